This is an optimization exercise on Yosys and OpenROAD, whose aim is small area and a short achievable clock period, not a production implementation.
Where RTL was checked, it was by simulation tests only, not by an equivalence proof against the original.
Order is by start time. A run may have started before the one above it ended, and the first run may already hold edits.
Not every run is shown, and edits may drop behaviour that the tests do not exercise.
Function not checked in runs 6 to 9: the RTL went through the layout flow alone.

`design/flow/run.sh`:
```
#!/bin/bash
# synth_recipe.tcl (not shown) runs the flow's synth.tcl, then flattens the netlist and writes it again
# the make line also repeats each setting of config.mk as NAME=value (left out here)
make -C /OpenROAD-flow-scripts/flow DESIGN_CONFIG=/design/flow/config.mk WORK_HOME=/design/flow/orfs CLKGATE_MAP_FILE= SYNTH_SCRIPT=/design/flow/synth_recipe.tcl finish
```
`design/flow/config.mk`:
```
export PLATFORM = sky130hd
export DESIGN_NAME = alu
export DESIGN_NICKNAME = alu
export VERILOG_FILES = /design/flow/design.v
export SDC_FILE = /design/flow/constraint.sdc
export NUM_CORES = 4
export LEC_CHECK = 0
export CAP_MARGIN = 20
export CORE_MARGIN = 2
export CORE_UTILIZATION = 40
export SLEW_MARGIN = 20
```
`design/flow/constraint.sdc`:
```
create_clock -name core_clock -period 100.0 [get_ports {clk}]
set_input_delay 20.0000 -clock core_clock [delete_from_list [all_inputs] [get_ports {clk}]]
set_output_delay 20.0000 -clock core_clock [all_outputs]
set_load 0.01 [all_outputs]
```
`design/flow/design.v`:
```
module alu #(
   parameter int unsigned WIDTH = 32
) (
   input  logic             clk,
   input  logic             rst,
   input  logic [WIDTH-1:0] A,
   input  logic [WIDTH-1:0] B,
   input  logic [2:0]       Opcode,
   output logic [WIDTH-1:0] Result,
   output logic             Error
);
   typedef enum logic [2:0] {
      OP_ADD = 3'b000,
      OP_SUB = 3'b001,
      OP_MUL = 3'b010,
      OP_DIV = 3'b011,
      OP_AND = 3'b100,
      OP_OR  = 3'b101,
      OP_XOR = 3'b110,
      OP_NOT = 3'b111
   } op_e;
   localparam logic [WIDTH-1:0] MIN_INT = {1'b1, {(WIDTH-1){1'b0}}};
   logic [WIDTH-1:0]          sum;
   logic [WIDTH-1:0]          diff;
   logic signed [2*WIDTH-1:0] prod;
   logic [WIDTH:0]            prod_hi;
   logic [WIDTH-1:0]          res_d;
   logic                      err_d;
   assign sum     = A + B;
   assign diff    = A - B;
   assign prod    = (2*WIDTH)'($signed(A)) * (2*WIDTH)'($signed(B));
   assign prod_hi = prod[2*WIDTH-1:WIDTH-1];
   always_comb begin
      res_d = '0;
      err_d = 1'b0;
      case (Opcode)
         OP_ADD: begin
            res_d = sum;
            err_d = (A[WIDTH-1] == B[WIDTH-1]) && (sum[WIDTH-1] != A[WIDTH-1]);
         end
         OP_SUB: begin
            res_d = diff;
            err_d = (A[WIDTH-1] != B[WIDTH-1]) && (diff[WIDTH-1] != A[WIDTH-1]);
         end
         OP_MUL: begin
            res_d = prod[WIDTH-1:0];
            err_d = !((&prod_hi) || !(|prod_hi));
         end
         OP_DIV: begin
            if (B == '0) begin
               res_d = '0;
               err_d = 1'b1;
            end else if ((A == MIN_INT) && (B == '1)) begin
               res_d = MIN_INT;
               err_d = 1'b1;
            end else begin
               res_d = $signed(A) / $signed(B);
            end
         end
         OP_AND: res_d = A & B;
         OP_OR:  res_d = A | B;
         OP_XOR: res_d = A ^ B;
         OP_NOT: res_d = ~A;
         default: begin
            res_d = '0;
            err_d = 1'b1;
         end
      endcase
   end
   always_ff @(posedge clk) begin
      if (rst) begin
         Result <= '0;
         Error  <= 1'b0;
      end else begin
         Result <= res_d;
         Error  <= err_d;
      end
   end
endmodule
```
==> results of run 1 <==
## per-layer routing
layer,global-route usage (%),routed length (microns),vias up
li1,-,-,31385
met2,56.0,147000,3777
met4,19.2,22400,4
met3,6.42,31300,840
met1,48.1,138000,36059
met5,0,26,-
## cells by family after synthesis
logic type	share of synthesized area, %
flip-flops	0.917
adder cells (fa/ha/maj)	44.2
XOR/XNOR	5.96
AND/OR/NAND/NOR	19.5
multiplexers	2.22
buffers and inverters	9.47
AO/OA/AOI/OAI	17.7
## critical path, delay by kind of cell
family	cells	cell delay, ns
fa+ha+maj	33	9.79
xor+xnor	3	0.74
simple gates	86	18.03
compound gates	181	37.54
buf+inv	40	7.73
mux	7	2.34
## cell type report
type	instances	area share, %
clock buffers	6	0.163
well taps	2355	3.72
multi-input cells	7511	83.1
inverters	1379	6.53
repair buffers	553	5.66
clock inverters	2	0.0126
flip-flops and latches	33	0.834
diodes	7	0.0221
## stage by stage
stage | hold WS [ns] | util, %
detailed placement | 20.74 | 43.5
global route | 20.55 | 44.3
floorplan | 20.30 | -
finish | 20.56 | 44.3
CTS | 20.51 | 43.7
global placement | 20.74 | 43.5
## worst min-delay path by stage
stage               slack [ns]        from          to
finish                   20.56   Opcode[2]  Result[31]
detailed placement       20.74  Result[17]  Result[17]
floorplan                20.30       Error       Error
global route             20.55   Opcode[2]  Result[31]
global placement         20.74  Result[17]  Result[17]
CTS                      20.51   Opcode[2]  Result[31]
## state kept, by name, summed over array words and instances, names as in the netlist
name / count
Error: 1
Result: 32
## cell usage in the layout (no fill, tap or decap), drive strengths merged, types with 65 or more instances in the layout
cell type,instances
nor3,236
nand3,147
a31oi,86
a21oi,471
nor2,1187
ha,812
a211oi,74
nand2,895
fa,1084
xor2,151
o31ai,89
o21a,168
nor2b,81
clkdlybuf4s50,85
mux2,65
inv,1354
o21ai,353
a21o,215
nand2b,70
nand4,77
buf,463
xnor2,339
or3,95
## timing repair
action,in CTS,in global routing
setup endpoints to repair,32,32
pin swaps,3,38
gates cloned,0,1
setup buffers,5,31
gates resized for setup,38,208
==> qor.csv, run 1 <==
metric,value,unit
worst_ep_arrival_time,96.42,ns
final_cells,11846,
area_delta_synth_final,9.99,%
place_area,0.0777,sq mm
ys.flop_type,dfxtp_1,
seq_area,661,sq um
tns,0,ns
synth_nets,11297,
worstHoldPathCells,5,
routed_wl,338,mm
grt_max_degree,55,
routed_via_density,6.08,
endpoint,Result[18],
synth_most_common_cell,inv_1,
worst_path_most_repeated_cell,ha_1,
fmaxAchievable,10.4,MHz
crit_type,primary input to flip-flop,
fin_crit_sh,96.3,%
synth_cell_type_count,119,
drive_gt1_share,9.53,%
worst_hold_path_type,primary input to flip-flop,
dp_hpwl,270,mm
gp_congestion,1.05,
max_slew.worst_pin.slew,1.20,ns
synth_area_leaders,"fa_1, ha_1, inv_1, nor2_1, nand2_1",
grt_pass1_wl,493,mm
vias,72065,
grt_usage,36.2,%
io_pins,102,
min_period,96.27,ns
placed_cells,11794,
synth_commonest_cells,"inv_1, nor2_1, fa_1",
ctsHoldBuffers,0,
dr.first_iter.drc_count,7154,
initial_core_util,40.3,%
cts_max_path_buffers,2,
grt_pass1_vias,72217,
fillers,18194,
synth_top_area_share,30.1,%
cts_tree,done,
synth_area_per_cell,7.72,sq um
async_reset_ff_share,0,%
htree_levels,2,
slowest_stage,clkdlybuf4s50_1,
critical_path.max_fanout,33,
wl_per_cell,28.6,microns
required,100.15,ns
io_buffers,101,
setup_ws,3.73,ns
final_cell_area,0.0792,sq mm
yosysTopAreaCell,fa_1,
setup.worst_path.start,A[0],
antenna_found_initial,21,
coreArea,0.179,sq mm
final_nets,11448,
status,no timing/DRC/antenna violations,
die_w,428,microns
cts_root_buffer,clkbuf_16,
worstSetupStartpointType,primary input,
hold_viol,0,
clkTransAtPathRegs,0.09,ns
grt_overflow,0,
drc,0,
multi_input_area,0.0658,sq mm
die_y,428,microns
syn_inst,9332,
cp-end-kind,flip-flop,
die-area,0.183,sq mm
rows,155,
relSlewSlack,19.4,%
setup_viol,0,
cts.sinks,33,
postRouteAntennaNets,0,
syn_area,0.0720,sq mm
critPathMaxStageDelay,0.82,ns
synth_edf_count,0,
post-place-ws,-3.84,ns
yosysWarnings,1,
first_pass_iters,7,
finalMaxSlewViolations,0,
seq_area_frac_synth,0.917,%
cts_buffers,5,
ys_seq_elements,33,
cap_viol_max_count,0,
Power of run 1 is left out: the tool's default activity adds up to more than one toggle a clock period on the data nets, which glitch-free logic cannot reach.
==> inputs of run 2 (changes only) <==
==> design/flow/design.v (replaced) <==
module alu #(
   parameter int unsigned WIDTH = 32
) (
   input  logic             clk,
   input  logic             rst,
   input  logic [WIDTH-1:0] A,
   input  logic [WIDTH-1:0] B,
   input  logic [2:0]       Opcode,
   output logic [WIDTH-1:0] Result,
   output logic             Error
);
   localparam int W = WIDTH;
   localparam int LW = 6;        
   localparam logic DIV_EN = 1'b1;
   logic is_div;
   assign is_div = DIV_EN && (Opcode == 3'b011);
   logic          sa, sb, neg;
   logic [W-1:0]  ma, mb;
   assign sa  = A[W-1];
   assign sb  = B[W-1];
   assign neg = sa ^ sb;
   assign ma  = sa ? (~A + 1'b1) : A;
   assign mb  = sb ? (~B + 1'b1) : B;
   logic [W-1:0]  x;
   assign x = is_div ? ~mb : ma;
   logic [W-1:0]  mb_hi_zero;
   always_comb begin
      mb_hi_zero[W-1] = 1'b1;
      for (int k = W - 2; k >= 0; k--)
         mb_hi_zero[k] = mb_hi_zero[k+1] & ~mb[k+1];
   end
   logic [W-1:0]  r   [W+1];    
   logic [W-1:0]  q;            
   assign r[0] = '0;
   for (genvar k = 0; k < W; k++) begin : g_row
      logic [k:0]   rin, s;
      logic         c, sel;
      if (k == 0) begin : g_first
         assign rin = is_div & ma[W-1];
      end else begin : g_rest
         assign rin = {r[k][k-1:0], is_div & ma[W-1-k]};
      end
      assign {c, s} = {1'b0, rin} + {1'b0, x[k:0]} + is_div;
      assign q[W-1-k] = c & mb_hi_zero[k];
      assign sel = is_div ? q[W-1-k] : mb[W-1-k];
      if (k == W - 1) begin : g_last
         assign r[k+1] = sel ? s : rin;
      end else begin : g_mid
         assign r[k+1] = {{(W-1-k){1'b0}}, sel ? s : rin};
      end
   end
   logic [W-1:0]  p;            
   assign p = r[W];
   logic          bz;
   logic [W-1:0]  v, md;
   assign bz = (B == '0);
   assign v  = is_div ? (q & {W{~bz}}) : p;
   assign md = neg ? (~v + 1'b1) : v;
   function automatic logic [LW-1:0] bitlen(input logic [W-1:0] val);
      bitlen = '0;
      for (int i = 0; i < W; i++)
         if (val[i]) bitlen = LW'(i + 1);
   endfunction
   logic [LW:0]   lsum;
   logic          p_min, mul_ovf, div_err;
   assign lsum    = bitlen(ma) + bitlen(mb);
   assign p_min   = p[W-1] & ~(|p[W-2:0]);
   assign mul_ovf = (lsum >= LW'(W + 2)) ||
                    ((lsum == LW'(W + 1)) && !(neg && p_min)) ||
                    ((lsum == LW'(W)) && p[W-1] && !(neg && p_min));
   assign div_err = bz | (q[W-1] & ~neg);
   logic          sub;
   logic [W-1:0]  bx, as;
   assign sub = Opcode[0];
   assign bx  = B ^ {W{sub}};
   assign as  = A + bx + sub;
   logic [W-1:0]  res_d;
   logic          err_d;
   always_comb begin
      res_d = '0;
      err_d = 1'b0;
      case (Opcode)
         3'b000, 3'b001: begin
            res_d = as;
            err_d = (A[W-1] == bx[W-1]) && (as[W-1] != A[W-1]);
         end
         3'b010: begin
            res_d = md;
            err_d = mul_ovf;
         end
         3'b011: begin
            if (DIV_EN) begin
               res_d = md;
               err_d = div_err;
            end else begin
               res_d = '0;
               err_d = 1'b1;
            end
         end
         3'b100: res_d = A & B;
         3'b101: res_d = A | B;
         3'b110: res_d = A ^ B;
         3'b111: res_d = ~A;
         default: begin
            res_d = '0;
            err_d = 1'b1;
         end
      endcase
   end
   always_ff @(posedge clk) begin
      if (rst) begin
         Result <= '0;
         Error  <= 1'b0;
      end else begin
         Result <= res_d;
         Error  <= err_d;
      end
   end
endmodule
--- a/design/flow/config.mk
+++ b/design/flow/config.mk
@@ -5,6 +5,7 @@
 export SDC_FILE = /design/flow/constraint.sdc
 export NUM_CORES = 4
 export LEC_CHECK = 0
+export ABC_AREA = 1
 export CAP_MARGIN = 20
 export CORE_MARGIN = 2
 export CORE_UTILIZATION = 40
==> qor.csv, run 2 <==
metric,value,unit
status,no timing/DRC/antenna violations,
grt_overflow,0,
yosysTopAreaCell,ha_1,
dr.first_iter.drc_count,3030,
cts.sinks,33,
fmaxAchievable,10.7,MHz
synth_area_per_cell,5.94,sq um
clkTransAtPathRegs,0.06,ns
cts_max_path_buffers,2,
drc,0,
cp-end-kind,flip-flop,
worstHoldPathCells,4,
syn_inst,6653,
drive_gt1_share,10.1,%
finalMaxSlewViolations,0,
final_cell_area,0.0439,sq mm
synth_most_common_cell,nand2_1,
final_common_cell,nand2_1,
synth_commonest_cells,"nand2_1, inv_1, a21oi_1",
routed_wl,149,mm
critical_path.max_fanout,47,
die_y,318,microns
dp_hpwl,121,mm
htree_levels,2,
async_reset_ff_share,0,%
synth_edf_count,0,
hold_end,Result[2],
gp_congestion,1.05,
worst_ep_arrival_time,93.78,ns
ys.flop_type,dfxtp_1,
multi_input_area,0.0354,sq mm
slowest_stage,a31oi_2,
postRouteAntennaNets,0,
cap_viol_max_count,0,
grt_max_degree,70,
place_area,0.0419,sq mm
io_buffers,101,
io_pins,102,
worst_hold_path_type,primary input to flip-flop,
seq_area_frac_synth,1.67,%
fin_crit_sh,93.6,%
setup_viol,0,
cts_tree,done,
grt_pass1_vias,40752,
coreArea,0.0981,sq mm
critPathTopFamily,compound AO/OA/AOI/OAI gates,
initial_core_util,40.2,%
cts_buffers,5,
critPathMaxStageDelay,0.49,ns
wl_per_cell,18.5,microns
hold_viol,0,
synth_top_area_share,19.0,%
final_nets,7533,
final_util,44.7,%
die_w,318,microns
min_period,93.58,ns
vias,43862,
die-area,0.101,sq mm
syn_area,0.0395,sq mm
first_pass_iters,6,
critPathBufInv,61,
largest-register,Result,
fillers,10720,
grt_pass1_wl,228,mm
crit_type,primary input to flip-flop,
grt_usage,28.0,%
max_slew.worst_pin.slew,1.14,ns
synth_area_leaders,"ha_1, nand2_1, inv_1, a21oi_1, xor2_1",
relSlewSlack,23.3,%
worstSetupStartpointType,primary input,
reg.largest.list,"Result (32), Error (1)",
layout_common_cells,"nand2_1, inv_1, a21oi_1, ha_1, nand3_1",
seq_area,661,sq um
worst_path_most_repeated_cell,nand2_1,
routed_via_density,5.42,
required,100.20,ns
area_delta_synth_final,11.2,%
worstHoldStart,A[2],
largest_register_ffs,32,
cts_root_buffer,clkbuf_16,
antenna_found_initial,5,
ys_seq_elements,33,
synth_nets,7385,
synth_cell_type_count,74,
rows,115,
yosysWarnings,2,
ctsHoldBuffers,0,
run 2: cell types whose count changed after synthesis, sizes merged, moves of 190 or more:
cell | before | now
nand2 | 895 | 1816
fa | 1084 | 64
xor2 | 151 | 341
nor2 | 1187 | 434
nand3 | 147 | 539
xnor2 | 339 | 140
ha | 812 | 599
inv | 1354 | 911
clkbuf | 269 | 44
run 2: worst max path at each step:
stage	cells after the start	from	endpoint
2_1_floorplan	516	Opcode[0]	Result[31]
5_1_grt	534	B[0]	Result[31]
3_3_place_gp	505	A[0]	Result[30]
4_1_cts	517	A[0]	Result[30]
3_5_place_dp	503	A[0]	Result[30]
6_report	521	B[0]	Result[31]
run 2: repair_timing:
| item | 4_1_cts | 5_1_grt |
|---|---|---|
| endpoints found under the setup margin | 9 | 33 |
| pin swaps | 0 | 43 |
| gates cloned | 0 | 11 |
| resized for setup | 5 | 221 |
| setup buffers | 2 | 94 |
run 2: metal layers:
layer	track usage (%)	up-vias	part of all wire, %
li1	-	22335	-
met1	36.6	19909	44
met2	46.9	1320	45
met3	4.27	292	6.9
met4	8.89	6	3.8
met5	0	-	0.025
run 2: stage by stage:
step,setup WS [ns],instances,TNS (ns),hold WS (ns)
after detailed placement,-0.520,7973,-2.67,20.74
after global routing,-0.402,8089,-1.85,20.39
after global placement,0.928,7973,0,20.74
final,6.42,8091,0,20.37
after CTS,0.111,7983,0,20.53
after floorplan,9.48,6653,0,20.20
run 2: cell type report:
class                           count  share of cell area (%)
Multi-Input combinational cell   5569                    80.6
Inverter                          916                    8.04
Timing Repair Buffer              275                    5.75
Tap cell                         1287                    3.67
Sequential cell                    33                    1.50
Clock buffer                        5                   0.285
Clock inverter                      3                   0.105
Timing Repair inverter              1                  0.0114
Antenna cell                        2                  0.0114
run 2: tightest hold or removal path: stages:
cell            delay (ns)
dlymetal6s2s_1        0.21
o22ai_1               0.15
a221oi_1              0.07
a31oi_1               0.19
run 2: cells by family (layout without fill, tap and decap cells):
group	after synthesis	after routing	share of synthesized area (%)
simple gates	3090	3092	34.9
compound gates	1331	1333	19.3
buf+inv	1055	1200	11.2
fa+ha+maj	663	663	22.2
xor+xnor	481	481	10.7
flops	33	33	1.67
other cells	0	2	0
Power of run 2 is left out for the same reason.
==> inputs of run 3 (changes only) <==
==> design/flow/design.v (replaced) <==
module alu #(
   parameter int unsigned WIDTH = 32
) (
   input  logic             clk,
   input  logic             rst,
   input  logic [WIDTH-1:0] A,
   input  logic [WIDTH-1:0] B,
   input  logic [2:0]       Opcode,
   output logic [WIDTH-1:0] Result,
   output logic             Error
);
   localparam int W = WIDTH;
   localparam logic DIV_EN = 1'b1;
   logic is_as, is_mul, is_div, sub;
   assign is_as  = (Opcode[2:1] == 2'b00);
   assign is_mul = (Opcode == 3'b010);
   assign is_div = DIV_EN && (Opcode == 3'b011);
   assign sub    = Opcode[0];
   logic          sa, sb, neg;
   logic [W-1:0]  ma, mb;
   assign sa  = A[W-1];
   assign sb  = B[W-1];
   assign neg = sa ^ sb;
   assign ma  = sa ? (~A + 1'b1) : A;
   assign mb  = sb ? (~B + 1'b1) : B;
   logic [W-1:0]  x, din;
   logic          cin;
   always_comb begin
      if (is_div)      x = ~mb;
      else if (is_mul) x = ma;
      else             x = B ^ {W{sub}};
   end
   assign cin = is_div | (is_as & sub);
   assign din = is_div ? ma : (is_as ? A : '0);
   logic [W-1:0]  hz, anz;
   always_comb begin
      hz[W-1]  = 1'b1;
      anz[W-1] = 1'b0;
      for (int k = W - 2; k >= 0; k--) begin
         hz[k]  = hz[k+1] & ~mb[k+1];
         anz[k] = anz[k+1] | ma[k+1];
      end
   end
   logic [W-1:0]  r [W+1];      
   logic [W-1:0]  q;            
   logic [W-1:0]  lost;         
   assign r[0] = '0;
   for (genvar k = 0; k < W; k++) begin : g_row
      logic [k:0]   rin, s;
      logic         c, sel;
      if (k == 0) begin : g_first
         assign rin = din[W-1];
      end else begin : g_rest
         assign rin = {r[k][k-1:0], din[W-1-k]};
      end
      assign {c, s} = {1'b0, rin} + {1'b0, x[k:0]} + cin;
      assign q[W-1-k] = c & hz[k];
      always_comb begin
         if (is_div)      sel = q[W-1-k];
         else if (is_mul) sel = mb[W-1-k];
         else             sel = is_as && (k == W - 1);
      end
      assign lost[k] = mb[W-1-k] & (c | anz[k]);
      if (k == W - 1) begin : g_last
         assign r[k+1] = sel ? s : rin;
      end else begin : g_mid
         assign r[k+1] = {{(W-1-k){1'b0}}, sel ? s : rin};
      end
   end
   logic [W-1:0]  p;
   assign p = r[W];
   logic          bz;
   logic [W-1:0]  v, md;
   assign bz = (B == '0);
   assign v  = is_div ? (q & {W{~bz}}) : p;
   assign md = neg ? (~v + 1'b1) : v;
   logic          p_min, mul_ovf, div_err, as_ovf;
   assign p_min   = p[W-1] & ~(|p[W-2:0]);
   assign mul_ovf = (|lost) | (p[W-1] & ~(neg & p_min));
   assign div_err = bz | (q[W-1] & ~neg);
   assign as_ovf  = (A[W-1] == x[W-1]) && (p[W-1] != A[W-1]);
   logic [W-1:0]  res_d;
   logic          err_d;
   always_comb begin
      res_d = '0;
      err_d = 1'b0;
      case (Opcode)
         3'b000, 3'b001: begin
            res_d = p;
            err_d = as_ovf;
         end
         3'b010: begin
            res_d = md;
            err_d = mul_ovf;
         end
         3'b011: begin
            if (DIV_EN) begin
               res_d = md;
               err_d = div_err;
            end else begin
               res_d = '0;
               err_d = 1'b1;
            end
         end
         3'b100: res_d = A & B;
         3'b101: res_d = A | B;
         3'b110: res_d = A ^ B;
         3'b111: res_d = ~A;
         default: begin
            res_d = '0;
            err_d = 1'b1;
         end
      endcase
   end
   always_ff @(posedge clk) begin
      if (rst) begin
         Result <= '0;
         Error  <= 1'b0;
      end else begin
         Result <= res_d;
         Error  <= err_d;
      end
   end
endmodule
==> qor.csv, run 3 <==
metric,value,unit
synth_cell_type_count,67,
setup_ws,-2.63,ns
crit_type,primary input to flip-flop,
cp-end-kind,flip-flop,
setup_viol,33,
area_delta_synth_final,68.3,%
worstSetupStartpointType,primary input,
so_faults,setup timing,
worst_hold_path_type,primary input to flip-flop,
ys_seq_elements,33,
worstHoldStart,A[0],
cts_max_path_buffers,2,
seq_area_frac_synth,1.81,%
grt_setup_unrepaired,yes,
async_reset_ff_share,0,%
synth_nets,6827,
layout_common_cells,"buf_4, nand2_1, inv_1, ha_1, a21oi_1",
endpoint,Result[31],
critPathBufInv,91,
drc,0,
grt_max_degree,53,
die_w,306,microns
final_nets,9252,
cts_root_buffer,clkbuf_16,
syn_inst,6133,
routed_wl,174,mm
wl_per_cell,17.9,microns
first_pass_iters,9,
initial_core_util,40.5,%
crit_cells,710,
vias,50584,
relSlewSlack,21.6,%
critPathMaxStageDelay,0.37,ns
largest_register_ffs,32,
cts_buffers,5,
die-area,0.0937,sq mm
reg.largest.list,"Result (32), Error (1)",
finalMaxSlewViolations,0,
dp_hpwl,132,mm
worstHoldPathCells,5,
coreArea,0.0903,sq mm
syn_area,0.0365,sq mm
critPathTopFamily,compound AO/OA/AOI/OAI gates,
gp_congestion,1.04,
antenna_found_initial,4,
postRouteAntennaNets,0,
fmaxAchievable,9.74,MHz
insertedDiodeCount,0,
max_slew.worst_pin.slew,1.17,ns
hold_viol,0,
routed_via_density,5.20,
min_period,102.63,ns
io_pins,102,
synth_commonest_cells,"nand2_1, inv_1, ha_1",
status,"complete, but fails checks",
htree_levels,2,
grt_pass1_wl,253,mm
rows,110,
required,100.22,ns
final_common_cell,buf_4,
grt_usage,34.0,%
setup.worst_path.start,B[3],
grt_pass1_vias,47273,
drive_gt1_share,42.6,%
die_y,306,microns
grt_overflow,0,
synth_edf_count,0,
fillers,7749,
yosysTopAreaCell,ha_1,
clkTransAtPathRegs,0.06,ns
yosysWarnings,2,
worst_path_most_repeated_cell,nand2_2,
hold_end,Result[0],
critical_path.max_fanout,8,
slowest_stage,fa_2,
largest-register,Result,
worst_ep_arrival_time,102.85,ns
ctsHoldBuffers,0,
cts_tree,done,
synth_top_area_share,19.3,%
cts.sinks,33,
synth_most_common_cell,nand2_1,
dr.first_iter.drc_count,3994,
whs,20.38,ns
ys.flop_type,dfxtp_1,
synth_area_leaders,"ha_1, nand2_1, inv_1, a21oi_1, xor2_1",
synth_area_per_cell,5.96,sq um
cap_viol_max_count,0,
fin_crit_sh,103,%
io_buffers,101,
[run 3: changes by cell type after synthesis, sizes merged, moves of 16 or more]
cell	previous run	this run
o21ai	406	470
ha	599	562
nor2	434	371
xor2	341	293
nand3b	29	11
nand2	1816	1648
o21bai	63	99
a31oi	45	29
a21oi	631	557
nand3	539	382
or2	97	79
o22ai	12	28
[run 3: cell families after synthesis]
family                   count (synthesis)  share of synthesized area (%)
buffers and inverters                 1085                           12.1
flip-flops                              33                           1.81
AO/OA/AOI/OAI                         1332                           21.5
XOR/XNOR                               428                           10.3
adder cells (fa/ha/maj)                625                           22.7
AND/OR/NAND/NOR                       2630                           31.6
[run 3: what timing repair did]
action | CTS | global route
pin swaps | 192 | 616
resized for setup | 249 | 829
setup buffers | 126 | 209
gates cloned | 0 | 8
endpoints found under the setup margin | 33 | 33
[run 3: per-stage QoR]
| step | utilization, % | cells | area, sq um | worst slack, ns | TNS (ns) |
|---|---|---|---|---|---|
| floorplan | - | 6133 | 36700 | 0.0467 | 0 |
| global placement | 60.4 | 9385 | 54500 | -4.64 | -113.40 |
| detailed placement | 60.4 | 9385 | 54500 | -7.50 | -209.47 |
| CTS | 62.6 | 9518 | 56500 | -3.79 | -91.66 |
| global route | 68.1 | 9735 | 61500 | -8.92 | -260.19 |
| finish | 68.1 | 9735 | 61500 | -2.63 | -55.03 |
[run 3: final cells by class]
cell class                 instances  area, sq um  area share, %
sequential                        33          661           1.07
clock buffer                       7          153          0.248
clock inverter                     1         5.00        0.00814
timing repair buffer            2569        19900           32.3
tap                             1176         1470           2.39
multi-input combinational       5017        35700           58.1
inverter                         932         3560           5.80
[run 3: metal layers]
metal,GRT usage (%),part of all wire (%),vias up
met5,0,0.0069,-
met4,14.4,5.8,2
met1,42.9,41,23329
met3,5.10,7.6,497
met2,57.3,45,1703
li1,-,-,25053
Power of run 3 is not shown: the default activity estimate is doubtful for this run.
==> inputs of run 4 (changes only) <==
==> design/flow/design.v: back to that of run 2 <==
--- a/design/flow/config.mk
+++ b/design/flow/config.mk
@@ -8,5 +8,6 @@
 export ABC_AREA = 1
 export CAP_MARGIN = 20
 export CORE_MARGIN = 2
-export CORE_UTILIZATION = 40
+export CORE_UTILIZATION = 50
+export PLACE_DENSITY = 0.7
 export SLEW_MARGIN = 20
==> qor.csv, run 4 <==
metric,value,unit
drc,0,
finalMaxSlewViolations,0,
clkTransAtPathRegs,0.06,ns
grt_overflow,0,
setup_ws,6.78,ns
fmaxAchievable,10.7,MHz
seq_area,661,sq um
cp-end-kind,flip-flop,
seq_area_frac_synth,1.67,%
min_period,93.22,ns
vias,44475,
drive_gt1_share,10.0,%
critPathMaxStageDelay,0.63,ns
first_pass_iters,8,
die_y,285,microns
routed_wl,147,mm
final_nets,7510,
grt_pass1_vias,40621,
io_pins,102,
htree_levels,2,
synth_commonest_cells,"nand2_1, inv_1, a21oi_1",
grt_max_degree,101,
layout_common_cells,"nand2_1, inv_1, a21oi_1, ha_1, nand3_1",
synth_edf_count,0,
setup_viol,0,
relSlewSlack,33.8,%
synth_area_per_cell,5.94,sq um
async_reset_ff_share,0,%
max_slew.worst_pin.slew,0.985,ns
final_common_cell,nand2_1,
initial_core_util,50.2,%
ctsHoldBuffers,0,
hold_viol,0,
io_buffers,101,
wl_per_cell,18.7,microns
worst_ep_arrival_time,93.41,ns
postRouteAntennaNets,0,
synth_area_leaders,"ha_1, nand2_1, inv_1, a21oi_1, xor2_1",
worstSetupStartpointType,primary input,
reg.largest.list,"Result (32), Error (1)",
die_w,285,microns
worst_hold_path_type,primary input to flip-flop,
post-place-ws,0.0689,ns
placed_cells,7740,
multi_input_area,0.0354,sq mm
dp_hpwl,118,mm
routed_via_density,5.68,
yosysWarnings,2,
synth_nets,7385,
slowest_stage,clkdlybuf4s50_1,
ys.flop_type,dfxtp_1,
largest_register_ffs,32,
crit_type,primary input to flip-flop,
synth_top_area_share,19.0,%
gp_congestion,1.07,
fin_crit_sh,93.2,%
largest-register,Result,
cts_root_buffer,clkbuf_16,
grt_usage,34.3,%
whs,20.32,ns
syn_inst,6653,
fillers,8178,
synth_most_common_cell,nand2_1,
ys_seq_elements,33,
syn_area,0.0395,sq mm
yosysTopAreaCell,ha_1,
cts_tree,done,
rows,103,
worst_path_most_repeated_cell,nand2_1,
final_cells,7830,
cts_buffers,5,
status,no timing/DRC/antenna violations,
worstHoldPathCells,5,
grt_pass1_wl,224,mm
cap_viol_max_count,0,
area_delta_synth_final,10.1,%
critical_path.max_fanout,47,
required,100.19,ns
cts.sinks,33,
dr.first_iter.drc_count,3716,
synth_cell_type_count,74,
cts_max_path_buffers,2,
antenna_found_initial,5,
coreArea,0.0786,sq mm
die-area,0.0812,sq mm
==> run 4: final timing paths <==
check	start	to	slack, ns
worst max-delay path	B[19]	Result[30]	6.78
worst min-delay path	A[0]	Result[0]	20.32
==> run 4: what timing repair did <==
action,CTS,global route
gates resized for setup,0,263
endpoints found under the hold margin,0,0
setup buffers,0,73
setup endpoints to repair,0,33
==> run 4: cells by family (layout without fill, tap and decap cells) <==
kind of cell	after synthesis	in the layout	share of synthesized area (%)
other cells	0	1	0
buf+inv	1055	1178	11.2
fa+ha+maj	663	663	22.2
xor+xnor	481	481	10.7
simple gates	3090	3091	34.9
compound gates	1331	1333	19.3
flops	33	33	1.67
==> run 4: metal layers <==
metal / global-route usage [%] / vias to the layer above / share of wire [%]
met2: 57.1 / 1678 / 45
li1: - / 22279 / -
met3: 4.39 / 378 / 7.6
met5: 0 / - / 0.028
met1: 44.6 / 20134 / 43
met4: 13.8 / 6 / 5.1
==> run 4: area by class of cell <==
cell class / count / share of cell area, %
antenna: 1 / 0.00576
inverter: 916 / 8.08
sequential: 33 / 1.52
timing repair inverter: 3 / 0.0461
multi-input combinational: 5568 / 81.5
timing repair buffer: 251 / 5.40
clock inverter: 3 / 0.107
clock buffer: 5 / 0.288
tap: 1050 / 3.02
==> run 4: worst max-delay path, delay by kind of cell <==
family	cells	cell delay [ns]
AND/OR/NAND/NOR	257	29.52
AO/OA/AOI/OAI	162	24.64
adder cells (fa/ha/maj)	32	10.74
buffers and inverters	64	7.48
XOR/XNOR	6	0.76
==> run 4: stage by stage <==
| step | instance area [sq um] | util [%] | setup TNS [ns] |
|---|---|---|---|
| finish | 43500 | 55.3 | 0 |
| global route | 43500 | 55.3 | -1.93 |
| CTS | 41800 | 53.2 | 0 |
| detailed placement | 41600 | 53.0 | 0 |
| global placement | 41600 | 53.0 | 0 |
| floorplan | 39500 | - | 0 |
Power of run 4 is left out: the tool's default activity adds up to more than one toggle a clock period on the data nets, which glitch-free logic cannot reach.
==> inputs of run 5 (changes only) <==
--- a/design/flow/config.mk
+++ b/design/flow/config.mk
@@ -8,6 +8,6 @@
 export ABC_AREA = 1
 export CAP_MARGIN = 20
 export CORE_MARGIN = 2
-export CORE_UTILIZATION = 50
-export PLACE_DENSITY = 0.7
+export CORE_UTILIZATION = 60
+export PLACE_DENSITY = 0.8
 export SLEW_MARGIN = 20
==> qor.csv, run 5 <==
metric,value,unit
die_y,261,microns
synth_commonest_cells,"nand2_1, inv_1, a21oi_1",
cts_max_path_buffers,2,
syn_area,0.0395,sq mm
yosysTopAreaCell,ha_1,
synth_area_leaders,"ha_1, nand2_1, inv_1, a21oi_1, xor2_1",
setup_viol,0,
cts_root_buffer,clkbuf_16,
synth_area_per_cell,5.94,sq um
syn_inst,6653,
layout_common_cells,"nand2_1, inv_1, a21oi_1, ha_1, nand3_1",
critPathBufInv,62,
critPathMaxStageDelay,0.49,ns
io_buffers,101,
htree_levels,2,
yosysWarnings,2,
rows,94,
critical_path.max_fanout,36,
grt_overflow,0,
area_delta_synth_final,9.53,%
seq_area_frac_synth,1.67,%
critPathTopFamily,simple AND/OR/NAND/NOR gates,
dp_hpwl,122,mm
min_period,94.01,ns
max_slew.worst_pin.slew,1.16,ns
ys.flop_type,dfxtp_1,
wl_per_cell,19.9,microns
drc,0,
grt_max_degree,101,
cp-end-kind,flip-flop,
final_cells,7668,
grt_usage,42.2,%
synth_most_common_cell,nand2_1,
synth_top_area_share,19.0,%
slowest_stage,clkdlybuf4s50_1,
routed_wl,153,mm
grt_pass1_wl,226,mm
synth_edf_count,0,
hold_viol,0,
cts_buffers,5,
die_w,261,microns
worst_hold_path_type,primary input to flip-flop,
gp_congestion,1.07,
reg.largest.list,"Result (32), Error (1)",
cts.sinks,33,
first_pass_iters,7,
final_common_cell,nand2_1,
finalMaxSlewViolations,0,
largest-register,Result,
worst_ep_arrival_time,94.20,ns
dr.first_iter.drc_count,4502,
antenna_found_initial,3,
postRouteAntennaNets,0,
coreArea,0.0655,sq mm
fmaxAchievable,10.6,MHz
ys_seq_elements,33,
crit_type,primary input to flip-flop,
drive_gt1_share,10.1,%
worst_path_most_repeated_cell,nand2_1,
final_nets,7534,
vias,45622,
synth_nets,7385,
fin_crit_sh,94.0,%
cts_tree,done,
worstSetupStartpointType,primary input,
async_reset_ff_share,0,%
status,no timing/DRC/antenna violations,
synth_cell_type_count,74,
routed_via_density,5.95,
io_pins,102,
relSlewSlack,22.4,%
required,100.19,ns
die-area,0.0679,sq mm
initial_core_util,60.3,%
placed_cells,7553,
clkTransAtPathRegs,0.06,ns
grt_pass1_vias,40974,
largest_register_ffs,32,
cap_viol_max_count,0,
-- run 5: cell counts after synthesis --
No cell type changed its count.
-- run 5: layer usage --
layer	up-vias	GRT usage, %	wire length, microns
li1	22330	-	-
met1	20649	52.5	60500
met2	2056	68.8	66300
met3	583	6.65	14000
met4	4	25.2	11700
met5	-	0	27
-- run 5: area by class of cell --
cell class	count	area (sq um)
Fill cell	6323	22300
Timing Repair Buffer	272	2390
Multi-Input combinational cell	5574	35400
Sequential cell	33	661
Tap cell	864	1080
Inverter	916	3510
Clock buffer	5	125
Clock inverter	3	46.3
Antenna cell	1	2.50
-- run 5: worst paths after layout --
| path | from | cells after the start | slack [ns] | endpoint |
|---|---|---|---|---|
| max | A[1] | 526 | 5.99 | Error |
| min | A[0] | 5 | 20.30 | Result[0] |
-- run 5: repair_timing --
action | 4_1_cts | 5_1_grt
gates cloned | 0 | 9
setup buffers | 6 | 90
hold buffers | 0 | 0
pin swaps | 0 | 40
gates resized for setup | 7 | 218
setup endpoints to repair | 15 | 33
-- run 5: cells by family (layout without fill, tap and decap cells) --
logic type                 Yosys count  count (layout)  share of synthesized area, %
AOI/OAI and AO/OA                 1331            1335                          19.3
xor gates and xnor gates           481             481                          10.7
adders and majority gates          663             663                          22.2
buffers and inverters             1055            1196                          11.2
DFF                                 33              33                          1.67
other                                0               1                             0
and+or+nand+nor                   3090            3095                          34.9
-- run 5: through the flow --
step / hold WS (ns) / cell area, sq um / TNS, ns / util [%] / setup slack, ns
2_1_floorplan: 20.20 / 39500 / 0 / - / 9.48
3_3_place_gp: 20.74 / 41400 / 0 / 63.2 / 1.08
3_5_place_dp: 20.73 / 41400 / -5.18 / 63.2 / -0.753
4_1_cts: 20.54 / 41600 / 0 / 63.5 / 0.0645
5_1_grt: 20.34 / 43200 / -5.59 / 66.0 / -0.871
6_report: 20.30 / 43300 / 0 / 66.0 / 5.99
-- run 5: worst min-delay path, delay by kind of cell --
family | cells | cell delay, ns
buffers and inverters | 1 | 0.21
AO/OA/AOI/OAI | 1 | 0.09
AND/OR/NAND/NOR | 3 | 0.22
Power of run 5 is left out for the same reason.
==> inputs of run 6 (changes only) <==
==> design/flow/design.v (replaced) <==
module alu #(
   parameter int unsigned WIDTH = 32
) (
   input  logic             clk,
   input  logic             rst,
   input  logic [WIDTH-1:0] A,
   input  logic [WIDTH-1:0] B,
   input  logic [2:0]       Opcode,
   output logic [WIDTH-1:0] Result,
   output logic             Error
);
   localparam int W = WIDTH;
   localparam logic DIV_EN = 1'b1;
   logic is_as, is_mul, is_div, sub;
   assign is_as  = (Opcode[2:1] == 2'b00);
   assign is_mul = (Opcode == 3'b010);
   assign is_div = DIV_EN && (Opcode == 3'b011);
   assign sub    = Opcode[0];
   logic          sa, sb, neg;
   logic [W-1:0]  ma, mb;
   assign sa  = A[W-1];
   assign sb  = B[W-1];
   assign neg = sa ^ sb;
   assign ma  = sa ? (~A + 1'b1) : A;
   assign mb  = sb ? (~B + 1'b1) : B;
   logic [W-1:0]  x, din;
   logic          cin;
   always_comb begin
      if (is_div)      x = ~mb;
      else if (is_mul) x = ma;
      else             x = B ^ {W{sub}};
   end
   assign cin = is_div | (is_as & sub);
   assign din = is_div ? ma : (is_as ? A : '0);
   logic [W-1:0]  hz, anz;
   always_comb begin
      hz[W-1]  = 1'b1;
      anz[W-1] = 1'b0;
      for (int k = W - 2; k >= 0; k--) begin
         hz[k]  = hz[k+1] & ~mb[k+1];
         anz[k] = anz[k+1] | ma[k+1];
      end
   end
   logic [W-1:0]  q;            
   logic [W-1:0]  lost;         
   logic [W-1:0]  c;            
   logic [W-1:0]  en_q, sel_st;
   logic [W-1:0]  p;
   for (genvar k = 0; k < W; k++) begin : g_ctl
      assign en_q[k]   = is_div & hz[k];
      assign sel_st[k] = is_mul ? mb[W-1-k] : (is_as && (k == W - 1));
      assign q[W-1-k]  = c[k] & hz[k];
      assign lost[k]   = mb[W-1-k] & (c[k] | anz[k]);
   end
   alu_array #(.W(W)) u_array (
      .din(din), .x(x), .cin(cin), .en_q(en_q), .sel_st(sel_st), .p(p), .c(c));
   logic          bz;
   logic [W-1:0]  v, md;
   assign bz = (B == '0);
   assign v  = is_div ? (q & {W{~bz}}) : p;
   assign md = neg ? (~v + 1'b1) : v;
   logic          p_min, mul_ovf, div_err, as_ovf;
   assign p_min   = p[W-1] & ~(|p[W-2:0]);
   assign mul_ovf = (|lost) | (p[W-1] & ~(neg & p_min));
   assign div_err = bz | (q[W-1] & ~neg);
   assign as_ovf  = (A[W-1] == x[W-1]) && (p[W-1] != A[W-1]);
   logic [W-1:0]  res_d;
   logic          err_d;
   always_comb begin
      res_d = '0;
      err_d = 1'b0;
      case (Opcode)
         3'b000, 3'b001: begin
            res_d = p;
            err_d = as_ovf;
         end
         3'b010: begin
            res_d = md;
            err_d = mul_ovf;
         end
         3'b011: begin
            if (DIV_EN) begin
               res_d = md;
               err_d = div_err;
            end else begin
               res_d = '0;
               err_d = 1'b1;
            end
         end
         3'b100: res_d = A & B;
         3'b101: res_d = A | B;
         3'b110: res_d = A ^ B;
         3'b111: res_d = ~A;
         default: begin
            res_d = '0;
            err_d = 1'b1;
         end
      endcase
   end
   always_ff @(posedge clk) begin
      if (rst) begin
         Result <= '0;
         Error  <= 1'b0;
      end else begin
         Result <= res_d;
         Error  <= err_d;
      end
   end
endmodule
module alu_array #(
   parameter int unsigned W = 32
) (
   input  logic [W-1:0] din,
   input  logic [W-1:0] x,
   input  logic         cin,
   input  logic [W-1:0] en_q,
   input  logic [W-1:0] sel_st,
   output logic [W-1:0] p,
   output logic [W-1:0] c
);
   logic [W-1:0] r [W+1];       
   assign r[0] = '0;
   for (genvar k = 0; k < W; k++) begin : g_row
      logic [k:0] rin, nxt;
      if (k == 0) begin : g_first
         assign rin = din[W-1];
      end else begin : g_rest
         assign rin = {r[k][k-1:0], din[W-1-k]};
      end
      alu_row #(.N(k + 1)) u_row (
         .rin(rin), .x(x[k:0]), .cin(cin), .en_q(en_q[k]), .sel_st(sel_st[k]),
         .nxt(nxt), .c(c[k]));
      if (k == W - 1) begin : g_last
         assign r[k+1] = nxt;
      end else begin : g_mid
         assign r[k+1] = {{(W-1-k){1'b0}}, nxt};
      end
   end
   assign p = r[W];
endmodule
module alu_row #(
   parameter int unsigned N = 8
) (
   input  logic [N-1:0] rin,
   input  logic [N-1:0] x,
   input  logic         cin,
   input  logic         en_q,
   input  logic         sel_st,
   output logic [N-1:0] nxt,
   output logic         c
);
   logic [N-1:0] s;
   assign {c, s} = {1'b0, rin} + {1'b0, x} + cin;
   assign nxt = ((c & en_q) | sel_st) ? s : rin;
endmodule
==> design/flow/flow/run.sh (new file) <==
#!/bin/bash
# Own layout flow: the standard ORFS flow, run on the design with its array (modules alu_array
# and alu_row) replaced by cell-level rows that flow/mkgl2.py writes. Everything else, including
# synthesis of the rest of the design and its registers, is the standard flow.
set -euo pipefail
python3 flow/mkgl2.py design.v > design_gl.v 2> mkgl2.log
bash standard.sh VERILOG_FILES="$PWD/design_gl.v" SETUP_SLACK_MARGIN=20 > standard.log 2>&1
==> design/flow/flow/mkgl2.py (new file) <==
#!/usr/bin/env python3
"""Replace the behavioural array of design.v (modules alu_array and alu_row) by cell-level
rows (sky130_fd_sc_hd).

usage: mkgl2.py design.v > design_gl.v

alu_array in the RTL: row k takes the value r left by row k-1 (k bits), brings in din[W-1-k],
    {c[k], s} = {r, din[W-1-k]} + x[k:0] + cin
    r        = ((c[k] & en_q[k]) | sel_st[k]) ? s : {r, din[W-1-k]}
Here each row is a Brent-Kung adder with alternating AOI/OAI levels and an inverting 2:1 mux,
so rows alternate between passing r and ~r to the next row: even rows take r and give ~r,
odd rows take ~r and give r (W is even, so the last row gives r).
"""
import re
import sys

PFX = "sky130_fd_sc_hd__"
W = 32


class Row:
    """Row k (n = k + 1 bits). pin: True when the bits from the row above arrive true (even k)."""

    def __init__(self, k):
        self.k, self.n = k, k + 1
        self.pin = (k % 2 == 0)
        self.lines, self.wires, self.cnt = [], [], 0
        self.inv_cache = {}

    def w(self):
        self.cnt += 1
        self.wires.append(f"w{self.cnt}")
        return f"w{self.cnt}"

    def cell(self, typ, **pins):
        self.cnt += 1
        conns = ", ".join(f".{p}({v})" for p, v in pins.items())
        self.lines.append(f"  {PFX}{typ} c{self.cnt} ({conns});")

    def inv(self, net):
        if net not in self.inv_cache:
            y = self.w()
            self.cell("inv_1", A=net, Y=y)
            self.inv_cache[net] = y
        return self.inv_cache[net]

    def pol(self, sig, want):
        net, p = sig
        return net if p == want else self.inv(net)

    def combine(self, G, P, i, j):
        tgt = G[i][1]
        gi, pi, gj = self.pol(G[i], tgt), self.pol(P[i], tgt), self.pol(G[j], tgt)
        y = self.w()
        self.cell("a21oi_1" if tgt else "o21ai_1", A1=pi, A2=gj, B1=gi, Y=y)
        newp = None
        if P[j] is not None:
            pj = self.pol(P[j], tgt)
            yp = self.w()
            self.cell("nand2_1" if tgt else "nor2_1", A=pi, B=pj, Y=yp)
            newp = (yp, not tgt)
        G[i] = (y, not tgt)
        P[i] = newp

    def build(self):
        n, pin = self.n, self.pin
        m = n + 1
        G = [None] * m
        P = [None] * m
        # level 0: true rows give (~p, ~g), complement rows give (p, g)
        lvl0 = not pin          # polarity of level-0 outputs
        G[0] = ("cin", True) if lvl0 else ("cin_n", False)
        psig = []
        for i in range(n):
            xi, xni = f"x[{i}]", f"xn[{i}]"
            pp, gg = self.w(), self.w()
            if i == 0:                      # din: always true
                if lvl0:
                    self.cell("xor2_1", A="din", B=xi, X=pp)
                    self.cell("and2_1", A="din", B=xi, X=gg)
                else:
                    self.cell("xnor2_1", A="din", B=xi, Y=pp)
                    self.cell("nand2_1", A="din", B=xi, Y=gg)
            else:
                r = f"rp[{i-1}]"
                if pin:                     # r true: ~p, ~g
                    self.cell("xnor2_1", A=r, B=xi, Y=pp)
                    self.cell("nand2_1", A=r, B=xi, Y=gg)
                else:                       # r complemented: p = xnor(~r, x), g = nor(~r, ~x)
                    self.cell("xnor2_1", A=r, B=xi, Y=pp)
                    self.cell("nor2_1", A=r, B=xni, Y=gg)
            psig.append((pp, lvl0))
            G[i + 1] = (gg, lvl0)
            P[i + 1] = (pp, lvl0)
        levels = max(1, (m - 1).bit_length())
        for l in range(levels):
            for i in range(m - 1, -1, -1):
                if (i + 1) % (2 << l) == 0 and i - (1 << l) >= 0:
                    self.combine(G, P, i, i - (1 << l))
        for l in range(levels - 2, -1, -1):
            for i in range(m - 1, -1, -1):
                if (i + 1) % (2 << l) == (1 << l) and i >= (2 << l):
                    self.combine(G, P, i, i - (1 << l))
        # carry out and select
        cnet, cpos = G[n]
        size = "1" if n < 6 else ("2" if n < 14 else "4")
        sel = self.w()
        if cpos:
            self.lines.append(f"  assign c = {cnet};")
            self.cell(f"a21oi_{size}", A1=cnet, A2="en_q", B1="sel_st", Y=sel)
            sel_true = False
        else:
            self.lines.append(f"  assign c = {self.inv(cnet)};")
            self.cell(f"o21ai_{size}", A1=cnet, A2=self.inv("en_q"), B1=self.inv("sel_st"), Y=sel)
            sel_true = True
        # sums and inverting muxes: true rows give ~nxt, complement rows give nxt
        want_s = pin                 # mux data polarity equals the row's input polarity
        for i in range(n):
            pnet, ppos = psig[i]
            cn, cp = G[i]
            s = self.w()
            # xor2(a, b) = p ^ c ^ (a is ~p) ^ (b is ~c)
            flips = (not ppos) ^ (not cp)
            gives_s = not flips       # xor2 output is s when flips is even
            if gives_s == want_s:
                self.cell("xor2_1", A=pnet, B=cn, X=s)
            else:
                self.cell("xnor2_1", A=pnet, B=cn, Y=s)
            if i == 0:
                rside = "din" if pin else self.inv("din")
            else:
                rside = f"rp[{i-1}]"
            a0, a1 = (rside, s) if sel_true else (s, rside)
            self.cell("mux2i_1", S=sel, A0=a0, A1=a1, Y=f"nxt[{i}]")

    def emit(self):
        self.build()
        k, n = self.k, self.n
        rp = f"input [{k-1}:0] rp, " if k > 0 else ""
        out = [f"module alu_row_gl_{k} (input din, {rp}input [{k}:0] x, input [{k}:0] xn,"
               f" input cin, input cin_n, input en_q, input sel_st, output [{k}:0] nxt, output c);"]
        out += [f"  wire {x};" for x in self.wires]
        out += self.lines
        out.append("endmodule")
        return "\n".join(out)


def array():
    out = ["module alu_array #(", "   parameter int unsigned W = 32", ") (",
           "   input  logic [W-1:0] din,", "   input  logic [W-1:0] x,", "   input  logic cin,",
           "   input  logic [W-1:0] en_q,", "   input  logic [W-1:0] sel_st,",
           "   output logic [W-1:0] p,", "   output logic [W-1:0] c", ");",
           f"   wire [{W-1}:0] xn;", "   wire cin_n;",
           f"   {PFX}inv_1 u_cin (.A(cin), .Y(cin_n));"]
    for j in range(W):
        out.append(f"   {PFX}inv_2 u_xn{j} (.A(x[{j}]), .Y(xn[{j}]));")
    for k in range(W):
        out.append(f"   wire [{k}:0] r{k};")
    for k in range(W):
        rp = f".rp(r{k-1}), " if k > 0 else ""
        out.append(f"   alu_row_gl_{k} u_row{k} (.din(din[{W-1-k}]), {rp}.x(x[{k}:0]), .xn(xn[{k}:0]),"
                   f" .cin(cin), .cin_n(cin_n), .en_q(en_q[{k}]), .sel_st(sel_st[{k}]),"
                   f" .nxt(r{k}), .c(c[{k}]));")
    out.append(f"   assign p = r{W-1};")
    out.append("endmodule")
    return "\n".join(out)


def main():
    text = open(sys.argv[1]).read()
    for mod in ("alu_array", "alu_row"):
        text, k = re.subn(r"^module %s\b.*?^endmodule\s*$" % mod, "", text, flags=re.S | re.M)
        if k != 1:
            sys.exit(f"mkgl2: expected one {mod} module in the design")
    if not re.search(r"alu_array\s*#\s*\(\s*\.W\s*\(\s*W\s*\)\s*\)", text) or \
            not re.search(r"localparam\s+int\s+W\s*=\s*WIDTH\s*;", text) or \
            not re.search(r"parameter\s+int\s+unsigned\s+WIDTH\s*=\s*32\b", text):
        sys.exit("mkgl2: the cell-level array is built for WIDTH 32 only")
    parts = [text, array()]
    for k in range(W):
        parts.append(Row(k).emit())
    print("\n".join(parts))


if __name__ == "__main__":
    main()
==> design/flow/standard.sh (new file) <==
#!/bin/bash
# synth_recipe.tcl (not shown) runs the flow's synth.tcl, then flattens the netlist and writes it again
# the make line also repeats each setting of config.mk as NAME=value (left out here)
make -C /OpenROAD-flow-scripts/flow DESIGN_CONFIG=/design/flow/config.mk WORK_HOME=/design/flow/orfs CLKGATE_MAP_FILE= SYNTH_SCRIPT=/design/flow/synth_recipe.tcl "${@:-finish}"
--- a/design/flow/config.mk
+++ b/design/flow/config.mk
@@ -8,6 +8,5 @@
 export ABC_AREA = 1
 export CAP_MARGIN = 20
 export CORE_MARGIN = 2
-export CORE_UTILIZATION = 60
-export PLACE_DENSITY = 0.8
+export CORE_UTILIZATION = 40
 export SLEW_MARGIN = 20
removed: design/flow/run.sh
==> qor.csv, run 6 <==
metric,value,unit
required,100.22,ns
min_period,81.08,ns
synth_most_common_cell,xnor2_1,
cts_root_buffer,clkbuf_16,
largest-register,Result,
yosysWarnings,1,
coreArea,0.0803,sq mm
hold_viol,0,
area_delta_synth_final,54.7,%
largest_register_ffs,32,
drc,0,
synth_compound_area_share,20.6,%
fin_crit_sh,81.1,%
yosysTopAreaCell,xnor2_1,
tns,0,ns
multi_input_area,0.0393,sq mm
dr.first_iter.drc_count,5302,
grt_usage,34.3,%
synth_commonest_cells,"xnor2_1, nand2_1, nor2_1",
worst_ep_arrival_time,81.30,ns
critical_path.max_fanout,8,
grt_max_degree,48,
crit_type,primary input to flip-flop,
synth_nets,5257,
wl_per_cell,25.2,microns
status,no timing/DRC/antenna violations,
io_buffers,101,
syn_inst,5121,
first_pass_iters,9,
initial_core_util,40.3,%
die-area,0.0831,sq mm
final_nets,5921,
synth_comb_area_leader,XOR/XNOR gates,
grt_pass1_vias,34521,
synth_area_leaders,"xnor2_1, mux2i_1, xor2_1, nand2_1, a21oi_1",
gp_congestion,1.07,
critPathBufInv,61,
setup_viol,0,
synthSimpleGateAreaFrac,20.7,%
cts_tree,done,
cts_buffers,5,
dp_hpwl,110,mm
reg.largest.list,"Result (32), Error (1)",
grt_overflow,0,
rows,104,
synth_area_per_cell,6.31,sq um
syn_area,0.0323,sq mm
postRouteAntennaNets,0,
slowest_stage,mux2i_4,
synth_cell_type_count,66,
clkTransAtPathRegs,0.09,ns
cts_max_path_buffers,2,
synth_top_area_share,21.7,%
antenna_found_initial,4,
ctsHoldBuffers,0,
synth_edf_count,0,
synthMuxAreaShare,16.4,%
die_w,288,microns
grt_pass1_wl,217,mm
critPathMaxStageDelay,0.37,ns
grt_setup_unrepaired,yes,
worst_hold_path_type,primary input to flip-flop,
layout_common_cells,"nand2_1, nor2_1, buf_4, xnor2_1, inv_1",
drive_gt1_share,34.3,%
worst_path_most_repeated_cell,o21ai_4,
fmaxAchievable,12.3,MHz
insertedDiodeCount,0,
synth_xor_area_share,31.1,%
worstSetupStartpointType,primary input,
async_reset_ff_share,0,%
finalMaxSlewViolations,0,
ys_seq_elements,33,
seq_area_frac_synth,2.04,%
hold_end,Result[2],
ys.flop_type,dfxtp_1,
seq_area,661,sq um
routed_via_density,6.24,
worstHoldStart,B[2],
htree_levels,2,
io_pins,102,
fillers,6431,
synth_fa_ha_area_share,2.59,%
worstHoldPathCells,6,
relSlewSlack,12.1,%
cp-end-kind,flip-flop,
max_slew.worst_pin.slew,1.31,ns
die_y,288,microns
critPathTopFamily,compound AO/OA/AOI/OAI gates,
final_common_cell,nand2_1,
cap_viol_max_count,0,
cts.sinks,33,
routed_wl,173,mm
vias,42726,
## run 6: worst max path at each step
stage | startpoint | end | slack [ns] | cells after the start
3_3_place_gp | Opcode[0] | Error | 10.24 | 333
4_1_cts | B[0] | Error | 18.96 | 362
2_1_floorplan | Opcode[0] | Result[28] | 17.80 | 321
3_5_place_dp | Opcode[0] | Error | 9.10 | 333
5_1_grt | B[10] | Error | 17.09 | 361
6_report | B[0] | Error | 18.92 | 364
## run 6: per-stage QoR
step | utilization [%] | setup WS, ns | std cells | cell area, sq um | hold WS, ns
2_1_floorplan | - | 17.80 | 5121 | 33300 | 20.28
3_3_place_gp | 45.2 | 10.24 | 6295 | 36300 | 20.74
3_5_place_dp | 45.2 | 9.10 | 6295 | 36300 | 20.74
4_1_cts | 49.4 | 18.96 | 6409 | 39700 | 20.57
5_1_grt | 62.3 | 17.09 | 6846 | 50000 | 20.43
6_report | 62.3 | 18.92 | 6846 | 50000 | 20.40
## run 6: final cells by class
cell class              count  area share, %
multi-input cells        4538           78.6
flip-flops and latches     33           1.32
well taps                1060           2.65
clock inverters             3          0.138
inverters                 495           3.79
clock buffers               5          0.250
repair buffers            712           13.3
## run 6: timing repair
item / 4_1_cts / 5_1_grt
gates resized for setup: 346 / 1211
cloned: 12 / 25
endpoints found under the setup margin: 33 / 33
setup buffers: 94 / 411
pin swaps: 47 / 386
## run 6: cells by family after synthesis
| family | Yosys count |
|---|---|
| muxes | 528 |
| xor gates and xnor gates | 1144 |
| and+or+nand+nor | 1581 |
| DFF | 33 |
| AOI/OAI and AO/OA | 1212 |
| buffers and inverters | 556 |
| adders and majority gates | 67 |
## run 6: layer usage
metal	GRT usage, %	share of wire, %	vias up
li1	-	-	18629
met2	54.2	43	3004
met4	19.8	9.5	4
met3	5.20	11	909
met5	0	0.016	-
met1	44.3	36	20180
Power of run 6 is not shown: the default activity estimate is doubtful for this run.
==> inputs of run 7 (changes only) <==
==> design/flow/flow/run.sh (replaced) <==
#!/bin/bash
# Own layout flow: the standard ORFS flow, run on the design with its array (modules alu_array
# and alu_row) replaced by cell-level rows that flow/mkgl3.py writes. Everything else, including
# synthesis of the rest of the design and its registers, is the standard flow.
set -euo pipefail
python3 flow/mkgl3.py design.v > design_gl.v 2> mkgl3.log
bash standard.sh VERILOG_FILES="$PWD/design_gl.v" > standard.log 2>&1
==> design/flow/flow/mkgl3.py (new file) <==
#!/usr/bin/env python3
"""Replace the behavioural array of design.v (modules alu_array and alu_row) by cell-level
rows (sky130_fd_sc_hd).

usage: mkgl2.py design.v > design_gl.v

alu_array in the RTL: row k takes the value r left by row k-1 (k bits), brings in din[W-1-k],
    {c[k], s} = {r, din[W-1-k]} + x[k:0] + cin
    r        = ((c[k] & en_q[k]) | sel_st[k]) ? s : {r, din[W-1-k]}
Here each row is a Brent-Kung adder with alternating AOI/OAI levels and an inverting 2:1 mux,
so rows alternate between passing r and ~r to the next row: even rows take r and give ~r,
odd rows take ~r and give r (W is even, so the last row gives r).
"""
import re
import sys

PFX = "sky130_fd_sc_hd__"
W = 32
FAN = 12      # mux selects per select gate


class Row:
    """Row k (n = k + 1 bits). pin: True when the bits from the row above arrive true (even k)."""

    def __init__(self, k):
        self.k, self.n = k, k + 1
        self.pin = (k % 2 == 0)
        self.lines, self.wires, self.cnt = [], [], 0
        self.inv_cache = {}

    def w(self):
        self.cnt += 1
        self.wires.append(f"w{self.cnt}")
        return f"w{self.cnt}"

    def cell(self, typ, **pins):
        self.cnt += 1
        conns = ", ".join(f".{p}({v})" for p, v in pins.items())
        self.lines.append(f"  {PFX}{typ} c{self.cnt} ({conns});")

    def inv(self, net):
        if net not in self.inv_cache:
            y = self.w()
            self.cell("inv_1", A=net, Y=y)
            self.inv_cache[net] = y
        return self.inv_cache[net]

    def pol(self, sig, want):
        net, p = sig
        return net if p == want else self.inv(net)

    def combine(self, G, P, i, j):
        tgt = G[i][1]
        gi, pi, gj = self.pol(G[i], tgt), self.pol(P[i], tgt), self.pol(G[j], tgt)
        y = self.w()
        self.cell("a21oi_1" if tgt else "o21ai_1", A1=pi, A2=gj, B1=gi, Y=y)
        newp = None
        if P[j] is not None:
            pj = self.pol(P[j], tgt)
            yp = self.w()
            self.cell("nand2_1" if tgt else "nor2_1", A=pi, B=pj, Y=yp)
            newp = (yp, not tgt)
        G[i] = (y, not tgt)
        P[i] = newp

    def build(self):
        n, pin = self.n, self.pin
        m = n + 1
        G = [None] * m
        P = [None] * m
        # level 0: true rows give (~p, ~g), complement rows give (p, g)
        lvl0 = not pin          # polarity of level-0 outputs
        G[0] = ("cin", True) if lvl0 else ("cin_n", False)
        psig = []
        for i in range(n):
            xi, xni = f"x[{i}]", f"xn[{i}]"
            pp, gg = self.w(), self.w()
            if i == 0:                      # din: always true
                if lvl0:
                    self.cell("xor2_1", A="din", B=xi, X=pp)
                    self.cell("and2_1", A="din", B=xi, X=gg)
                else:
                    self.cell("xnor2_1", A="din", B=xi, Y=pp)
                    self.cell("nand2_1", A="din", B=xi, Y=gg)
            else:
                r = f"rp[{i-1}]"
                if pin:                     # r true: ~p, ~g
                    self.cell("xnor2_1", A=r, B=xi, Y=pp)
                    self.cell("nand2_1", A=r, B=xi, Y=gg)
                else:                       # r complemented: p = xnor(~r, x), g = nor(~r, ~x)
                    self.cell("xnor2_1", A=r, B=xi, Y=pp)
                    self.cell("nor2_1", A=r, B=xni, Y=gg)
            psig.append((pp, lvl0))
            G[i + 1] = (gg, lvl0)
            P[i + 1] = (pp, lvl0)
        levels = max(1, (m - 1).bit_length())
        for l in range(levels):
            for i in range(m - 1, -1, -1):
                if (i + 1) % (2 << l) == 0 and i - (1 << l) >= 0:
                    self.combine(G, P, i, i - (1 << l))
        for l in range(levels - 2, -1, -1):
            for i in range(m - 1, -1, -1):
                if (i + 1) % (2 << l) == (1 << l) and i >= (2 << l):
                    self.combine(G, P, i, i - (1 << l))
        # carry out and select; the select is built by ceil(n / FAN) gates side by side
        cnet, cpos = G[n]
        ncopy = (n + FAN - 1) // FAN
        per = (n + ncopy - 1) // ncopy
        size = "1" if per < 5 else ("2" if per < 10 else "4")
        sels = []
        if cpos:
            self.lines.append(f"  assign c = {cnet};")
            for _ in range(ncopy):
                y = self.w()
                self.cell(f"a21oi_{size}", A1=cnet, A2="en_q", B1="sel_st", Y=y)
                sels.append(y)
            sel_true = False
        else:
            self.lines.append(f"  assign c = {self.inv(cnet)};")
            for _ in range(ncopy):
                y = self.w()
                self.cell(f"o21ai_{size}", A1=cnet, A2=self.inv("en_q"), B1=self.inv("sel_st"), Y=y)
                sels.append(y)
            sel_true = True
        # sums and inverting muxes: true rows give ~nxt, complement rows give nxt
        want_s = pin                 # mux data polarity equals the row's input polarity
        for i in range(n):
            pnet, ppos = psig[i]
            cn, cp = G[i]
            s = self.w()
            # xor2(a, b) = p ^ c ^ (a is ~p) ^ (b is ~c)
            flips = (not ppos) ^ (not cp)
            gives_s = not flips       # xor2 output is s when flips is even
            if gives_s == want_s:
                self.cell("xor2_1", A=pnet, B=cn, X=s)
            else:
                self.cell("xnor2_1", A=pnet, B=cn, Y=s)
            if i == 0:
                rside = "din" if pin else self.inv("din")
            else:
                rside = f"rp[{i-1}]"
            a0, a1 = (rside, s) if sel_true else (s, rside)
            self.cell("mux2i_1", S=sels[i // per], A0=a0, A1=a1, Y=f"nxt[{i}]")

    def emit(self):
        self.build()
        k, n = self.k, self.n
        rp = f"input [{k-1}:0] rp, " if k > 0 else ""
        out = [f"module alu_row_gl_{k} (input din, {rp}input [{k}:0] x, input [{k}:0] xn,"
               f" input cin, input cin_n, input en_q, input sel_st, output [{k}:0] nxt, output c);"]
        out += [f"  wire {x};" for x in self.wires]
        out += self.lines
        out.append("endmodule")
        return "\n".join(out)


def array():
    out = ["module alu_array #(", "   parameter int unsigned W = 32", ") (",
           "   input  logic [W-1:0] din,", "   input  logic [W-1:0] x,", "   input  logic cin,",
           "   input  logic [W-1:0] en_q,", "   input  logic [W-1:0] sel_st,",
           "   output logic [W-1:0] p,", "   output logic [W-1:0] c", ");",
           f"   wire [{W-1}:0] xn;", "   wire cin_n;",
           f"   {PFX}inv_1 u_cin (.A(cin), .Y(cin_n));"]
    for j in range(W):
        out.append(f"   {PFX}inv_2 u_xn{j} (.A(x[{j}]), .Y(xn[{j}]));")
    for k in range(W):
        out.append(f"   wire [{k}:0] r{k};")
    for k in range(W):
        rp = f".rp(r{k-1}), " if k > 0 else ""
        out.append(f"   alu_row_gl_{k} u_row{k} (.din(din[{W-1-k}]), {rp}.x(x[{k}:0]), .xn(xn[{k}:0]),"
                   f" .cin(cin), .cin_n(cin_n), .en_q(en_q[{k}]), .sel_st(sel_st[{k}]),"
                   f" .nxt(r{k}), .c(c[{k}]));")
    out.append(f"   assign p = r{W-1};")
    out.append("endmodule")
    return "\n".join(out)


def main():
    text = open(sys.argv[1]).read()
    for mod in ("alu_array", "alu_row"):
        text, k = re.subn(r"^module %s\b.*?^endmodule\s*$" % mod, "", text, flags=re.S | re.M)
        if k != 1:
            sys.exit(f"mkgl2: expected one {mod} module in the design")
    if not re.search(r"alu_array\s*#\s*\(\s*\.W\s*\(\s*W\s*\)\s*\)", text) or \
            not re.search(r"localparam\s+int\s+W\s*=\s*WIDTH\s*;", text) or \
            not re.search(r"parameter\s+int\s+unsigned\s+WIDTH\s*=\s*32\b", text):
        sys.exit("mkgl2: the cell-level array is built for WIDTH 32 only")
    parts = [text, array()]
    for k in range(W):
        parts.append(Row(k).emit())
    print("\n".join(parts))


if __name__ == "__main__":
    main()
removed: design/flow/flow/mkgl2.py
==> qor.csv, run 7 <==
metric,value,unit
coreArea,0.0807,sq mm
synth_xor_area_share,30.8,%
required,100.19,ns
io_buffers,101,
grt_max_degree,65,
synth_commonest_cells,"xnor2_1, nand2_1, nor2_1",
ctsHoldBuffers,0,
syn_inst,5149,
io_pins,102,
synth_compound_area_share,21.5,%
place_area,0.0356,sq mm
min_period,93.37,ns
async_reset_ff_share,0,%
routed_wl,147,mm
synth_cell_type_count,66,
crit_type,primary input to flip-flop,
worst_path_most_repeated_cell,o21ai_1,
die-area,0.0839,sq mm
reg.largest.list,"Result (32), Error (1)",
postRouteAntennaNets,0,
synthMuxAreaShare,16.2,%
critical_path.max_fanout,12,
critPathMaxStageDelay,0.69,ns
worstSetupStartpointType,primary input,
syn_area,0.0327,sq mm
synth_area_leaders,"xnor2_1, mux2i_1, xor2_1, nand2_1, a21oi_1",
area_delta_synth_final,11.5,%
fmaxAchievable,10.7,MHz
cap_viol_max_count,0,
seq_area_frac_synth,2.02,%
clkTransAtPathRegs,0.06,ns
synth_comb_area_leader,XOR/XNOR gates,
largest-register,Result,
htree_levels,2,
finalMaxSlewViolations,0,
hold_viol,0,
setup_viol,0,
ys.flop_type,dfxtp_1,
worst_ep_arrival_time,93.56,ns
yosysWarnings,1,
max_slew.worst_pin.slew,1.20,ns
antenna_found_initial,6,
synth_fa_ha_area_share,2.57,%
drc,0,
final_common_cell,xnor2_1,
rows,104,
grt_pass1_wl,213,mm
wl_per_cell,23.0,microns
cp-end-kind,flip-flop,
synth_nets,5285,
drive_gt1_share,7.29,%
largest_register_ffs,32,
worst_hold_path_type,primary input to flip-flop,
fillers,8611,
yosysTopAreaCell,xnor2_1,
fin_crit_sh,93.4,%
synth_most_common_cell,xnor2_1,
final_nets,5460,
cts_buffers,5,
die_y,290,microns
ys_seq_elements,33,
synth_area_per_cell,6.34,sq um
status,no timing/DRC/antenna violations,
relSlewSlack,19.7,%
cts.sinks,33,
synth_top_area_share,21.5,%
dp_hpwl,116,mm
gp_congestion,1.07,
synth_edf_count,0,
layout_common_cells,"xnor2_1, nand2_1, nor2_1, mux2i_1, a21oi_1",
critPathBufInv,31,
critPathTopFamily,compound AO/OA/AOI/OAI gates,
slowest_stage,a21oi_1,
grt_pass1_vias,33375,
vias,37067,
cts_root_buffer,clkbuf_16,
final_cell_area,0.0364,sq mm
cts_tree,done,
synthSimpleGateAreaFrac,20.5,%
first_pass_iters,6,
initial_core_util,40.5,%
grt_overflow,0,
dr.first_iter.drc_count,3849,
insertedDiodeCount,0,
grt_usage,33.4,%
die_w,290,microns
cts_max_path_buffers,2,
routed_via_density,5.81,
## run 7: cell count changes in the layout (fill, tap and decap cells not counted), sizes merged, moves of 5 or more
cell	change
buf	-466
clkbuf	-35
clkdlybuf4s50	+32
o21ai	+17
dlymetal6s2s	-12
a21oi	+5
## run 7: worst paths after layout
kind	endpoint	startpoint	cells after the start
max	Error	B[0]	335
min	Result[31]	rst	3
## run 7: per-layer routing
metal	global-route usage (%)	share of wire, %
met2	51.7	42
met1	45.6	43
met3	5.33	9.2
met4	14.7	5.1
met5	0	0.029
## run 7: logic make-up after synthesis
logic type | count (synthesis)
AOI/OAI and AO/OA | 1240
muxes | 528
DFF | 33
buffers and inverters | 556
adders and majority gates | 67
xor gates and xnor gates | 1144
and+or+nand+nor | 1581
## run 7: timing repair
action / in CTS / in global routing
setup buffers: 0 / 56
endpoints found under the setup margin: 0 / 33
resized for setup: 0 / 36
## run 7: cell type report
cell class	count	area, sq um	area share (%)
Clock buffer	5	125	0.344
Clock inverter	2	35.0	0.0962
Inverter	495	1860	5.12
Multi-Input combinational cell	4560	30400	83.4
Sequential cell	33	661	1.81
Tap cell	1060	1330	3.64
Timing Repair Buffer	229	2020	5.54
## run 7: through the flow
step | hold slack (ns) | std cells | setup WS (ns) | TNS [ns] | utilization [%]
2_1_floorplan | 20.28 | 5149 | 11.58 | 0 | -
3_3_place_gp | 20.73 | 6321 | 5.29 | 0 | 44.1
3_5_place_dp | 20.74 | 6321 | 2.74 | 0 | 44.1
4_1_cts | 20.57 | 6328 | 2.74 | 0 | 44.3
5_1_grt | 20.59 | 6384 | -0.149 | -0.149 | 45.1
6_report | 20.57 | 6384 | 6.63 | 0 | 45.1
Power of run 7 is not shown: the default activity estimate is doubtful for this run.
==> inputs of run 8 (changes only) <==
--- a/design/flow/design.v
+++ b/design/flow/design.v
@@ -23,23 +23,32 @@
    assign neg = sa ^ sb;
    assign ma  = sa ? (~A + 1'b1) : A;
    assign mb  = sb ? (~B + 1'b1) : B;
-   logic [W-1:0]  x, din;
-   logic          cin;
+   logic [W-1:0]  x, din, mbias;
+   logic          cin, inv_b;
+   assign inv_b = is_div ? ~sb : sub;
+   assign x     = is_mul ? ma : (B ^ {W{inv_b}});
+   assign cin   = is_div ? ~sb : (is_as & sub);
+   assign mbias = {~neg, {(W-1){neg}}};
    always_comb begin
-      if (is_div)      x = ~mb;
-      else if (is_mul) x = ma;
-      else             x = B ^ {W{sub}};
+      if (is_div)      din = ma;
+      else if (is_mul) din = mbias;
+      else if (is_as)  din = A;
+      else             din = '0;
    end
-   assign cin = is_div | (is_as & sub);
-   assign din = is_div ? ma : (is_as ? A : '0);
-   logic [W-1:0]  hz, anz;
+   logic [W-1:0]  hz, lo_nz, anz;
+   logic [W-1:0]  hi_eq;
    always_comb begin
-      hz[W-1]  = 1'b1;
       anz[W-1] = 1'b0;
-      for (int k = W - 2; k >= 0; k--) begin
-         hz[k]  = hz[k+1] & ~mb[k+1];
+      for (int k = W - 2; k >= 0; k--)
          anz[k] = anz[k+1] | ma[k+1];
-      end
+      hi_eq[W-1] = 1'b1;
+      lo_nz[0]   = B[0];
+      for (int k = W - 2; k >= 0; k--)
+         hi_eq[k] = hi_eq[k+1] & (B[k+1] == sb);
+      for (int k = 1; k < W; k++)
+         lo_nz[k] = lo_nz[k-1] | B[k];
+      for (int k = 0; k < W; k++)
+         hz[k] = hi_eq[k] & (~sb | lo_nz[k]);
    end
    logic [W-1:0]  q;            
    logic [W-1:0]  lost;         
@@ -55,13 +64,14 @@
    alu_array #(.W(W)) u_array (
       .din(din), .x(x), .cin(cin), .en_q(en_q), .sel_st(sel_st), .p(p), .c(c));
    logic          bz;
-   logic [W-1:0]  v, md;
+   logic [W-1:0]  v, qd;
    assign bz = (B == '0);
-   assign v  = is_div ? (q & {W{~bz}}) : p;
-   assign md = neg ? (~v + 1'b1) : v;
-   logic          p_min, mul_ovf, div_err, as_ovf;
-   assign p_min   = p[W-1] & ~(|p[W-2:0]);
-   assign mul_ovf = (|lost) | (p[W-1] & ~(neg & p_min));
+   assign v  = q & {W{~bz}};
+   assign qd = neg ? (~v + 1'b1) : v;
+   logic          mul_ovf, div_err, as_ovf;
+   logic [W-1:0]  pm;
+   assign mul_ovf = |lost;
+   assign pm      = p ^ mbias;
    assign div_err = bz | (q[W-1] & ~neg);
    assign as_ovf  = (A[W-1] == x[W-1]) && (p[W-1] != A[W-1]);
    logic [W-1:0]  res_d;
@@ -75,12 +85,12 @@
             err_d = as_ovf;
          end
          3'b010: begin
-            res_d = md;
+            res_d = pm;
             err_d = mul_ovf;
          end
          3'b011: begin
             if (DIV_EN) begin
-               res_d = md;
+               res_d = qd;
                err_d = div_err;
             end else begin
                res_d = '0;
==> design/flow/flow/run.sh (replaced) <==
#!/bin/bash
# Own layout flow: the standard ORFS flow, run on the design with its array (modules alu_array
# and alu_row) replaced by cell-level rows that flow/mkgl.py writes. Everything else, including
# synthesis of the rest of the design and its registers, is the standard flow.
set -euo pipefail
python3 flow/mkgl.py design.v > design_gl.v 2> mkgl.log
bash standard.sh VERILOG_FILES="$PWD/design_gl.v" > standard.log 2>&1
==> design/flow/flow/mkgl.py (new file) <==
#!/usr/bin/env python3
"""Replace the behavioural array of design.v (modules alu_array and alu_row) by cell-level
rows (sky130_fd_sc_hd).

usage: mkgl2.py design.v > design_gl.v

alu_array in the RTL: row k takes the value r left by row k-1 (k bits), brings in din[W-1-k],
    {c[k], s} = {r, din[W-1-k]} + x[k:0] + cin
    r        = ((c[k] & en_q[k]) | sel_st[k]) ? s : {r, din[W-1-k]}
Here each row is a Brent-Kung adder with alternating AOI/OAI levels and an inverting 2:1 mux,
so rows alternate between passing r and ~r to the next row: even rows take r and give ~r,
odd rows take ~r and give r (W is even, so the last row gives r).
"""
import re
import sys

PFX = "sky130_fd_sc_hd__"
W = 32
FAN = 12      # mux selects per select gate
ALT = True    # alternate row polarity with inverting muxes (else true rows, 2:1 muxes)


class Row:
    """Row k (n = k + 1 bits). pin: True when the bits from the row above arrive true (even k)."""

    def __init__(self, k):
        self.k, self.n = k, k + 1
        self.pin = (k % 2 == 0) or not ALT
        self.lines, self.wires, self.cnt = [], [], 0
        self.inv_cache = {}

    def w(self):
        self.cnt += 1
        self.wires.append(f"w{self.cnt}")
        return f"w{self.cnt}"

    def cell(self, typ, **pins):
        self.cnt += 1
        conns = ", ".join(f".{p}({v})" for p, v in pins.items())
        self.lines.append(f"  {PFX}{typ} c{self.cnt} ({conns});")

    def inv(self, net):
        if net not in self.inv_cache:
            y = self.w()
            self.cell("inv_1", A=net, Y=y)
            self.inv_cache[net] = y
        return self.inv_cache[net]

    def pol(self, sig, want):
        net, p = sig
        return net if p == want else self.inv(net)

    def combine(self, G, P, i, j):
        tgt = G[i][1]
        gi, pi, gj = self.pol(G[i], tgt), self.pol(P[i], tgt), self.pol(G[j], tgt)
        y = self.w()
        self.cell("a21oi_1" if tgt else "o21ai_1", A1=pi, A2=gj, B1=gi, Y=y)
        newp = None
        if P[j] is not None:
            pj = self.pol(P[j], tgt)
            yp = self.w()
            self.cell("nand2_1" if tgt else "nor2_1", A=pi, B=pj, Y=yp)
            newp = (yp, not tgt)
        G[i] = (y, not tgt)
        P[i] = newp

    def build(self):
        n, pin = self.n, self.pin
        m = n + 1
        G = [None] * m
        P = [None] * m
        # level 0: true rows give (~p, ~g), complement rows give (p, g)
        lvl0 = not pin          # polarity of level-0 outputs
        G[0] = ("cin", True) if lvl0 else ("cin_n", False)
        psig = []
        for i in range(n):
            xi, xni = f"x[{i}]", f"xn[{i}]"
            pp, gg = self.w(), self.w()
            if i == 0:                      # din: always true
                if lvl0:
                    self.cell("xor2_1", A="din", B=xi, X=pp)
                    self.cell("and2_1", A="din", B=xi, X=gg)
                else:
                    self.cell("xnor2_1", A="din", B=xi, Y=pp)
                    self.cell("nand2_1", A="din", B=xi, Y=gg)
            else:
                r = f"rp[{i-1}]"
                if pin:                     # r true: ~p, ~g
                    self.cell("xnor2_1", A=r, B=xi, Y=pp)
                    self.cell("nand2_1", A=r, B=xi, Y=gg)
                else:                       # r complemented: p = xnor(~r, x), g = nor(~r, ~x)
                    self.cell("xnor2_1", A=r, B=xi, Y=pp)
                    self.cell("nor2_1", A=r, B=xni, Y=gg)
            psig.append((pp, lvl0))
            G[i + 1] = (gg, lvl0)
            P[i + 1] = (pp, lvl0)
        levels = max(1, (m - 1).bit_length())
        for l in range(levels):
            for i in range(m - 1, -1, -1):
                if (i + 1) % (2 << l) == 0 and i - (1 << l) >= 0:
                    self.combine(G, P, i, i - (1 << l))
        for l in range(levels - 2, -1, -1):
            for i in range(m - 1, -1, -1):
                if (i + 1) % (2 << l) == (1 << l) and i >= (2 << l):
                    self.combine(G, P, i, i - (1 << l))
        # carry out and select; the select is built by ceil(n / FAN) gates side by side
        cnet, cpos = G[n]
        ncopy = (n + FAN - 1) // FAN
        per = (n + ncopy - 1) // ncopy
        size = "1" if per < 5 else ("2" if per < 10 else "4")
        sels = []
        if cpos:
            self.lines.append(f"  assign c = {cnet};")
            for _ in range(ncopy):
                y = self.w()
                self.cell(f"a21oi_{size}", A1=cnet, A2="en_q", B1="sel_st", Y=y)
                sels.append(y)
            sel_true = False
        else:
            self.lines.append(f"  assign c = {self.inv(cnet)};")
            for _ in range(ncopy):
                y = self.w()
                self.cell(f"o21ai_{size}", A1=cnet, A2=self.inv("en_q"), B1=self.inv("sel_st"), Y=y)
                sels.append(y)
            sel_true = True
        # sums and muxes: with ALT, true rows give ~nxt and complement rows give nxt through
        # inverting muxes; without, every row gives nxt through a 2:1 mux
        want_s = pin                 # mux data polarity equals the row's input polarity
        for i in range(n):
            pnet, ppos = psig[i]
            cn, cp = G[i]
            s = self.w()
            # xor2(a, b) = p ^ c ^ (a is ~p) ^ (b is ~c)
            flips = (not ppos) ^ (not cp)
            gives_s = not flips       # xor2 output is s when flips is even
            if gives_s == want_s:
                self.cell("xor2_1", A=pnet, B=cn, X=s)
            else:
                self.cell("xnor2_1", A=pnet, B=cn, Y=s)
            if i == 0:
                rside = "din" if pin else self.inv("din")
            else:
                rside = f"rp[{i-1}]"
            a0, a1 = (rside, s) if sel_true else (s, rside)
            if ALT:
                self.cell("mux2i_1", S=sels[i // per], A0=a0, A1=a1, Y=f"nxt[{i}]")
            else:
                self.cell("mux2_1", S=sels[i // per], A0=a0, A1=a1, X=f"nxt[{i}]")

    def emit(self):
        self.build()
        k, n = self.k, self.n
        rp = f"input [{k-1}:0] rp, " if k > 0 else ""
        out = [f"module alu_row_gl_{k} (input din, {rp}input [{k}:0] x, input [{k}:0] xn,"
               f" input cin, input cin_n, input en_q, input sel_st, output [{k}:0] nxt, output c);"]
        out += [f"  wire {x};" for x in self.wires]
        out += self.lines
        out.append("endmodule")
        return "\n".join(out)


def array():
    out = ["module alu_array #(", "   parameter int unsigned W = 32", ") (",
           "   input  logic [W-1:0] din,", "   input  logic [W-1:0] x,", "   input  logic cin,",
           "   input  logic [W-1:0] en_q,", "   input  logic [W-1:0] sel_st,",
           "   output logic [W-1:0] p,", "   output logic [W-1:0] c", ");",
           f"   wire [{W-1}:0] xn;", "   wire cin_n;",
           f"   {PFX}inv_1 u_cin (.A(cin), .Y(cin_n));"]
    for j in range(W):
        if ALT:
            out.append(f"   {PFX}inv_2 u_xn{j} (.A(x[{j}]), .Y(xn[{j}]));")
        else:
            out.append(f"   assign xn[{j}] = x[{j}];    // unused by true rows")
    for k in range(W):
        out.append(f"   wire [{k}:0] r{k};")
    for k in range(W):
        rp = f".rp(r{k-1}), " if k > 0 else ""
        out.append(f"   alu_row_gl_{k} u_row{k} (.din(din[{W-1-k}]), {rp}.x(x[{k}:0]), .xn(xn[{k}:0]),"
                   f" .cin(cin), .cin_n(cin_n), .en_q(en_q[{k}]), .sel_st(sel_st[{k}]),"
                   f" .nxt(r{k}), .c(c[{k}]));")
    out.append(f"   assign p = r{W-1};")
    out.append("endmodule")
    return "\n".join(out)


def main():
    text = open(sys.argv[1]).read()
    for mod in ("alu_array", "alu_row"):
        text, k = re.subn(r"^module %s\b.*?^endmodule\s*$" % mod, "", text, flags=re.S | re.M)
        if k != 1:
            sys.exit(f"mkgl2: expected one {mod} module in the design")
    if not re.search(r"alu_array\s*#\s*\(\s*\.W\s*\(\s*W\s*\)\s*\)", text) or \
            not re.search(r"localparam\s+int\s+W\s*=\s*WIDTH\s*;", text) or \
            not re.search(r"parameter\s+int\s+unsigned\s+WIDTH\s*=\s*32\b", text):
        sys.exit("mkgl2: the cell-level array is built for WIDTH 32 only")
    parts = [text, array()]
    for k in range(W):
        parts.append(Row(k).emit())
    print("\n".join(parts))


if __name__ == "__main__":
    main()
removed: design/flow/flow/mkgl3.py
==> qor.csv, run 8 <==
metric,value,unit
syn_inst,5371,
synthMuxAreaShare,16.0,%
hold_end,Result[24],
relSlewSlack,25.5,%
synth_top_area_share,20.6,%
fmaxAchievable,10.8,MHz
drive_gt1_share,5.52,%
antenna_found_initial,7,
synth_fa_ha_area_share,2.60,%
synth_most_common_cell,nand2_1,
placed_cells,6526,
postRouteAntennaNets,0,
finalMaxSlewViolations,0,
grt_pass1_wl,208,mm
largest_register_ffs,32,
final_nets,5630,
layout_common_cells,"nand2_1, xnor2_1, nor2_1, a21oi_1, mux2i_1",
first_pass_iters,6,
synth_area_leaders,"xnor2_1, mux2i_1, nand2_1, xor2_1, a21oi_1",
final_common_cell,nand2_1,
cap_viol_max_count,0,
vias,37678,
fillers,8692,
worst_hold_path_type,primary input to flip-flop,
post-place-ws,5.42,ns
min_period,93.02,ns
setup_viol,0,
yosysTopAreaCell,xnor2_1,
fin_crit_sh,93.0,%
cts_tree,done,
cts.sinks,33,
cts_root_buffer,clkbuf_16,
synthSimpleGateAreaFrac,21.4,%
io_buffers,101,
routed_via_density,5.74,
critPathTopFamily,compound AO/OA/AOI/OAI gates,
grt_usage,31.4,%
area_delta_synth_final,9.88,%
ys_seq_elements,33,
seq_area,661,sq um
gp_congestion,1.07,
htree_levels,2,
tns,0,ns
worst_path_most_repeated_cell,a21oi_1,
synth_xor_area_share,29.3,%
multi_input_area,0.0306,sq mm
insertedDiodeCount,0,
rows,105,
die-area,0.0853,sq mm
seq_area_frac_synth,1.99,%
grt_overflow,0,
synth_edf_count,0,
critPathBufInv,32,
worstSetupStartpointType,primary input,
cp-end-kind,flip-flop,
cts_max_path_buffers,2,
die_w,292,microns
coreArea,0.0821,sq mm
dp_hpwl,111,mm
synth_area_per_cell,6.18,sq um
die_y,292,microns
ys.flop_type,dfxtp_1,
io_pins,102,
critical_path.max_fanout,12,
worst_ep_arrival_time,93.19,ns
grt_max_degree,63,
initial_core_util,40.4,%
async_reset_ff_share,0,%
worstHoldStart,rst,
status,no timing/DRC/antenna violations,
synth_compound_area_share,21.9,%
routed_wl,141,mm
largest-register,Result,
crit_type,primary input to flip-flop,
yosysWarnings,1,
wl_per_cell,21.5,microns
clkTransAtPathRegs,0.07,ns
reg.largest.list,"Result (32), Error (1)",
drc,0,
syn_area,0.0332,sq mm
grt_pass1_vias,33473,
synth_nets,5509,
max_slew.worst_pin.slew,1.11,ns
critPathMaxStageDelay,0.70,ns
final_cells,6563,
cts_buffers,5,
required,100.17,ns
synth_comb_area_leader,XOR/XNOR gates,
setup_ws,6.98,ns
synth_cell_type_count,57,
synth_commonest_cells,"nand2_1, xnor2_1, nor2_1",
slowest_stage,clkdlybuf4s50_1,
worstHoldPathCells,3,
dr.first_iter.drc_count,3888,
hold_viol,0,
[run 8: metal layers]
layer | vias up | wire length (microns) | GRT usage (%)
met2 | 1667 | 61200 | 49.9
met3 | 278 | 11800 | 3.91
met4 | 10 | 5950 | 11.6
met5 | - | 63 | 0
met1 | 17512 | 61800 | 43.1
li1 | 18211 | - | -
[run 8: layout make-up]
| class | instances | area share, % |
|---|---|---|
| multi-input combinational | 4739 | 84.0 |
| inverter | 518 | 5.35 |
| timing repair buffer | 195 | 4.80 |
| tap | 1070 | 3.67 |
| sequential | 33 | 1.81 |
| clock buffer | 5 | 0.343 |
| clock inverter | 3 | 0.0481 |
[run 8: worst max path at each step]
stage / start / endpoint / slack (ns) / cells after the start
floorplan: Opcode[1] / Result[24] / 12.08 / 300
global placement: B[30] / Error / 7.79 / 317
detailed placement: B[30] / Error / 5.42 / 317
CTS: B[30] / Error / 5.39 / 317
global route: B[30] / Error / -0.06 / 323
finish: B[30] / Error / 6.98 / 322
[run 8: tightest hold or removal path, cell delays in order]
cell and delay, ns:
clkdlybuf4s50_1 0.40, buf_4 0.25, a31oi_1 0.17
[run 8: per-stage QoR]
stage	hold slack, ns	cell area [sq um]	util [%]
4_1_cts	20.56	36100	44.0
6_report	20.57	36500	44.4
2_1_floorplan	20.19	33200	-
3_3_place_gp	20.74	35900	43.8
5_1_grt	20.60	36500	44.4
3_5_place_dp	20.73	35900	43.8
[run 8: logic make-up after synthesis]
logic type / count (synthesis)
buffers and inverters: 599
flip-flops: 33
AO/OA/AOI/OAI: 1309
adder cells (fa/ha/maj): 69
AND/OR/NAND/NOR: 1723
multiplexers: 529
XOR/XNOR: 1109
[run 8: what timing repair did]
item,in CTS,in global routing
setup endpoints to repair,0,33
hold buffers,0,0
endpoints found under the hold margin,0,0
setup buffers,0,29
gates resized for setup,0,18
Power of run 8 is not shown: the default activity estimate is doubtful for this run.
==> inputs of run 9 (changes only) <==
--- a/design/flow/flow/mkgl.py
+++ b/design/flow/flow/mkgl.py
@@ -17,7 +17,7 @@
 PFX = "sky130_fd_sc_hd__"
 W = 32
 FAN = 12      # mux selects per select gate
-ALT = True    # alternate row polarity with inverting muxes (else true rows, 2:1 muxes)
+ALT = False   # alternate row polarity with inverting muxes (else true rows, 2:1 muxes)
 
 
 class Row:
==> qor.csv, run 9 <==
metric,value,unit
reg.largest.list,"Result (32), Error (1)",
dp_hpwl,101,mm
yosysTopAreaCell,xnor2_1,
grt_pass1_wl,194,mm
synth_area_leaders,"xnor2_1, mux2_1, nand2_1, o21ai_1, xor2_1",
top_layer_used,met5,
async_reset_ff_share,0,%
finalMaxSlewViolations,0,
insertedDiodeCount,0,
cp-end-kind,flip-flop,
ys.flop_type,dfxtp_1,
fillers,8735,
grt_pass1_vias,33910,
vias,36753,
worstSetupStartpointType,primary input,
htree_levels,2,
cts.sinks,33,
slowest_stage,clkdlybuf4s50_1,
cap_viol_max_count,0,
worst_ep_arrival_time,93.67,ns
final_util,44.3,%
status,no timing/DRC/antenna violations,
drc,0,
dr.first_iter.drc_count,3109,
final_cell_area,0.0369,sq mm
largest-register,Result,
final_common_cell,nand2_1,
synth_cell_type_count,58,
die-area,0.0859,sq mm
synth_commonest_cells,"nand2_1, xnor2_1, o21ai_1",
min_period,93.53,ns
routed_wl,127,mm
rows,106,
synth_edf_count,0,
cts_buffers,5,
synthMuxAreaShare,17.8,%
io_buffers,101,
worst_path_most_repeated_cell,o21ai_1,
synth_xor_area_share,29.0,%
syn_area,0.0334,sq mm
initial_core_util,40.2,%
hold_viol,0,
wl_met2,57.1,mm
setup_viol,0,
synth_fa_ha_area_share,2.58,%
placed_cells,6431,
critPathMaxStageDelay,0.62,ns
drive_gt1_share,5.39,%
required,100.14,ns
coreArea,0.0832,sq mm
grt_usage,28.3,%
routed_via_density,5.67,
synthSimpleGateAreaFrac,21.1,%
synth_compound_area_share,21.7,%
wl_met1,56.3,mm
ys_seq_elements,33,
antenna_found_initial,5,
area_delta_synth_final,10.3,%
cts_root_buffer,clkbuf_16,
worst_hold_path_type,primary input to flip-flop,
tns,0,ns
first_pass_iters,14,
relSlewSlack,15.4,%
ctsHoldBuffers,0,
largest_register_ffs,32,
critical_path.max_fanout,12,
postRouteAntennaNets,0,
gp_congestion,1.02,
die_y,293,microns
worstHoldPathCells,6,
yosysWarnings,1,
cts_max_path_buffers,2,
max_slew.worst_pin.slew,1.26,ns
cts_tree,done,
synth_top_area_share,22.7,%
grt_overflow,0,
route.met3.wl,9.42,mm
clkTransAtPathRegs,0.06,ns
synth_area_per_cell,6.34,sq um
syn_inst,5276,
final_cells,6482,
fmaxAchievable,10.7,MHz
synth_nets,5414,
synth_most_common_cell,nand2_1,
seq_area_frac_synth,1.98,%
place_area,0.0362,sq mm
crit_type,primary input to flip-flop,
fin_crit_sh,93.5,%
die_w,293,microns
layout_common_cells,"nand2_1, xnor2_1, o21ai_1, mux2_1, nor2_1",
wl_per_cell,19.6,microns
io_pins,102,
synth_comb_area_leader,XOR/XNOR gates,
final_nets,5539,
grt_max_degree,63,
## run 9: path summary, 6_finish.rpt
path                  start   endpoint  slack, ns
worst max-delay path  B[30]      Error       6.47
worst min-delay path   A[0]  Result[0]      20.70
## run 9: kinds of logic (layout without fill, tap and decap cells)
kind of cell | Yosys count | after routing
xor+xnor | 1109 | 1109
buf+inv | 504 | 630
simple gates | 1723 | 1723
mux | 529 | 529
fa+ha+maj | 69 | 69
compound gates | 1309 | 1309
flops | 33 | 33
## run 9: routing by layer
layer | global-route usage (%) | vias up
met5 | 0 | -
met4 | 8.59 | 8
met3 | 3.55 | 205
met2 | 47.0 | 1252
met1 | 37.9 | 17279
li1 | - | 18009
## run 9: layout make-up
cell class,count,area [sq um],area share [%]
multi-input cells,4739,31300,85.0
well taps,1080,1350,3.67
clock inverters,2,10.0,0.0271
inverters,423,1590,4.32
repair buffers,199,1800,4.89
flip-flops and latches,33,661,1.79
clock buffers,6,129,0.350
## run 9: worst max-delay path: cells and delay by family
family | cells | cell delay [ns]
AOI/OAI and AO/OA | 182 | 41.81
xor gates and xnor gates | 31 | 8.86
adders and majority gates | 1 | 0.31
buffers and inverters | 36 | 4.31
muxes | 31 | 12.28
and+or+nand+nor | 43 | 5.94
## run 9: what timing repair did
item	4_1_cts	5_1_grt
setup endpoints to repair	0	33
setup buffers	0	42
endpoints found under the hold margin	0	0
gates resized for setup	0	35
## run 9: metrics by stage
| step | setup slack [ns] | hold slack [ns] |
|---|---|---|
| finish | 6.47 | 20.70 |
| detailed placement | 2.78 | 20.74 |
| global route | -0.0736 | 20.74 |
| global placement | 5.51 | 20.74 |
| CTS | 2.81 | 20.67 |
| floorplan | 9.41 | 20.19 |
Power of run 9 is not shown: the default activity estimate is doubtful for this run.
==> inputs of run 10 (changes only) <==
--- a/design/flow/design.v
+++ b/design/flow/design.v
@@ -35,42 +35,48 @@
       else if (is_as)  din = A;
       else             din = '0;
    end
-   logic [W-1:0]  hz, lo_nz, anz;
-   logic [W-1:0]  hi_eq;
-   always_comb begin
-      anz[W-1] = 1'b0;
-      for (int k = W - 2; k >= 0; k--)
-         anz[k] = anz[k+1] | ma[k+1];
-      hi_eq[W-1] = 1'b1;
-      lo_nz[0]   = B[0];
-      for (int k = W - 2; k >= 0; k--)
-         hi_eq[k] = hi_eq[k+1] & (B[k+1] == sb);
-      for (int k = 1; k < W; k++)
-         lo_nz[k] = lo_nz[k-1] | B[k];
-      for (int k = 0; k < W; k++)
-         hz[k] = hi_eq[k] & (~sb | lo_nz[k]);
+   function automatic logic [W-1:0] pfx_or(input logic [W-1:0] v);    
+      pfx_or = v;
+      for (int l = 0; (1 << l) < W; l++)
+         for (int i = 0; i < W; i++)
+            if (((i >> l) & 1) == 1)
+               pfx_or[i] = pfx_or[i] | pfx_or[((i >> l) << l) - 1];
+   endfunction
+   function automatic logic [W-1:0] rev(input logic [W-1:0] v);
+      for (int i = 0; i < W; i++)
+         rev[i] = v[W-1-i];
+   endfunction
+   logic [W-1:0]  hz, lo_nz, hi_ne, hi_nz, anz;
+   assign lo_nz = pfx_or(B);
+   assign hi_ne = rev(pfx_or(rev({1'b0, B[W-2:0] ^ {(W-1){sb}}})));    
+   assign hi_nz = rev(pfx_or(rev(ma)));                                  
+   for (genvar k = 0; k < W; k++) begin : g_hz
+      if (k < W - 1) begin : g_lo
+         assign hz[k]  = ~hi_ne[k+1] & (~sb | lo_nz[k]);
+         assign anz[k] = hi_nz[k+1];
+      end else begin : g_top
+         assign hz[k]  = ~sb | lo_nz[k];
+         assign anz[k] = 1'b0;
+      end
    end
    logic [W-1:0]  q;            
-   logic [W-1:0]  lost;         
    logic [W-1:0]  c;            
-   logic [W-1:0]  en_q, sel_st;
-   logic [W-1:0]  p;
+   logic [W-1:0]  en_q, sel_st, qmask;
+   logic [W-1:0]  p, qd;
+   logic          bz;
+   assign bz = (B == '0);
    for (genvar k = 0; k < W; k++) begin : g_ctl
       assign en_q[k]   = is_div & hz[k];
       assign sel_st[k] = is_mul ? mb[W-1-k] : (is_as && (k == W - 1));
       assign q[W-1-k]  = c[k] & hz[k];
-      assign lost[k]   = mb[W-1-k] & (c[k] | anz[k]);
+      assign qmask[k]  = hz[k] & ~bz;
    end
+   logic          mul_ovf;
    alu_array #(.W(W)) u_array (
-      .din(din), .x(x), .cin(cin), .en_q(en_q), .sel_st(sel_st), .p(p), .c(c));
-   logic          bz;
-   logic [W-1:0]  v, qd;
-   assign bz = (B == '0);
-   assign v  = q & {W{~bz}};
-   assign qd = neg ? (~v + 1'b1) : v;
-   logic          mul_ovf, div_err, as_ovf;
+      .din(din), .x(x), .cin(cin), .en_q(en_q), .sel_st(sel_st), .qmask(qmask), .neg(neg),
+      .anz(anz), .p(p), .c(c), .qd(qd), .lost(mul_ovf));
+   logic          div_err, as_ovf;
    logic [W-1:0]  pm;
-   assign mul_ovf = |lost;
    assign pm      = p ^ mbias;
    assign div_err = bz | (q[W-1] & ~neg);
    assign as_ovf  = (A[W-1] == x[W-1]) && (p[W-1] != A[W-1]);
@@ -125,8 +131,13 @@
    input  logic         cin,
    input  logic [W-1:0] en_q,
    input  logic [W-1:0] sel_st,
+   input  logic [W-1:0] qmask,
+   input  logic         neg,
+   input  logic [W-1:0] anz,
    output logic [W-1:0] p,
-   output logic [W-1:0] c
+   output logic [W-1:0] c,
+   output logic [W-1:0] qd,
+   output logic         lost
 );
    logic [W-1:0] r [W+1];       
    assign r[0] = '0;
@@ -147,6 +158,12 @@
       end
    end
    assign p = r[W];
+   logic [W-1:0] v;
+   for (genvar k = 0; k < W; k++) begin : g_q
+      assign v[W-1-k] = c[k] & qmask[k];
+   end
+   assign qd = neg ? (~v + 1'b1) : v;
+   assign lost = |(sel_st & (c | anz));
 endmodule
 module alu_row #(
    parameter int unsigned N = 8
--- a/design/flow/flow/mkgl.py
+++ b/design/flow/flow/mkgl.py
@@ -17,7 +17,7 @@
 PFX = "sky130_fd_sc_hd__"
 W = 32
 FAN = 12      # mux selects per select gate
-ALT = False   # alternate row polarity with inverting muxes (else true rows, 2:1 muxes)
+ALT = True    # alternate row polarity with inverting muxes (else true rows, 2:1 muxes)
 
 
 class Row:
@@ -163,9 +163,11 @@
     out = ["module alu_array #(", "   parameter int unsigned W = 32", ") (",
            "   input  logic [W-1:0] din,", "   input  logic [W-1:0] x,", "   input  logic cin,",
            "   input  logic [W-1:0] en_q,", "   input  logic [W-1:0] sel_st,",
-           "   output logic [W-1:0] p,", "   output logic [W-1:0] c", ");",
-           f"   wire [{W-1}:0] xn;", "   wire cin_n;",
-           f"   {PFX}inv_1 u_cin (.A(cin), .Y(cin_n));"]
+           "   input  logic [W-1:0] qmask,", "   input  logic neg,", "   input  logic [W-1:0] anz,",
+           "   output logic [W-1:0] p,", "   output logic [W-1:0] c,", "   output logic [W-1:0] qd,",
+           "   output logic lost", ");", f"   wire [{W-1}:0] xn;", f"   wire [{W // 8 - 1}:0] cin_n;"]
+    for g in range(W // 8):          # the complemented carry in, one inverter per 8 rows
+        out.append(f"   {PFX}inv_2 u_cin{g} (.A(cin), .Y(cin_n[{g}]));")
     for j in range(W):
         if ALT:
             out.append(f"   {PFX}inv_2 u_xn{j} (.A(x[{j}]), .Y(xn[{j}]));")
@@ -176,11 +178,68 @@
     for k in range(W):
         rp = f".rp(r{k-1}), " if k > 0 else ""
         out.append(f"   alu_row_gl_{k} u_row{k} (.din(din[{W-1-k}]), {rp}.x(x[{k}:0]), .xn(xn[{k}:0]),"
-                   f" .cin(cin), .cin_n(cin_n), .en_q(en_q[{k}]), .sel_st(sel_st[{k}]),"
+                   f" .cin(cin), .cin_n(cin_n[{k // 8}]), .en_q(en_q[{k}]), .sel_st(sel_st[{k}]),"
                    f" .nxt(r{k}), .c(c[{k}]));")
     out.append(f"   assign p = r{W-1};")
+    out += qneg()
+    out += lostchain()
     out.append("endmodule")
     return "\n".join(out)
+
+
+def lostchain():
+    """lost = |(sel_st & (c | anz)), ORed in row order: row k's carry comes after row k-1's."""
+    out = []
+    prev = None
+    for k in range(W):
+        t = f"lt{k}"
+        out.append(f"   wire {t};")
+        out.append(f"   {PFX}o21a_1 u_lt{k} (.A1(c[{k}]), .A2(anz[{k}]), .B1(sel_st[{k}]), .X({t}));")
+        if prev is None:
+            prev = t
+        else:
+            y = f"lo{k}"
+            out.append(f"   wire {y};")
+            out.append(f"   {PFX}or2_1 u_lo{k} (.A({prev}), .B({t}), .X({y}));")
+            prev = y
+    out.append(f"   assign lost = {prev};")
+    return out
+
+
+def qneg():
+    """qd = neg ? -v : v with v[W-1-k] = c[k] & qmask[k]. v[0] (the last row's) comes last:
+    qd[i] = v[i] ^ (neg & (|v[i-1:1] | v[0])), with |v[i-1:1] from a Sklansky OR scan."""
+    out = [f"   wire [{W-1}:0] v;", "   wire v0b;"]
+    for k in range(W):
+        i = W - 1 - k
+        typ = "and2_4" if i == 0 else "and2_1"
+        out.append(f"   {PFX}{typ} u_v{i} (.A(c[{k}]), .B(qmask[{k}]), .X(v[{i}]));")
+    # zz[i] = |v[i:1], i = 1..W-2
+    z = {i: f"v[{i}]" for i in range(1, W - 1)}
+    n = 0
+    lvl = 0
+    while (1 << lvl) < W - 2:
+        newz = dict(z)
+        for i in range(1, W - 1):
+            j = i - 1                          # position within the scan, from 0
+            if (j >> lvl) & 1:
+                src = ((j >> lvl) << lvl) - 1 + 1
+                n += 1
+                w = f"zs{n}"
+                out.append(f"   wire {w};")
+                out.append(f"   {PFX}or2_1 u_zs{n} (.A({z[i]}), .B({z[src]}), .X({w}));")
+                newz[i] = w
+        z = newz
+        lvl += 1
+    out.append("   assign qd[0] = v[0];")
+    out.append(f"   wire t1;")
+    out.append(f"   {PFX}and2_1 u_t1 (.A(v[0]), .B(neg), .X(t1));")
+    out.append(f"   {PFX}xor2_1 u_qd1 (.A(v[1]), .B(t1), .X(qd[1]));")
+    for i in range(2, W):
+        out.append(f"   wire t{i};")
+        out.append(f"   {PFX}o21a_1 u_t{i} (.A1({z[i-1]}), .A2(v[0]), .B1(neg), .X(t{i}));")
+        out.append(f"   {PFX}xor2_1 u_qd{i} (.A(v[i]), .B(t{i}), .X(qd[{i}]));".replace("v[i]", f"v[{i}]"))
+    return out
 
 
 def main():
==> qor.csv, run 10 <==
metric,value,unit
gr-usage-met3,4.03,%
slowest_stage,mux2i_1,
largest_register_ffs,32,
gp_congestion,1.05,
synth_most_common_cell,xnor2_1,
relSlewSlack,16.2,%
post_cts_buffers,0,
final_cell_area,0.0367,sq mm
worst_hold_path_type,primary input to flip-flop,
top_usage_layer,met2,
dp_hpwl,112,mm
final_common_cell,xnor2_1,
grt.met1_usage,41.6,%
synthSimpleGateAreaFrac,22.6,%
post-place-ws,6.39,ns
synth_top_area_share,20.4,%
max_slew.worst_pin.slew,1.24,ns
initial_core_util,40.4,%
rows,106,
grt_max_degree,65,
postRouteAntennaNets,0,
synthMuxAreaShare,15.7,%
ys.flop_type,dfxtp_1,
cap_viol_max_count,0,
synth_nets,5505,
cts_max_path_buffers,2,
status,no timing/DRC/antenna violations,
vias,37367,
syn_area,0.0337,sq mm
synth_area_leaders,"xnor2_1, mux2i_1, nand2_1, xor2_1, a21oi_1",
wl_per_cell,21.7,microns
clkTransAtPathRegs,0.07,ns
worst_ep_arrival_time,93.73,ns
coreArea,0.0836,sq mm
crit_type,primary input to flip-flop,
area_delta_synth_final,8.73,%
place_area,0.0364,sq mm
async_reset_ff_share,0,%
critical_path.max_fanout,64,
cp-end-kind,flip-flop,
io_buffers,101,
worstSetupStartpointType,primary input,
cts_root_buffer,clkbuf_16,
grt_usage,31.3,%
grt_pass1_vias,34006,
synth_compound_area_share,22.2,%
setup_viol,0,
critPathMaxStageDelay,0.87,ns
antenna_found_initial,2,
synth_area_per_cell,6.29,sq um
fin_crit_sh,93.6,%
setup_ws,6.45,ns
layout_common_cells,"xnor2_1, nand2_1, nor2_1, a21oi_1, mux2i_1",
die_y,294,microns
die-area,0.0866,sq mm
reg.largest.list,"Result (32), Error (1)",
min_period,93.55,ns
routed_wl,142,mm
synth_xor_area_share,28.6,%
drc,0,
synth_comb_area_leader,XOR/XNOR gates,
die_w,294,microns
ys_seq_elements,33,
synth_cell_type_count,56,
yosysTopAreaCell,xnor2_1,
finalMaxSlewViolations,0,
gr-usage-met2,50.4,%
dr.first_iter.drc_count,3788,
largest-register,Result,
required,100.18,ns
grt_pass1_wl,209,mm
cts.sinks,33,
syn_inst,5365,
fmaxAchievable,10.7,MHz
htree_levels,2,
cts_tree,done,
synth_fa_ha_area_share,2.63,%
grt_setup_unrepaired,no,
io_pins,102,
worst_path_most_repeated_cell,a21oi_1,
synth_edf_count,0,
hold_viol,0,
synth_commonest_cells,"xnor2_1, nand2_1, nor2_1",
cts_buffers,5,
final_nets,5601,
yosysWarnings,1,
tns,0,ns
first_pass_iters,7,
whs,20.54,ns
seq_area_frac_synth,1.96,%
grt_overflow,0,
drive_gt1_share,5.25,%
routed_via_density,5.71,
-- run 10: changes by cell type in the layout (fill, tap and decap cells not counted), moves of 47 or more --
cell,before,now
a21oi_1,338,537
and2_1,1,48
mux2_1,528,0
mux2i_1,1,528
nand2_1,977,747
nor2_1,509,650
o21a_1,0,63
o21ai_0,143,95
o21ai_1,630,453
or2_1,2,103
xnor2_1,866,784
xor2_1,243,317
-- run 10: cells by family (layout without fill, tap and decap cells) --
logic type / Yosys count / count (layout)
AOI/OAI and AO/OA: 1321 / 1321
xor gates and xnor gates: 1102 / 1102
adders and majority gates: 71 / 71
buffers and inverters: 539 / 636
DFF: 33 / 33
muxes: 528 / 528
other: 1 / 2
and+or+nand+nor: 1770 / 1770
-- run 10: routing by layer --
| layer | wire (microns) | share of wire, % |
|---|---|---|
| met1 | 62000 | 44 |
| met2 | 61300 | 43 |
| met3 | 11200 | 7.9 |
| met4 | 7230 | 5.1 |
| met5 | 57 | 0.040 |
-- run 10: worst paths after layout --
check	from	to	cells after the start
min	A[31]	Error	6
max	Opcode[2]	Result[1]	290
-- run 10: what timing repair did --
action                                  CTS  global route
endpoints found under the setup margin    0            33
gates resized for setup                   0            10
hold buffers                              0             0
-- run 10: layout make-up --
class | count | area (sq um)
antenna | 1 | 2.50
clock buffer | 5 | 125
clock inverter | 3 | 65.1
fill | 8979 | 46900
inverter | 463 | 1740
multi-input combinational | 4793 | 31200
sequential | 33 | 661
tap | 1080 | 1350
timing repair buffer | 165 | 1490
-- run 10: metrics by stage --
| step | cells | util [%] |
|---|---|---|
| floorplan | 5365 | - |
| global placement | 6533 | 43.6 |
| detailed placement | 6534 | 43.6 |
| CTS | 6542 | 43.8 |
| global route | 6542 | 43.9 |
| finish | 6543 | 43.9 |
-- run 10: critical path: cells and delay by family --
family | cells | cell delay, ns
AOI/OAI and AO/OA | 174 | 47.36
muxes | 32 | 11.66
xor gates and xnor gates | 32 | 7.71
buffers and inverters | 30 | 4.19
and+or+nand+nor | 22 | 2.52
Power of run 10 is not shown: the default activity estimate is doubtful for this run.
==> inputs of run 11 (changes only) <==
--- a/design/flow/flow/mkgl.py
+++ b/design/flow/flow/mkgl.py
@@ -17,7 +17,7 @@
 PFX = "sky130_fd_sc_hd__"
 W = 32
 FAN = 12      # mux selects per select gate
-ALT = True    # alternate row polarity with inverting muxes (else true rows, 2:1 muxes)
+ALT = False   # alternate row polarity with inverting muxes (else true rows, 2:1 muxes)
 
 
 class Row:
==> qor.csv, run 11 <==
metric,value,unit
vias,36768,
ys.flop_type,dfxtp_1,
grt_pass1_vias,33425,
largest-register,Result,
die_w,295,microns
fillers,8885,
place_area,0.0367,sq mm
grt_usage,29.2,%
setup.worst_path.start,Opcode[2],
synth_nets,5410,
cts.sinks,33,
cts_max_path_buffers,2,
critPathMaxStageDelay,0.63,ns
cts_buffers,5,
layout_common_cells,"nand2_1, xnor2_1, o21ai_1, mux2_1, nor2_1",
htree_levels,2,
synth_most_common_cell,nand2_1,
synth_area_leaders,"xnor2_1, mux2_1, nand2_1, o21ai_1, xor2_1",
status,no timing/DRC/antenna violations,
synth_commonest_cells,"nand2_1, xnor2_1, o21ai_1",
setup_viol,0,
final_nets,5513,
crit_type,primary input to flip-flop,
cts_root_buffer,clkbuf_16,
dr.first_iter.drc_count,3344,
synth_top_area_share,22.4,%
min_period,93.38,ns
cap_viol_max_count,0,
worst_path_most_repeated_cell,o21ai_1,
async_reset_ff_share,0,%
critical_path.max_fanout,37,
max_slew.worst_pin.slew,1.23,ns
die-area,0.0873,sq mm
initial_core_util,40.5,%
coreArea,0.0840,sq mm
postRouteAntennaNets,0,
syn_area,0.0340,sq mm
rows,106,
cts_tree,done,
required,100.20,ns
wl_per_cell,20.4,microns
drive_gt1_share,5.10,%
final_common_cell,nand2_1,
worst_ep_arrival_time,93.59,ns
final_cell_area,0.0371,sq mm
seq_area_frac_synth,1.94,%
hold_viol,0,
antenna_found_initial,7,
ys_seq_elements,33,
worstHoldStart,A[31],
grt_max_degree,55,
yosysTopAreaCell,xnor2_1,
gp_congestion,1.04,
clkTransAtPathRegs,0.10,ns
gr-usage-met3,4.10,%
routed_wl,133,mm
worstSetupStartpointType,primary input,
top_usage_layer,met2,
synth_edf_count,0,
seq_area,661,sq um
die_y,295,microns
relSlewSlack,17.6,%
reg.largest.list,"Result (32), Error (1)",
grt.met1_usage,38.6,%
largest_register_ffs,32,
cp-end-kind,flip-flop,
synth_cell_type_count,56,
area_delta_synth_final,9.20,%
routed_via_density,5.65,
fmaxAchievable,10.7,MHz
multi_input_area,0.0320,sq mm
finalMaxSlewViolations,0,
io_buffers,101,
fin_crit_sh,93.4,%
io_pins,102,
worst_hold_path_type,primary input to flip-flop,
drc,0,
grt_overflow,0,
synth_area_per_cell,6.45,sq um
gr-usage-met2,47.2,%
first_pass_iters,7,
grt_pass1_wl,198,mm
syn_inst,5270,
yosysWarnings,1,
dp_hpwl,103,mm
slowest_stage,clkdlybuf4s50_1,
run 11: cell count changes in the layout (fill, tap and decap cells not counted), moves of 14 or more:
| cell | delta |
|---|---|
| mux2_1 | +528 |
| mux2i_1 | -528 |
| a21oi_1 | -194 |
| nand2_1 | +187 |
| o21ai_1 | +182 |
| nor2_1 | -171 |
| xnor2_1 | +86 |
| xor2_1 | -86 |
| inv_1 | -64 |
| inv_2 | -31 |
| a21oi_4 | +23 |
| and2_1 | -16 |
| a21oi_2 | +14 |
| o21ai_4 | -14 |
run 11: cells by family (layout without fill, tap and decap cells):
family,count (synthesis),in the layout,synth area share (%)
xor+xnor,1102,1102,28.4
buf+inv,444,547,5.18
flops,33,33,1.94
fa+ha+maj,71,71,2.61
compound gates,1321,1321,22.1
simple gates,1770,1771,22.3
other cells,1,3,0.0110
mux,528,528,17.5
run 11: path summary, 6_finish.rpt:
| path | end | slack, ns | cells past startpoint |
|---|---|---|---|
| hold / removal | Error | 20.48 | 6 |
| setup / recovery | Result[15] | 6.62 | 292 |
run 11: metrics by stage:
stage                     hold slack, ns  setup TNS, ns  std cells  setup slack (ns)  util, %
after floorplan                    20.27              0       5270              9.98        -
after global placement             20.74              0       6487              7.15     43.8
after detailed placement           20.74              0       6487              4.53     43.8
after CTS                          20.48              0       6495              4.62     43.9
after global routing               20.53        -0.0370       6508           -0.0370     44.2
final                              20.48              0       6510              6.62     44.2
run 11: repair_timing:
item                                    in CTS  in global routing
endpoints found under the hold margin        0                  0
endpoints found under the setup margin       0                 33
gates resized for setup                      0                 24
setup buffers                                0                 11
hold buffers                                 0                  0
run 11: layout make-up:
cell class                 count  area share [%]
multi-input combinational   4794            86.1
clock buffer                   5           0.337
tap                         1134            3.82
inverter                     368            3.73
antenna                        2          0.0135
sequential                    33            1.78
clock inverter                 3          0.0472
timing repair buffer         171            4.18
run 11: worst max-delay path: cells and delay by family:
kind                   cells  cell delay [ns]
AO/OA/AOI/OAI            193            45.93
buffers and inverters     31             4.46
multiplexers              32            13.05
XOR/XNOR                  32             9.52
AND/OR/NAND/NOR            4             0.43
run 11: layer usage:
layer / up-vias / routed length (microns)
li1: 17988 / -
met1: 17121 / 57800
met4: 12 / 6240
met3: 267 / 10300
met5: - / 77
met2: 1380 / 58200
Power of run 11 is not shown: the default activity estimate is doubtful for this run.
==> inputs of run 12 (changes only) <==
--- a/design/flow/flow/mkgl.py
+++ b/design/flow/flow/mkgl.py
@@ -17,6 +17,9 @@
 PFX = "sky130_fd_sc_hd__"
 W = 32
 FAN = 12      # mux selects per select gate
+SIZE = True   # upsize cells by fanout
+FO2, FO4 = 2, 5
+UPSIZE = {"a21oi", "o21ai", "nand2", "nor2", "inv"}
 ALT = False   # alternate row polarity with inverting muxes (else true rows, 2:1 muxes)
 
 
@@ -103,26 +106,16 @@
             for i in range(m - 1, -1, -1):
                 if (i + 1) % (2 << l) == (1 << l) and i >= (2 << l):
                     self.combine(G, P, i, i - (1 << l))
-        # carry out and select; the select is built by ceil(n / FAN) gates side by side
-        cnet, cpos = G[n]
-        ncopy = (n + FAN - 1) // FAN
-        per = (n + ncopy - 1) // ncopy
-        size = "1" if per < 5 else ("2" if per < 10 else "4")
-        sels = []
-        if cpos:
-            self.lines.append(f"  assign c = {cnet};")
-            for _ in range(ncopy):
-                y = self.w()
-                self.cell(f"a21oi_{size}", A1=cnet, A2="en_q", B1="sel_st", Y=y)
-                sels.append(y)
-            sel_true = False
-        else:
-            self.lines.append(f"  assign c = {self.inv(cnet)};")
-            for _ in range(ncopy):
-                y = self.w()
-                self.cell(f"o21ai_{size}", A1=cnet, A2=self.inv("en_q"), B1=self.inv("sel_st"), Y=y)
-                sels.append(y)
-            sel_true = True
+        # carry out and select: a non-inverting a21o, whose small input and strong output
+        # stage the carry out to the row's mux selects
+        cpos = self.pol(G[n], True)
+        self.lines.append(f"  assign c = {cpos};")
+        size = "1" if n < 6 else ("2" if n < 14 else "4")
+        sel = self.w()
+        self.cell(f"a21o_{size}", A1=cpos, A2="en_q", B1="sel_st", X=sel)
+        sels = [sel] * n
+        per = 1
+        sel_true = True
         # sums and muxes: with ALT, true rows give ~nxt and complement rows give nxt through
         # inverting muxes; without, every row gives nxt through a 2:1 mux
         want_s = pin                 # mux data polarity equals the row's input polarity
@@ -147,8 +140,34 @@
             else:
                 self.cell("mux2_1", S=sels[i // per], A0=a0, A1=a1, X=f"nxt[{i}]")
 
+    def size(self):
+        """Upsize a cell whose output drives many pins: _2 from FO2 loads, _4 from FO4."""
+        pin_re = re.compile(r"\.(\w+)\(([^()]*)\)")
+        loads = {}
+        for line in self.lines:
+            for p, net in pin_re.findall(line):
+                if p not in ("Y", "X"):
+                    loads[net] = loads.get(net, 0) + 1
+        out = []
+        for line in self.lines:
+            m = re.match(r"(\s*" + PFX + r")(\w+?)_(\d)( .*)", line)
+            if m:
+                outs = [net for p, net in pin_re.findall(line) if p in ("Y", "X")]
+                fo = loads.get(outs[0], 0) if outs else 0
+                base, sz = m.group(2), int(m.group(3))
+                if base in UPSIZE and sz == 1:
+                    if fo >= FO4:
+                        sz = 4
+                    elif fo >= FO2:
+                        sz = 2
+                line = f"{m.group(1)}{base}_{sz}{m.group(4)}"
+            out.append(line)
+        self.lines = out
+
     def emit(self):
         self.build()
+        if SIZE:
+            self.size()
         k, n = self.k, self.n
         rp = f"input [{k-1}:0] rp, " if k > 0 else ""
         out = [f"module alu_row_gl_{k} (input din, {rp}input [{k}:0] x, input [{k}:0] xn,"
==> qor.csv, run 12 <==
metric,value,unit
seq_area,661,sq um
final_util,43.7,%
seq_area_frac_synth,1.82,%
grt_overflow,0,
synth_area_per_cell,6.95,sq um
worst_path_most_repeated_cell,a21oi_2,
worstSetupStartpointType,primary input,
synth_area_leaders,"xnor2_1, mux2_1, nand2_1, o21ai_1, xor2_1",
grt_pass1_wl,199,mm
multi_input_area,0.0342,sq mm
area_delta_synth_final,8.40,%
async_reset_ff_share,0,%
critical_path.max_fanout,48,
coreArea,0.0900,sq mm
cap_viol_max_count,0,
grt_max_degree,55,
die_w,305,microns
drc,0,
routed_via_density,5.59,
synth_nets,5362,
critPathMaxStageDelay,0.79,ns
worst_ep_arrival_time,86.62,ns
syn_inst,5222,
ctsHoldBuffers,0,
vias,36344,
synth_most_common_cell,xnor2_1,
syn_area,0.0363,sq mm
reg.largest.list,"Result (32), Error (1)",
largest_register_ffs,32,
ctsResizeCount,0,
synth_commonest_cells,"xnor2_1, nand2_1, mux2_1",
required,100.13,ns
io_pins,102,
cp-end-kind,flip-flop,
synth_edf_count,0,
postRouteAntennaNets,0,
grt_setup_unrepaired,no,
fin_crit_sh,86.5,%
slowest_stage,a41oi_1,
htree_levels,2,
io_buffers,101,
dr.first_iter.drc_count,3283,
routed_wl,130,mm
worst_hold_path_type,primary input to flip-flop,
final_common_cell,xnor2_1,
cts_buffers,5,
largest-register,Result,
initial_core_util,40.3,%
cts.sinks,33,
synth_top_area_share,21.0,%
finalMaxSlewViolations,0,
antenna_found_initial,7,
first_pass_iters,6,
cts_tree,done,
yosysWarnings,1,
drive_gt1_share,21.6,%
wl_per_cell,20.0,microns
fmaxAchievable,11.6,MHz
synth_cell_type_count,58,
hold_viol,0,
die_y,305,microns
min_period,86.49,ns
status,no timing/DRC/antenna violations,
setup_viol,0,
max_slew.worst_pin.slew,1.11,ns
gp_congestion,1.01,
post_cts_buffers,0,
tns,0,ns
grt_pass1_vias,33991,
fillers,9390,
final_nets,5459,
crit_type,primary input to flip-flop,
cts_max_path_buffers,2,
die-area,0.0931,sq mm
clkTransAtPathRegs,0.07,ns
ys_seq_elements,33,
layout_common_cells,"xnor2_1, nand2_1, mux2_1, o21ai_1, nand2_2",
rows,110,
grt_usage,26.8,%
dp_hpwl,104,mm
whs,20.49,ns
relSlewSlack,24.9,%
cts_root_buffer,clkbuf_16,
yosysTopAreaCell,xnor2_1,
ys.flop_type,dfxtp_1,
run 12: changes by cell type after synthesis, moves of 7 or more:
cell / before / now
nor2_1: 483 / 283
o21ai_4: 7 / 0
nand2_1: 935 / 635
a21oi_2: 15 / 188
a21oi_1: 354 / 161
inv_2: 19 / 51
nand2_2: 15 / 315
o21ai_1: 634 / 437
nor2_2: 11 / 211
a21oi_4: 24 / 3
inv_1: 347 / 295
a21o_4: 0 / 19
o21ai_2: 13 / 198
a21o_2: 0 / 8
run 12: area by class of cell:
cell class / instances / area share [%]
Multi-Input combinational cell: 4765 / 87.0
Timing Repair Buffer: 166 / 3.84
Tap cell: 1176 / 3.74
Inverter: 348 / 3.32
Sequential cell: 33 / 1.68
Clock buffer: 6 / 0.353
Clock inverter: 2 / 0.0350
Antenna cell: 1 / 0.00636
run 12: cells by family (layout without fill, tap and decap cells):
| logic type | count (synthesis) | count (layout) | synth area share [%] |
|---|---|---|---|
| DFF | 33 | 33 | 1.82 |
| muxes | 528 | 528 | 16.4 |
| buffers and inverters | 424 | 522 | 4.65 |
| xor gates and xnor gates | 1102 | 1102 | 26.6 |
| adders and majority gates | 71 | 71 | 2.45 |
| AOI/OAI and AO/OA | 1293 | 1293 | 23.8 |
| other | 1 | 2 | 0.0103 |
| and+or+nand+nor | 1770 | 1770 | 24.3 |
run 12: critical path, delay by kind of cell:
family | cells | cell delay [ns]
multiplexers | 32 | 12.87
buffers and inverters | 41 | 4.99
XOR/XNOR | 32 | 9.65
AO/OA/AOI/OAI | 179 | 36.86
AND/OR/NAND/NOR | 18 | 1.82
run 12: worst paths after layout:
| path | endpoint | slack (ns) | start | depth (start not counted) |
|---|---|---|---|---|
| worst max-delay path | Result[15] | 13.51 | Opcode[2] | 302 |
| worst min-delay path | Error | 20.49 | A[31] | 6 |
run 12: routing by layer:
metal	up-vias	wire (microns)	global-route usage (%)
li1	17801	-	-
met1	17049	59500	37.2
met2	1263	57200	43.4
met3	223	8740	2.68
met4	8	4400	8.41
met5	-	51	0
run 12: metrics by stage:
step | std cells | worst slack (ns) | instance area, sq um
final | 6497 | 13.51 | 39300
after global routing | 6496 | 7.90 | 39300
after CTS | 6496 | 13.97 | 39300
after detailed placement | 6488 | 13.82 | 39200
after global placement | 6487 | 15.02 | 39100
after floorplan | 5222 | 14.88 | 36300
Power of run 12 is not shown: the default activity estimate is doubtful for this run.
==> inputs of run 13 (changes only) <==
--- a/design/flow/flow/mkgl.py
+++ b/design/flow/flow/mkgl.py
@@ -18,7 +18,7 @@
 W = 32
 FAN = 12      # mux selects per select gate
 SIZE = True   # upsize cells by fanout
-FO2, FO4 = 2, 5
+FO2, FO4 = 3, 6
 UPSIZE = {"a21oi", "o21ai", "nand2", "nor2", "inv"}
 ALT = False   # alternate row polarity with inverting muxes (else true rows, 2:1 muxes)
 
==> qor.csv, run 13 <==
metric,value,unit
worstSetupStartpointType,primary input,
grt.met1_usage,38.1,%
clkTransAtPathRegs,0.07,ns
synth_area_per_cell,6.53,sq um
grt_setup_unrepaired,no,
seq_area,661,sq um
initial_core_util,40.2,%
grt_usage,27.9,%
status,no timing/DRC/antenna violations,
die_w,296,microns
layout_common_cells,"nand2_1, xnor2_1, o21ai_1, mux2_1, nor2_1",
synth_edf_count,0,
cts_max_path_buffers,2,
synth_most_common_cell,nand2_1,
crit_type,primary input to flip-flop,
synth_cell_type_count,58,
yosysWarnings,1,
ctsResizeCount,0,
htree_levels,2,
required,100.20,ns
area_delta_synth_final,8.80,%
synth_commonest_cells,"nand2_1, xnor2_1, o21ai_1",
final_common_cell,nand2_1,
reg.largest.list,"Result (32), Error (1)",
vias,36086,
gp_congestion,1.02,
synth_top_area_share,22.3,%
finalMaxSlewViolations,0,
grt_max_degree,55,
rows,107,
ys_seq_elements,33,
final_nets,5459,
routed_wl,126,mm
io_pins,102,
drive_gt1_share,6.92,%
cap_viol_max_count,0,
die-area,0.0876,sq mm
grt_overflow,0,
wl_per_cell,19.6,microns
antenna_found_initial,3,
yosysTopAreaCell,xnor2_1,
multi_input_area,0.0320,sq mm
min_period,86.03,ns
relSlewSlack,22.1,%
setup_viol,0,
critical_path.max_fanout,54,
synth_area_leaders,"xnor2_1, mux2_1, nand2_1, o21ai_1, xor2_1",
gr-usage-met3,3.70,%
cts_root_buffer,clkbuf_16,
slowest_stage,and2_4,
ctsHoldBuffers,0,
postRouteAntennaNets,0,
seq_area_frac_synth,1.94,%
worst_ep_arrival_time,86.22,ns
first_pass_iters,8,
largest_register_ffs,32,
post_cts_buffers,0,
cts_buffers,5,
dp_hpwl,99.7,mm
dr.first_iter.drc_count,3284,
worst_hold_path_type,primary input to flip-flop,
largest-register,Result,
grt_pass1_wl,193,mm
io_buffers,101,
coreArea,0.0849,sq mm
drc,0,
final_cell_area,0.0371,sq mm
tns,0,ns
max_slew.worst_pin.slew,1.16,ns
routed_via_density,5.58,
gr-usage-met2,45.4,%
critPathMaxStageDelay,0.53,ns
synth_nets,5362,
cts_tree,done,
final_util,43.7,%
async_reset_ff_share,0,%
cts.sinks,33,
insertedDiodeCount,0,
ys.flop_type,dfxtp_1,
cp-end-kind,flip-flop,
top_usage_layer,met2,
fillers,8925,
grt_pass1_vias,33060,
fmaxAchievable,11.6,MHz
worst_path_most_repeated_cell,o21ai_1,
syn_inst,5222,
place_area,0.0369,sq mm
die_y,296,microns
hold_viol,0,
fin_crit_sh,86.0,%
syn_area,0.0341,sq mm
run 13: changes by cell type in the layout (fill, tap and decap cells not counted), sizes merged:
cell,change
diode,-1
clkinv,-2
clkinvlp,+1
run 13: per-layer routing:
metal  wire length [microns]  share of wire, %
met5                      24             0.019
met1                   56700                45
met4                    4530               3.6
met3                    9630               7.6
met2                   55500                44
run 13: path summary, 6_finish.rpt:
| kind | from | endpoint | depth (start not counted) |
|---|---|---|---|
| worst max-delay path | B[31] | Result[14] | 307 |
| worst min-delay path | A[31] | Error | 6 |
run 13: stage by stage:
| stage | instances | hold WS [ns] | setup slack (ns) |
|---|---|---|---|
| floorplan | 5222 | 20.27 | 16.42 |
| global placement | 6454 | 20.74 | 15.62 |
| detailed placement | 6455 | 20.74 | 14.49 |
| CTS | 6462 | 20.48 | 14.58 |
| global route | 6463 | 20.50 | 8.24 |
| finish | 6463 | 20.49 | 13.97 |
run 13: cell families after synthesis:
logic type | synth area share (%)
simple gates | 22.2
compound gates | 22.5
xor+xnor | 28.3
mux | 17.4
buf+inv | 4.95
fa+ha+maj | 2.60
flops | 1.94
other cells | 0.0110
run 13: critical path: cells and delay by family:
family	cells	cell delay, ns
AO/OA/AOI/OAI	173	35.69
buffers and inverters	43	5.15
XOR/XNOR	34	9.29
multiplexers	31	12.29
AND/OR/NAND/NOR	26	3.48
run 13: area by class of cell:
| cell class | instances | area share (%) |
|---|---|---|
| well taps | 1144 | 3.86 |
| repair buffers | 166 | 4.12 |
| multi-input cells | 4765 | 86.3 |
| clock buffers | 6 | 0.374 |
| clock inverters | 1 | 0.0202 |
| flip-flops and latches | 33 | 1.78 |
| inverters | 348 | 3.52 |
Power of run 13 is not shown: the default activity estimate is doubtful for this run.
==> inputs of run 14 (changes only) <==
==> design/flow/flow/run.sh (replaced) <==
#!/bin/bash
# Own layout flow: the standard ORFS flow, run on the design with its array (modules alu_array
# and alu_row) replaced by cell-level rows that flow/mkgl.py writes. Everything else, including
# synthesis of the rest of the design and its registers, is the standard flow, except that
# the port buffers are buf_2 cells.
set -euo pipefail
python3 flow/mkgl.py design.v > design_gl.v 2> mkgl.log
bash standard.sh VERILOG_FILES="$PWD/design_gl.v" \
   BUFFER_PORTS_ARGS="-buffer_cell sky130_fd_sc_hd__buf_2" > standard.log 2>&1
==> qor.csv, run 14 <==
metric,value,unit
crit_type,primary input to flip-flop,
ys_seq_elements,33,
rows,107,
worstSetupStartpointType,primary input,
ys.flop_type,dfxtp_1,
relSlewSlack,22.8,%
slowest_stage,ha_1,
critPathBufInv,40,
syn_area,0.0341,sq mm
cts.sinks,33,
grt_setup_unrepaired,no,
worst_ep_arrival_time,86.46,ns
synth_area_leaders,"xnor2_1, mux2_1, nand2_1, o21ai_1, xor2_1",
async_reset_ff_share,0,%
final_nets,5455,
io_buffers,101,
postRouteAntennaNets,0,
cp-end-kind,flip-flop,
grt_overflow,0,
critPathTopFamily,compound AO/OA/AOI/OAI gates,
yosysWarnings,1,
drc,0,
die_y,296,microns
yosysTopAreaCell,xnor2_1,
critical_path.max_fanout,54,
cts_buffers,5,
synth_cell_type_count,58,
dr.first_iter.drc_count,3148,
finalMaxSlewViolations,0,
coreArea,0.0849,sq mm
grt_pass1_vias,32412,
synth_top_area_share,22.3,%
cap_viol_max_count,0,
status,no timing/DRC/antenna violations,
grt_max_degree,55,
synth_commonest_cells,"nand2_1, xnor2_1, o21ai_1",
worst_path_most_repeated_cell,o21ai_1,
synth_edf_count,0,
synth_area_per_cell,6.53,sq um
clkTransAtPathRegs,0.08,ns
antenna_found_initial,30,
dp_hpwl,101,mm
drive_gt1_share,8.75,%
required,100.21,ns
io_pins,102,
final_common_cell,nand2_1,
setup_viol,0,
fin_crit_sh,86.3,%
routed_via_density,5.59,
grt_usage,28.1,%
largest_register_ffs,32,
cts_root_buffer,clkbuf_16,
htree_levels,2,
largest-register,Result,
min_period,86.25,ns
critPathMaxStageDelay,0.95,ns
synth_nets,5362,
hold_viol,0,
syn_inst,5222,
gp_congestion,1.05,
seq_area_frac_synth,1.94,%
worst_hold_path_type,primary input to flip-flop,
ctsHoldBuffers,0,
reg.largest.list,"Result (32), Error (1)",
final_util,43.1,%
max_slew.worst_pin.slew,1.15,ns
whs,20.15,ns
cts_tree,done,
cts_max_path_buffers,2,
layout_common_cells,"nand2_1, xnor2_1, o21ai_1, mux2_1, nor2_1",
fmaxAchievable,11.6,MHz
routed_wl,128,mm
ctsResizeCount,0,
first_pass_iters,7,
die_w,296,microns
synth_most_common_cell,nand2_1,
post_cts_buffers,0,
tns,0,ns
wl_per_cell,19.8,microns
die-area,0.0876,sq mm
initial_core_util,40.2,%
grt_pass1_wl,193,mm
area_delta_synth_final,7.37,%
vias,36171,
==> run 14: changes by cell type in the layout (fill, tap and decap cells not counted), moves of 4 or more <==
| cell | before | now |
|---|---|---|
| buf_2 | 2 | 101 |
| clkdlybuf4s50_1 | 99 | 0 |
| diode_2 | 0 | 11 |
| buf_4 | 63 | 59 |
==> run 14: area by class of cell <==
class                           instances  area, sq um
Tap cell                             1144         1430
Antenna cell                           11         27.5
Clock buffer                            6          139
Clock inverter                          2         13.8
Multi-Input combinational cell       4765        32000
Inverter                              348         1310
Sequential cell                        33          661
Timing Repair Buffer                  162         1000
Fill cell                            9074        48300
==> run 14: worst paths after layout <==
check	start	to	cells after the start
setup / recovery	B[31]	Result[14]	302
hold / removal	rst	Result[16]	2
==> run 14: per-stage QoR <==
stage	instance area, sq um	cells	setup slack, ns
final	36600	6471	13.75
after CTS	36500	6458	14.48
after detailed placement	36400	6450	14.37
after global placement	36400	6450	15.53
after global routing	36600	6466	7.98
after floorplan	34100	5222	16.42
==> run 14: routing by layer <==
layer  track usage, %  vias to the layer above  wire length [microns]
li1                 -                    17805                      -
met4             9.44                       32                   4670
met5                0                        -                    210
met2             45.1                     1318                  55800
met1             37.8                    16734                  56400
met3             4.68                      282                  10800
==> run 14: cell families (layout without fill, tap and decap cells) <==
logic type | Yosys count | after routing | synth area share (%)
compound gates | 1293 | 1293 | 22.5
other cells | 1 | 12 | 0.0110
fa+ha+maj | 71 | 71 | 2.60
flops | 33 | 33 | 1.94
xor+xnor | 1102 | 1102 | 28.3
mux | 528 | 528 | 17.4
buf+inv | 424 | 518 | 4.95
simple gates | 1770 | 1770 | 22.2
Power of run 14 is not shown: the default activity estimate is doubtful for this run.
==> inputs of run 15 (changes only) <==
--- a/design/flow/flow/mkgl.py
+++ b/design/flow/flow/mkgl.py
@@ -20,7 +20,7 @@
 SIZE = True   # upsize cells by fanout
 FO2, FO4 = 3, 6
 UPSIZE = {"a21oi", "o21ai", "nand2", "nor2", "inv"}
-ALT = False   # alternate row polarity with inverting muxes (else true rows, 2:1 muxes)
+ALT = True    # alternate row polarity with inverting muxes (else true rows, 2:1 muxes)
 
 
 class Row:
==> qor.csv, run 15 <==
metric,value,unit
worst_hold_path_type,primary input to flip-flop,
dr.first_iter.drc_count,4031,
largest-register,Result,
vias,37538,
seq_area_frac_synth,1.96,%
grt_pass1_wl,210,mm
status,no timing/DRC/antenna violations,
yosysWarnings,1,
cts.sinks,33,
cts_root_buffer,clkbuf_16,
routed_wl,143,mm
worstSetupStartpointType,primary input,
antenna_found_initial,4,
area_delta_synth_final,7.13,%
die_y,294,microns
htree_levels,2,
worst_ep_arrival_time,85.02,ns
synth_area_per_cell,6.38,sq um
syn_area,0.0337,sq mm
grt_usage,31.6,%
synth_edf_count,0,
post_cts_buffers,0,
synth_most_common_cell,xnor2_1,
required,100.12,ns
largest_register_ffs,32,
routed_via_density,5.81,
fin_crit_sh,84.9,%
gp_congestion,1.07,
synth_commonest_cells,"xnor2_1, nand2_1, nor2_1",
grt_setup_unrepaired,no,
synth_cell_type_count,58,
relSlewSlack,22.6,%
yosysTopAreaCell,xnor2_1,
max_slew.worst_pin.slew,1.16,ns
reg.largest.list,"Result (32), Error (1)",
critical_path.max_fanout,46,
cp-end-kind,flip-flop,
first_pass_iters,7,
cts_max_path_buffers,2,
syn_inst,5285,
synth_nets,5425,
grt_max_degree,54,
ys_seq_elements,33,
io_buffers,101,
cts_tree,done,
tns,0,ns
ys.flop_type,dfxtp_1,
worst_path_most_repeated_cell,inv_1,
drc,0,
die_w,294,microns
critPathMaxStageDelay,0.55,ns
final_common_cell,xnor2_1,
hold_viol,0,
cap_viol_max_count,0,
worstHoldPathCells,6,
cts_buffers,5,
slowest_stage,mux2i_1,
wl_per_cell,22.1,microns
finalMaxSlewViolations,0,
rows,106,
ctsHoldBuffers,0,
io_pins,102,
synth_top_area_share,20.4,%
async_reset_ff_share,0,%
final_nets,5523,
setup.worst_path.start,A[31],
clkTransAtPathRegs,0.09,ns
dp_hpwl,110,mm
die-area,0.0866,sq mm
grt_overflow,0,
endpoint,Result[15],
fmaxAchievable,11.8,MHz
synth_area_leaders,"xnor2_1, mux2i_1, nand2_1, xor2_1, nor2_1",
drive_gt1_share,9.29,%
setup_viol,0,
layout_common_cells,"xnor2_1, nand2_1, nor2_1, mux2i_1, a21oi_1",
worstHoldStart,A[30],
min_period,84.90,ns
coreArea,0.0836,sq mm
initial_core_util,40.4,%
ctsResizeCount,0,
postRouteAntennaNets,0,
grt_pass1_vias,34149,
fillers,8906,
crit_type,primary input to flip-flop,
[run 15: routing by layer]
| metal | track usage, % | vias to the layer above | routed length, microns |
|---|---|---|---|
| met2 | 50.0 | 1753 | 60700 |
| met4 | 16.5 | 4 | 8830 |
| met1 | 41.5 | 17453 | 60200 |
| met5 | 0 | - | 27 |
| met3 | 4.67 | 371 | 13000 |
| li1 | - | 17957 | - |
[run 15: logic make-up after synthesis]
logic type / count (synthesis) / share of synthesized area (%)
AOI/OAI and AO/OA: 1293 / 22.8
xor gates and xnor gates: 1102 / 28.6
adders and majority gates: 71 / 2.63
buffers and inverters: 487 / 5.70
DFF: 33 / 1.96
muxes: 528 / 15.7
other: 1 / 0.0111
and+or+nand+nor: 1770 / 22.6
[run 15: layout make-up]
type	instances	area, sq um	area share [%]
multi-input combinational	4765	31400	86.9
inverter	411	1540	4.27
tap	1080	1350	3.74
timing repair buffer	167	1020	2.83
sequential	33	661	1.83
clock buffer	5	125	0.346
clock inverter	3	22.5	0.0623
antenna	1	2.50	0.00693
[run 15: critical path: cells and delay by family]
kind                       cells  cell delay [ns]
adders and majority gates      1             0.36
muxes                         32            12.18
buffers and inverters         54             5.76
and+or+nand+nor               28             3.54
AOI/OAI and AO/OA            166            35.28
xor gates and xnor gates      32             7.46
[run 15: worst min-delay path by stage]
stage	to	slack [ns]
3_5_place_dp	Result[24]	20.39
2_1_floorplan	Result[18]	20.27
5_1_grt	Result[30]	20.19
3_3_place_gp	Result[9]	20.39
4_1_cts	Result[30]	20.14
6_report	Result[30]	20.15
[run 15: metrics by stage]
| step | setup WS, ns | util (%) | hold slack [ns] | area (sq um) | instances |
|---|---|---|---|---|---|
| 3_3_place_gp | 16.99 | 43.0 | 20.39 | 35900 | 6455 |
| 3_5_place_dp | 16.05 | 43.0 | 20.39 | 35900 | 6455 |
| 2_1_floorplan | 19.34 | - | 20.27 | 33700 | 5285 |
| 4_1_cts | 16.24 | 43.2 | 20.14 | 36100 | 6463 |
| 6_report | 15.10 | 43.2 | 20.15 | 36100 | 6465 |
| 5_1_grt | 9.75 | 43.2 | 20.19 | 36100 | 6464 |
Power of run 15 is not shown: the default activity estimate is doubtful for this run.
==> inputs of run 16 (changes only) <==
--- a/design/flow/design.v
+++ b/design/flow/design.v
@@ -25,15 +25,14 @@
    assign mb  = sb ? (~B + 1'b1) : B;
    logic [W-1:0]  x, din, mbias;
    logic          cin, inv_b;
-   assign inv_b = is_div ? ~sb : sub;
+   assign inv_b = is_div ? ~sb : (is_as & sub);
    assign x     = is_mul ? ma : (B ^ {W{inv_b}});
    assign cin   = is_div ? ~sb : (is_as & sub);
    assign mbias = {~neg, {(W-1){neg}}};
    always_comb begin
       if (is_div)      din = ma;
       else if (is_mul) din = mbias;
-      else if (is_as)  din = A;
-      else             din = '0;
+      else             din = A;        
    end
    function automatic logic [W-1:0] pfx_or(input logic [W-1:0] v);    
       pfx_or = v;
@@ -72,9 +71,10 @@
       assign qmask[k]  = hz[k] & ~bz;
    end
    logic          mul_ovf;
+   logic [W-1:0]  pn, gn;       
    alu_array #(.W(W)) u_array (
       .din(din), .x(x), .cin(cin), .en_q(en_q), .sel_st(sel_st), .qmask(qmask), .neg(neg),
-      .anz(anz), .p(p), .c(c), .qd(qd), .lost(mul_ovf));
+      .anz(anz), .p(p), .c(c), .qd(qd), .lost(mul_ovf), .pn(pn), .gn(gn));
    logic          div_err, as_ovf;
    logic [W-1:0]  pm;
    assign pm      = p ^ mbias;
@@ -103,9 +103,9 @@
                err_d = 1'b1;
             end
          end
-         3'b100: res_d = A & B;
-         3'b101: res_d = A | B;
-         3'b110: res_d = A ^ B;
+         3'b100: res_d = ~gn;
+         3'b101: res_d = ~(pn & gn);
+         3'b110: res_d = ~pn;
          3'b111: res_d = ~A;
          default: begin
             res_d = '0;
@@ -137,7 +137,9 @@
    output logic [W-1:0] p,
    output logic [W-1:0] c,
    output logic [W-1:0] qd,
-   output logic         lost
+   output logic         lost,
+   output logic [W-1:0] pn,
+   output logic [W-1:0] gn
 );
    logic [W-1:0] r [W+1];       
    assign r[0] = '0;
@@ -163,6 +165,10 @@
       assign v[W-1-k] = c[k] & qmask[k];
    end
    assign qd = neg ? (~v + 1'b1) : v;
+   logic [W-1:0] rlast;
+   assign rlast = {r[W-1][W-2:0], din[0]};
+   assign pn = ~(rlast ^ x);
+   assign gn = ~(rlast & x);
    assign lost = |(sel_st & (c | anz));
 endmodule
 module alu_row #(
--- a/design/flow/flow/mkgl.py
+++ b/design/flow/flow/mkgl.py
@@ -31,6 +31,7 @@
         self.pin = (k % 2 == 0) or not ALT
         self.lines, self.wires, self.cnt = [], [], 0
         self.inv_cache = {}
+        self.pg0 = []
 
     def w(self):
         self.cnt += 1
@@ -95,6 +96,7 @@
                     self.cell("xnor2_1", A=r, B=xi, Y=pp)
                     self.cell("nor2_1", A=r, B=xni, Y=gg)
             psig.append((pp, lvl0))
+            self.pg0.append(((pp, lvl0), (gg, lvl0)))
             G[i + 1] = (gg, lvl0)
             P[i + 1] = (pp, lvl0)
         levels = max(1, (m - 1).bit_length())
@@ -166,12 +168,17 @@
 
     def emit(self):
         self.build()
+        if self.k == W - 1:              # the last row also gives ~p and ~g of each bit
+            for i, (ps, gs) in enumerate(self.pg0):
+                self.lines.append(f"  assign pn[{i}] = {self.pol(ps, False)};")
+                self.lines.append(f"  assign gn[{i}] = {self.pol(gs, False)};")
         if SIZE:
             self.size()
         k, n = self.k, self.n
         rp = f"input [{k-1}:0] rp, " if k > 0 else ""
         out = [f"module alu_row_gl_{k} (input din, {rp}input [{k}:0] x, input [{k}:0] xn,"
-               f" input cin, input cin_n, input en_q, input sel_st, output [{k}:0] nxt, output c);"]
+               f" input cin, input cin_n, input en_q, input sel_st, output [{k}:0] nxt, output c"
+               + (f", output [{k}:0] pn, output [{k}:0] gn" if k == W - 1 else "") + ");"]
         out += [f"  wire {x};" for x in self.wires]
         out += self.lines
         out.append("endmodule")
@@ -184,7 +191,7 @@
            "   input  logic [W-1:0] en_q,", "   input  logic [W-1:0] sel_st,",
            "   input  logic [W-1:0] qmask,", "   input  logic neg,", "   input  logic [W-1:0] anz,",
            "   output logic [W-1:0] p,", "   output logic [W-1:0] c,", "   output logic [W-1:0] qd,",
-           "   output logic lost", ");", f"   wire [{W-1}:0] xn;", f"   wire [{W // 8 - 1}:0] cin_n;"]
+           "   output logic lost,", "   output logic [W-1:0] pn,", "   output logic [W-1:0] gn", ");", f"   wire [{W-1}:0] xn;", f"   wire [{W // 8 - 1}:0] cin_n;"]
     for g in range(W // 8):          # the complemented carry in, one inverter per 8 rows
         out.append(f"   {PFX}inv_2 u_cin{g} (.A(cin), .Y(cin_n[{g}]));")
     for j in range(W):
@@ -198,7 +205,7 @@
         rp = f".rp(r{k-1}), " if k > 0 else ""
         out.append(f"   alu_row_gl_{k} u_row{k} (.din(din[{W-1-k}]), {rp}.x(x[{k}:0]), .xn(xn[{k}:0]),"
                    f" .cin(cin), .cin_n(cin_n[{k // 8}]), .en_q(en_q[{k}]), .sel_st(sel_st[{k}]),"
-                   f" .nxt(r{k}), .c(c[{k}]));")
+                   f" .nxt(r{k}), .c(c[{k}])" + (", .pn(pn), .gn(gn)" if k == W - 1 else "") + ");")
     out.append(f"   assign p = r{W-1};")
     out += qneg()
     out += lostchain()
==> qor.csv, run 16 <==
metric,value,unit
status,no timing/DRC/antenna violations,
cts_root_buffer,clkbuf_16,
largest-register,Result,
synth_cell_type_count,51,
synth_commonest_cells,"nand2_1, xnor2_1, nor2_1",
fillers,8795,
crit_type,primary input to flip-flop,
multi_input_area,0.0306,sq mm
relSlewSlack,16.1,%
worst_path_most_repeated_cell,inv_1,
reg.largest.list,"Result (32), Error (1)",
yosysTopAreaCell,xnor2_1,
htree_levels,2,
io_buffers,101,
seq_area,661,sq um
hold_viol,0,
wl_met1,58.0,mm
grt_pass1_wl,204,mm
die-area,0.0853,sq mm
drc,0,
required,100.16,ns
area_delta_synth_final,7.10,%
route.met3.wl,11.3,mm
first_pass_iters,6,
grt_max_degree,70,
synth_area_leaders,"xnor2_1, mux2i_1, nand2_1, xor2_1, nor2_1",
cts_buffers,5,
grt_pass1_vias,33058,
min_period,86.13,ns
layout_common_cells,"nand2_1, xnor2_1, nor2_1, mux2i_1, a21oi_1",
vias,36868,
synth_nets,5391,
final_nets,5481,
max_slew.worst_pin.slew,1.24,ns
clkTransAtPathRegs,0.07,ns
synth_most_common_cell,nand2_1,
die_w,292,microns
synth_top_area_share,20.7,%
worstSetupStartpointType,primary input,
grt_setup_unrepaired,no,
cts.sinks,33,
dp_hpwl,107,mm
final_common_cell,nand2_1,
tns,0,ns
ctsHoldBuffers,0,
wl_per_cell,21.4,microns
yosysWarnings,1,
cp-end-kind,flip-flop,
cts_tree,done,
finalMaxSlewViolations,0,
top_layer_used,met5,
setup_viol,0,
ys_seq_elements,33,
cap_viol_max_count,0,
drive_gt1_share,9.19,%
dr.first_iter.drc_count,3756,
postRouteAntennaNets,0,
grt_overflow,0,
grt_usage,30.9,%
die_y,292,microns
fmaxAchievable,11.6,MHz
synth_edf_count,0,
wl_met2,59.5,mm
worstHoldPathCells,2,
syn_area,0.0332,sq mm
rows,105,
routed_via_density,5.69,
critPathMaxStageDelay,0.73,ns
gp_congestion,1.04,
worst_hold_path_type,primary input to flip-flop,
critical_path.max_fanout,51,
initial_core_util,40.4,%
slowest_stage,mux2i_1,
seq_area_frac_synth,1.99,%
worst_ep_arrival_time,86.29,ns
coreArea,0.0821,sq mm
antenna_found_initial,3,
synth_area_per_cell,6.24,sq um
cts_max_path_buffers,2,
largest_register_ffs,32,
ys.flop_type,dfxtp_1,
routed_wl,138,mm
async_reset_ff_share,0,%
post_cts_buffers,0,
syn_inst,5315,
ctsResizeCount,0,
io_pins,102,
fin_crit_sh,86.1,%
[run 16: cell count changes in the layout (fill, tap and decap cells not counted), moves of 13 or more]
cell	before	now
a21oi_1	467	436
nor2_2	15	37
nor2_1	650	631
o21ai_0	95	77
nand2_1	747	806
inv_1	359	425
a221oi_1	24	11
o211ai_1	8	40
o2111ai_1	14	0
ha_1	71	7
o221ai_1	3	29
[run 16: logic make-up after synthesis]
| kind of cell | count (synthesis) | share of synthesized area [%] |
|---|---|---|
| and+or+nand+nor | 1815 | 23.3 |
| DFF | 33 | 1.99 |
| other | 1 | 0.0113 |
| adders and majority gates | 7 | 0.264 |
| AOI/OAI and AO/OA | 1269 | 22.9 |
| xor gates and xnor gates | 1102 | 29.1 |
| buffers and inverters | 560 | 6.55 |
| muxes | 528 | 15.9 |
[run 16: worst paths after layout]
check / from / end / slack [ns]
worst min-delay path: rst / Result[5] / 20.21
worst max-delay path: Opcode[1] / Result[31] / 13.87
[run 16: metal layers]
layer | vias to the layer above | track usage (%)
li1 | 17896 | -
met1 | 17131 | 39.7
met2 | 1532 | 49.0
met3 | 307 | 4.66
met4 | 2 | 18.2
met5 | - | 0
[run 16: metrics by stage]
step	instance area [sq um]	util (%)	hold slack (ns)	instances	setup WS, ns
after detailed placement	35400	43.1	20.39	6468	14.93
after floorplan	33200	-	20.24	5315	18.99
after global placement	35400	43.1	20.39	6468	15.80
final	35500	43.3	20.21	6477	13.87
after CTS	35500	43.3	20.20	6476	15.02
after global routing	35500	43.3	20.22	6477	8.09
[run 16: area by class of cell]
cell class	instances	share of cell area, %
sequential	33	1.86
timing repair buffer	165	2.77
antenna	1	0.00704
inverter	478	5.05
clock buffer	5	0.352
multi-input combinational	4722	86.1
tap	1070	3.77
clock inverter	3	0.130
[run 16: worst max-delay path: cells and delay by family]
family / cells / cell delay (ns)
AOI/OAI and AO/OA: 161 / 34.36
muxes: 31 / 11.97
xor gates and xnor gates: 33 / 7.65
buffers and inverters: 56 / 6.72
and+or+nand+nor: 38 / 5.17
Power of run 16 is not shown: the default activity estimate is doubtful for this run.
==> inputs of run 17 (changes only) <==
--- a/design/flow/flow/mkgl.py
+++ b/design/flow/flow/mkgl.py
@@ -17,6 +17,7 @@
 PFX = "sky130_fd_sc_hd__"
 W = 32
 FAN = 12      # mux selects per select gate
+SFAN = 16     # mux selects per a21o select gate
 SIZE = True   # upsize cells by fanout
 FO2, FO4 = 3, 6
 UPSIZE = {"a21oi", "o21ai", "nand2", "nor2", "inv"}
@@ -112,11 +113,14 @@
         # stage the carry out to the row's mux selects
         cpos = self.pol(G[n], True)
         self.lines.append(f"  assign c = {cpos};")
-        size = "1" if n < 6 else ("2" if n < 14 else "4")
-        sel = self.w()
-        self.cell(f"a21o_{size}", A1=cpos, A2="en_q", B1="sel_st", X=sel)
-        sels = [sel] * n
-        per = 1
+        ncopy = (n + SFAN - 1) // SFAN    # wide rows: side-by-side a21o's for halves of the row
+        per = (n + ncopy - 1) // ncopy
+        size = "1" if per < 6 else ("2" if per < 14 else "4")
+        sels = []
+        for _ in range(ncopy):
+            sel = self.w()
+            self.cell(f"a21o_{size}", A1=cpos, A2="en_q", B1="sel_st", X=sel)
+            sels.append(sel)
         sel_true = True
         # sums and muxes: with ALT, true rows give ~nxt and complement rows give nxt through
         # inverting muxes; without, every row gives nxt through a 2:1 mux
==> qor.csv, run 17 <==
metric,value,unit
status,no timing/DRC/antenna violations,
worst_ep_arrival_time,85.20,ns
htree_levels,2,
critical_path.max_fanout,37,
synth_edf_count,0,
synth_commonest_cells,"nand2_1, xnor2_1, nor2_1",
yosysTopAreaCell,xnor2_1,
synth_area_per_cell,6.25,sq um
relSlewSlack,25.4,%
endpoint,Result[3],
synth_fa_ha_area_share,0.263,%
yosysWarnings,1,
cap_viol_max_count,0,
cts_root_buffer,clkbuf_16,
grt_max_degree,62,
die_w,293,microns
finalMaxSlewViolations,0,
ys_seq_elements,33,
grt_pass1_wl,202,mm
grt_pass1_vias,33265,
first_pass_iters,8,
antenna_found_initial,6,
die-area,0.0856,sq mm
crit_type,primary input to flip-flop,
cts_tree,done,
drive_gt1_share,9.31,%
ctsResizeCount,0,
cts_buffers,5,
reg.largest.list,"Result (32), Error (1)",
fin_crit_sh,85.0,%
max_slew.worst_pin.slew,1.11,ns
largest-register,Result,
drc,0,
synth_compound_area_share,23.2,%
die_y,293,microns
critPathMaxStageDelay,1.02,ns
synth_top_area_share,20.6,%
synth_area_leaders,"xnor2_1, mux2i_1, nand2_1, xor2_1, nor2_1",
cp-end-kind,flip-flop,
initial_core_util,40.5,%
worstSetupStartpointType,primary input,
dp_hpwl,107,mm
synth_cell_type_count,51,
syn_area,0.0333,sq mm
io_buffers,101,
slowest_stage,o21ai_4,
area_delta_synth_final,6.93,%
cts_max_path_buffers,2,
synthMuxAreaShare,15.9,%
final_common_cell,nand2_1,
io_pins,102,
min_period,85.05,ns
post_cts_buffers,0,
synth_most_common_cell,nand2_1,
routed_wl,137,mm
placed_cells,6475,
worst_hold_path_type,primary input to flip-flop,
coreArea,0.0822,sq mm
fmaxAchievable,11.8,MHz
worst_path_most_repeated_cell,inv_1,
final_util,43.3,%
setup.worst_path.start,Opcode[1],
dr.first_iter.drc_count,3785,
cts.sinks,33,
wl_per_cell,21.1,microns
synth_comb_area_leader,XOR/XNOR gates,
layout_common_cells,"nand2_1, xnor2_1, nor2_1, mux2i_1, a21oi_1",
final_cells,6486,
synthSimpleGateAreaFrac,23.2,%
gp_congestion,1.05,
rows,105,
grt_usage,30.5,%
whs,20.22,ns
clkTransAtPathRegs,0.06,ns
tns,0,ns
setup_viol,0,
routed_via_density,5.69,
hold_viol,0,
largest_register_ffs,32,
async_reset_ff_share,0,%
required,100.15,ns
ctsHoldBuffers,0,
seq_area_frac_synth,1.98,%
synth_xor_area_share,29.0,%
synth_nets,5407,
final_nets,5488,
grt_overflow,0,
grt_setup_unrepaired,no,
syn_inst,5331,
ys.flop_type,dfxtp_1,
vias,36885,
postRouteAntennaNets,0,
==> run 17: cell types whose count changed after synthesis <==
cell,previous run,this run
a21o_2,8,28
a21o_4,19,15
==> run 17: cells by family (layout without fill, tap and decap cells) <==
logic type | count (synthesis) | after routing
simple gates | 1815 | 1815
compound gates | 1285 | 1285
xor+xnor | 1102 | 1102
buf+inv | 560 | 642
mux | 528 | 528
flops | 33 | 33
fa+ha+maj | 7 | 7
other cells | 1 | 4
==> run 17: worst min-delay path by stage <==
stage,cells past startpoint,startpoint,end
after global routing,2,rst,Result[24]
after global placement,1,Result[5],Result[5]
after detailed placement,1,Result[23],Result[23]
after floorplan,3,Opcode[0],Result[16]
final,2,rst,Result[24]
after CTS,2,rst,Result[26]
==> run 17: through the flow <==
stage	setup slack, ns	instance area (sq um)
3_5_place_dp	15.91	35400
3_3_place_gp	17.20	35400
4_1_cts	16.00	35600
2_1_floorplan	19.47	33300
6_report	14.95	35600
5_1_grt	9.49	35600
==> run 17: cell type report <==
cell class                 count  area (sq um)
fill                        8843         46600
multi-input combinational   4738         30700
inverter                     478          1800
tap                         1070          1340
timing repair buffer         156           918
sequential                    33           661
clock buffer                   7           143
clock inverter                 1          30.0
antenna                        3          7.51
==> run 17: per-layer routing <==
layer  part of all wire, %  global-route usage (%)
met1                    43                    39.9
met2                    43                    48.7
met3                   8.5                    4.73
met4                   5.6                    14.5
met5                 0.031                       0
==> run 17: critical path: cells and delay by family <==
family	cells	cell delay, ns
mux	31	11.22
xor+xnor	33	7.38
buf+inv	54	6.41
compound gates	168	36.07
simple gates	29	3.90
Power of run 17 is not shown: the default activity estimate is doubtful for this run.
==> inputs of run 18 (changes only) <==
--- a/design/flow/flow/mkgl.py
+++ b/design/flow/flow/mkgl.py
@@ -47,7 +47,7 @@
     def inv(self, net):
         if net not in self.inv_cache:
             y = self.w()
-            self.cell("inv_1", A=net, Y=y)
+            self.cell("inv_2", A=net, Y=y)      # inv_2 has inv_1's area
             self.inv_cache[net] = y
         return self.inv_cache[net]
 
@@ -144,7 +144,7 @@
             if ALT:
                 self.cell("mux2i_1", S=sels[i // per], A0=a0, A1=a1, Y=f"nxt[{i}]")
             else:
-                self.cell("mux2_1", S=sels[i // per], A0=a0, A1=a1, X=f"nxt[{i}]")
+                self.cell("mux2_2", S=sels[i // per], A0=a0, A1=a1, X=f"nxt[{i}]")   # mux2_2 has mux2_1's area
 
     def size(self):
         """Upsize a cell whose output drives many pins: _2 from FO2 loads, _4 from FO4."""
@@ -230,7 +230,7 @@
         else:
             y = f"lo{k}"
             out.append(f"   wire {y};")
-            out.append(f"   {PFX}or2_1 u_lo{k} (.A({prev}), .B({t}), .X({y}));")
+            out.append(f"   {PFX}or2_2 u_lo{k} (.A({prev}), .B({t}), .X({y}));")
             prev = y
     out.append(f"   assign lost = {prev};")
     return out
@@ -257,7 +257,7 @@
                 n += 1
                 w = f"zs{n}"
                 out.append(f"   wire {w};")
-                out.append(f"   {PFX}or2_1 u_zs{n} (.A({z[i]}), .B({z[src]}), .X({w}));")
+                out.append(f"   {PFX}or2_2 u_zs{n} (.A({z[i]}), .B({z[src]}), .X({w}));")
                 newz[i] = w
         z = newz
         lvl += 1
--- a/design/flow/config.mk
+++ b/design/flow/config.mk
@@ -8,5 +8,6 @@
 export ABC_AREA = 1
 export CAP_MARGIN = 20
 export CORE_MARGIN = 2
-export CORE_UTILIZATION = 40
+export CORE_UTILIZATION = 55
+export PLACE_DENSITY = 0.75
 export SLEW_MARGIN = 20
==> qor.csv, run 18 <==
metric,value,unit
ctsResizeCount,0,
min_period,84.37,ns
fmaxAchievable,11.9,MHz
grt_overflow,0,
rows,90,
ctsHoldBuffers,0,
worst_path_most_repeated_cell,inv_2,
initial_core_util,55.4,%
syn_inst,5331,
die_w,250,microns
critical_path.max_fanout,36,
setup_ws,15.63,ns
drive_gt1_share,15.8,%
seq_area_frac_synth,1.98,%
max_slew.worst_pin.slew,1.18,ns
dr.first_iter.drc_count,3871,
largest-register,Result,
first_pass_iters,8,
setup.worst_path.start,B[31],
cts_buffers,5,
finalMaxSlewViolations,0,
postRouteAntennaNets,0,
synth_nets,5407,
area_delta_synth_final,5.70,%
crit_cells,314,
synth_edf_count,0,
cts_tree,done,
cts_root_buffer,clkbuf_16,
synth_most_common_cell,nand2_1,
post_cts_buffers,0,
worst_hold_path_type,primary input to flip-flop,
final_common_cell,nand2_1,
synth_area_per_cell,6.25,sq um
wl_per_cell,21.0,microns
routed_wl,130,mm
final_cells,6197,
grt_pass1_wl,195,mm
worstSetupStartpointType,primary input,
crit_type,primary input to flip-flop,
grt_setup_unrepaired,no,
dp_hpwl,101,mm
status,no timing/DRC/antenna violations,
clkTransAtPathRegs,0.06,ns
grt_max_degree,62,
post-place-ws,16.96,ns
gp_congestion,1.08,
synth_top_area_share,20.6,%
hold_viol,0,
cap_viol_max_count,0,
layout_common_cells,"nand2_1, xnor2_1, nor2_1, mux2i_1, a21oi_1",
grt_usage,39.5,%
fin_crit_sh,84.4,%
io_pins,102,
reg.largest.list,"Result (32), Error (1)",
routed_via_density,6.05,
largest_register_ffs,32,
die-area,0.0625,sq mm
seq_area,661,sq um
fillers,6083,
worst_ep_arrival_time,84.54,ns
grt_pass1_vias,34112,
endpoint,Result[16],
placed_cells,6184,
ys_seq_elements,33,
relSlewSlack,21.4,%
yosysTopAreaCell,xnor2_1,
synth_cell_type_count,52,
tns,0,ns
synth_commonest_cells,"nand2_1, xnor2_1, nor2_1",
drc,0,
critPathMaxStageDelay,0.60,ns
die_y,250,microns
antenna_found_initial,8,
vias,37490,
slowest_stage,buf_2,
synth_area_leaders,"xnor2_1, mux2i_1, nand2_1, xor2_1, nor2_1",
syn_area,0.0333,sq mm
async_reset_ff_share,0,%
yosysWarnings,1,
cts.sinks,33,
multi_input_area,0.0307,sq mm
worstHoldPathCells,2,
required,100.17,ns
setup_viol,0,
htree_levels,2,
io_buffers,101,
coreArea,0.0601,sq mm
cp-end-kind,flip-flop,
ys.flop_type,dfxtp_1,
critPathTopFamily,compound AO/OA/AOI/OAI gates,
cts_max_path_buffers,2,
final_nets,5485,
critPathBufInv,53,
[run 18: cells by family (layout without fill, tap and decap cells)]
group	after synthesis	count (layout)	synth area share, %
xor gates and xnor gates	1102	1102	29.0
adders and majority gates	7	7	0.263
DFF	33	33	1.98
muxes	528	528	15.9
other	1	6	0.0113
buffers and inverters	560	639	6.53
and+or+nand+nor	1815	1815	23.2
AOI/OAI and AO/OA	1285	1285	23.2
[run 18: per-layer routing]
layer | up-vias | track usage, % | part of all wire [%]
met5 | - | 0 | 0.045
met1 | 17261 | 48.3 | 39
li1 | 17929 | - | -
met3 | 477 | 9.17 | 10
met2 | 1815 | 61.2 | 42
met4 | 8 | 27.4 | 8.0
[run 18: through the flow]
stage,cell area (sq um),hold WS [ns],util (%)
5_1_grt,35200,20.20,58.5
2_1_floorplan,33300,20.24,-
3_3_place_gp,35000,20.39,58.3
6_report,35200,20.20,58.5
4_1_cts,35200,20.19,58.5
3_5_place_dp,35000,20.39,58.3
[run 18: area by class of cell]
| class | count | area share [%] |
|---|---|---|
| Tap cell | 782 | 2.78 |
| Clock buffer | 5 | 0.355 |
| Multi-Input combinational cell | 4738 | 87.3 |
| Inverter | 478 | 5.10 |
| Timing Repair Buffer | 153 | 2.55 |
| Sequential cell | 33 | 1.88 |
| Clock inverter | 3 | 0.0498 |
| Antenna cell | 5 | 0.0355 |
[run 18: how the worst min path moves through the flow]
stage                     from  slack [ns]         end
floorplan            Opcode[0]       20.24  Result[16]
global placement     Result[6]       20.39   Result[6]
detailed placement  Result[19]       20.39  Result[19]
CTS                        rst       20.19  Result[20]
global route               rst       20.20  Result[20]
finish                     rst       20.20  Result[20]
Power of run 18 is not shown: the default activity estimate is doubtful for this run.
==> inputs of run 19 (changes only) <==
--- a/design/flow/flow/mkgl.py
+++ b/design/flow/flow/mkgl.py
@@ -21,7 +21,7 @@
 SIZE = True   # upsize cells by fanout
 FO2, FO4 = 3, 6
 UPSIZE = {"a21oi", "o21ai", "nand2", "nor2", "inv"}
-ALT = True    # alternate row polarity with inverting muxes (else true rows, 2:1 muxes)
+ALT = False   # alternate row polarity with inverting muxes (else true rows, 2:1 muxes)
 
 
 class Row:
==> qor.csv, run 19 <==
metric,value,unit
status,no timing/DRC/antenna violations,
final_nets,5356,
max_slew.worst_pin.slew,1.17,ns
ys_seq_elements,33,
async_reset_ff_share,0,%
cts_buffers,5,
worst_path_most_repeated_cell,a21oi_2,
worst_ep_arrival_time,85.72,ns
dr.first_iter.drc_count,3814,
vias,36522,
setup_viol,0,
cts.sinks,33,
drc,0,
routed_wl,118,mm
coreArea,0.0602,sq mm
critPathBufInv,42,
yosysTopAreaCell,xnor2_1,
worstSetupStartpointType,primary input,
fin_crit_sh,85.5,%
largest_register_ffs,32,
synth_top_area_share,22.8,%
wl_per_cell,19.4,microns
fmaxAchievable,11.7,MHz
worstHoldStart,rst,
syn_area,0.0334,sq mm
hold_viol,0,
required,100.23,ns
synth_cell_type_count,52,
die_y,250,microns
rows,90,
grt_pass1_wl,182,mm
reg.largest.list,"Result (32), Error (1)",
postRouteAntennaNets,0,
clkTransAtPathRegs,0.06,ns
tns,0,ns
crit_type,primary input to flip-flop,
ctsResizeCount,0,
critPathTopFamily,compound AO/OA/AOI/OAI gates,
setup.worst_path.start,Opcode[1],
finalMaxSlewViolations,0,
fillers,5895,
initial_core_util,55.5,%
final_common_cell,nand2_1,
post_cts_buffers,0,
seq_area,661,sq um
critical_path.max_fanout,37,
synth_area_per_cell,6.42,sq um
synth_commonest_cells,"nand2_1, xnor2_1, o21ai_1",
htree_levels,2,
die_w,250,microns
synth_most_common_cell,nand2_1,
grt_usage,35.9,%
first_pass_iters,6,
yosysWarnings,1,
drive_gt1_share,23.5,%
relSlewSlack,21.3,%
cts_tree,done,
critPathMaxStageDelay,0.84,ns
io_buffers,101,
cts_max_path_buffers,2,
synth_area_leaders,"xnor2_1, mux2_2, nand2_1, o21ai_1, xor2_1",
min_period,85.49,ns
routed_via_density,6.01,
largest-register,Result,
grt_setup_unrepaired,no,
grt_max_degree,63,
dp_hpwl,92.9,mm
slowest_stage,clkinv_2,
die-area,0.0627,sq mm
multi_input_area,0.0313,sq mm
syn_inst,5204,
grt_pass1_vias,33026,
grt_overflow,0,
layout_common_cells,"nand2_1, xnor2_1, o21ai_1, mux2_2, nor2_1",
antenna_found_initial,12,
ys.flop_type,dfxtp_1,
cp-end-kind,flip-flop,
seq_area_frac_synth,1.98,%
cap_viol_max_count,0,
synth_nets,5280,
worst_hold_path_type,primary input to flip-flop,
gp_congestion,1.15,
ctsHoldBuffers,0,
cts_root_buffer,clkbuf_16,
area_delta_synth_final,5.85,%
io_pins,102,
synth_edf_count,0,
[run 19: changes by cell type after synthesis, sizes merged]
| cell | previous run | this run |
|---|---|---|
| a21oi | 508 | 321 |
| and2 | 49 | 33 |
| inv | 476 | 349 |
| mux2 | 0 | 528 |
| mux2i | 528 | 0 |
| nand2 | 817 | 1004 |
| nor2 | 676 | 505 |
| o21ai | 559 | 746 |
| xnor2 | 785 | 871 |
| xor2 | 317 | 231 |
[run 19: logic make-up after synthesis]
| kind of cell | Yosys count | synth area share (%) |
|---|---|---|
| other | 1 | 0.0112 |
| and+or+nand+nor | 1815 | 22.9 |
| AOI/OAI and AO/OA | 1285 | 23.1 |
| muxes | 528 | 17.8 |
| buffers and inverters | 433 | 5.08 |
| xor gates and xnor gates | 1102 | 28.9 |
| DFF | 33 | 1.98 |
| adders and majority gates | 7 | 0.262 |
[run 19: final cells by class]
class | instances | area share [%]
inverters | 351 | 3.73
repair buffers | 151 | 2.49
clock buffers | 5 | 0.354
diodes | 11 | 0.0778
well taps | 782 | 2.77
clock inverters | 3 | 0.184
multi-input cells | 4738 | 88.5
flip-flops and latches | 33 | 1.87
[run 19: layer usage]
metal	track usage, %	share of wire (%)	wire (microns)	vias up
met5	0	0.023	27	-
met1	47.2	42	49700	16730
li1	-	-	-	17719
met2	56.0	42	49600	1755
met3	7.60	11	12500	314
met4	16.1	4.9	5740	4
[run 19: through the flow]
stage               hold WS (ns)  cell area, sq um  std cells  utilization (%)  setup WS (ns)
floorplan                  20.24             33400       5204                -          16.42
global placement           20.39             35100       6055             58.3          17.81
detailed placement         20.39             35100       6055             58.3          15.56
CTS                        20.17             35300       6063             58.7          15.68
global route               20.21             35400       6071             58.7           9.34
finish                     20.19             35400       6074             58.7          14.51
[run 19: worst paths after layout]
check / to / slack [ns] / cells past startpoint
setup / recovery: Result[18] / 14.51 / 307
hold / removal: Result[25] / 20.19 / 2
Power of run 19 is not shown: the default activity estimate is doubtful for this run.
==> inputs of run 20 (changes only) <==
--- a/design/flow/flow/mkgl.py
+++ b/design/flow/flow/mkgl.py
@@ -21,7 +21,7 @@
 SIZE = True   # upsize cells by fanout
 FO2, FO4 = 3, 6
 UPSIZE = {"a21oi", "o21ai", "nand2", "nor2", "inv"}
-ALT = False   # alternate row polarity with inverting muxes (else true rows, 2:1 muxes)
+ALT = True    # alternate row polarity with inverting muxes (else true rows, 2:1 muxes)
 
 
 class Row:
@@ -47,7 +47,7 @@
     def inv(self, net):
         if net not in self.inv_cache:
             y = self.w()
-            self.cell("inv_2", A=net, Y=y)      # inv_2 has inv_1's area
+            self.cell("inv_1", A=net, Y=y)
             self.inv_cache[net] = y
         return self.inv_cache[net]
 
@@ -144,7 +144,7 @@
             if ALT:
                 self.cell("mux2i_1", S=sels[i // per], A0=a0, A1=a1, Y=f"nxt[{i}]")
             else:
-                self.cell("mux2_2", S=sels[i // per], A0=a0, A1=a1, X=f"nxt[{i}]")   # mux2_2 has mux2_1's area
+                self.cell("mux2_1", S=sels[i // per], A0=a0, A1=a1, X=f"nxt[{i}]")
 
     def size(self):
         """Upsize a cell whose output drives many pins: _2 from FO2 loads, _4 from FO4."""
@@ -230,7 +230,7 @@
         else:
             y = f"lo{k}"
             out.append(f"   wire {y};")
-            out.append(f"   {PFX}or2_2 u_lo{k} (.A({prev}), .B({t}), .X({y}));")
+            out.append(f"   {PFX}or2_1 u_lo{k} (.A({prev}), .B({t}), .X({y}));")
             prev = y
     out.append(f"   assign lost = {prev};")
     return out
@@ -257,7 +257,7 @@
                 n += 1
                 w = f"zs{n}"
                 out.append(f"   wire {w};")
-                out.append(f"   {PFX}or2_2 u_zs{n} (.A({z[i]}), .B({z[src]}), .X({w}));")
+                out.append(f"   {PFX}or2_1 u_zs{n} (.A({z[i]}), .B({z[src]}), .X({w}));")
                 newz[i] = w
         z = newz
         lvl += 1
--- a/design/flow/config.mk
+++ b/design/flow/config.mk
@@ -8,6 +8,6 @@
 export ABC_AREA = 1
 export CAP_MARGIN = 20
 export CORE_MARGIN = 2
-export CORE_UTILIZATION = 55
-export PLACE_DENSITY = 0.75
+export CORE_UTILIZATION = 65
+export PLACE_DENSITY = 0.85
 export SLEW_MARGIN = 20
==> qor.csv, run 20 <==
metric,value,unit
status,no timing/DRC/antenna violations,
dr.first_iter.drc_count,4548,
clkTransAtPathRegs,0.06,ns
antenna_found_initial,11,
dp_hpwl,103,mm
cts_max_path_buffers,2,
required,100.23,ns
first_pass_iters,10,
ys.flop_type,dfxtp_1,
max_slew.worst_pin.slew,1.19,ns
cts_root_buffer,clkbuf_16,
vias,38275,
post_cts_buffers,0,
grt_pass1_vias,34762,
tns,0,ns
synth_commonest_cells,"nand2_1, xnor2_1, nor2_1",
synth_area_per_cell,6.25,sq um
cts_buffers,5,
fin_crit_sh,85.5,%
setup_viol,0,
syn_area,0.0333,sq mm
critPathMaxStageDelay,0.62,ns
seq_area,661,sq um
worstSetupStartpointType,primary input,
area_delta_synth_final,5.57,%
cp-end-kind,flip-flop,
grt_overflow,0,
routed_via_density,6.28,
synth_nets,5407,
ys_seq_elements,33,
ctsResizeCount,0,
htree_levels,2,
die-area,0.0531,sq mm
synth_top_area_share,20.6,%
io_pins,102,
routed_wl,132,mm
synth_edf_count,0,
worstHoldPathCells,2,
grt_pass1_wl,198,mm
drive_gt1_share,9.34,%
synth_most_common_cell,nand2_1,
yosysTopAreaCell,xnor2_1,
worst_ep_arrival_time,85.74,ns
synth_area_leaders,"xnor2_1, mux2i_1, nand2_1, xor2_1, nor2_1",
wl_per_cell,21.7,microns
largest_register_ffs,32,
crit_type,primary input to flip-flop,
worst_path_most_repeated_cell,inv_1,
seq_area_frac_synth,1.98,%
fillers,4572,
worstHoldStart,rst,
die_y,230,microns
drc,0,
reg.largest.list,"Result (32), Error (1)",
final_common_cell,nand2_1,
hold_end,Result[21],
cts_tree,done,
worst_hold_path_type,primary input to flip-flop,
synth_cell_type_count,51,
relSlewSlack,20.7,%
fmaxAchievable,11.7,MHz
grt_max_degree,65,
rows,82,
grt_setup_unrepaired,no,
async_reset_ff_share,0,%
critical_path.max_fanout,64,
largest-register,Result,
die_w,230,microns
io_buffers,101,
layout_common_cells,"nand2_1, xnor2_1, nor2_1, mux2i_1, a21oi_1",
slowest_stage,mux2i_1,
gp_congestion,1.08,
syn_inst,5331,
cts.sinks,33,
multi_input_area,0.0307,sq mm
hold_viol,0,
finalMaxSlewViolations,0,
coreArea,0.0504,sq mm
postRouteAntennaNets,0,
final_nets,5490,
min_period,85.51,ns
cap_viol_max_count,0,
ctsHoldBuffers,0,
grt_usage,47.4,%
initial_core_util,66.1,%
yosysWarnings,1,
[run 20: logic make-up (layout without fill, tap and decap cells)]
logic type | Yosys count | after routing | share of synthesized area (%)
simple gates | 1815 | 1815 | 23.2
fa+ha+maj | 7 | 7 | 0.263
mux | 528 | 528 | 15.9
flops | 33 | 33 | 1.98
buf+inv | 560 | 644 | 6.53
compound gates | 1285 | 1285 | 23.2
other cells | 1 | 8 | 0.0113
xor+xnor | 1102 | 1102 | 29.0
[run 20: how the worst max path moves through the flow]
stage,startpoint,to,slack [ns],cells past startpoint
finish,Opcode[1],Result[2],14.49,320
global route,Opcode[1],Result[3],9.30,318
CTS,Opcode[1],Result[2],16.29,320
detailed placement,Opcode[1],Result[2],16.13,320
global placement,Opcode[1],Result[2],18.29,320
floorplan,Opcode[1],Result[19],19.47,316
[run 20: layout make-up]
class / instances / share of cell area [%]
Antenna cell: 7 / 0.0498
Multi-Input combinational cell: 4738 / 87.4
Sequential cell: 33 / 1.88
Timing Repair Buffer: 158 / 2.77
Inverter: 478 / 5.11
Clock inverter: 1 / 0.0142
Clock buffer: 7 / 0.434
Tap cell: 672 / 2.39
[run 20: metrics by stage]
| step | worst slack, ns | hold slack, ns | cell area, sq um | utilization (%) | std cells |
|---|---|---|---|---|---|
| finish | 14.49 | 20.21 | 35200 | 69.8 | 6094 |
| global route | 9.30 | 20.22 | 35200 | 69.8 | 6091 |
| CTS | 16.29 | 20.19 | 35100 | 69.7 | 6086 |
| detailed placement | 16.13 | 20.39 | 34900 | 69.4 | 6078 |
| global placement | 18.29 | 20.39 | 34900 | 69.3 | 6077 |
| floorplan | 19.47 | 20.24 | 33300 | - | 5331 |
[run 20: critical path, delay by kind of cell]
family | cells | cell delay (ns)
AO/OA/AOI/OAI | 171 | 35.17
XOR/XNOR | 33 | 8.35
buffers and inverters | 57 | 7.14
multiplexers | 31 | 10.38
AND/OR/NAND/NOR | 28 | 4.35
[run 20: metal layers]
layer,vias to the layer above,part of all wire (%),GRT usage (%)
li1,17953,-,-
met1,17535,38,57.5
met2,2214,42,73.2
met3,561,12,12.7
met4,12,7.8,31.8
met5,-,0.057,0
Power of run 20 is not shown: the default activity estimate is doubtful for this run.

-- what the ideal ports hide --
How much do the figures lean on ideal ports? The routed layouts below were timed once more, with nothing changed but the port constraints. Step 1 sets driving cells, clkbuf_16 on the clock port and buf_2 on the other inputs (assumed; they add their load-dependent delay and slew). Step 2 also shifts input and output timing later by t, the mid clock arrival at the registers, as if the neighbouring blocks saw the same clock. a / b / c = ideal ports / drivers / drivers and shift; a / b = the first two.
run	shift t [ns]	slack for setup (ns)	hold WS [ns]	worst setup path after step 2	worst slew at a driven data input, ns
run 1	0.358	3.730 / 3.687 / 3.328	20.561 / 20.537 / 20.754	input to register	0.16
run 2	0.329	6.419 / 6.430 / 6.102	20.375 / 20.363 / 20.691	input to register	0.05
run 3	0.331	-2.632 / -2.636 / -2.967	20.376 / 20.366 / 20.697	input to register	0.06
run 4	0.331	6.784 / 6.794 / 6.463	20.318 / 20.299 / 20.630	input to register	0.06
run 5	0.335	5.992 / 6.015 / 5.680	20.296 / 20.274 / 20.608	input to register	0.04
run 6	0.345	18.921 / 18.940 / 18.595	20.397 / 20.382 / 20.727	input to register	0.06
run 7	0.326	6.632 / 6.650 / 6.324	20.575 / 20.562 / 20.751	input to register	0.05
run 8	0.328	6.980 / 6.989 / 6.661	20.571 / 20.559 / 20.746	input to register	0.10
run 9	0.310	6.474 / 6.477 / 6.167	20.696 / 20.689 / 20.757	input to register	0.12
run 10	0.328	6.446 / 6.459 / 6.131	20.540 / 20.528 / 20.750	input to register	0.06
run 11	0.390	6.616 / 6.632 / 6.243	20.480 / 20.448 / 20.748	input to register	0.14
run 12	0.348	13.508 / 13.512 / 13.165	20.491 / 20.474 / 20.744	input to register	0.11
run 13	0.345	13.974 / 13.997 / 13.652	20.486 / 20.464 / 20.751	input to register	0.13
run 14	0.352	13.749 / 13.766 / 13.414	20.149 / 20.137 / 20.399	input to register	0.14
run 15	0.380	15.102 / 15.130 / 14.751	20.153 / 20.128 / 20.400	input to register	0.11
run 16	0.348	13.874 / 13.900 / 13.553	20.207 / 20.181 / 20.409	input to register	0.09
run 17	0.313	14.954 / 14.955 / 14.642	20.224 / 20.213 / 20.409	input to register	0.14
run 18	0.318	15.630 / 15.622 / 15.305	20.201 / 20.190 / 20.409	input to register	0.12
run 19	0.314	14.507 / 14.502 / 14.188	20.189 / 20.183 / 20.405	input to register	0.12
run 20	0.313	14.490 / 14.468 / 14.155	20.207 / 20.197 / 20.413	input to register	0.10
The setup slack of run 1, which loses most, moves by -0.043 ns with the drivers and by -0.402 ns with both steps.
